Source: an optimization exercise on an open RTL-to-GDS flow (aim: small area, a short achievable clock period and few clock cycles per item). Production flows keep margins and buffers that such runs may drop. At most, simulation tests tie the RTL to the original design; equivalence was not proved. The runs stand in the order in which they began. Some may have run side by side, so a run need not build on the results above it, and the first need not be the original design. The series may have gaps, and a smaller design here may also do less where the tests do not look. Only the layout flow was run in runs 3, 7 and 8; the RTL was not checked for function there. No driver is modelled on the clock port, so clocking that relies on it looks cheaper here than on a real chip. No activity file was given, so power comes from the tool's default toggle rates.

===== design/flow/config.mk =====
export PLATFORM = sky130hd
export DESIGN_NAME = sdram_pixel_reader
export DESIGN_NICKNAME = sdram_pixel_reader
export VERILOG_FILES = /design/flow/design.v
export SDC_FILE = /design/flow/constraint.sdc
export NUM_CORES = 4
export LEC_CHECK = 0
export CAP_MARGIN = 20
export CORE_MARGIN = 2
export CORE_UTILIZATION = 40
export SLEW_MARGIN = 20

===== design/flow/constraint.sdc =====
create_clock -name core_clock -period 6.5 [get_ports {clk_clk}]
set_input_delay 1.3000 -clock core_clock [delete_from_list [all_inputs] [get_ports {clk_clk}]]
set_output_delay 1.3000 -clock core_clock [all_outputs]
set_load 0.01 [all_outputs]

===== design/flow/design.v =====
package sdram_pixel_reader_pkg;
  typedef enum logic [1:0] {
    ST_IDLE  = 2'd0,
    ST_ISSUE = 2'd1,
    ST_DRAIN = 2'd2
  } state_e;
  localparam int DEF_BURST_LEN = 8;
  localparam int BURST_W = $clog2(DEF_BURST_LEN) + 1;
endpackage
module pixel_rx_fifo #(
  parameter int unsigned DATA_W = 32,
  parameter int unsigned DEPTH  = 32
) (
  input  logic                       clk_clk,
  input  logic                       reset_reset_n,
  input  logic                       push_i,
  input  logic [DATA_W-1:0]          wdata_i,
  input  logic                       pop_i,
  output logic [DATA_W-1:0]          rdata_o,
  output logic [$clog2(DEPTH):0]     count_o,
  output logic                       full_o,
  output logic                       empty_o
);
  localparam int unsigned PTR_W = $clog2(DEPTH);
  localparam int unsigned CNT_W = PTR_W + 1;
  logic [DATA_W-1:0] mem_q [DEPTH];
  logic [PTR_W-1:0]  wr_ptr_q, wr_ptr_d;
  logic [PTR_W-1:0]  rd_ptr_q, rd_ptr_d;
  logic [CNT_W-1:0]  count_q, count_d;
  logic              do_push, do_pop;
  assign empty_o = (count_q == '0);
  assign full_o  = (count_q == CNT_W'(DEPTH));
  assign count_o = count_q;
  assign rdata_o = mem_q[rd_ptr_q];
  assign do_pop  = pop_i && !empty_o;
  assign do_push = push_i && (!full_o || do_pop);
  always_comb begin
    wr_ptr_d = wr_ptr_q;
    rd_ptr_d = rd_ptr_q;
    count_d  = count_q;
    if (do_push) wr_ptr_d = wr_ptr_q + 1'b1;
    if (do_pop)  rd_ptr_d = rd_ptr_q + 1'b1;
    case ({do_push, do_pop})
      2'b10:   count_d = count_q + 1'b1;
      2'b01:   count_d = count_q - 1'b1;
      default: count_d = count_q;
    endcase
  end
  always_ff @(posedge clk_clk) begin
    if (do_push) mem_q[wr_ptr_q] <= wdata_i;
  end
  always_ff @(posedge clk_clk or negedge reset_reset_n) begin
    if (!reset_reset_n) begin
      wr_ptr_q <= '0;
      rd_ptr_q <= '0;
      count_q  <= '0;
    end else begin
      wr_ptr_q <= wr_ptr_d;
      rd_ptr_q <= rd_ptr_d;
      count_q  <= count_d;
    end
  end
endmodule
module sdram_pixel_reader #(
  parameter int unsigned ADDR_W     = 32,
  parameter int unsigned DATA_W     = 32,
  parameter int unsigned LEN_W      = 24,
  parameter int unsigned BURST_LEN  = sdram_pixel_reader_pkg::DEF_BURST_LEN,
  parameter int unsigned FIFO_DEPTH = 32
) (
  input  logic                            clk_clk,
  input  logic                            reset_reset_n,
  input  logic                            start,
  input  logic [ADDR_W-1:0]               base_addr,
  input  logic [LEN_W-1:0]                length_words,
  output logic                            busy,
  output logic                            done,
  output logic [ADDR_W-1:0]               avm_address,
  output logic                            avm_read,
  output logic [$clog2(BURST_LEN):0]     avm_burstcount,
  input  logic                            avm_waitrequest,
  input  logic [DATA_W-1:0]               avm_readdata,
  input  logic                            avm_readdatavalid,
  output logic [DATA_W-1:0]               src_data,
  output logic                            src_valid,
  input  logic                            src_ready,
  output logic                            src_endofpacket
);
  localparam int unsigned BW    = $clog2(BURST_LEN) + 1;
  localparam int unsigned CNT_W = $clog2(FIFO_DEPTH) + 1;
  localparam int unsigned OCC_W = LEN_W + 2;
  sdram_pixel_reader_pkg::state_e            state_q, state_d;
  logic [ADDR_W-1:0] addr_q, addr_d;
  logic [LEN_W-1:0]  remaining_q, remaining_d;
  logic [LEN_W-1:0]  len_q, len_d;
  logic [LEN_W-1:0]  out_cnt_q, out_cnt_d;
  logic [LEN_W-1:0]  in_flight_q, in_flight_d;
  logic [BW-1:0]     burst_q, burst_d;
  logic              read_q, read_d;
  logic              busy_q, busy_d;
  logic              done_q, done_d;
  logic [LEN_W-1:0]  rem_after;
  logic [BW-1:0]     next_burst;
  logic              accept, push, pop, last_word;
  logic [CNT_W-1:0]  fifo_count;
  logic              fifo_full, fifo_empty;
  function automatic logic [BW-1:0] clip_burst(input logic [LEN_W-1:0] rem);
    if (rem >= LEN_W'(BURST_LEN)) clip_burst = BW'(BURST_LEN);
    else                          clip_burst = rem[BW-1:0];
  endfunction
  function automatic logic credit_ok(input logic [LEN_W-1:0] infl,
                                     input logic [CNT_W-1:0] cnt,
                                     input logic [BW-1:0]    pending,
                                     input logic [BW-1:0]    burst);
    logic [OCC_W-1:0] occ;
    occ = OCC_W'(infl) + OCC_W'(cnt) + OCC_W'(pending) + OCC_W'(burst);
    credit_ok = (occ <= OCC_W'(FIFO_DEPTH));
  endfunction
  assign accept = read_q && !avm_waitrequest;
  assign push   = avm_readdatavalid && (in_flight_q != '0);
  assign pop    = src_valid && src_ready;
  assign last_word = ((out_cnt_q + LEN_W'(1)) == len_q);
  pixel_rx_fifo #(
    .DATA_W (DATA_W),
    .DEPTH  (FIFO_DEPTH)
  ) u_fifo (
    .clk_clk       (clk_clk),
    .reset_reset_n (reset_reset_n),
    .push_i        (push),
    .wdata_i       (avm_readdata),
    .pop_i         (pop),
    .rdata_o       (src_data),
    .count_o       (fifo_count),
    .full_o        (fifo_full),
    .empty_o       (fifo_empty)
  );
  always_comb begin
    state_d     = state_q;
    addr_d      = addr_q;
    remaining_d = remaining_q;
    len_d       = len_q;
    burst_d     = burst_q;
    read_d      = read_q;
    busy_d      = busy_q;
    done_d      = 1'b0;
    out_cnt_d   = pop ? out_cnt_q + LEN_W'(1) : out_cnt_q;
    in_flight_d = in_flight_q + (accept ? LEN_W'(burst_q) : '0)
                              - (push   ? LEN_W'(1)       : '0);
    rem_after   = remaining_q - LEN_W'(burst_q);
    next_burst  = clip_burst(rem_after);
    unique case (state_q)
      sdram_pixel_reader_pkg::ST_IDLE: begin
        if (start) begin
          if (length_words == '0) begin
            done_d = 1'b1;
          end else begin
            addr_d      = base_addr;
            remaining_d = length_words;
            len_d       = length_words;
            out_cnt_d   = '0;
            burst_d     = clip_burst(length_words);
            read_d      = 1'b1;
            busy_d      = 1'b1;
            state_d     = sdram_pixel_reader_pkg::ST_ISSUE;
          end
        end
      end
      sdram_pixel_reader_pkg::ST_ISSUE: begin
        if (accept) begin
          addr_d      = addr_q + (ADDR_W'(burst_q) << 2);
          remaining_d = rem_after;
          burst_d     = next_burst;
          if (rem_after == '0) begin
            read_d  = 1'b0;
            state_d = sdram_pixel_reader_pkg::ST_DRAIN;
          end else begin
            read_d = credit_ok(in_flight_q, fifo_count, burst_q, next_burst);
          end
        end else if (!read_q) begin
          read_d = credit_ok(in_flight_q, fifo_count, '0, burst_q);
        end
      end
      sdram_pixel_reader_pkg::ST_DRAIN: begin
        if (pop && last_word) begin
          done_d  = 1'b1;
          busy_d  = 1'b0;
          state_d = sdram_pixel_reader_pkg::ST_IDLE;
        end
      end
      default: state_d = sdram_pixel_reader_pkg::ST_IDLE;
    endcase
  end
  always_ff @(posedge clk_clk or negedge reset_reset_n) begin
    if (!reset_reset_n) begin
      state_q     <= sdram_pixel_reader_pkg::ST_IDLE;
      addr_q      <= '0;
      remaining_q <= '0;
      len_q       <= '0;
      out_cnt_q   <= '0;
      in_flight_q <= '0;
      burst_q     <= '0;
      read_q      <= 1'b0;
      busy_q      <= 1'b0;
      done_q      <= 1'b0;
    end else begin
      state_q     <= state_d;
      addr_q      <= addr_d;
      remaining_q <= remaining_d;
      len_q       <= len_d;
      out_cnt_q   <= out_cnt_d;
      in_flight_q <= in_flight_d;
      burst_q     <= burst_d;
      read_q      <= read_d;
      busy_q      <= busy_d;
      done_q      <= done_d;
    end
  end
  assign avm_address     = addr_q;
  assign avm_read        = read_q;
  assign avm_burstcount  = burst_q;
  assign busy            = busy_q;
  assign done            = done_q;
  assign src_valid       = !fifo_empty;
  assign src_endofpacket = src_valid && last_word;
endmodule

===== design/flow/run.sh =====
#!/bin/bash
# synth_recipe.tcl (not shown) runs the flow's synth.tcl, then flattens the netlist and writes it again
# the make line also repeats each setting of config.mk as NAME=value (left out here)
make -C /OpenROAD-flow-scripts/flow DESIGN_CONFIG=/design/flow/config.mk WORK_HOME=/design/flow/orfs CLKGATE_MAP_FILE= SYNTH_SCRIPT=/design/flow/synth_recipe.tcl finish

==> results of run 1 <==
[cell usage in the layout (no fill, tap or decap), types with 14 or more instances in the layout]
master and count:
edfxtp_1 1024, mux4_2 320, clkdlybuf4s50_1 157, dfrtp_1 148, nor2_1 141, clkbuf_16 122, a21oi_1 114, nand2_1 112
o21ai_0 88, ha_1 83, inv_1 82, xnor2_1 68, mux2_2 62, buf_4 56, nand3_1 42, nor3_1 38
xor2_1 35, nor2_4 33, clkinv_1 32, nand4_1 26, a31oi_1 20, o22ai_1 19, clkbuf_1 19, or3_1 17
clkinv_2 16, nor4_1 15, nor2b_1 14
[flip-flops by register name (all words and copies together) (netlist names)]
| register | count |
|---|---|
| addr_q | 32 |
| burst_q | 4 |
| busy_q | 1 |
| done_q | 1 |
| in_flight_q | 24 |
| len_q | 24 |
| out_cnt_q | 24 |
| read_q | 1 |
| remaining_q | 24 |
| state_q | 2 |
| u_fifo.count_q | 6 |
| u_fifo.mem_q | 1024 |
| u_fifo.rd_ptr_q | 5 |
| u_fifo.wr_ptr_q | 5 |
[final timing paths]
path	start	to	slack, ns	cells past startpoint
max	out_cnt_q[0]$_DFF_PN0_	src_endofpacket	0.38	10
min	remaining_q[3]$_DFFE_PN0P_	remaining_q[3]$_DFFE_PN0P_	0.50	2
max reg2reg	burst_q[3]$_DFFE_PN0P_	read_q$_DFFE_PN0P_	0.60	20
min reg2reg	remaining_q[3]$_DFFE_PN0P_	remaining_q[3]$_DFFE_PN0P_	0.50	2
max in group asynchronous	reset_reset_n	in_flight_q[12]$_DFF_PN0_	4.65	2
min in group asynchronous	reset_reset_n	addr_q[27]$_DFFE_PN0P_	0.63	1
[area by class of cell]
type                       count  area [sq um]  area share [%]
multi-input combinational   1454         15200            26.0
tap                         1650          2060            3.54
inverter                      82           308           0.527
clock inverter                76           806            1.38
antenna                        3          7.51          0.0129
timing repair buffer         232          2250            3.85
sequential                  1177         34600            59.2
clock buffer                 146          3190            5.47
[stage by stage]
step	instances	area (sq um)	total power [uW]
4_1_cts	4816	58400	25500
6_report	4820	58400	25200
2_1_floorplan	2842	50300	15600
3_3_place_gp	4594	54400	18300
5_1_grt	4819	58400	26400
3_5_place_dp	4594	54400	18500
[per-layer routing]
layer / up-vias / wire length, um / global-route usage (%) / share of wire (%)
met5: - / 13 / 0 / 0.011
met4: 2 / 3140 / 5.64 / 2.6
met3: 200 / 7060 / 2.72 / 5.8
met2: 881 / 60300 / 31.3 / 49
met1: 14500 / 52200 / 26.7 / 43
li1: 11900 / - / - / -
[logic make-up after synthesis]
group / count (synthesis)
adders and majority gates: 93
buffers and inverters: 211
xor gates and xnor gates: 103
and+or+nand+nor: 528
muxes: 390
AOI/OAI and AO/OA: 340
DFF: 1177
[critical path, cell delays in order (launching register included)]
cell and delay [ns]:
dfrtp_1 0.45, ha_1 0.25, nand3_1 0.30, or3_1 0.56
nor4_1 0.50, nor2b_1 0.19, o21ai_0 0.08, a31o_1 0.21
a2111oi_2 0.82, and2_1 0.24, clkdlybuf4s50_1 0.55
[power breakdown]
group / total, uW / internal, uW / leakage [uW] / switching [uW]
logic: 8670 / 4280 / 0.00609 / 4390
registers: 9570 / 8880 / 0.0112 / 691
clock network: 6950 / 3970 / 0.00193 / 2980
==> summary.txt, run 1 <==
Area Growth Syn to Fin: 16.2%
Final min period: 6.12 ns
Post-synth ARST share: 13.0%
Starting density of the core: 40.2%
Die X-Extent: 358 um
Via Count: 27.4k
Largest family of logic cells by synthesized area: multiplexers
Setup_tns: 0 ns
Power Density: 431 nW/um^2
Xor and xnor fraction of the mapped netlist area: 1.79%
WP data arrival: 4.82 ns
Synth unique cells: 82
Sequential share of the synthesized area: 68.8%
CP max FO: 10
Cts repair resizes: 0
Yosys reg bits: 1177
CTS tree: built
Final core utilization: 46.7%
Post-DP HPWL: 71.7 mm
Post-synthesis mux area share: 15.9%
Area of the die: 129000 sq um
Fillers: 10.4k
DRT Pass-1 Iters: 7
Hold Fails Final Rpt: 0
Top FF cell, synth: edfxtp_1
CTS Buf Count: 121
Endpoints failing setup: 0
Vias per Instance: 5.69
Fin worst setup slack: 0.384 ns
Worst slew pin tran: 1.11 ns
Area leader, netlist: edfxtp_1
Max VDD drop: 332 uV
Share of cells above drive strength 1: 22.3%
HP Class: flop to flop
Final period util: 94.1%
RePlAce Congestion: 0.836
Setup WS pre-CTS: 0.704 ns
Post-Syn Nets: 3029
Core area: 125000 sq um
Post-synthesis compound-gate area fraction: 4.17%
Clock Pin Slew Worst Setup and Hold Paths: 0.06 ns
Clock tree root driver cell: clkbuf_16
Crit path launch type: flop
Io pins: 167
Rel. slew slack: 26.0%
H-tree depth: 3
Hold WS: 0.503 ns
Final layout net count: 3255
Final ANT Viol Nets: 0
Adder-cell share of the synthesized area: 2.46%
CTS Hold Bufs: 0
Gr ovfl total: 0
Initial DRC Count: 2719
Slew Viols, Final: 0
Largest net degree at the start of global routing: 78
Num rows: 130
Total track usage: 19.1%
F_max: 0.164 GHz
Post-synth top area share: 61.2%
Clk buf depth: 3
Crit path capture type: output pin
Drt wl/cell: 25.5 um
Post-Syn Area: 50300 sq um
Post-CTS setup buffer count: 0
Cell with the most instances after synthesis: edfxtp_1
Mapped Cells: 2842
Worst EP required: 5.20 ns
Simple-Gate Fraction of Synth Area: 5.29%
Lkg Pwr: 0.0192 uW
Remaining DRCs: 0
Post-synth top cells: edfxtp_1 (1024), mux4_2 (320), nor2_1 (174)
Sink Count: 1177
RSZ-0062 raised after global routing: no
First-pass GRT wire length: 182 mm
Synth area leaders: edfxtp_1 (61%), mux4_2 (14%), dfrtp_1 (7.6%), ha_1 (2.1%), mux2_2 (1.4%)
Outcome: complete, no violations
Initial antenna violation count: 3
Number of flops mapped to enable cells by yosys: 1024
Ys Warns: 2
Max cap viols: 0
Clk_skew: 0.0771 ns
Number of global-route vias before repair: 28.0k
Port bufs: 166
Setup Crit Path Kind: flop to output pin
Clock insertion delay at the later pin of the skew report: 0.75 ns
Final wirelength: 123 mm
Mean Syn Cell Area: 17.7 sq um
Chip height: 358 um
Testbench counts, summed over its fixed seeds: cycles 308,066, items 220,665.
==> run 2: changes to the inputs <==
==> design/flow/design.v (replaced) <==
package sdram_pixel_reader_pkg;
  localparam int DEF_BURST_LEN = 8;
  localparam int DEF_FIFO_DEPTH = 16;
endpackage
module pixel_rx_fifo #(
  parameter DATA_W = 32,
  parameter DEPTH  = 24
) (
  input  logic              clk_clk,
  input  logic              reset_reset_n,
  input  logic              push_i,
  input  logic [DATA_W-1:0] wdata_i,
  input  logic              pop_i,
  output logic [DATA_W-1:0] rdata_o,
  output logic              valid_o,
  output logic              valid_d_o
);
  localparam M     = DEPTH - 1;
  localparam CNT_W = $clog2(M + 1);
  logic [DATA_W-1:0] mem_q [M];
  logic [M-1:0]      wr_oh_q, rd_oh_q;
  logic [CNT_W-1:0]  cnt_q;
  logic [DATA_W-1:0] head_q;
  logic              hv_q;
  logic              take, stored, from_mem, bypass, wr_adv;
  logic [DATA_W-1:0] mem_rd;
  always_comb begin
    mem_rd = '0;
    for (int i = 0; i < M; i++)
      mem_rd = mem_rd | (mem_q[i] & {DATA_W{rd_oh_q[i]}});
  end
  assign stored   = (cnt_q != '0);
  assign take     = !hv_q || pop_i;
  assign from_mem = take && stored;
  assign bypass   = take && !stored;
  assign wr_adv   = push_i && !bypass;
  assign valid_d_o = !take || stored || push_i;
  always_ff @(posedge clk_clk) begin
    for (int i = 0; i < M; i++)
      if (push_i && wr_oh_q[i]) mem_q[i] <= wdata_i;
    if (from_mem)                head_q <= mem_rd;
    else if (bypass && push_i)   head_q <= wdata_i;
  end
  always_ff @(posedge clk_clk or negedge reset_reset_n) begin
    if (!reset_reset_n) begin
      wr_oh_q <= M'(1);
      rd_oh_q <= M'(1);
      cnt_q   <= '0;
      hv_q    <= 1'b0;
    end else begin
      if (wr_adv)   wr_oh_q <= {wr_oh_q[M-2:0], wr_oh_q[M-1]};
      if (from_mem) rd_oh_q <= {rd_oh_q[M-2:0], rd_oh_q[M-1]};
      if (wr_adv && !from_mem)      cnt_q <= cnt_q + 1'b1;
      else if (!wr_adv && from_mem) cnt_q <= cnt_q - 1'b1;
      hv_q <= valid_d_o;
    end
  end
  assign rdata_o = head_q;
  assign valid_o = hv_q;
endmodule
module sdram_pixel_reader #(
  parameter DEPTH = sdram_pixel_reader_pkg::DEF_FIFO_DEPTH
) (
  input  logic        clk_clk,
  input  logic        reset_reset_n,
  input  logic        start,
  input  logic [31:0] base_addr,
  input  logic [23:0] length_words,
  output logic        busy,
  output logic        done,
  output logic [31:0] avm_address,
  output logic        avm_read,
  output logic [3:0]  avm_burstcount,
  input  logic        avm_waitrequest,
  input  logic [31:0] avm_readdata,
  input  logic        avm_readdatavalid,
  output logic [31:0] src_data,
  output logic        src_valid,
  input  logic        src_ready,
  output logic        src_endofpacket
);
  localparam UW = $clog2(DEPTH + 1) + 1;
  logic        busy_q, done_q, read_q, pend_q;
  logic [26:0] blk_q;           
  logic [4:0]  off_q;           
  logic [20:0] nb_q;            
  logic [2:0]  part_q;          
  logic [3:0]  burst_q;
  logic [UW-1:0] used_q;
  logic        eop_q;
  logic        accept, pop, len_nz, nb_ge2, nb_nz, pend_after;
  logic [3:0]  burst_after;
  logic [UW-1:0] k_now, k_after;
  logic        ok_now, ok_after;
  logic        fifo_valid, fifo_valid_d;
  logic        last_acc, last_nacc, last_d;
  assign accept = read_q && !avm_waitrequest;
  assign pop    = fifo_valid && src_ready;
  assign len_nz = (length_words != '0);
  assign nb_nz       = (nb_q != '0);
  assign nb_ge2      = (nb_q[20:1] != '0);
  assign burst_after = nb_ge2 ? 4'd8 : {1'b0, part_q};
  assign pend_after  = nb_ge2 || (nb_nz && (part_q != '0));
  assign k_now    = used_q + UW'(burst_q);
  assign k_after  = used_q + UW'(burst_q) + UW'(burst_after);
  assign ok_now   = pop ? (k_now   <= UW'(DEPTH + 1)) : (k_now   <= UW'(DEPTH));
  assign ok_after = pop ? (k_after <= UW'(DEPTH + 1)) : (k_after <= UW'(DEPTH));
  assign last_acc  = !pend_after && (pop ? (k_now == UW'(2)) : (k_now == UW'(1)));
  assign last_nacc = !pend_q     && (pop ? (used_q == UW'(2)) : (used_q == UW'(1)));
  assign last_d    = accept ? last_acc : last_nacc;
  pixel_rx_fifo #(
    .DATA_W (32),
    .DEPTH  (DEPTH)
  ) u_fifo (
    .clk_clk       (clk_clk),
    .reset_reset_n (reset_reset_n),
    .push_i        (avm_readdatavalid),
    .wdata_i       (avm_readdata),
    .pop_i         (pop),
    .rdata_o       (src_data),
    .valid_o       (fifo_valid),
    .valid_d_o     (fifo_valid_d)
  );
  always_ff @(posedge clk_clk) begin
    if (!busy_q) begin
      blk_q   <= base_addr[31:5];
      off_q   <= base_addr[4:0];
      nb_q    <= length_words[23:3];
      part_q  <= length_words[2:0];
      burst_q <= (length_words[23:3] != '0) ? 4'd8 : {1'b0, length_words[2:0]};
    end else if (accept) begin
      blk_q   <= blk_q + 27'd1;
      if (nb_nz) nb_q   <= nb_q - 21'd1;
      else       part_q <= '0;
      burst_q <= burst_after;
    end
  end
  always_ff @(posedge clk_clk or negedge reset_reset_n) begin
    if (!reset_reset_n) begin
      busy_q <= 1'b0;
      done_q <= 1'b0;
      read_q <= 1'b0;
      pend_q <= 1'b0;
      used_q <= '0;
      eop_q  <= 1'b0;
    end else begin
      if (!busy_q) begin
        busy_q <= start && len_nz;
        done_q <= start && !len_nz;
        read_q <= start && len_nz;
        pend_q <= 1'b1;
        used_q <= '0;
        eop_q  <= 1'b0;
      end else begin
        busy_q <= !(pop && eop_q);
        done_q <= pop && eop_q;
        if (accept) begin
          read_q <= pend_after && ok_after;
          pend_q <= pend_after;
        end else if (!read_q) begin
          read_q <= pend_q && ok_now;
        end
        used_q <= used_q + (accept ? UW'(burst_q) : '0) - (pop ? UW'(1) : '0);
        eop_q  <= fifo_valid_d && last_d;
      end
    end
  end
  assign busy            = busy_q;
  assign done            = done_q;
  assign avm_address     = {blk_q, off_q};
  assign avm_read        = read_q;
  assign avm_burstcount  = burst_q;
  assign src_valid       = fifo_valid;
  assign src_endofpacket = eop_q;
endmodule
==> run 2 against run 1 <==
Synthesized cell count down 46%. Hold slack got worse by 0.034 ns. Wire length is 48% lower. Clock skew is 0.040 ns lower. Highest routed layer unchanged.
==> summary.txt, run 2 <==
Outcome: complete, no violations
Port bufs: 166 (unchanged)
Cell with the most instances after synthesis: edfxtp_1
HP Class: flop to flop
Max VDD drop: 272 uV (-18%)
Clock Pin Slew Worst Setup and Hold Paths: 0.06 ns (about the same)
Synth unique cells: 63 (-23%)
Die X-Extent: 250 um (-30%)
Final layout net count: 1838 (-44%)
Clk buf depth: 3 (unchanged)
Lkg Pwr: 0.00968 uW (-50%)
Final ANT Viol Nets: 0 (unchanged)
H-tree depth: 2 (-1)
RePlAce Congestion: 0.820 (-1.9%)
Final period util: 53.9% (-40 points)
Largest register FFs: 480 (-53%)
Non-filler cells, final: 2554 (-47%)
Post-Syn Nets: 1660 (-45%)
Core area: 60100 sq um (-52%)
Number of diodes: 0 (-3)
Sequential share of the synthesized area: 75.6% (+6.8 points)
Area of the die: 62600 sq um (-51%)
Final wirelength: 63.4 mm (-48%)
Mapped Cells: 1541 (-46%)
First-pass GRT wire length: 94.2 mm (-48%)
Ys Warns: 3 (+1)
Commonest non-fill, non-tap cells in the layout: edfxtp_1 (572), clkdlybuf4s50_1 (165), a22oi_1 (128), nor2_1 (108), nand3_1 (79)
Number of global-route vias before repair: 14.7k (-47%)
F_max: 0.285 GHz (+75%)
Post-synth ARST share: 7.44% (-5.6 points)
Num rows: 90 (-31%)
Initial DRC Count: 1411 (-48%)
Post-CTS setup buffer count: 0 (unchanged)
Post-Syn Area: 24300 sq um (-52%)
Clock insertion delay at the later pin of the skew report: 0.65 ns (-0.10 ns)
Top FF cell, synth: edfxtp_1
CTS Hold Bufs: 0 (unchanged)
Post-synth top area share: 70.8% (+9.6 points)
Post-synth top cells: edfxtp_1 (572), a22oi_1 (128), nor2_1 (109)
Largest register by flop count: u_fifo.mem_q
DRT Pass-1 Iters: 7 (unchanged)
Setup_tns: 0 ns (unchanged)
CTS tree: built
Hold_sp: u_fifo.cnt_q[3]$_DFFE_PN0P_
Max incr delay on CP: 0.56 ns (-0.26 ns)
Largest net degree at the start of global routing: 81 (+3.8%)
Max cap viols: 0 (unchanged)
Slew Viols, Final: 0 (unchanged)
Setup Crit Path Kind: flop to flop
Mean Syn Cell Area: 15.7 sq um (-11%)
Sink Count: 618 (-47%)
Endpoints failing setup: 0 (unchanged)
CP max FO: 8 (-2)
Final min period: 3.50 ns (-2.61 ns)
Tot Pwr: 10500 uW (-58%)
Placed insts: 2438 (-47%)
Share of cells above drive strength 1: 11.2% (-11 points)
Most common cell after layout, fill and taps aside: edfxtp_1
Yosys reg bits: 618 (-47%)
Rel. slew slack: 30.2% (+4.2 points)
Crit path capture type: flop
Biggest regs: u_fifo.mem_q (480), u_fifo.head_q (32), blk_q (27)
Starting density of the core: 40.3% (+0.15 points)
Drt wl/cell: 24.8 um (-2.5%)
Cts repair resizes: 0 (unchanged)
Gr ovfl total: 0 (unchanged)
Total track usage: 20.1% (+1.0 points)
Post-DP HPWL: 34.0 mm (-53%)
Chip height: 250 um (-30%)
Power Density: 363 nW/um^2 (-16%)
Remaining DRCs: 0 (unchanged)
CP Launch Point: nb_q[7]$_DFFE_PP_
Clock tree root driver cell: clkbuf_16
Area Growth Syn to Fin: 19.1%
Number of flops mapped to enable cells by yosys: 572 (-44%)
CP max-delay cell: nor4b_4
Io pins: 167 (unchanged)
WP data arrival: 4.03 ns (-0.79 ns)
Worst slew pin tran: 1.05 ns (-0.0607 ns)
CTS Buf Count: 61 (-50%)
Worst r2r src: nb_q[7]$_DFFE_PP_
Worst EP required: 7.03 ns (+1.83 ns)
Crit path launch type: flop
Vias per Instance: 5.69 (about the same)
Clk_skew: 0.0371 ns (-0.0400 ns)
Via Count: 14.5k (-47%)
Hold Fails Final Rpt: 0 (unchanged)
Initial antenna violation count: 3 (unchanged)
RSZ-0062 raised after global routing: no
Worst path cell trace: or3_4, nor4b_4, and3_2, ha_1, inv_1, fa_1, xnor2_1, a211oi_1, a21bo_2, mux2i_1, a221oi_1, o2111ai_1
Hold WS: 0.468 ns (-0.0343 ns)
Synth area leaders: edfxtp_1 (71%), dfrtp_1 (4.5%), a22oi_1 (4.0%), nor2_1 (1.7%), nand3_1 (1.6%)
Area leader, netlist: edfxtp_1
run 2: cell types whose count changed after synthesis, sizes merged, moves of 36 or more:
cell    previous run  this run
dfrtp            153        44
o21ai             91        44
nand3             42        79
inv               82        25
ha                83        21
nor2             174       109
nand2            112        68
xnor2             68        32
edfxtp          1024       572
a22oi              9       128
a21oi            115        55
mux4             320         0
run 2: metal layers:
layer	share of wire, %	routed length, um	vias up	track usage [%]
met5	0.077	49	-	0
met4	1.8	1170	6	4.74
met3	8.5	5400	76	4.83
met2	48	30700	605	33.5
met1	41	26100	7388	26.8
li1	-	-	6459	-
run 2: cell type report:
cell class                      count  area (sq um)
Clock buffer                       88          1720
Clock inverter                     28           319
Fill cell                        5158         31200
Inverter                           25          93.8
Multi-Input combinational cell    813          5540
Sequential cell                   618         18300
Tap cell                          782           978
Timing Repair Buffer              200          1910
run 2: worst paths after layout:
kind,end,slack (ns),cells past startpoint
max,read_q$_DFF_PN0_,3.00,12
min,u_fifo.cnt_q[3]$_DFFE_PN0P_,0.47,1
max reg2reg,read_q$_DFF_PN0_,3.00,12
min reg2reg,u_fifo.cnt_q[3]$_DFFE_PN0P_,0.47,1
max in group asynchronous,busy_q$_DFF_PN0_,5.32,1
min in group asynchronous,busy_q$_DFF_PN0_,0.70,1
run 2: where the power goes:
part / internal, uW / total, uW / switching [uW]
combinational: 876 / 1880 / 1000
sequential: 4780 / 5060 / 278
clock: 2040 / 3540 / 1500
total: 7700 / 10500 / 2780
run 2: per-stage QoR:
step           util (%)  setup slack [ns]  instance area [sq um]
2_1_floorplan         -              2.96                  24300
3_3_place_gp       44.7              2.64                  26900
3_5_place_dp       44.7              2.61                  26900
4_1_cts            48.0              3.00                  28900
5_1_grt            48.1              2.70                  28900
6_report           48.1              3.00                  28900
run 2: logic make-up after synthesis:
logic type	Yosys count	synth area share (%)
flip-flops	618	75.6
buffers and inverters	110	1.78
adder cells (fa/ha/maj)	25	1.41
multiplexers	37	1.70
AND/OR/NAND/NOR	347	6.99
AO/OA/AOI/OAI	350	10.5
XOR/XNOR	54	2.01
run 2: worst max-delay path: cells and delay by family (launching register included):
family | cells | cell delay [ns]
compound gates | 4 | 0.80
xor+xnor | 1 | 0.16
fa+ha+maj | 2 | 0.56
buf+inv | 1 | 0.05
flops | 1 | 0.43
mux | 1 | 0.14
simple gates | 3 | 1.25
Testbench counts for the RTL of run 2, summed over its fixed seeds: cycles 382,109, items 220,665.
==> run 3: changes to the inputs <==
--- a/design/flow/design.v
+++ b/design/flow/design.v
@@ -80,5 +80,5 @@
   output logic        src_endofpacket
 );
-  localparam UW = $clog2(DEPTH + 1) + 1;
+  localparam UW = $clog2(DEPTH + 9);
   logic        busy_q, done_q, read_q, pend_q;
   logic [26:0] blk_q;           
@@ -86,27 +86,27 @@
   logic [20:0] nb_q;            
   logic [2:0]  part_q;          
+  logic [2:0]  ge_q;
+  logic [UW-1:0] room_q;        
   logic [3:0]  burst_q;
-  logic [UW-1:0] used_q;
+  logic [UW-1:0] used_q, sum_q;
   logic        eop_q;
-  logic        accept, pop, len_nz, nb_ge2, nb_nz, pend_after;
-  logic [3:0]  burst_after;
-  logic [UW-1:0] k_now, k_after;
+  logic        accept, pop, len_nz, pend_after;
+  logic [3:0]  burst_after, burst_ld;
   logic        ok_now, ok_after;
   logic        fifo_valid, fifo_valid_d;
-  logic        last_acc, last_nacc, last_d;
+  logic        last_d;
+  logic [UW-1:0] sum_acc;
   assign accept = read_q && !avm_waitrequest;
   assign pop    = fifo_valid && src_ready;
   assign len_nz = (length_words != '0);
-  assign nb_nz       = (nb_q != '0);
-  assign nb_ge2      = (nb_q[20:1] != '0);
-  assign burst_after = nb_ge2 ? 4'd8 : {1'b0, part_q};
-  assign pend_after  = nb_ge2 || (nb_nz && (part_q != '0));
-  assign k_now    = used_q + UW'(burst_q);
-  assign k_after  = used_q + UW'(burst_q) + UW'(burst_after);
-  assign ok_now   = pop ? (k_now   <= UW'(DEPTH + 1)) : (k_now   <= UW'(DEPTH));
-  assign ok_after = pop ? (k_after <= UW'(DEPTH + 1)) : (k_after <= UW'(DEPTH));
-  assign last_acc  = !pend_after && (pop ? (k_now == UW'(2)) : (k_now == UW'(1)));
-  assign last_nacc = !pend_q     && (pop ? (used_q == UW'(2)) : (used_q == UW'(1)));
-  assign last_d    = accept ? last_acc : last_nacc;
+  assign burst_after = ge_q[1] ? 4'd8 : {1'b0, part_q};
+  assign pend_after  = ge_q[1] || (ge_q[0] && (part_q != '0));
+  assign burst_ld    = (length_words[23:3] != '0) ? 4'd8 : {1'b0, length_words[2:0]};
+  assign ok_now   = pop ? (sum_q <= UW'(DEPTH + 1)) : (sum_q <= UW'(DEPTH));
+  assign ok_after = ge_q[1] ? (pop ? (sum_q <= UW'(DEPTH - 7)) : (sum_q <= UW'(DEPTH - 8)))
+                            : (pop ? (sum_q <= room_q + UW'(1)) : (sum_q <= room_q));
+  assign last_d = accept ? (!pend_after && (pop ? (sum_q == UW'(2)) : (sum_q == UW'(1))))
+                         : (!pend_q     && (pop ? (used_q == UW'(2)) : (used_q == UW'(1))));
+  assign sum_acc = sum_q + UW'(burst_after);
   pixel_rx_fifo #(
     .DATA_W (32),
@@ -128,9 +128,14 @@
       nb_q    <= length_words[23:3];
       part_q  <= length_words[2:0];
-      burst_q <= (length_words[23:3] != '0) ? 4'd8 : {1'b0, length_words[2:0]};
+      ge_q[0] <= (length_words[23:3] != '0);
+      ge_q[1] <= (length_words[23:4] != '0);
+      ge_q[2] <= (length_words[23:5] != '0) || (length_words[4] && length_words[3]);
+      room_q  <= UW'(DEPTH) - UW'(length_words[2:0]);
+      burst_q <= burst_ld;
     end else if (accept) begin
       blk_q   <= blk_q + 27'd1;
-      if (nb_nz) nb_q   <= nb_q - 21'd1;
-      else       part_q <= '0;
+      if (ge_q[0]) nb_q   <= nb_q - 21'd1;
+      else         part_q <= '0;
+      ge_q    <= {(nb_q[20:2] != '0), ge_q[2:1]};
       burst_q <= burst_after;
     end
@@ -143,4 +148,5 @@
       pend_q <= 1'b0;
       used_q <= '0;
+      sum_q  <= '0;
       eop_q  <= 1'b0;
     end else begin
@@ -151,4 +157,5 @@
         pend_q <= 1'b1;
         used_q <= '0;
+        sum_q  <= UW'(burst_ld);
         eop_q  <= 1'b0;
       end else begin
@@ -158,8 +165,11 @@
           read_q <= pend_after && ok_after;
           pend_q <= pend_after;
-        end else if (!read_q) begin
-          read_q <= pend_q && ok_now;
+          used_q <= pop ? sum_q - UW'(1) : sum_q;
+          sum_q  <= pop ? sum_acc - UW'(1) : sum_acc;
+        end else begin
+          if (!read_q) read_q <= pend_q && ok_now;
+          used_q <= pop ? used_q - UW'(1) : used_q;
+          sum_q  <= pop ? sum_q - UW'(1) : sum_q;
         end
-        used_q <= used_q + (accept ? UW'(burst_q) : '0) - (pop ? UW'(1) : '0);
         eop_q  <= fifo_valid_d && last_d;
       end
==> run 3 against run 2 <==
Area after synthesis up 2.2%. Clock skew down 0.017 ns. Via count up 1.0%. Synthesized cell count up 2.8%. Non-clock buffer count down 6. Cell count up 1.8%. Utilization up 0.10 points. Final area up 2.5%.
==> summary.txt, run 3 <==
Clock insertion delay at the later pin of the skew report: 0.61 ns (-0.04 ns)
Total track usage: 19.6% (-0.50 points)
Global routing met1 resource utilization: 26.5% (-0.30 points)
Register area: 18600 sq um (+1.7%)
Power Density: 357 nW/um^2 (-1.6%)
Worst slew pin tran: 1.12 ns (+0.0768 ns)
DRT Pass-1 Iters: 5 (-2)
Port bufs: 166 (unchanged)
Endpoints failing setup: 0 (unchanged)
Vias per Instance: 5.65 (-0.74%)
Most common cell after layout, fill and taps aside: edfxtp_1
Clock share of power: 37.1% (+3.3 points)
Power share of the sequential group: 48.1% (-0.2 points)
H-tree depth: 3 (+1)
Setup_tns: 0 ns (unchanged)
Sink Count: 629 (+1.8%)
Logic pwr share: 14.7% (-3.2 points)
Final layout net count: 1878 (+2.2%)
Starting density of the core: 40.3% (about the same)
Largest register FFs: 480 (unchanged)
Commonest non-fill, non-tap cells in the layout: edfxtp_1 (579), clkdlybuf4s50_1 (165), a22oi_1 (128), nor2_1 (110), nand3_1 (80)
Yosys reg bits: 629 (+1.8%)
Placed Area: 27300 sq um (+1.6%)
Final min period: 3.35 ns (-0.151 ns)
Clk_skew: 0.0204 ns (-0.0167 ns)
Sw Share: 25.2% (-1.3 points)
Synth unique cells: 63 (unchanged)
Post-Syn Area: 24800 sq um (+2.2%)
Final period util: 51.6% (-2.3 points)
Cts repair resizes: 0 (unchanged)
Biggest regs: u_fifo.mem_q (480), u_fifo.head_q (32), blk_q (27)
Multi-input gate area: 5710 sq um (+3.0%)
Clk buf depth: 3 (unchanged)
Crit path capture type: output pin
Largest net degree at the start of global routing: 81 (unchanged)
Cell with the most instances after synthesis: edfxtp_1
Area of the die: 64000 sq um (+2.2%)
Hold Fails Final Rpt: 0 (unchanged)
Rel. slew slack: 25.1% (-5.1 points)
Largest register by flop count: u_fifo.mem_q
Setup Crit Path Kind: flop to output pin
Mapped Cells: 1584 (+2.8%)
Mean Syn Cell Area: 15.7 sq um (-0.57%)
WP data arrival: 2.05 ns (-1.98 ns)
Max VDD drop: 189 uV (-31%)
First-pass GRT wire length: 93.8 mm (-0.45%)
HP Class: flop to flop
Post-synth ARST share: 7.95% (+0.51 points)
Area leader, netlist: edfxtp_1
Post-synth top area share: 70.1% (-0.68 points)
CP max FO: 58 (+50)
Io pins: 167 (unchanged)
Slew Viols, Final: 0 (unchanged)
Post-DP HPWL: 34.5 mm (+1.7%)
Chip height: 253 um (+1.1%)
Drt wl/cell: 24.1 um (-3.1%)
Initial antenna violation count: 1 (-2)
Share of cells above drive strength 1: 10.9% (-0.33 points)
Remaining DRCs: 0 (unchanged)
Via Count: 14.7k (+1.0%)
F_max: 0.298 GHz (+4.5%)
Gr ovfl total: 0 (unchanged)
Post-CTS setup buffer count: 0 (unchanged)
Crit path launch type: flop
Sw Pwr: 2670 uW (-4.0%)
CTS tree: built
Internal power: 7900 uW (+2.6%)
Die X-Extent: 253 um (+1.1%)
Num rows: 91 (+1.1%)
CTS Hold Bufs: 0 (unchanged)
RePlAce Congestion: 0.768 (-6.4%)
Final wirelength: 62.6 mm (-1.3%)
Initial DRC Count: 1291 (-8.5%)
Met3 GRT Util: 4.29% (-0.55 points)
Synth area leaders: edfxtp_1 (70%), dfrtp_1 (4.8%), a22oi_1 (3.9%), nor2_1 (1.7%), nand3_1 (1.6%)
Worst EP required: 5.20 ns (-1.83 ns)
Post-Syn Nets: 1708 (+2.9%)
CTS Buf Count: 67 (+9.8%)
RSZ-0062 raised after global routing: no
Number of global-route vias before repair: 15.0k (+1.7%)
Gr busiest metal: met2
Post-synth top cells: edfxtp_1 (579), a22oi_1 (128), nor2_1 (111)
Final ANT Viol Nets: 0 (unchanged)
Final instance area: 29600 sq um (+2.5%)
Number of flops mapped to enable cells by yosys: 579 (+1.2%)
Core area: 61500 sq um (+2.2%)
Outcome: complete, no violations
Clock Pin Slew Worst Setup and Hold Paths: 0.06 ns (about the same)
Top FF cell, synth: edfxtp_1
Area Growth Syn to Fin: 19.4%
Ys Warns: 3 (unchanged)
Clock tree root driver cell: clkbuf_16
Lkg Pwr: 0.00989 uW (+2.2%)
GR Layer Usage met2: 32.5% (-0.95 points)
Fillers: 5274 (+2.2%)
Max cap viols: 0 (unchanged)
Sequential share of the synthesized area: 75.2% (-0.38 points)
-- run 3: through the flow --
stage	hold slack, ns	setup WS [ns]	total power [uW]	instances	util (%)
finish	0.490	3.15	10600	2600	48.2
global route	0.502	3.02	11000	2598	48.2
CTS	0.484	3.12	10600	2596	48.1
detailed placement	0.472	2.79	6720	2473	44.4
global placement	0.475	2.80	6680	2473	44.4
floorplan	0.449	3.09	6050	1584	-
-- run 3: cells by family after synthesis --
logic type | synth area share (%)
AOI/OAI and AO/OA | 10.4
xor gates and xnor gates | 2.15
adders and majority gates | 1.57
buffers and inverters | 1.94
DFF | 75.2
muxes | 1.85
and+or+nand+nor | 6.91
-- run 3: final timing paths --
| kind | slack (ns) | startpoint | cells after the start | endpoint |
|---|---|---|---|---|
| setup reg to reg | 3.89 | u_fifo.cnt_q[0]$_DFFE_PN0P_ | 5 | u_fifo.cnt_q[1]$_DFFE_PN0P_ |
| hold / removal | 0.49 | u_fifo.cnt_q[3]$_DFFE_PN0P_ | 1 | u_fifo.cnt_q[3]$_DFFE_PN0P_ |
| hold reg to reg | 0.49 | u_fifo.cnt_q[3]$_DFFE_PN0P_ | 1 | u_fifo.cnt_q[3]$_DFFE_PN0P_ |
| max in group asynchronous | 5.20 | reset_reset_n | 2 | busy_q$_DFF_PN0_ |
| setup / recovery | 3.15 | busy_q$_DFF_PN0_ | 2 | busy |
| min in group asynchronous | 0.81 | reset_reset_n | 2 | done_q$_DFF_PN0_ |
-- run 3: layout make-up --
cell class / count / area share [%]
inverters: 26 / 0.330
clock buffers: 90 / 6.30
diodes: 2 / 0.0169
well taps: 790 / 3.34
multi-input cells: 836 / 19.3
flip-flops and latches: 629 / 63.0
clock inverters: 33 / 1.37
repair buffers: 194 / 6.41
-- run 3: layer usage --
metal / part of all wire, % / vias up
met2: 48 / 550
met5: 0.018 / -
met4: 1.8 / 2
met1: 43 / 7430
li1: - / 6607
met3: 7.3 / 97
-- run 3: power groups by stage --
stage	registers, uW	clock network, uW	logic, uW
2_1_floorplan	5160	0	886
3_3_place_gp	5160	0	1520
3_5_place_dp	5170	0	1550
4_1_cts	5090	3990	1560
5_1_grt	5130	4130	1740
6_report	5090	3920	1560
-- run 3: worst max-delay path: stages (launching register included) --
cell and delay, ns:
dfrtp_2 0.35, buf_4 0.44, clkdlybuf4s50_1 0.64
==> run 4: changes to the inputs <==
--- a/design/flow/design.v
+++ b/design/flow/design.v
@@ -82,4 +82,5 @@
   localparam UW = $clog2(DEPTH + 9);
   logic        busy_q, done_q, read_q, pend_q;
+  logic        idle_q;
   logic [26:0] blk_q;           
   logic [4:0]  off_q;           
@@ -123,5 +124,5 @@
   );
   always_ff @(posedge clk_clk) begin
-    if (!busy_q) begin
+    if (idle_q) begin
       blk_q   <= base_addr[31:5];
       off_q   <= base_addr[4:0];
@@ -144,4 +145,5 @@
     if (!reset_reset_n) begin
       busy_q <= 1'b0;
+      idle_q <= 1'b1;
       done_q <= 1'b0;
       read_q <= 1'b0;
@@ -151,6 +153,7 @@
       eop_q  <= 1'b0;
     end else begin
-      if (!busy_q) begin
+      if (idle_q) begin
         busy_q <= start && len_nz;
+        idle_q <= !(start && len_nz);
         done_q <= start && !len_nz;
         read_q <= start && len_nz;
@@ -161,4 +164,5 @@
       end else begin
         busy_q <= !(pop && eop_q);
+        idle_q <= pop && eop_q;
         done_q <= pop && eop_q;
         if (accept) begin
--- a/design/flow/config.mk
+++ b/design/flow/config.mk
@@ -9,3 +9,4 @@
 export CORE_MARGIN = 2
 export CORE_UTILIZATION = 40
+export SETUP_SLACK_MARGIN = 3.5
 export SLEW_MARGIN = 20
==> run 4 against run 3 <==
Non-clock buffer count rose by 3. Still clean on timing, DRC and antenna. Sequential share of layout area rose by 0.64 points. Global-route usage rose by 0.36 points. Area after synthesis barely moved. Highest routed layer unchanged. Critical path depth fell by 1. Synthesized cell count rose by 0.38%. Hold slack improved by 0.0024 ns. Largest power group unchanged. Combinational power fell by 17%. Largest cell class unchanged. Sequential power fell by 1%. Setup slack improved by 0.42 ns.
==> summary.txt, run 4 <==
Number of flops mapped to enable cells by yosys: 579 (unchanged)
Clock Pin Slew Worst Setup and Hold Paths: 0.06 ns (about the same)
Post-synth ARST share: 8.10% (+0.15 points)
Outcome: complete, no violations
Final layout net count: 1883 (+0.27%)
Clock tree root driver cell: clkbuf_16
Number of diodes: 0 (-2)
WP data arrival: 1.63 ns (-0.42 ns)
Worst EP required: 5.20 ns (about the same)
Endpoints failing setup: 0 (unchanged)
Most common cell after layout, fill and taps aside: edfxtp_1
Clk buf depth: 3 (unchanged)
Number of global-route vias before repair: 15.5k (+3.3%)
Power Density: 336 nW/um^2 (-5.7%)
Share of cells above drive strength 1: 10.3% (-0.60 points)
Max VDD drop: 214 uV (+13%)
Post-Syn Area: 24800 sq um (about the same)
Clk_skew: 0.0354 ns (+0.0151 ns)
Remaining DRCs: 0 (unchanged)
Placed insts: 2477 (+0.16%)
Largest register by flop count: u_fifo.mem_q
First-pass GRT wire length: 95.3 mm (+1.6%)
Largest net degree at the start of global routing: 126 (+56%)
Starting density of the core: 40.4% (about the same)
Final instance area: 29400 sq um (-0.85%)
Worst R2R Path Depth: 3 (-2)
Initial antenna violation count: 4 (+3)
Max cap viols: 0 (unchanged)
CP bufs+invs: 1 (-1)
Reg2Reg Setup Slack: 3.80 ns (-0.09 ns)
F_max: 0.341 GHz (+14%)
HP Class: flop to flop
CP Launch Point: blk_q[23]$_DFFE_PP_
Final wirelength: 63.5 mm (+1.5%)
Ys Warns: 3 (unchanged)
H-tree depth: 3 (unchanged)
Biggest regs: u_fifo.mem_q (480), u_fifo.head_q (32), blk_q (27)
Synth unique cells: 55 (-13%)
CTS Buf Count: 66 (-1.5%)
CP max-delay cell: clkdlybuf4s50_1
Post-synth top cells: edfxtp_1 (579), a22oi_1 (128), nand2_1 (108)
Largest register FFs: 480 (unchanged)
Core area: 61500 sq um (unchanged)
Post-synth top area share: 70.1% (about the same)
Delay-heaviest family, CP: buffers and inverters
Final ANT Viol Nets: 0 (unchanged)
CTS tree: built
Die X-Extent: 253 um (about the same)
Max incr delay on CP: 0.59 ns (-0.05 ns)
Commonest non-fill, non-tap cells in the layout: edfxtp_1 (579), clkdlybuf4s50_1 (162), a22oi_1 (128), nand2_1 (107), o21ai_0 (85)
Final period util: 45.1% (-6.5 points)
Slew Viols, Final: 0 (unchanged)
Cell with the most instances after synthesis: edfxtp_1
Worst r2r src: idle_q$_DFF_PN1_
Setup_tns: 0 ns (unchanged)
Hold Fails Final Rpt: 0 (unchanged)
Yosys reg bits: 630 (+0.16%)
RSZ-0062 raised after global routing: no
Rel. slew slack: 21.8% (-3.3 points)
Critical Path Stages: 1 (-1)
Vias per Instance: 5.72 (+1.2%)
Sequential share of the synthesized area: 75.2% (about the same)
Area Growth Syn to Fin: 18.3%
Mean Syn Cell Area: 15.6 sq um (-0.30%)
Setup Crit Path Kind: flop to output pin
Multi-input gate area: 5710 sq um (+0.11%)
Gr ovfl total: 0 (unchanged)
Worst path cell trace: clkdlybuf4s50_1
Reg2reg end: blk_q[18]$_DFFE_PP_
Clock insertion delay at the later pin of the skew report: 0.62 ns (about the same)
CTS Hold Bufs: 0 (unchanged)
Post-DP HPWL: 33.5 mm (-3.0%)
Crit path capture type: output pin
Fillers: 5273 (-0.019%)
Non-filler cells, final: 2596 (-0.15%)
Register area: 18700 sq um (+0.15%)
Area leader, netlist: edfxtp_1
Post-Syn Nets: 1714 (+0.35%)
Num rows: 91 (unchanged)
Chip height: 253 um (about the same)
Sink Count: 630 (+0.16%)
Final min period: 2.93 ns (-0.420 ns)
Via Count: 14.8k (+1.0%)
CP max FO: 5 (-91%)
Mapped Cells: 1590 (+0.38%)
Initial DRC Count: 1366 (+5.8%)
Drt wl/cell: 24.5 um (+1.7%)
Placed Area: 27300 sq um (+0.15%)
Critical Path End: avm_address[28]
Area of the die: 64000 sq um (about the same)
Synth area leaders: edfxtp_1 (70%), dfrtp_1 (4.8%), a22oi_1 (3.9%), o21ai_0 (1.7%), nand3_1 (1.7%)
RePlAce Congestion: 0.826 (+7.6%)
Io pins: 167 (unchanged)
DRT Pass-1 Iters: 5 (unchanged)
Crit path launch type: flop
Top FF cell, synth: edfxtp_1
Worst slew pin tran: 1.17 ns (+0.0493 ns)
Lkg Pwr: 0.00969 uW (-2.1%)
Port bufs: 166 (unchanged)
Total track usage: 20.0% (+0.36 points)
==> run 4: per-layer routing <==
layer / global-route usage (%) / vias to the layer above / part of all wire [%]
li1: - / 6616 / -
met1: 27.0 / 7470 / 42
met2: 32.8 / 642 / 48
met3: 4.52 / 105 / 8.4
met4: 5.04 / 6 / 2.1
met5: 0 / - / 0.061
==> run 4: how the worst min path moves through the flow <==
stage	from	endpoint	slack [ns]	cells after the start
6_report	u_fifo.cnt_q[3]$_DFFE_PN0P_	u_fifo.cnt_q[3]$_DFFE_PN0P_	0.49	1
5_1_grt	u_fifo.cnt_q[3]$_DFFE_PN0P_	u_fifo.cnt_q[3]$_DFFE_PN0P_	0.50	1
4_1_cts	u_fifo.cnt_q[3]$_DFFE_PN0P_	u_fifo.cnt_q[3]$_DFFE_PN0P_	0.49	1
3_5_place_dp	u_fifo.cnt_q[3]$_DFFE_PN0P_	u_fifo.cnt_q[3]$_DFFE_PN0P_	0.47	1
3_3_place_gp	u_fifo.cnt_q[3]$_DFFE_PN0P_	u_fifo.cnt_q[3]$_DFFE_PN0P_	0.47	1
2_1_floorplan	u_fifo.cnt_q[3]$_DFFE_PN0P_	u_fifo.cnt_q[3]$_DFFE_PN0P_	0.44	1
==> run 4: cell families after synthesis <==
| family | count (synthesis) | share of synthesized area [%] |
|---|---|---|
| muxes | 37 | 1.76 |
| AOI/OAI and AO/OA | 353 | 10.4 |
| adders and majority gates | 30 | 1.57 |
| xor gates and xnor gates | 63 | 2.28 |
| buffers and inverters | 127 | 2.00 |
| and+or+nand+nor | 350 | 6.80 |
| DFF | 630 | 75.2 |
==> run 4: timing repair <==
action | in CTS | in global routing
setup endpoints to repair | 209 | 23
gates cloned | 1 | 0
pin swaps | 1 | 0
setup buffers | 1 | 2
resized for setup | 5 | 2
==> run 4: layout make-up <==
class	instances	area share [%]
timing repair buffer	197	6.43
clock buffer	90	6.03
multi-input combinational	834	19.5
sequential	630	63.6
clock inverter	25	0.741
inverter	30	0.384
tap	790	3.37
==> run 4: metrics by stage <==
step	worst slack (ns)	total power (uW)	util (%)	hold WS [ns]
floorplan	3.47	5820	-	0.440
detailed placement	2.64	6410	44.4	0.469
global route	3.50	10300	47.8	0.498
global placement	2.72	6370	44.4	0.465
CTS	3.51	9950	47.7	0.485
finish	3.57	9880	47.8	0.492
==> run 4: power by group <==
group / internal (uW) / switching [uW]
logic: 618 / 683
registers: 4770 / 270
clock network: 2000 / 1530
total: 7390 / 2480
Testbench counts for the RTL of run 4, summed over its fixed seeds: cycles 382,109, items 220,665.
==> run 5: changes to the inputs <==
--- a/design/flow/config.mk
+++ b/design/flow/config.mk
@@ -9,4 +9,5 @@
 export CORE_MARGIN = 2
 export CORE_UTILIZATION = 40
-export SETUP_SLACK_MARGIN = 3.5
+export CTS_BUF_LIST = sky130_fd_sc_hd__clkbuf_8
+export SETUP_SLACK_MARGIN = 4.2
 export SLEW_MARGIN = 20
==> run 5 against run 4 <==
Setup slack improved by 0.34 ns. First-iteration DRC count fell by 6.9%. Critical endpoint is now avm_address[23]. Largest cell class unchanged. Register-to-register slack improved by 0.42 ns. Cell count rose by 4.0%. Power fell by 3.0%. Hold slack got worse by 0.011 ns.
==> summary.txt, run 5 <==
CP Launch Point: blk_q[18]$_DFFE_PP_
Hold WS: 0.481 ns (-0.0106 ns)
Sequential share of the synthesized area: 75.2% (unchanged)
RSZ-0062 raised after global routing: yes
CTS tree: built
Endpoints failing setup: 0 (unchanged)
Io pins: 167 (unchanged)
Number of global-route vias before repair: 15.5k (-0.16%)
Tot Pwr: 9580 uW (-3.0%)
Yosys reg bits: 630 (unchanged)
Final layout net count: 1956 (+3.9%)
Ys Warns: 3 (unchanged)
H-tree depth: 3 (unchanged)
Commonest non-fill, non-tap cells in the layout: edfxtp_1 (579), a22oi_1 (128), nand2_1 (103), clkbuf_8 (103), nand3_1 (81)
Lkg Pwr: 0.0101 uW (+4.5%)
Power share of the sequential group: 52.1% (+1.1 points)
CTS Buf Count: 99 (+50%)
Cell with the most instances after synthesis: edfxtp_1
Via Count: 15.2k (+2.5%)
CTS Hold Bufs: 0 (unchanged)
Post-synth top cells: edfxtp_1 (579), a22oi_1 (128), nand2_1 (108)
Synth unique cells: 55 (unchanged)
Remaining DRCs: 0 (unchanged)
Sw Pwr: 2610 uW (+4.9%)
Vias per Instance: 5.63 (-1.5%)
Sw Share: 27.2% (+2.0 points)
Max cap viols: 0 (unchanged)
Adder-cell share of the synthesized area: 1.57% (unchanged)
Hold Path Depth: 1 (unchanged)
Clk_skew: 0.0369 ns (+0.00149 ns)
Hold_sp: u_fifo.cnt_q[3]$_DFFE_PN0P_
CP max-delay cell: edfxtp_1
Most common cell after layout, fill and taps aside: edfxtp_1
Final instance area: 29500 sq um (+0.40%)
Internal power: 6980 uW (-5.6%)
Reg2Reg Setup Slack: 4.22 ns (+0.42 ns)
Core area: 61500 sq um (unchanged)
Crit path launch type: flop
Endpoint, Worst Hold: u_fifo.cnt_q[3]$_DFFE_PN0P_
Fillers: 5320 (+0.89%)
WP data arrival: 1.29 ns (-0.34 ns)
Synth area leaders: edfxtp_1 (70%), dfrtp_1 (4.8%), a22oi_1 (3.9%), o21ai_0 (1.7%), nand3_1 (1.7%)
Slew Viols, Final: 0 (unchanged)
CP bufs+invs: 1 (unchanged)
Initial DRC Count: 1272 (-6.9%)
Reg2reg end: sum_q[1]$_DFF_PN0_
Clock Pin Slew Worst Setup and Hold Paths: 0.06 ns (about the same)
Gr ovfl total: 0 (unchanged)
Drt wl/cell: 23.8 um (-2.9%)
Starting density of the core: 40.4% (unchanged)
Setup_tns: 0 ns (unchanged)
Final ANT Viol Nets: 0 (unchanged)
Xor and xnor fraction of the mapped netlist area: 2.28% (unchanged)
RePlAce Congestion: 0.803 (-2.9%)
Number of flops mapped to enable cells by yosys: 579 (unchanged)
Chip height: 253 um (unchanged)
Global routing met1 resource utilization: 26.2% (-0.86 points)
Final period util: 39.9% (-5.2 points)
Rel. slew slack: 29.9% (+8.0 points)
Largest register by flop count: u_fifo.mem_q
HP Class: flop to flop
Area leader, netlist: edfxtp_1
Clock tree root driver cell: clkbuf_8
Initial antenna violation count: 4 (unchanged)
DRT Pass-1 Iters: 6 (+1)
Max incr delay on CP: 0.42 ns (-0.17 ns)
GR Layer Usage met2: 33.8% (+1.0 points)
Final core utilization: 47.9% (+0.19 points)
CP max FO: 2 (-3)
Worst EP required: 5.20 ns (about the same)
Crit path capture type: output pin
Num rows: 91 (unchanged)
Logic pwr share: 15.8% (+2.6 points)
Largest family of logic cells by synthesized area: compound AO/OA/AOI/OAI gates
Biggest regs: u_fifo.mem_q (480), u_fifo.head_q (32), blk_q (27)
Die X-Extent: 253 um (unchanged)
Post-synth top area share: 70.1% (unchanged)
Area Growth Syn to Fin: 18.8%
Worst path cell trace: buf_2
Met3 GRT Util: 4.31% (-0.22 points)
Worst r2r src: ge_q[1]$_DFFE_PP_
Post-Syn Area: 24800 sq um (unchanged)
First-pass GRT wire length: 95.4 mm (about the same)
Worst R2R Path Depth: 7 (+4)
Largest net degree at the start of global routing: 65 (-48%)
Clock insertion delay at the later pin of the skew report: 0.71 ns (+0.09 ns)
Gr busiest metal: met2
Mean Syn Cell Area: 15.6 sq um (unchanged)
Power Density: 325 nW/um^2 (-3.4%)
F_max: 0.385 GHz (+13%)
Final wirelength: 64.2 mm (+1.0%)
Final min period: 2.59 ns (-0.340 ns)
Post-synth ARST share: 8.10% (unchanged)
Outcome: complete, no violations
Mapped Cells: 1590 (unchanged)
Clock share of power: 32.0% (-3.8 points)
Clk buf depth: 3 (unchanged)
Post-DP HPWL: 33.6 mm (+0.27%)
Max VDD drop: 202 uV (-5.7%)
Hold Fails Final Rpt: 0 (unchanged)
Share of cells above drive strength 1: 19.8% (+9.5 points)
Worst slew pin tran: 1.05 ns (-0.120 ns)
Simple-Gate Fraction of Synth Area: 6.80% (unchanged)
Largest register FFs: 480 (unchanged)
Post-Syn Nets: 1714 (unchanged)
Setup Crit Path Kind: flop to output pin
Port bufs: 166 (unchanged)
Total track usage: 20.0% (+0.033 points)
Sink Count: 630 (unchanged)
Placed Area: 27400 sq um (+0.15%)
Delay-heaviest family, CP: flip-flops
Area of the die: 64000 sq um (unchanged)
Top FF cell, synth: edfxtp_1
Post-synthesis mux area share: 1.76% (unchanged)
Post-synthesis compound-gate area fraction: 10.4% (unchanged)
## run 5: changes by cell type in the layout (fill, tap and decap cells not counted), sizes merged, moves of 2 or more
cell,previous run,this run
inv,34,72
dlymetal6s2s,0,2
clkinv,17,31
buf,32,145
clkbuf,90,103
clkdlybuf4s50,162,75
dlygate4sd2,2,11
## run 5: cell families after synthesis
family                     after synthesis
AOI/OAI and AO/OA                      353
xor gates and xnor gates                63
adders and majority gates               30
DFF                                    630
buffers and inverters                  127
and+or+nand+nor                        350
muxes                                   37
## run 5: per-stage QoR
stage / worst slack, ns / instances
floorplan: 3.79 / 1590
global placement: 2.64 / 2466
detailed placement: 2.55 / 2466
CTS: 3.85 / 2691
global route: 3.84 / 2700
finish: 3.91 / 2701
## run 5: how the worst max path moves through the flow
stage                                     end  slack, ns  depth (start not counted)
6_report                      avm_address[23]       3.91                          1
4_1_cts                       avm_address[28]       3.85                          1
5_1_grt                       avm_address[28]       3.84                          1
3_5_place_dp      u_fifo.head_q[13]$_DFFE_PP_       2.55                          4
2_1_floorplan               ge_q[0]$_DFFE_PP_       3.79                          4
3_3_place_gp   u_fifo.mem_q[12][13]$_DFFE_PP_       2.64                          2
## run 5: cell type report
cell class	instances	area, sq um	share of cell area, %
Sequential cell	630	18700	63.4
Multi-Input combinational cell	835	5970	20.3
Timing Repair Buffer	236	1920	6.52
Clock buffer	103	1420	4.81
Tap cell	790	988	3.35
Clock inverter	76	382	1.29
Inverter	30	116	0.395
Antenna cell	1	2.50	0.00849
## run 5: power by group through the flow
stage	logic (uW)	clock network (uW)	registers, uW
after CTS	1460	3130	4990
after global routing	1680	3300	5030
final	1520	3070	5000
after global placement	1280	0	5120
after floorplan	787	0	5080
after detailed placement	1320	0	5130
## run 5: what timing repair did
action	4_1_cts	5_1_grt
gates resized for setup	348	38
setup buffers	44	9
cloned	2	0
setup endpoints to repair	727	154
pin swaps	18	8
## run 5: routing by layer
metal / share of wire, % / wire (um)
met1: 41 / 26300
met2: 49 / 31700
met3: 7.3 / 4680
met4: 2.3 / 1470
met5: 0.062 / 40
==> run 6: changes to the inputs <==
--- a/design/flow/config.mk
+++ b/design/flow/config.mk
@@ -9,5 +9,5 @@
 export CORE_MARGIN = 2
 export CORE_UTILIZATION = 40
-export CTS_BUF_LIST = sky130_fd_sc_hd__clkbuf_8
-export SETUP_SLACK_MARGIN = 4.2
+export CTS_BUF_LIST = sky130_fd_sc_hd__clkbuf_4 sky130_fd_sc_hd__clkbuf_8
+export SETUP_SLACK_MARGIN = 4.5
 export SLEW_MARGIN = 20
==> run 6 against run 5 <==
Fmax shrank 1.7%. Clock power grew 18%. Highest routed layer unchanged. Critical path depth did not move. Critical path type unchanged.
==> summary.txt, run 6 <==
Clk_skew: 0.0298 ns (-0.00709 ns)
Initial antenna violation count: 3 (-1)
Top FF cell, synth: edfxtp_1
H-tree depth: 3 (unchanged)
Placed Area: 27500 sq um (+0.60%)
Remaining DRCs: 0 (unchanged)
Global routing met1 resource utilization: 26.9% (+0.67 points)
RePlAce Congestion: 0.772 (-3.8%)
First-pass GRT wire length: 101 mm (+6.2%)
Largest register FFs: 480 (unchanged)
Hold Fails Final Rpt: 0 (unchanged)
Clock insertion delay at the later pin of the skew report: 0.70 ns (about the same)
Total track usage: 21.5% (+1.5 points)
CTS tree: built
Power Density: 334 nW/um^2 (+2.7%)
Biggest regs: u_fifo.mem_q (480), u_fifo.head_q (32), blk_q (27)
Rel. slew slack: 50.9% (+21 points)
Final instance area: 31000 sq um (+5.1%)
Num rows: 91 (unchanged)
Mapped Cells: 1590 (unchanged)
Area of the die: 64000 sq um (unchanged)
Synth unique cells: 55 (unchanged)
Worst path cell trace: buf_2
F_max: 0.379 GHz (-1.7%)
RSZ-0062 raised after global routing: yes
Cell with the most instances after synthesis: edfxtp_1
CP max-delay cell: edfxtp_1
Final layout net count: 2026 (+3.6%)
Yosys reg bits: 630 (unchanged)
Post-synth top area share: 70.1% (unchanged)
Chip height: 253 um (unchanged)
Crit path capture type: output pin
DRT Pass-1 Iters: 6 (unchanged)
Mean Syn Cell Area: 15.6 sq um (unchanged)
Outcome: complete, no violations
Number of global-route vias before repair: 15.9k (+2.7%)
Slew Viols, Final: 0 (unchanged)
Initial DRC Count: 1516 (+19%)
Met3 GRT Util: 5.22% (+0.91 points)
Largest register by flop count: u_fifo.mem_q
Post-synth ARST share: 8.10% (unchanged)
Max incr delay on CP: 0.46 ns (+0.04 ns)
Clk buf depth: 3 (unchanged)
Post-Syn Area: 24800 sq um (unchanged)
Post-synth top cells: edfxtp_1 (579), a22oi_1 (128), nand2_1 (108)
Commonest non-fill, non-tap cells in the layout: edfxtp_1 (579), a22oi_1 (128), clkbuf_8 (109), buf_4 (101), nand2_1 (98)
Setup_tns: 0 ns (unchanged)
Gr busiest metal: met2
Gr ovfl total: 0 (unchanged)
CP max FO: 1 (-1)
Most common cell after layout, fill and taps aside: edfxtp_1
Die X-Extent: 253 um (unchanged)
Lkg Pwr: 0.0107 uW (+5.6%)
Max cap viols: 0 (unchanged)
Vias per Instance: 5.61 (-0.44%)
Delay-heaviest family, CP: flip-flops
Number of diodes: 0 (-1)
Clock tree root driver cell: clkbuf_8
Area Growth Syn to Fin: 24.9%
Core area: 61500 sq um (unchanged)
Final wirelength: 68.7 mm (+7.1%)
Post-DP HPWL: 33.8 mm (+0.69%)
WP data arrival: 1.34 ns (+0.05 ns)
Crit path launch type: flop
Final period util: 40.6% (+0.70 points)
CP bufs+invs: 1 (unchanged)
Placed insts: 2468 (+0.081%)
Post-Syn Nets: 1714 (unchanged)
Ys Warns: 3 (unchanged)
Synth area leaders: edfxtp_1 (70%), dfrtp_1 (4.8%), a22oi_1 (3.9%), o21ai_0 (1.7%), nand3_1 (1.7%)
Tot Pwr: 10400 uW (+8.0%)
Fillers: 5176 (-2.7%)
Largest net degree at the start of global routing: 63 (-3.1%)
Port bufs: 166 (unchanged)
HP Class: flop to flop
Sequential share of the synthesized area: 75.2% (unchanged)
Io pins: 167 (unchanged)
GR Layer Usage met2: 36.7% (+2.9 points)
Via Count: 15.6k (+2.4%)
Drt wl/cell: 24.7 um (+4.1%)
Area leader, netlist: edfxtp_1
Number of flops mapped to enable cells by yosys: 579 (unchanged)
Starting density of the core: 40.4% (unchanged)
Final min period: 2.64 ns (+0.0452 ns)
Worst EP required: 5.20 ns (about the same)
Clock Pin Slew Worst Setup and Hold Paths: 0.06 ns (about the same)
Share of cells above drive strength 1: 28.5% (+8.6 points)
Worst slew pin tran: 0.736 ns (-0.316 ns)
Non-filler cells, final: 2777 (+2.8%)
Setup Crit Path Kind: flop to output pin
Final ANT Viol Nets: 0 (unchanged)
Endpoints failing setup: 0 (unchanged)
Max VDD drop: 260 uV (+29%)
Sink Count: 630 (unchanged)
CTS Buf Count: 100 (+1.0%)
[run 6: cell counts after synthesis]
No cell type changed its count.
[run 6: where the power goes]
part / leakage [uW] / total [uW] / switching [uW] / internal (uW)
clock: 0.00114 / 3620 / 1570 / 2050
combinational: 0.00365 / 1730 / 919 / 815
sequential: 0.00589 / 5000 / 224 / 4770
[run 6: worst paths after layout]
| check | start | endpoint | slack, ns | depth (start not counted) |
|---|---|---|---|---|
| setup / recovery | u_fifo.head_q[22]$_DFFE_PP_ | src_data[22] | 3.86 | 1 |
| hold / removal | u_fifo.cnt_q[3]$_DFFE_PN0P_ | u_fifo.cnt_q[3]$_DFFE_PN0P_ | 0.49 | 1 |
| setup reg to reg | ge_q[1]$_DFFE_PP_ | sum_q[1]$_DFF_PN0_ | 4.19 | 7 |
| hold reg to reg | u_fifo.cnt_q[3]$_DFFE_PN0P_ | u_fifo.cnt_q[3]$_DFFE_PN0P_ | 0.49 | 1 |
| max in group asynchronous | reset_reset_n | u_fifo.rd_oh_q[13]$_DFFE_PN0P_ | 5.20 | 2 |
| min in group asynchronous | reset_reset_n | done_q$_DFF_PN0_ | 0.74 | 2 |
[run 6: repair_timing]
item                                    4_1_cts  5_1_grt
cloned                                       10        0
endpoints found under the setup margin      750      258
hold buffers                                  0        0
hold endpoints to repair                      0        0
pin swaps                                    40       31
gates resized for setup                     472       71
setup buffers                                75       37
[run 6: layout make-up]
class	count	area [sq um]	share of cell area [%]
Tap cell	790	988	3.19
Clock buffer	147	1790	5.76
Sequential cell	630	18700	60.4
Multi-Input combinational cell	843	6450	20.8
Inverter	30	116	0.375
Timing Repair Buffer	297	2550	8.22
Clock inverter	40	395	1.28
[run 6: per-stage QoR]
stage / util [%] / worst slack (ns) / hold WS (ns)
5_1_grt: 50.4 / 3.81 / 0.533
4_1_cts: 49.4 / 3.80 / 0.470
6_report: 50.4 / 3.86 / 0.494
3_3_place_gp: 44.8 / 2.63 / 0.453
3_5_place_dp: 44.8 / 2.58 / 0.449
2_1_floorplan: - / 3.79 / 0.431
[run 6: cell families after synthesis]
group                      synth area share [%]
adders and majority gates                  1.57
AOI/OAI and AO/OA                          10.4
DFF                                        75.2
xor gates and xnor gates                   2.28
muxes                                      1.76
buffers and inverters                      2.00
and+or+nand+nor                            6.80
[run 6: per-layer routing]
metal,routed length [um],part of all wire [%]
met2,33900,49
met5,44,0.064
met3,5730,8.3
met4,1920,2.8
met1,27100,40
==> run 7: changes to the inputs <==
--- a/design/flow/design.v
+++ b/design/flow/design.v
@@ -5,5 +5,5 @@
 module pixel_rx_fifo #(
   parameter DATA_W = 32,
-  parameter DEPTH  = 24
+  parameter DEPTH  = 16
 ) (
   input  logic              clk_clk,
@@ -20,5 +20,6 @@
   logic [DATA_W-1:0] mem_q [M];
   logic [M-1:0]      wr_oh_q, rd_oh_q;
-  logic [CNT_W-1:0]  cnt_q;
+  logic [CNT_W-1:0]  cnt_q, cnt_d;
+  logic              full_q;
   logic [DATA_W-1:0] head_q;
   logic              hv_q;
@@ -30,15 +31,20 @@
       mem_rd = mem_rd | (mem_q[i] & {DATA_W{rd_oh_q[i]}});
   end
-  assign stored   = (cnt_q != '0);
-  assign take     = !hv_q || pop_i;
-  assign from_mem = take && stored;
-  assign bypass   = take && !stored;
-  assign wr_adv   = push_i && !bypass;
+  assign stored    = (cnt_q != '0);
+  assign take      = !hv_q || pop_i;
+  assign from_mem  = take && stored;
+  assign bypass    = take && !stored;
+  assign wr_adv    = push_i && !bypass;
   assign valid_d_o = !take || stored || push_i;
+  always_comb begin
+    cnt_d = cnt_q;
+    if (wr_adv && !from_mem)      cnt_d = cnt_q + 1'b1;
+    else if (!wr_adv && from_mem) cnt_d = cnt_q - 1'b1;
+  end
   always_ff @(posedge clk_clk) begin
     for (int i = 0; i < M; i++)
-      if (push_i && wr_oh_q[i]) mem_q[i] <= wdata_i;
-    if (from_mem)                head_q <= mem_rd;
-    else if (bypass && push_i)   head_q <= wdata_i;
+      if (wr_oh_q[i] && !full_q) mem_q[i] <= wdata_i;
+    if (from_mem)    head_q <= mem_rd;
+    else if (bypass) head_q <= wdata_i;
   end
   always_ff @(posedge clk_clk or negedge reset_reset_n) begin
@@ -47,11 +53,12 @@
       rd_oh_q <= M'(1);
       cnt_q   <= '0;
+      full_q  <= 1'b0;
       hv_q    <= 1'b0;
     end else begin
       if (wr_adv)   wr_oh_q <= {wr_oh_q[M-2:0], wr_oh_q[M-1]};
       if (from_mem) rd_oh_q <= {rd_oh_q[M-2:0], rd_oh_q[M-1]};
-      if (wr_adv && !from_mem)      cnt_q <= cnt_q + 1'b1;
-      else if (!wr_adv && from_mem) cnt_q <= cnt_q - 1'b1;
-      hv_q <= valid_d_o;
+      cnt_q  <= cnt_d;
+      full_q <= (cnt_d == CNT_W'(M));
+      hv_q   <= valid_d_o;
     end
   end
--- a/design/flow/config.mk
+++ b/design/flow/config.mk
@@ -9,5 +9,4 @@
 export CORE_MARGIN = 2
 export CORE_UTILIZATION = 40
-export CTS_BUF_LIST = sky130_fd_sc_hd__clkbuf_4 sky130_fd_sc_hd__clkbuf_8
-export SETUP_SLACK_MARGIN = 4.5
+export SETUP_SLACK_MARGIN = 4.2
 export SLEW_MARGIN = 20
==> run 7 against run 6 <==
Flip-flop and latch count up 1. Wire length down 0.58%. Highest routed layer unchanged. Still clean. Critical path type unchanged. Final area down 2.4%.
==> summary.txt, run 7 <==
Outcome: complete, no violations
Power Density: 328 nW/um^2 (-1.9%)
Post-synth top area share: 69.5% (-0.61 points)
F_max: 0.396 GHz (+4.6%)
Area of the die: 64600 sq um (+0.86%)
Io pins: 167 (unchanged)
WP data arrival: 1.22 ns (-0.12 ns)
Largest family of logic cells by synthesized area: compound AO/OA/AOI/OAI gates
Clock insertion delay at the later pin of the skew report: 0.61 ns (-0.09 ns)
H-tree depth: 3 (unchanged)
Mapped Cells: 1557 (-2.1%)
Endpoints failing setup: 0 (unchanged)
Initial antenna violation count: 2 (-1)
Die X-Extent: 254 um (+0.43%)
Worst path cell trace: buf_6
Crit path launch type: flop
CTS Hold Bufs: 0 (unchanged)
CP bufs+invs: 1 (unchanged)
Worst slew pin tran: 1.08 ns (+0.344 ns)
Fillers: 5290 (+2.2%)
Top FF cell, synth: edfxtp_1
Core area: 61800 sq um (+0.56%)
Initial DRC Count: 1530 (+0.92%)
CP max FO: 1 (unchanged)
Post-synth ARST share: 8.24% (+0.15 points)
DRT Pass-1 Iters: 6 (unchanged)
Placed Area: 27800 sq um (+1.1%)
Max cap viols: 0 (unchanged)
Post-Syn Nets: 1680 (-2.0%)
Biggest regs: u_fifo.mem_q (480), u_fifo.head_q (32), blk_q (27)
Crit path capture type: output pin
Mean Syn Cell Area: 16.1 sq um (+3.0%)
Non-filler cells, final: 2687 (-3.2%)
Largest register FFs: 480 (unchanged)
Most common cell after layout, fill and taps aside: edfxtp_1
Number of flops mapped to enable cells by yosys: 579 (unchanged)
Xor and xnor fraction of the mapped netlist area: 2.15% (-0.12 points)
Share of cells above drive strength 1: 19.1% (-9.4 points)
Simple-Gate Fraction of Synth Area: 7.21% (+0.41 points)
Slew Viols, Final: 0 (unchanged)
Cell with the most instances after synthesis: edfxtp_1
Setup WS pre-CTS: 2.44 ns (-0.135 ns)
Remaining DRCs: 0 (unchanged)
Post-synthesis compound-gate area fraction: 11.4% (+1.0 points)
RSZ-0062 raised after global routing: yes
Post-synthesis mux area share: 1.10% (-0.66 points)
Final ANT Viol Nets: 0 (unchanged)
Sequential share of the synthesized area: 74.7% (-0.55 points)
Drt wl/cell: 25.4 um (+2.8%)
Hold Fails Final Rpt: 0 (unchanged)
Final instance area: 30300 sq um (-2.4%)
Tot Pwr: 9920 uW (-4.2%)
HP Class: flop to flop
Vias per Instance: 5.75 (+2.5%)
Fin worst setup slack: 3.98 ns (+0.116 ns)
Clk_skew: 0.0353 ns (+0.00545 ns)
Placed insts: 2501 (+1.3%)
Adder-cell share of the synthesized area: 1.48% (-0.094 points)
Setup Crit Path Kind: flop to output pin
Largest net degree at the start of global routing: 79 (+25%)
Max VDD drop: 211 uV (-19%)
Synth area leaders: edfxtp_1 (69%), dfrtp_1 (4.9%), a221oi_1 (2.3%), a22o_1 (2.3%), a22oi_1 (1.9%)
Max incr delay on CP: 0.45 ns (about the same)
Gr ovfl total: 0 (unchanged)
Post-DP HPWL: 34.6 mm (+2.4%)
First-pass GRT wire length: 99.5 mm (-1.7%)
Commonest non-fill, non-tap cells in the layout: edfxtp_1 (579), nand2_1 (117), buf_4 (90), clkdlybuf4s50_1 (71), clkbuf_16 (69)
RePlAce Congestion: 0.794 (+2.8%)
Final period util: 38.8% (-1.8 points)
Yosys reg bits: 631 (+0.16%)
Clk buf depth: 3 (unchanged)
Final min period: 2.52 ns (-0.116 ns)
CP max-delay cell: edfxtp_1
Area leader, netlist: edfxtp_1
Starting density of the core: 40.5% (+0.13 points)
Post-Syn Area: 25000 sq um (+0.88%)
Chip height: 254 um (+0.43%)
Rel. slew slack: 28.0% (-23 points)
Lkg Pwr: 0.0101 uW (-5.6%)
Via Count: 15.4k (-0.83%)
Worst EP required: 5.20 ns (about the same)
Largest register by flop count: u_fifo.mem_q
Setup_tns: 0 ns (unchanged)
Num rows: 91 (unchanged)
Synth unique cells: 74 (+35%)
Sink Count: 631 (+0.16%)
Ys Warns: 3 (unchanged)
CTS tree: built
Final wirelength: 68.3 mm (-0.58%)
CTS Buf Count: 67 (-33%)
Clock tree root driver cell: clkbuf_16
Area Growth Syn to Fin: 20.9%
Delay-heaviest family, CP: flip-flops
Number of global-route vias before repair: 15.3k (-4.0%)
Total track usage: 21.1% (-0.46 points)
Post-synth top cells: edfxtp_1 (579), nand2_1 (120), clkbuf_1 (68)
Clock Pin Slew Worst Setup and Hold Paths: 0.06 ns (about the same)
Port bufs: 166 (unchanged)
Final layout net count: 1924 (-5.0%)
## run 7: where the power goes
| part | switching [uW] | internal (uW) | total (uW) |
|---|---|---|---|
| Combinational | 820 | 668 | 1490 |
| Sequential | 198 | 4710 | 4910 |
| Clock | 1540 | 1970 | 3520 |
| Total | 2560 | 7360 | 9920 |
## run 7: cells by family after synthesis
kind of cell	after synthesis
muxes	23
xor gates and xnor gates	60
DFF	631
AOI/OAI and AO/OA	359
and+or+nand+nor	334
adders and majority gates	29
buffers and inverters	121
## run 7: stage by stage
stage	util [%]	hold WS [ns]
after CTS	48.6	0.516
after floorplan	-	0.467
after global placement	45.0	0.495
after detailed placement	45.0	0.503
final	48.9	0.510
after global routing	48.9	0.541
## run 7: what timing repair did
| action | 4_1_cts | 5_1_grt |
|---|---|---|
| resized for setup | 340 | 37 |
| gates cloned | 4 | 1 |
| setup endpoints to repair | 249 | 134 |
| setup buffers | 49 | 14 |
| pin swaps | 10 | 10 |
## run 7: area by class of cell
class                      count  area (sq um)  share of cell area [%]
inverter                      27           114                   0.376
multi-input combinational    806          6170                    20.4
clock buffer                  89          1780                    5.88
sequential                   631         18700                    61.8
timing repair inverter         1          8.76                  0.0289
timing repair buffer         267          2240                    7.39
antenna                        2          5.00                  0.0165
tap                          837          1050                    3.46
clock inverter                27           201                   0.666
## run 7: path summary, 6_finish.rpt
kind                                                from                              to  slack, ns  cells past startpoint
max in group asynchronous                  reset_reset_n           u_fifo.hv_q$_DFF_PN0_       5.12                      2
hold / removal             u_fifo.wr_oh_q[6]$_DFFE_PN0P_   u_fifo.wr_oh_q[6]$_DFFE_PN0P_       0.51                      1
hold reg to reg            u_fifo.wr_oh_q[6]$_DFFE_PN0P_   u_fifo.wr_oh_q[6]$_DFFE_PN0P_       0.51                      1
min in group asynchronous                  reset_reset_n  u_fifo.rd_oh_q[13]$_DFFE_PN0P_       0.84                      2
setup / recovery              u_fifo.head_q[6]$_DFFE_PP_                     src_data[6]       3.98                      1
setup reg to reg                       ge_q[1]$_DFFE_PP_              sum_q[4]$_DFF_PN0_       4.14                      9
## run 7: routing by layer
metal  part of all wire (%)  track usage [%]  vias up
met3                    8.7             4.20      105
li1                       -                -     6735
met1                     41             28.8     7874
met5                  0.016                0        -
met2                     48             34.6      723
met4                    2.2             5.71        2
==> run 8: changes to the inputs <==
--- a/design/flow/config.mk
+++ b/design/flow/config.mk
@@ -9,4 +9,6 @@
 export CORE_MARGIN = 2
 export CORE_UTILIZATION = 40
+export CTS_CLUSTER_DIAMETER = 60
+export CTS_CLUSTER_SIZE = 24
 export SETUP_SLACK_MARGIN = 4.2
 export SLEW_MARGIN = 20
==> run 8 against run 7 <==
Synthesized cell count stayed put. Fmax shrank 1.0%. Critical path depth unchanged. Area after synthesis did not move. Largest power group unchanged. Via count is 1.5% lower. Combinational power is 3% lower. Flip-flop and latch count did not move. Sequential share of layout area rose by 1.3 points. Still clean on timing, DRC and antenna. Non-clock buffer count is 3 lower. Clock power down about 20%. Die area did not move. Critical path type unchanged.
==> summary.txt, run 8 <==
Starting density of the core: 40.5% (unchanged)
Crit path launch type: flop
Synth area leaders: edfxtp_1 (69%), dfrtp_1 (4.9%), a221oi_1 (2.3%), a22o_1 (2.3%), a22oi_1 (1.9%)
Critical Path Stages: 1 (unchanged)
Drt wl/cell: 25.4 um (about the same)
Sequential share of the synthesized area: 74.7% (unchanged)
Max VDD drop: 260 uV (+23%)
Final layout net count: 1897 (-1.4%)
Via Count: 15.2k (-1.5%)
Crit path capture type: output pin
Area of the die: 64600 sq um (unchanged)
Cell with the most instances after synthesis: edfxtp_1
Top FF cell, synth: edfxtp_1
Clock insertion delay at the later pin of the skew report: 0.62 ns (about the same)
Max cap viols: 0 (unchanged)
Worst EP required: 5.20 ns (about the same)
Final ANT Viol Nets: 0 (unchanged)
Tot Pwr: 9180 uW (-7.4%)
RePlAce Congestion: 0.794 (unchanged)
Post-synth top cells: edfxtp_1 (579), nand2_1 (120), clkbuf_1 (68)
Setup_tns: 0 ns (unchanged)
Placed insts: 2501 (unchanged)
Largest register FFs: 480 (unchanged)
GR Layer Usage met2: 34.4% (-0.16 points)
F_max: 0.392 GHz (-1.0%)
Sink Count: 631 (unchanged)
CP bufs+invs: 1 (unchanged)
Yosys reg bits: 631 (unchanged)
Die X-Extent: 254 um (unchanged)
RSZ-0062 raised after global routing: yes
Vias per Instance: 5.75 (+0.13%)
Largest register by flop count: u_fifo.mem_q
Max incr delay on CP: 0.47 ns (+0.02 ns)
H-tree depth: 2 (-1)
Most common cell after layout, fill and taps aside: edfxtp_1
Total track usage: 20.6% (-0.43 points)
Slew Viols, Final: 0 (unchanged)
HP Class: flop to flop
Port bufs: 166 (unchanged)
Worst R2R Path Depth: 9 (unchanged)
Number of global-route vias before repair: 15.0k (-1.6%)
First-pass GRT wire length: 98.0 mm (-1.5%)
Clk buf depth: 3 (unchanged)
Ys Warns: 3 (unchanged)
Outcome: complete, no violations
Gr ovfl total: 0 (unchanged)
Global routing met1 resource utilization: 28.0% (-0.73 points)
Rel. slew slack: 30.8% (+2.8 points)
Fillers: 5315 (+0.47%)
CP max-delay cell: edfxtp_1
Chip height: 254 um (unchanged)
Initial DRC Count: 1486 (-2.9%)
Clock tree root driver cell: clkbuf_16
Post-Syn Area: 25000 sq um (unchanged)
CTS tree: built
Number of flops mapped to enable cells by yosys: 579 (unchanged)
Worst slew pin tran: 1.04 ns (-0.0421 ns)
Synth unique cells: 74 (unchanged)
Multi-input gate area: 6160 sq um (about the same)
Mapped Cells: 1557 (unchanged)
Area Growth Syn to Fin: 18.4%
Io pins: 167 (unchanged)
Area leader, netlist: edfxtp_1
Gr busiest metal: met2
Remaining DRCs: 0 (unchanged)
Final core utilization: 47.9% (-1.0 points)
Initial antenna violation count: 2 (unchanged)
Num rows: 91 (unchanged)
Hold Fails Final Rpt: 0 (unchanged)
CP max FO: 1 (unchanged)
Clock Pin Slew Worst Setup and Hold Paths: 0.09 ns (+0.03 ns)
Lkg Pwr: 0.00980 uW (-2.9%)
Final wirelength: 67.3 mm (-1.5%)
Largest net degree at the start of global routing: 79 (unchanged)
Worst path cell trace: buf_6
Met3 GRT Util: 3.77% (-0.44 points)
Mean Syn Cell Area: 16.1 sq um (unchanged)
Post-synth top area share: 69.5% (unchanged)
Number of diodes: 0 (-2)
Share of cells above drive strength 1: 18.6% (-0.51 points)
Non-filler cells, final: 2644 (-1.6%)
CTS Buf Count: 43 (-36%)
Hold Path Depth: 1 (unchanged)
Post-Syn Nets: 1680 (unchanged)
Final min period: 2.55 ns (+0.0257 ns)
Register area: 18700 sq um (unchanged)
Core area: 61800 sq um (unchanged)
Delay-heaviest family, CP: flip-flops
Post-DP HPWL: 34.6 mm (unchanged)
Endpoints failing setup: 0 (unchanged)
WP data arrival: 1.25 ns (+0.03 ns)
Commonest non-fill, non-tap cells in the layout: edfxtp_1 (579), nand2_1 (117), buf_4 (90), clkdlybuf4s50_1 (71), nor2_1 (67)
Setup Crit Path Kind: flop to output pin
Clk_skew: 0.0426 ns (+0.00726 ns)
Post-synth ARST share: 8.24% (unchanged)
Power Density: 310 nW/um^2 (-5.5%)
Final period util: 39.2% (+0.39 points)
Biggest regs: u_fifo.mem_q (480), u_fifo.head_q (32), blk_q (27)
CTS Hold Bufs: 0 (unchanged)
DRT Pass-1 Iters: 6 (unchanged)
## run 8: cell count changes in the layout (fill, tap and decap cells not counted), sizes merged
cell / change
buf: -3
bufinv: -1
clkbuf: -40
clkdlybuf4s15: +1
clkinv: -10
diode: -2
dlygate4sd2: +1
inv: +11
## run 8: report_power, final
group	leakage (uW)	switching, uW	internal [uW]
clock	0.000700	1480	1340
combinational	0.00316	810	643
sequential	0.00593	198	4710
## run 8: stage by stage
step	setup WS [ns]	cell area, sq um	hold slack (ns)
5_1_grt	3.91	29600	0.545
2_1_floorplan	3.82	25200	0.467
6_report	3.95	29600	0.516
3_3_place_gp	2.54	27800	0.495
3_5_place_dp	2.44	27800	0.503
4_1_cts	3.90	29400	0.519
## run 8: logic make-up (layout without fill, tap and decap cells)
family	count (synthesis)	after routing	synth area share [%]
AOI/OAI and AO/OA	359	360	11.4
and+or+nand+nor	334	334	7.21
adders and majority gates	29	29	1.48
muxes	23	23	1.10
buffers and inverters	121	370	2.00
xor gates and xnor gates	60	60	2.15
DFF	631	631	74.7
## run 8: worst paths after layout
check                           slack (ns)                          start                              to
worst max-delay path                  3.95     u_fifo.head_q[6]$_DFFE_PP_                     src_data[6]
worst min-delay path                  0.52  u_fifo.wr_oh_q[6]$_DFFE_PN0P_   u_fifo.wr_oh_q[6]$_DFFE_PN0P_
worst max register to register        4.12              ge_q[1]$_DFFE_PP_              sum_q[4]$_DFF_PN0_
worst min register to register        0.52  u_fifo.wr_oh_q[6]$_DFFE_PN0P_   u_fifo.wr_oh_q[6]$_DFFE_PN0P_
max in group asynchronous             5.09                  reset_reset_n           u_fifo.hv_q$_DFF_PN0_
min in group asynchronous             0.83                  reset_reset_n  u_fifo.rd_oh_q[13]$_DFFE_PN0P_
## run 8: metal layers
metal,wire [um],vias up
met5,25,-
met3,5680,92
met2,32200,677
met1,27900,7779
met4,1450,4
li1,-,6660
## run 8: area by class of cell
class                   count  area share (%)
inverters                  27           0.384
well taps                 837            3.53
clock inverters            27           0.967
clock buffers              51            3.87
repair buffers            264            7.33
flip-flops and latches    631            63.1
multi-input cells         806            20.8
repair inverters            1          0.0295
## run 8: timing repair
item	in CTS	in global routing
pin swaps	11	11
setup buffers	49	13
endpoints found under the setup margin	248	110
gates cloned	3	0
gates resized for setup	338	33
==> run 9: changes to the inputs <==
--- a/design/flow/design.v
+++ b/design/flow/design.v
@@ -5,5 +5,5 @@
 module pixel_rx_fifo #(
   parameter DATA_W = 32,
-  parameter DEPTH  = 16
+  parameter DEPTH  = 24
 ) (
   input  logic              clk_clk,
@@ -20,6 +20,5 @@
   logic [DATA_W-1:0] mem_q [M];
   logic [M-1:0]      wr_oh_q, rd_oh_q;
-  logic [CNT_W-1:0]  cnt_q, cnt_d;
-  logic              full_q;
+  logic [CNT_W-1:0]  cnt_q;
   logic [DATA_W-1:0] head_q;
   logic              hv_q;
@@ -31,20 +30,15 @@
       mem_rd = mem_rd | (mem_q[i] & {DATA_W{rd_oh_q[i]}});
   end
-  assign stored    = (cnt_q != '0);
-  assign take      = !hv_q || pop_i;
-  assign from_mem  = take && stored;
-  assign bypass    = take && !stored;
-  assign wr_adv    = push_i && !bypass;
+  assign stored   = (cnt_q != '0);
+  assign take     = !hv_q || pop_i;
+  assign from_mem = take && stored;
+  assign bypass   = take && !stored;
+  assign wr_adv   = push_i && !bypass;
   assign valid_d_o = !take || stored || push_i;
-  always_comb begin
-    cnt_d = cnt_q;
-    if (wr_adv && !from_mem)      cnt_d = cnt_q + 1'b1;
-    else if (!wr_adv && from_mem) cnt_d = cnt_q - 1'b1;
-  end
   always_ff @(posedge clk_clk) begin
     for (int i = 0; i < M; i++)
-      if (wr_oh_q[i] && !full_q) mem_q[i] <= wdata_i;
-    if (from_mem)    head_q <= mem_rd;
-    else if (bypass) head_q <= wdata_i;
+      if (push_i && wr_oh_q[i]) mem_q[i] <= wdata_i;
+    if (from_mem)                head_q <= mem_rd;
+    else if (bypass && push_i)   head_q <= wdata_i;
   end
   always_ff @(posedge clk_clk or negedge reset_reset_n) begin
@@ -53,12 +47,11 @@
       rd_oh_q <= M'(1);
       cnt_q   <= '0;
-      full_q  <= 1'b0;
       hv_q    <= 1'b0;
     end else begin
       if (wr_adv)   wr_oh_q <= {wr_oh_q[M-2:0], wr_oh_q[M-1]};
       if (from_mem) rd_oh_q <= {rd_oh_q[M-2:0], rd_oh_q[M-1]};
-      cnt_q  <= cnt_d;
-      full_q <= (cnt_d == CNT_W'(M));
-      hv_q   <= valid_d_o;
+      if (wr_adv && !from_mem)      cnt_q <= cnt_q + 1'b1;
+      else if (!wr_adv && from_mem) cnt_q <= cnt_q - 1'b1;
+      hv_q <= valid_d_o;
     end
   end
--- a/design/flow/config.mk
+++ b/design/flow/config.mk
@@ -9,6 +9,4 @@
 export CORE_MARGIN = 2
 export CORE_UTILIZATION = 40
-export CTS_CLUSTER_DIAMETER = 60
-export CTS_CLUSTER_SIZE = 24
 export SETUP_SLACK_MARGIN = 4.2
 export SLEW_MARGIN = 20
==> run 9 against run 8 <==
Sequential share of layout area decreased by 0.65 points. Via count increased by 0.67%. Setup slack improved by 0.054 ns. Final area increased by 0.92%. Cell count increased by 0.34%. Area after synthesis decreased by 0.87%. Critical path type unchanged. Largest cell class unchanged.
==> summary.txt, run 9 <==
Outcome: complete, no violations
Post-Syn Nets: 1714 (+2.0%)
Max cap viols: 0 (unchanged)
Worst r2r src: ge_q[1]$_DFFE_PP_
Area leader, netlist: edfxtp_1
Setup_tns: 0 ns (unchanged)
Clock Pin Slew Worst Setup and Hold Paths: 0.06 ns (-0.03 ns)
Biggest regs: u_fifo.mem_q (480), u_fifo.head_q (32), blk_q (27)
Commonest non-fill, non-tap cells in the layout: edfxtp_1 (579), a22oi_1 (128), nand2_1 (103), nand3_1 (82), o21ai_0 (78)
Synth area leaders: edfxtp_1 (70%), dfrtp_1 (4.8%), a22oi_1 (3.9%), o21ai_0 (1.7%), nand3_1 (1.7%)
Io pins: 167 (unchanged)
Setup WS pre-CTS: 2.55 ns (+0.108 ns)
Tot Pwr: 10300 uW (+12%)
Chip height: 253 um (-0.43%)
Largest register FFs: 480 (unchanged)
Initial antenna violation count: 4 (+2)
Yosys reg bits: 630 (-0.16%)
Internal power: 7660 uW (+15%)
DRT Pass-1 Iters: 5 (-1)
HP Class: flop to flop
Logic pwr share: 14.7% (-1.1 points)
Vias per Instance: 5.77 (+0.33%)
Slew Viols, Final: 0 (unchanged)
WP data arrival: 1.19 ns (-0.06 ns)
Final min period: 2.49 ns (-0.0545 ns)
Power share of the sequential group: 48.7% (-4.7 points)
RSZ-0062 raised after global routing: yes
Sink Count: 630 (-0.16%)
Worst EP required: 5.20 ns (about the same)
Via Count: 15.3k (+0.67%)
Max incr delay on CP: 0.44 ns (-0.03 ns)
First-pass GRT wire length: 98.2 mm (+0.21%)
Delay-heaviest family, CP: flip-flops
Final wirelength: 66.8 mm (-0.68%)
Reg2Reg Setup Slack: 4.24 ns (+0.12 ns)
Largest register by flop count: u_fifo.mem_q
Drt wl/cell: 25.2 um (-1.0%)
CTS tree: built
Worst slew pin tran: 0.988 ns (-0.0496 ns)
F_max: 0.401 GHz (+2.2%)
Hold_sp: u_fifo.cnt_q[3]$_DFFE_PN0P_
Mean Syn Cell Area: 15.6 sq um (-2.9%)
Core area: 61500 sq um (-0.55%)
Rel. slew slack: 34.1% (+3.3 points)
Worst path cell trace: buf_6
Remaining DRCs: 0 (unchanged)
Final layout net count: 1934 (+2.0%)
CP bufs+invs: 1 (unchanged)
Clock tree root driver cell: clkbuf_16
Setup Crit Path Kind: flop to output pin
Die X-Extent: 253 um (-0.43%)
Endpoint, Worst Hold: u_fifo.cnt_q[3]$_DFFE_PN0P_
Post-synth ARST share: 8.10% (-0.15 points)
Gr ovfl total: 0 (unchanged)
CTS Hold Bufs: 0 (unchanged)
Max VDD drop: 198 uV (-24%)
Final period util: 38.4% (-0.84 points)
Area Growth Syn to Fin: 20.6%
Number of flops mapped to enable cells by yosys: 579 (unchanged)
Mapped Cells: 1590 (+2.1%)
Clock share of power: 36.6% (+5.9 points)
Fillers: 5244 (-1.3%)
Worst R2R Path Depth: 7 (-2)
CTS Buf Count: 66 (+53%)
Largest net degree at the start of global routing: 65 (-18%)
Clk_skew: 0.0271 ns (-0.0155 ns)
Sequential share of the synthesized area: 75.2% (+0.55 points)
Final ANT Viol Nets: 0 (unchanged)
Hold Path Depth: 1 (unchanged)
Ys Warns: 3 (unchanged)
Cell with the most instances after synthesis: edfxtp_1
CP max-delay cell: edfxtp_1
Clk buf depth: 3 (unchanged)
Most common cell after layout, fill and taps aside: edfxtp_1
Total track usage: 20.9% (+0.28 points)
Sw Pwr: 2600 uW (+4.3%)
Sw Share: 25.3% (-1.8 points)
CP Launch Point: blk_q[23]$_DFFE_PP_
Fin worst setup slack: 4.01 ns (+0.0545 ns)
Endpoints failing setup: 0 (unchanged)
H-tree depth: 3 (+1)
Crit path capture type: output pin
CP max FO: 2 (+1)
Clock insertion delay at the later pin of the skew report: 0.61 ns (about the same)
Post-DP HPWL: 33.6 mm (-3.0%)
Top FF cell, synth: edfxtp_1
Initial DRC Count: 1435 (-3.4%)
Power Density: 343 nW/um^2 (+11%)
Num rows: 91 (unchanged)
Synth unique cells: 55 (-26%)
Number of global-route vias before repair: 15.3k (+1.7%)
Crit path launch type: flop
Post-synth top cells: edfxtp_1 (579), a22oi_1 (128), nand2_1 (108)
Starting density of the core: 40.4% (-0.13 points)
Post-Syn Area: 24800 sq um (-0.87%)
Hold Fails Final Rpt: 0 (unchanged)
RePlAce Congestion: 0.803 (+1.0%)
Reg2reg end: sum_q[1]$_DFF_PN0_
Share of cells above drive strength 1: 19.4% (+0.85 points)
Post-synth top area share: 70.1% (+0.61 points)
Area of the die: 64000 sq um (-0.86%)
Lkg Pwr: 0.0101 uW (+3.4%)
Port bufs: 166 (unchanged)
## run 9: logic make-up after synthesis
family | share of synthesized area (%)
compound gates | 10.4
xor+xnor | 2.28
fa+ha+maj | 1.57
buf+inv | 2.00
flops | 75.2
mux | 1.76
simple gates | 6.80
## run 9: area by class of cell
class / count / area, sq um / area share (%)
clock inverter: 31 / 345 / 1.15
tap: 790 / 988 / 3.30
sequential: 630 / 18700 / 62.4
antenna: 1 / 2.50 / 0.00837
inverter: 30 / 116 / 0.389
multi-input combinational: 847 / 6080 / 20.3
clock buffer: 89 / 1810 / 6.05
timing repair buffer: 235 / 1890 / 6.33
## run 9: how the worst max path moves through the flow
stage                                                end  cells past startpoint
after floorplan                        ge_q[0]$_DFFE_PP_                      4
after global placement    u_fifo.mem_q[12][13]$_DFFE_PP_                      2
after detailed placement     u_fifo.head_q[13]$_DFFE_PP_                      4
after CTS                                avm_address[28]                      1
after global routing                     avm_address[28]                      1
final                                    avm_address[28]                      1
## run 9: layer usage
metal  wire (um)  GRT usage [%]  vias up
li1            -              -     6732
met1       27100           27.5     7869
met2       32700           34.8      572
met3        5030           4.68      135
met4        1890           6.15        6
met5          44              0        -
## run 9: power by group through the flow
stage               registers [uW]  clock network [uW]  logic, uW
finish                        4990                3760       1510
global route                  5030                3960       1680
CTS                           4990                3820       1460
detailed placement            5130                   0       1320
global placement              5120                   0       1280
floorplan                     5080                   0        787
## run 9: metrics by stage
stage                     area, sq um  hold slack (ns)  std cells  util [%]
after floorplan                 25000            0.431       1590         -
after global placement          27400            0.456       2466      44.5
after detailed placement        27400            0.456       2466      44.5
after CTS                       29700            0.476       2643      48.3
after global routing            29900            0.511       2652      48.6
final                           29900            0.492       2653      48.7
## run 9: what timing repair did
action,in CTS,in global routing
pin swaps,27,7
setup buffers,43,9
setup endpoints to repair,733,155
gates resized for setup,381,35
cloned,14,0
Testbench counts for the RTL of run 9, summed over its fixed seeds: cycles 382,109, items 220,665.
==> run 10: changes to the inputs <==
--- a/design/flow/design.v
+++ b/design/flow/design.v
@@ -5,5 +5,5 @@
 module pixel_rx_fifo #(
   parameter DATA_W = 32,
-  parameter DEPTH  = 24
+  parameter DEPTH  = 16
 ) (
   input  logic              clk_clk,
@@ -11,7 +11,8 @@
   input  logic              push_i,
   input  logic [DATA_W-1:0] wdata_i,
-  input  logic              pop_i,
+  input  logic              ready_i,
   output logic [DATA_W-1:0] rdata_o,
   output logic              valid_o,
+  output logic              pop_o,
   output logic              valid_d_o
 );
@@ -20,7 +21,9 @@
   logic [DATA_W-1:0] mem_q [M];
   logic [M-1:0]      wr_oh_q, rd_oh_q;
-  logic [CNT_W-1:0]  cnt_q;
-  logic [DATA_W-1:0] head_q;
-  logic              hv_q;
+  logic [CNT_W-1:0]  cnt_q, cnt_d;
+  logic              full_q;
+  logic [DATA_W-1:0] head_q, head_d;
+  logic              hv_q;      
+  logic              hvn_q;     
   logic              take, stored, from_mem, bypass, wr_adv;
   logic [DATA_W-1:0] mem_rd;
@@ -30,15 +33,23 @@
       mem_rd = mem_rd | (mem_q[i] & {DATA_W{rd_oh_q[i]}});
   end
-  assign stored   = (cnt_q != '0);
-  assign take     = !hv_q || pop_i;
-  assign from_mem = take && stored;
-  assign bypass   = take && !stored;
-  assign wr_adv   = push_i && !bypass;
+  assign stored    = (cnt_q != '0);
+  assign pop_o     = !hvn_q && ready_i;
+  assign take      = hvn_q || ready_i;
+  assign from_mem  = take && stored;
+  assign bypass    = take && !stored;
+  assign wr_adv    = push_i && !bypass;
   assign valid_d_o = !take || stored || push_i;
+  assign head_d = ({DATA_W{from_mem}} & mem_rd)
+                | ({DATA_W{bypass}}   & wdata_i)
+                | ({DATA_W{!take}}    & head_q);
+  always_comb begin
+    cnt_d = cnt_q;
+    if (wr_adv && !from_mem)      cnt_d = cnt_q + 1'b1;
+    else if (!wr_adv && from_mem) cnt_d = cnt_q - 1'b1;
+  end
   always_ff @(posedge clk_clk) begin
     for (int i = 0; i < M; i++)
-      if (push_i && wr_oh_q[i]) mem_q[i] <= wdata_i;
-    if (from_mem)                head_q <= mem_rd;
-    else if (bypass && push_i)   head_q <= wdata_i;
+      if (wr_oh_q[i] && !full_q) mem_q[i] <= wdata_i;
+    head_q <= head_d;
   end
   always_ff @(posedge clk_clk or negedge reset_reset_n) begin
@@ -47,11 +58,14 @@
       rd_oh_q <= M'(1);
       cnt_q   <= '0;
+      full_q  <= 1'b0;
       hv_q    <= 1'b0;
+      hvn_q   <= 1'b1;
     end else begin
       if (wr_adv)   wr_oh_q <= {wr_oh_q[M-2:0], wr_oh_q[M-1]};
       if (from_mem) rd_oh_q <= {rd_oh_q[M-2:0], rd_oh_q[M-1]};
-      if (wr_adv && !from_mem)      cnt_q <= cnt_q + 1'b1;
-      else if (!wr_adv && from_mem) cnt_q <= cnt_q - 1'b1;
-      hv_q <= valid_d_o;
+      cnt_q  <= cnt_d;
+      full_q <= (cnt_d == CNT_W'(M));
+      hv_q   <= valid_d_o;
+      hvn_q  <= !valid_d_o;
     end
   end
@@ -81,23 +95,22 @@
 );
   localparam UW = $clog2(DEPTH + 9);
-  logic        busy_q, done_q, read_q, pend_q;
+  logic        busy_q, done_q, read_q, pend_q, acc_q;
   logic        idle_q;
-  logic [26:0] blk_q;           
-  logic [4:0]  off_q;           
+  logic [26:0] blk_q, blk_d;    
+  logic [4:0]  off_q, off_d;    
   logic [20:0] nb_q;            
   logic [2:0]  part_q;          
   logic [2:0]  ge_q;
   logic [UW-1:0] room_q;        
-  logic [3:0]  burst_q;
+  logic [3:0]  burst_q, burst_d;
   logic [UW-1:0] used_q, sum_q;
   logic        eop_q;
-  logic        accept, pop, len_nz, pend_after;
+  logic        accept, pop, len_nz, pend_after, hold;
   logic [3:0]  burst_after, burst_ld;
   logic        ok_now, ok_after;
-  logic        fifo_valid, fifo_valid_d;
+  logic        fifo_valid_d;
   logic        last_d;
   logic [UW-1:0] sum_acc;
   assign accept = read_q && !avm_waitrequest;
-  assign pop    = fifo_valid && src_ready;
   assign len_nz = (length_words != '0);
   assign burst_after = ge_q[1] ? 4'd8 : {1'b0, part_q};
@@ -107,6 +120,6 @@
   assign ok_after = ge_q[1] ? (pop ? (sum_q <= UW'(DEPTH - 7)) : (sum_q <= UW'(DEPTH - 8)))
                             : (pop ? (sum_q <= room_q + UW'(1)) : (sum_q <= room_q));
-  assign last_d = accept ? (!pend_after && (pop ? (sum_q == UW'(2)) : (sum_q == UW'(1))))
-                         : (!pend_q     && (pop ? (used_q == UW'(2)) : (used_q == UW'(1))));
+  assign last_d = acc_q ? (!pend_after && (pop ? (sum_q == UW'(2)) : (sum_q == UW'(1))))
+                        : (!pend_q     && (pop ? (used_q == UW'(2)) : (used_q == UW'(1))));
   assign sum_acc = sum_q + UW'(burst_after);
   pixel_rx_fifo #(
@@ -118,13 +131,24 @@
     .push_i        (avm_readdatavalid),
     .wdata_i       (avm_readdata),
-    .pop_i         (pop),
+    .ready_i       (src_ready),
     .rdata_o       (src_data),
-    .valid_o       (fifo_valid),
+    .valid_o       (src_valid),
+    .pop_o         (pop),
     .valid_d_o     (fifo_valid_d)
   );
+  assign hold    = !idle_q && !acc_q;
+  assign blk_d   = ({27{idle_q}} & base_addr[31:5])
+                 | ({27{acc_q}}  & (blk_q + 27'd1))
+                 | ({27{hold}}   & blk_q);
+  assign off_d   = ({5{idle_q}}  & base_addr[4:0])
+                 | ({5{!idle_q}} & off_q);
+  assign burst_d = ({4{idle_q}}  & burst_ld)
+                 | ({4{acc_q}}   & burst_after)
+                 | ({4{hold}}    & burst_q);
   always_ff @(posedge clk_clk) begin
+    blk_q   <= blk_d;
+    off_q   <= off_d;
+    burst_q <= burst_d;
     if (idle_q) begin
-      blk_q   <= base_addr[31:5];
-      off_q   <= base_addr[4:0];
       nb_q    <= length_words[23:3];
       part_q  <= length_words[2:0];
@@ -133,11 +157,8 @@
       ge_q[2] <= (length_words[23:5] != '0) || (length_words[4] && length_words[3]);
       room_q  <= UW'(DEPTH) - UW'(length_words[2:0]);
-      burst_q <= burst_ld;
-    end else if (accept) begin
-      blk_q   <= blk_q + 27'd1;
+    end else if (acc_q) begin
       if (ge_q[0]) nb_q   <= nb_q - 21'd1;
       else         part_q <= '0;
       ge_q    <= {(nb_q[20:2] != '0), ge_q[2:1]};
-      burst_q <= burst_after;
     end
   end
@@ -148,4 +169,5 @@
       done_q <= 1'b0;
       read_q <= 1'b0;
+      acc_q  <= 1'b0;
       pend_q <= 1'b0;
       used_q <= '0;
@@ -153,4 +175,5 @@
       eop_q  <= 1'b0;
     end else begin
+      acc_q <= !idle_q && accept;
       if (idle_q) begin
         busy_q <= start && len_nz;
@@ -166,5 +189,5 @@
         idle_q <= pop && eop_q;
         done_q <= pop && eop_q;
-        if (accept) begin
+        if (acc_q) begin
           read_q <= pend_after && ok_after;
           pend_q <= pend_after;
@@ -172,5 +195,6 @@
           sum_q  <= pop ? sum_acc - UW'(1) : sum_acc;
         end else begin
-          if (!read_q) read_q <= pend_q && ok_now;
+          if (accept)       read_q <= 1'b0;
+          else if (!read_q) read_q <= pend_q && ok_now;
           used_q <= pop ? used_q - UW'(1) : used_q;
           sum_q  <= pop ? sum_q - UW'(1) : sum_q;
@@ -185,5 +209,4 @@
   assign avm_read        = read_q;
   assign avm_burstcount  = burst_q;
-  assign src_valid       = fifo_valid;
   assign src_endofpacket = eop_q;
 endmodule
==> run 10 against run 9 <==
Sequential power grew 1%. Wire length up 7.1%. Register-to-register slack lost 0.04 ns. Utilization grew 1.1 points. First-iteration DRC count is 9.7% higher. Largest power group unchanged. Non-clock buffer count up 33. Setup slack gained 0.016 ns. Highest routed layer is now met4. Largest cell class unchanged.
==> summary.txt, run 10 <==
Largest register by flop count: u_fifo.mem_q
Post-synth ARST share: 8.52% (+0.42 points)
Setup Crit Path Kind: flop to output pin
CP max-delay cell: dfrtp_1
Final ANT Viol Nets: 0 (unchanged)
Ys Warns: 3 (unchanged)
Sink Count: 634 (+0.63%)
Final instance area: 30500 sq um (+2.1%)
Hold Fails Final Rpt: 0 (unchanged)
Starting density of the core: 40.3% (-0.10 points)
Chip height: 253 um (-0.22%)
Clock insertion delay at the later pin of the skew report: 0.60 ns (about the same)
Final period util: 38.1% (-0.25 points)
Number of diodes: 0 (-1)
RePlAce Congestion: 0.802 (about the same)
Biggest regs: u_fifo.mem_q (480), u_fifo.head_q (32), blk_q (27)
Area of the die: 63800 sq um (-0.44%)
Clock Pin Slew Worst Setup and Hold Paths: 0.06 ns (about the same)
Final wirelength: 71.5 mm (+7.1%)
Core area: 61400 sq um (-0.19%)
Post-DP HPWL: 38.1 mm (+13%)
Area leader, netlist: edfxtp_1
Num rows: 91 (unchanged)
Placed Area: 27400 sq um (+0.15%)
Top FF cell, synth: edfxtp_1
Worst EP required: 5.20 ns (about the same)
CP bufs+invs: 1 (unchanged)
Area Growth Syn to Fin: 23.6%
Largest register FFs: 480 (unchanged)
DRT Pass-1 Iters: 6 (+1)
Mapped Cells: 1652 (+3.9%)
CTS Hold Bufs: 0 (unchanged)
Number of global-route vias before repair: 16.3k (+6.7%)
Non-filler cells, final: 2732 (+3.0%)
Clock tree root driver cell: clkbuf_16
RSZ-0062 raised after global routing: yes
Post-Syn Nets: 1775 (+3.6%)
Synth area leaders: edfxtp_1 (63%), a22oi_1 (6.6%), dfxtp_1 (5.1%), dfrtp_1 (5.1%), o21ai_0 (1.7%)
Crit path capture type: output pin
WP data arrival: 1.18 ns (about the same)
Worst path cell trace: buf_2
CTS tree: built
Vias per Instance: 5.89 (+2.0%)
Endpoints failing setup: 0 (unchanged)
Lkg Pwr: 0.0104 uW (+3.0%)
Rel. slew slack: 23.3% (-11 points)
Outcome: complete, no violations
Cell with the most instances after synthesis: edfxtp_1
Mean Syn Cell Area: 15.0 sq um (-4.2%)
Power Density: 353 nW/um^2 (+3.0%)
Via Count: 16.1k (+5.0%)
Drt wl/cell: 26.2 um (+4.0%)
Final min period: 2.48 ns (-0.0161 ns)
Yosys reg bits: 634 (+0.63%)
Gr ovfl total: 0 (unchanged)
Io pins: 167 (unchanged)
Delay-heaviest family, CP: flip-flops
Clk buf depth: 3 (unchanged)
Max incr delay on CP: 0.42 ns (-0.02 ns)
Post-Syn Area: 24700 sq um (-0.44%)
First-pass GRT wire length: 105 mm (+7.0%)
HP Class: flop to flop
Commonest non-fill, non-tap cells in the layout: edfxtp_1 (517), a22oi_1 (217), buf_4 (93), o21ai_0 (85), nand2_1 (84)
Initial antenna violation count: 0 (-4)
F_max: 0.403 GHz (+0.65%)
Clk_skew: 0.0346 ns (+0.00750 ns)
Most common cell after layout, fill and taps aside: edfxtp_1
Port bufs: 166 (unchanged)
Post-synth top area share: 62.8% (-7.2 points)
Slew Viols, Final: 0 (unchanged)
CP max FO: 1 (-1)
Tot Pwr: 10800 uW (+5.2%)
Placed insts: 2541 (+3.0%)
Die X-Extent: 253 um (-0.22%)
Worst slew pin tran: 1.15 ns (+0.163 ns)
Initial DRC Count: 1574 (+9.7%)
Sequential share of the synthesized area: 73.4% (-1.8 points)
Total track usage: 22.3% (+1.4 points)
Setup_tns: 0 ns (unchanged)
Final layout net count: 2008 (+3.8%)
Post-synth top cells: edfxtp_1 (517), a22oi_1 (217), clkbuf_1 (95)
Max VDD drop: 233 uV (+18%)
CTS Buf Count: 69 (+4.5%)
H-tree depth: 3 (unchanged)
Share of cells above drive strength 1: 22.7% (+3.3 points)
Synth unique cells: 65 (+18%)
Number of flops mapped to enable cells by yosys: 517 (-11%)
Max cap viols: 0 (unchanged)
Largest net degree at the start of global routing: 61 (-6.2%)
Crit path launch type: flop
Fillers: 5137 (-2.0%)
Remaining DRCs: 0 (unchanged)
[run 10: what timing repair did]
action                                  CTS  global route
pin swaps                                 9            14
gates cloned                              1             0
endpoints found under the setup margin  179           115
setup buffers                            47            15
gates resized for setup                 495            38
[run 10: path summary, 6_finish.rpt]
| path | from | end | slack [ns] | cells after the start |
|---|---|---|---|---|
| setup / recovery | u_fifo.hv_q$_DFF_PN0_ | src_valid | 4.02 | 1 |
| hold / removal | u_fifo.head_q[11]$_DFF_P_ | u_fifo.head_q[11]$_DFF_P_ | 0.47 | 2 |
| setup reg to reg | part_q[0]$_SDFFCE_PN0P_ | sum_q[3]$_DFF_PN0_ | 4.20 | 8 |
| hold reg to reg | u_fifo.head_q[11]$_DFF_P_ | u_fifo.head_q[11]$_DFF_P_ | 0.47 | 2 |
| max in group asynchronous | reset_reset_n | u_fifo.rd_oh_q[14]$_DFFE_PN0P_ | 5.13 | 2 |
| min in group asynchronous | reset_reset_n | acc_q$_DFF_PN0_ | 0.83 | 2 |
[run 10: area by class of cell]
class / instances / area, sq um / share of cell area (%)
multi-input cells: 885 / 6370 / 20.9
well taps: 790 / 988 / 3.24
inverters: 27 / 103 / 0.336
repair buffers: 268 / 2500 / 8.17
clock buffers: 90 / 1890 / 6.18
clock inverters: 38 / 402 / 1.32
flip-flops and latches: 634 / 18300 / 59.9
[run 10: kinds of logic (layout without fill, tap and decap cells)]
| kind of cell | count (synthesis) | count (layout) | share of synthesized area, % |
|---|---|---|---|
| flops | 634 | 634 | 73.4 |
| fa+ha+maj | 29 | 29 | 1.50 |
| simple gates | 339 | 339 | 7.12 |
| mux | 38 | 38 | 1.69 |
| compound gates | 419 | 419 | 12.0 |
| xor+xnor | 60 | 60 | 2.13 |
| buf+inv | 133 | 423 | 2.15 |
[run 10: layer usage]
layer / track usage, % / part of all wire (%) / up-vias
met2: 36.8 / 49 / 726
met5: 0 / 0 / -
met4: 7.25 / 2.9 / 0
li1: - / - / 7048
met3: 4.61 / 8.1 / 128
met1: 29.7 / 41 / 8180
[run 10: power by group]
group	total (uW)	switching, uW	leakage, uW	internal [uW]
clock network	3900	1650	0.00111	2240
logic	1850	960	0.00343	885
registers	5050	290	0.00589	4760
total	10800	2900	0.0104	7890
[run 10: stage by stage]
step | util [%] | hold WS, ns | worst slack, ns
floorplan | - | 0.482 | 3.85
global placement | 44.7 | 0.459 | 2.89
detailed placement | 44.7 | 0.454 | 2.78
CTS | 49.4 | 0.469 | 4.01
global route | 49.8 | 0.491 | 3.98
finish | 49.8 | 0.469 | 4.02
Testbench counts for the RTL of run 10, summed over its fixed seeds: cycles 382,195, items 220,665.
==> run 11: changes to the inputs <==
==> design/flow/flow/run.sh (new file) <==
#!/bin/bash
# Layout flow: the standard ORFS flow, unchanged except that the port
# buffers that global placement inserts are buf_1 cells (later resized by
# timing repair as needed) instead of the default delay-type buffer.
set -e
cp standard.sh standard.sh.txt
export BUFFER_PORTS_ARGS="-buffer_cell sky130_fd_sc_hd__buf_1"
bash standard.sh > standard.log 2>&1
==> design/flow/standard.sh (new file) <==
#!/bin/bash
# synth_recipe.tcl (not shown) runs the flow's synth.tcl, then flattens the netlist and writes it again
# the make line also repeats each setting of config.mk as NAME=value (left out here)
make -C /OpenROAD-flow-scripts/flow DESIGN_CONFIG=/design/flow/config.mk WORK_HOME=/design/flow/orfs CLKGATE_MAP_FILE= SYNTH_SCRIPT=/design/flow/synth_recipe.tcl "${@:-finish}"
removed: design/flow/run.sh
==> run 11 against run 10 <==
Non-clock buffer count fell by 9. Cell count down 0.48%. Final area decreased by 2.5%. Flip-flop and latch count unchanged.
==> summary.txt, run 11 <==
Share of cells above drive strength 1: 21.5% (-1.2 points)
Biggest regs: u_fifo.mem_q (480), u_fifo.head_q (32), blk_q (27)
Sink Count: 634 (unchanged)
Synth unique cells: 65 (unchanged)
Worst R2R Path Depth: 9 (+1)
Clock Pin Slew Worst Setup and Hold Paths: 0.06 ns (about the same)
RSZ-0062 raised after global routing: yes
F_max: 0.404 GHz (+0.11%)
Post-Syn Area: 24700 sq um (unchanged)
Worst r2r src: room_q[0]$_DFFE_PP_
Initial DRC Count: 1756 (+12%)
CP max-delay cell: dfrtp_1
Endpoints failing setup: 0 (unchanged)
Chip height: 253 um (unchanged)
Num rows: 91 (unchanged)
Final layout net count: 1998 (-0.50%)
Largest register FFs: 480 (unchanged)
Io pins: 167 (unchanged)
Hold Path Depth: 2 (unchanged)
DRT Pass-1 Iters: 6 (unchanged)
RePlAce Congestion: 0.786 (-2.0%)
Final instance area: 29800 sq um (-2.5%)
Crit path launch type: flop
Remaining DRCs: 0 (unchanged)
Post-synth ARST share: 8.52% (unchanged)
Commonest non-fill, non-tap cells in the layout: edfxtp_1 (517), a22oi_1 (217), buf_1 (91), buf_4 (86)
Area of the die: 63800 sq um (unchanged)
Clk buf depth: 3 (unchanged)
Lkg Pwr: 0.0101 uW (-3.6%)
CTS Buf Count: 67 (-2.9%)
Final min period: 2.48 ns (-0.00284 ns)
Setup_tns: 0 ns (unchanged)
Largest net degree at the start of global routing: 57 (-6.6%)
Most common cell after layout, fill and taps aside: edfxtp_1
CTS Hold Bufs: 0 (unchanged)
Initial antenna violation count: 4 (+4)
Core area: 61400 sq um (unchanged)
Cell with the most instances after synthesis: edfxtp_1
Number of global-route vias before repair: 15.8k (-2.9%)
Number of flops mapped to enable cells by yosys: 517 (unchanged)
Clock insertion delay at the later pin of the skew report: 0.61 ns (about the same)
Final wirelength: 69.7 mm (-2.6%)
Max incr delay on CP: 0.42 ns (about the same)
Area Growth Syn to Fin: 20.5%
Mapped Cells: 1652 (unchanged)
Yosys reg bits: 634 (unchanged)
Final core utilization: 48.5% (-1.3 points)
H-tree depth: 3 (unchanged)
Largest register by flop count: u_fifo.mem_q
Setup Crit Path Kind: flop to output pin
Reg2reg end: read_q$_DFF_PN0_
Slew Viols, Final: 0 (unchanged)
WP data arrival: 1.18 ns (about the same)
Drt wl/cell: 25.6 um (-2.1%)
Delay-heaviest family, CP: flip-flops
Post-synth top cells: edfxtp_1 (517), a22oi_1 (217), clkbuf_1 (95)
Ys Warns: 3 (unchanged)
Outcome: complete, no violations
Fillers: 5178 (+0.80%)
Final ANT Viol Nets: 0 (unchanged)
Placed Area: 26400 sq um (-3.7%)
Port bufs: 166 (unchanged)
Mean Syn Cell Area: 15.0 sq um (unchanged)
Post-DP HPWL: 35.7 mm (-6.2%)
Rel. slew slack: 30.5% (+7.2 points)
Die X-Extent: 253 um (unchanged)
Post-synth top area share: 62.8% (unchanged)
HP Class: flop to flop
First-pass GRT wire length: 102 mm (-2.7%)
Reg2Reg Setup Slack: 4.24 ns (+0.04 ns)
Worst EP required: 5.20 ns (about the same)
Power Density: 355 nW/um^2 (+0.35%)
Total track usage: 21.7% (-0.69 points)
Gr ovfl total: 0 (unchanged)
Max VDD drop: 237 uV (+1.6%)
Worst slew pin tran: 1.04 ns (-0.108 ns)
Top FF cell, synth: edfxtp_1
Max cap viols: 0 (unchanged)
Clk_skew: 0.0194 ns (-0.0152 ns)
CP bufs+invs: 1 (unchanged)
CP max FO: 2 (+1)
Starting density of the core: 40.3% (unchanged)
Post-Syn Nets: 1775 (unchanged)
Vias per Instance: 5.92 (+0.62%)
Hold WS: 0.457 ns (-0.0116 ns)
Endpoint, Worst Hold: u_fifo.head_q[2]$_DFF_P_
Worst path cell trace: buf_2
Hold Fails Final Rpt: 0 (unchanged)
Clock tree root driver cell: clkbuf_16
Sequential share of the synthesized area: 73.4% (unchanged)
Hold_sp: u_fifo.head_q[2]$_DFF_P_
Final period util: 38.1% (-0.044 points)
Via Count: 16.1k (+0.14%)
Area leader, netlist: edfxtp_1
CTS tree: built
Synth area leaders: edfxtp_1 (63%), a22oi_1 (6.6%), dfxtp_1 (5.1%), dfrtp_1 (5.1%), o21ai_0 (1.7%)
Crit path capture type: output pin
## run 11: cell counts after synthesis
No cell type changed its count.
## run 11: kinds of logic (layout without fill, tap and decap cells)
family                     after synthesis  in the layout  share of synthesized area (%)
buffers and inverters                  133            408                           2.15
muxes                                   38             38                           1.69
and+or+nand+nor                        339            340                           7.12
adders and majority gates               29             29                           1.50
AOI/OAI and AO/OA                      419            419                           12.0
xor gates and xnor gates                60             60                           2.13
DFF                                    634            634                           73.4
other                                    0              1                              0
## run 11: power by group
group	switching [uW]	leakage (uW)	internal [uW]	total, uW
sequential	293	0.00589	4750	5050
clock	1580	0.00104	2140	3730
combinational	937	0.00312	844	1780
total	2810	0.0101	7740	10600
## run 11: worst max-delay path by stage
stage	startpoint	endpoint	slack, ns	depth (start not counted)
6_report	eop_q$_DFF_PN0_	src_endofpacket	4.02	1
3_3_place_gp	src_ready	read_q$_DFF_PN0_	3.05	7
2_1_floorplan	length_words[22]	busy_q$_DFF_PN0_	3.85	4
4_1_cts	eop_q$_DFF_PN0_	src_endofpacket	3.99	1
5_1_grt	eop_q$_DFF_PN0_	src_endofpacket	3.98	1
3_5_place_dp	src_ready	read_q$_DFF_PN0_	3.05	7
## run 11: worst register-to-register path, delay by kind of cell, from the launching register on
| family | cells | cell delay (ns) |
|---|---|---|
| AO/OA/AOI/OAI | 3 | 0.31 |
| AND/OR/NAND/NOR | 3 | 0.78 |
| XOR/XNOR | 1 | 0.08 |
| flip-flops | 1 | 0.44 |
| adder cells (fa/ha/maj) | 2 | 0.57 |
## run 11: per-layer routing
metal	vias to the layer above	GRT usage, %	wire [um]
met5	-	0	27
met4	4	5.87	1520
met3	115	3.93	5810
met2	737	35.6	33500
met1	8217	29.7	28800
li1	7032	-	-
## run 11: timing repair
action	in CTS	in global routing
pin swaps	5	11
endpoints found under the setup margin	156	114
gates resized for setup	234	36
setup buffers	40	13
cloned	2	0
## run 11: per-stage QoR
step	total power (uW)	cells	setup slack, ns
after floorplan	5940	1652	3.85
after global placement	6410	2541	3.05
after detailed placement	6460	2541	3.05
after CTS	10600	2705	3.99
after global routing	11000	2719	3.98
final	10600	2719	4.02
## run 11: layout make-up
cell class,instances,area (sq um),area share [%]
Sequential cell,634,18300,61.4
Multi-Input combinational cell,886,6340,21.3
Clock buffer,100,1910,6.42
Timing Repair Buffer,259,1890,6.35
Tap cell,790,988,3.32
Clock inverter,22,246,0.828
Inverter,27,106,0.357
Antenna cell,1,2.50,0.00841
==> run 12: changes to the inputs <==
==> design/flow/design.v: back to that of run 4 <==
==> run 12 against run 11 <==
Highest routed layer unchanged. Sequential share of layout area up 2.4 points. Largest power group unchanged. Flip-flop and latch count decreased by 4. Wire length decreased by 8.3%. Still clean. Critical endpoint is now src_data[13]. Area after synthesis up 0.45%.
==> summary.txt, run 12 <==
Worst slew pin tran: 1.04 ns (-0.00759 ns)
Num rows: 91 (unchanged)
Final core utilization: 47.6% (-0.89 points)
Setup Crit Path Kind: flop to output pin
Hold Fails Final Rpt: 0 (unchanged)
Ys Warns: 3 (unchanged)
Tot Pwr: 10100 uW (-3.9%)
Non-filler cells, final: 2650 (-2.5%)
Clk buf depth: 3 (unchanged)
Post-synth top area share: 70.1% (+7.2 points)
CP bufs+invs: 1 (unchanged)
Adder-cell share of the synthesized area: 1.57% (+0.074 points)
Core area: 61500 sq um (+0.19%)
Endpoints failing setup: 0 (unchanged)
Final layout net count: 1932 (-3.3%)
Post-Syn Area: 24800 sq um (+0.45%)
F_max: 0.398 GHz (-1.6%)
Post-synthesis mux area share: 1.76% (+0.068 points)
Starting density of the core: 40.4% (+0.10 points)
RePlAce Congestion: 0.804 (+2.2%)
Share of cells above drive strength 1: 18.8% (-2.7 points)
H-tree depth: 3 (unchanged)
Max cap viols: 0 (unchanged)
Area leader, netlist: edfxtp_1
Post-synth ARST share: 8.10% (-0.42 points)
Cell with the most instances after synthesis: edfxtp_1
Xor and xnor fraction of the mapped netlist area: 2.28% (+0.15 points)
Setup_tns: 0 ns (unchanged)
Clock tree root driver cell: clkbuf_16
Delay-heaviest family, CP: flip-flops
Most common cell after layout, fill and taps aside: edfxtp_1
Worst path cell trace: buf_6
DRT Pass-1 Iters: 7 (+1)
Lkg Pwr: 0.00981 uW (-2.5%)
Vias per Instance: 5.67 (-4.3%)
Post-synthesis compound-gate area fraction: 10.4% (-1.6 points)
Post-Syn Nets: 1714 (-3.4%)
Max incr delay on CP: 0.45 ns (+0.03 ns)
Initial DRC Count: 1392 (-21%)
Top FF cell, synth: edfxtp_1
Power Density: 347 nW/um^2 (-2.3%)
CP max FO: 1 (-1)
Biggest regs: u_fifo.mem_q (480), u_fifo.head_q (32), blk_q (27)
Worst EP required: 5.20 ns (about the same)
Clock insertion delay at the later pin of the skew report: 0.61 ns (about the same)
Port bufs: 166 (unchanged)
Total track usage: 19.8% (-1.9 points)
Final min period: 2.51 ns (+0.0391 ns)
Largest family of logic cells by synthesized area: compound AO/OA/AOI/OAI gates
Synth unique cells: 55 (-15%)
Drt wl/cell: 24.1 um (-5.9%)
Io pins: 167 (unchanged)
HP Class: flop to flop
Post-DP HPWL: 33.6 mm (-6.1%)
Clock Pin Slew Worst Setup and Hold Paths: 0.06 ns (about the same)
Mean Syn Cell Area: 15.6 sq um (+4.4%)
Max VDD drop: 237 uV (about the same)
CP max-delay cell: edfxtp_1
Remaining DRCs: 0 (unchanged)
Outcome: complete, no violations
Commonest non-fill, non-tap cells in the layout: edfxtp_1 (579), a22oi_1 (128), nand2_1 (103), buf_1 (90), nand3_1 (83)
Placed insts: 2467 (-2.9%)
Area Growth Syn to Fin: 18.0%
Largest register by flop count: u_fifo.mem_q
Via Count: 15.0k (-6.7%)
Area of the die: 64000 sq um (+0.44%)
Mapped Cells: 1590 (-3.8%)
Clk_skew: 0.0239 ns (+0.00453 ns)
Sequential share of the synthesized area: 75.2% (+1.8 points)
Post-synth top cells: edfxtp_1 (579), a22oi_1 (128), nand2_1 (108)
CTS tree: built
First-pass GRT wire length: 94.2 mm (-7.9%)
WP data arrival: 1.21 ns (+0.03 ns)
Largest register FFs: 480 (unchanged)
Crit path launch type: flop
Number of global-route vias before repair: 15.0k (-4.9%)
Final wirelength: 63.9 mm (-8.3%)
Largest net degree at the start of global routing: 65 (+14%)
CTS Buf Count: 67 (unchanged)
Hold WS: 0.481 ns (+0.0233 ns)
Yosys reg bits: 630 (-0.63%)
Initial antenna violation count: 3 (-1)
Final period util: 38.7% (+0.60 points)
Die X-Extent: 253 um (+0.22%)
Chip height: 253 um (+0.22%)
Final ANT Viol Nets: 0 (unchanged)
Slew Viols, Final: 0 (unchanged)
Rel. slew slack: 31.0% (+0.51 points)
Number of diodes: 0 (-1)
Number of flops mapped to enable cells by yosys: 579 (+12%)
Crit path capture type: output pin
Simple-Gate Fraction of Synth Area: 6.80% (-0.32 points)
RSZ-0062 raised after global routing: yes
Gr ovfl total: 0 (unchanged)
Synth area leaders: edfxtp_1 (70%), dfrtp_1 (4.8%), a22oi_1 (3.9%), o21ai_0 (1.7%), nand3_1 (1.7%)
Sink Count: 630 (-0.63%)
[run 12: final timing paths]
kind                                                   from                            end  slack [ns]  depth (start not counted)
worst max-delay path            u_fifo.head_q[13]$_DFFE_PP_                   src_data[13]        3.99                          1
worst min-delay path            u_fifo.cnt_q[3]$_DFFE_PN0P_    u_fifo.cnt_q[3]$_DFFE_PN0P_        0.48                          1
worst max register to register            ge_q[1]$_DFFE_PP_             sum_q[1]$_DFF_PN0_        4.21                          7
worst min register to register  u_fifo.cnt_q[3]$_DFFE_PN0P_    u_fifo.cnt_q[3]$_DFFE_PN0P_        0.48                          1
max in group asynchronous                     reset_reset_n  u_fifo.rd_oh_q[8]$_DFFE_PN0P_        5.06                          2
min in group asynchronous                     reset_reset_n  u_fifo.wr_oh_q[1]$_DFFE_PN0P_        0.85                          2
[run 12: area by class of cell]
class,count,area (sq um)
sequential,630,18700
inverter,30,116
clock inverter,30,323
clock buffer,91,1790
tap,790,988
multi-input combinational,835,5940
timing repair buffer,244,1430
fill,5307,32200
[run 12: report_power, final]
part	leakage, uW	switching (uW)	internal [uW]	total, uW
combinational	0.00289	832	638	1470
sequential	0.00590	218	4770	4990
clock	0.00102	1580	2110	3690
[run 12: metrics by stage]
step           setup slack (ns)  area [sq um]
3_3_place_gp               3.04         26300
2_1_floorplan              3.79         25000
3_5_place_dp               2.99         26300
6_report                   3.99         29300
5_1_grt                    3.94         29300
4_1_cts                    3.96         28900
[run 12: what timing repair did]
item,4_1_cts,5_1_grt
cloned,2,0
setup buffers,39,21
pin swaps,5,11
gates resized for setup,61,79
endpoints found under the setup margin,374,110
hold buffers,0,0
[run 12: kinds of logic after synthesis]
logic type,after synthesis
buf+inv,127
simple gates,350
fa+ha+maj,30
flops,630
compound gates,353
xor+xnor,63
mux,37
[run 12: per-layer routing]
metal,global-route usage (%),up-vias,share of wire (%)
li1,-,6717,-
met1,26.8,7714,43
met2,32.5,494,49
met3,4.20,91,6.4
met4,4.97,6,1.8
met5,0,-,0.069
Testbench counts for the RTL of run 12, summed over its fixed seeds: cycles 382,109, items 220,665.
==> run 13: changes to the inputs <==
==> design/flow/flow/run.sh (replaced) <==
#!/bin/bash
# Layout flow: the standard ORFS flow, with two changes:
#  - the port buffers that global placement inserts are buf_1 cells (timing
#    repair resizes them as needed) instead of the default delay-type buffer;
#  - clock tree synthesis clusters up to 30 sinks within 100 um per leaf
#    buffer, which needs fewer clock buffers.
set -e
cp standard.sh standard.sh.txt
export BUFFER_PORTS_ARGS="-buffer_cell sky130_fd_sc_hd__buf_1"
export CTS_ARGS="-sink_clustering_enable -sink_clustering_size 30 -sink_clustering_max_diameter 100 -repair_clock_nets"
bash standard.sh > standard.log 2>&1
==> run 13 against run 12 <==
Still clean. Via count decreased by 2.7%. Hold slack improved by 0.011 ns. Utilization decreased by 2.3 points. Power decreased by 17%. Non-clock buffer count decreased by 12. Setup slack got worse by 0.028 ns. Global-route usage decreased by 0.62 points. Final area decreased by 4.9%. Wire length decreased by 2.3%. Clock power decreased by 45%. Sequential power about the same. Clock-buffer cell count decreased by 60.
==> summary.txt, run 13 <==
Worst R2R Path Depth: 7 (unchanged)
Rel. slew slack: 32.6% (+1.6 points)
Sink Count: 630 (unchanged)
Worst EP required: 5.20 ns (about the same)
Worst path cell trace: buf_6
Starting density of the core: 40.4% (unchanged)
Outcome: complete, no violations
Drt wl/cell: 24.4 um (+1.3%)
HP Class: flop to flop
Crit path launch type: flop
Hold WS: 0.491 ns (+0.0108 ns)
Biggest regs: u_fifo.mem_q (480), u_fifo.head_q (32), blk_q (27)
DRT Pass-1 Iters: 8 (+1)
Max VDD drop: 203 uV (-14%)
Chip height: 253 um (unchanged)
Post-synth top cells: edfxtp_1 (579), a22oi_1 (128), nand2_1 (108)
Remaining DRCs: 0 (unchanged)
Post-DP HPWL: 33.6 mm (unchanged)
Most common cell after layout, fill and taps aside: edfxtp_1
Setup_tns: 0 ns (unchanged)
CP Launch Point: u_fifo.head_q[13]$_DFFE_PP_
Post-synth top area share: 70.1% (unchanged)
Max incr delay on CP: 0.47 ns (+0.02 ns)
Num rows: 91 (unchanged)
Synth area leaders: edfxtp_1 (70%), dfrtp_1 (4.8%), a22oi_1 (3.9%), o21ai_0 (1.7%), nand3_1 (1.7%)
Die X-Extent: 253 um (unchanged)
CP bufs+invs: 1 (unchanged)
Critical Path Stages: 1 (unchanged)
Ys Warns: 3 (unchanged)
Mapped Cells: 1590 (unchanged)
Setup Crit Path Kind: flop to output pin
Largest net degree at the start of global routing: 65 (unchanged)
H-tree depth: 1 (-2)
Post-Syn Area: 24800 sq um (unchanged)
WP data arrival: 1.24 ns (+0.03 ns)
Final min period: 2.54 ns (+0.0284 ns)
Final period util: 39.1% (+0.44 points)
Lkg Pwr: 0.00912 uW (-7.1%)
Hold Path Depth: 1 (unchanged)
CTS Buf Count: 26 (-61%)
Final wirelength: 62.4 mm (-2.3%)
Clk_skew: 0.0444 ns (+0.0206 ns)
Number of flops mapped to enable cells by yosys: 579 (unchanged)
Endpoints failing setup: 0 (unchanged)
First-pass GRT wire length: 92.2 mm (-2.2%)
Clock Pin Slew Worst Setup and Hold Paths: 0.12 ns (+0.06 ns)
Setup WS pre-CTS: 2.99 ns (unchanged)
RePlAce Congestion: 0.804 (unchanged)
Port bufs: 166 (unchanged)
Number of diodes: 0 (unchanged)
Power Density: 303 nW/um^2 (-13%)
Crit path capture type: output pin
Commonest non-fill, non-tap cells in the layout: edfxtp_1 (579), a22oi_1 (128), nand2_1 (103), buf_1 (90), nand3_1 (82)
Clock tree root driver cell: clkbuf_16
Mean Syn Cell Area: 15.6 sq um (unchanged)
Synth unique cells: 55 (unchanged)
Gr ovfl total: 0 (unchanged)
Area Growth Syn to Fin: 12.2%
Hold_sp: u_fifo.cnt_q[3]$_DFFE_PN0P_
Core area: 61500 sq um (unchanged)
Worst slew pin tran: 1.01 ns (-0.0240 ns)
Cell with the most instances after synthesis: edfxtp_1
Post-synth ARST share: 8.10% (unchanged)
Io pins: 167 (unchanged)
F_max: 0.393 GHz (-1.1%)
Post-Syn Nets: 1714 (unchanged)
Max cap viols: 0 (unchanged)
Worst r2r src: ge_q[1]$_DFFE_PP_
Via Count: 14.6k (-2.7%)
Final layout net count: 1879 (-2.7%)
Area of the die: 64000 sq um (unchanged)
CTS tree: built
Initial DRC Count: 1394 (+0.14%)
Delay-heaviest family, CP: flip-flops
CTS Hold Bufs: 0 (unchanged)
Share of cells above drive strength 1: 16.1% (-2.7 points)
Largest register by flop count: u_fifo.mem_q
Clock insertion delay at the later pin of the skew report: 0.62 ns (about the same)
CP max FO: 1 (unchanged)
Initial antenna violation count: 3 (unchanged)
Fin worst setup slack: 3.96 ns (-0.0284 ns)
Final ANT Viol Nets: 0 (unchanged)
Largest register FFs: 480 (unchanged)
Number of global-route vias before repair: 14.5k (-3.2%)
Clk buf depth: 3 (unchanged)
Reg2Reg Setup Slack: 4.19 ns (-0.02 ns)
Endpoint, Worst Hold: u_fifo.cnt_q[3]$_DFFE_PN0P_
Slew Viols, Final: 0 (unchanged)
Sequential share of the synthesized area: 75.2% (unchanged)
Hold Fails Final Rpt: 0 (unchanged)
RSZ-0062 raised after global routing: yes
CP max-delay cell: edfxtp_1
Vias per Instance: 5.72 (+0.94%)
Area leader, netlist: edfxtp_1
Top FF cell, synth: edfxtp_1
Reg2reg end: sum_q[1]$_DFF_PN0_
Total track usage: 19.2% (-0.62 points)
Yosys reg bits: 630 (unchanged)
run 13: cell count changes in the layout (fill, tap and decap cells not counted), sizes merged:
| cell | before | now |
|---|---|---|
| bufinv | 4 | 0 |
| buf | 199 | 186 |
| clkinvlp | 1 | 0 |
| clkbuf | 136 | 77 |
| clkinv | 23 | 5 |
run 13: cell families after synthesis:
logic type	Yosys count	share of synthesized area (%)
AOI/OAI and AO/OA	353	10.4
xor gates and xnor gates	63	2.28
adders and majority gates	30	1.57
buffers and inverters	127	2.00
DFF	630	75.2
muxes	37	1.76
and+or+nand+nor	350	6.80
run 13: worst max-delay path by stage:
| stage | endpoint | slack [ns] |
|---|---|---|
| 2_1_floorplan | ge_q[0]$_DFFE_PP_ | 3.79 |
| 5_1_grt | avm_address[16] | 3.92 |
| 3_5_place_dp | u_fifo.rd_oh_q[13]$_DFFE_PN0P_ | 2.99 |
| 3_3_place_gp | u_fifo.rd_oh_q[4]$_DFFE_PN0P_ | 3.04 |
| 4_1_cts | src_data[13] | 3.94 |
| 6_report | src_data[13] | 3.96 |
run 13: power breakdown:
part | internal, uW | switching (uW) | leakage [uW]
Clock | 786 | 1230 | 0.000378
Combinational | 626 | 828 | 0.00283
Sequential | 4760 | 214 | 0.00591
Total | 6170 | 2270 | 0.00912
run 13: final cells by class:
type / count / area [sq um]
well taps: 790 / 988
clock inverters: 7 / 85.1
flip-flops and latches: 630 / 18700
fillers: 5405 / 33600
clock buffers: 31 / 691
repair buffers: 232 / 1340
inverters: 30 / 113
multi-input cells: 835 / 5950
run 13: repair_timing:
action | in CTS | in global routing
gates cloned | 2 | 0
gates resized for setup | 59 | 81
endpoints found under the setup margin | 373 | 111
setup buffers | 40 | 8
pin swaps | 3 | 11
run 13: layer usage:
layer	share of wire [%]	up-vias	GRT usage (%)
met5	0.071	-	0
met4	1.6	6	3.31
met3	6.6	57	3.14
met2	49	435	32.4
met1	43	7572	26.4
li1	-	6550	-
run 13: stage by stage:
stage	power, uW	utilization (%)	cells	area, sq um
after floorplan	5860	-	1590	25000
after global placement	6230	42.8	2467	26300
after detailed placement	6270	42.8	2467	26300
after CTS	8430	44.9	2547	27600
after global routing	8800	45.3	2555	27800
final	8440	45.3	2555	27800
==> run 14: changes to the inputs <==
==> design/flow/design.v: back to that of run 10 <==
==> run 14 against run 13 <==
Still clean on timing, DRC and antenna. Combinational power is 23% higher. Critical path depth unchanged. Area after synthesis down 0.44%. Clock skew fell by 0.0017 ns. Synthesized cell count is 3.9% higher. Hold slack got worse by 0.026 ns. Power grew 5.3%. Setup slack better by 0.029 ns. Flip-flop and latch count increased by 4. Clock power grew 3%. Cell count increased by 3.6%.
==> summary.txt, run 14 <==
Top FF cell, synth: edfxtp_1
RePlAce Congestion: 0.786 (-2.2%)
Post-DP HPWL: 35.7 mm (+6.5%)
Global routing met1 resource utilization: 29.1% (+2.7 points)
Ys Warns: 3 (unchanged)
Hold Fails Final Rpt: 0 (unchanged)
Max incr delay on CP: 0.44 ns (-0.03 ns)
Post-Syn Area: 24700 sq um (-0.44%)
Synth unique cells: 65 (+18%)
Register area: 18300 sq um (-2.2%)
Remaining DRCs: 0 (unchanged)
Clock Pin Slew Worst Setup and Hold Paths: 0.12 ns (about the same)
HP Class: flop to flop
Area Growth Syn to Fin: 15.2%
Outcome: complete, no violations
Initial antenna violation count: 4 (+1)
DRT Pass-1 Iters: 7 (-1)
Placed insts: 2541 (+3.0%)
Chip height: 253 um (-0.22%)
Endpoints failing setup: 0 (unchanged)
Setup WS pre-CTS: 3.05 ns (+0.0611 ns)
Max VDD drop: 239 uV (+18%)
Crit path capture type: output pin
Setup Crit Path Kind: flop to output pin
Largest register FFs: 480 (unchanged)
Simple-Gate Fraction of Synth Area: 7.12% (+0.32 points)
Clk_skew: 0.0427 ns (-0.00175 ns)
Gr ovfl total: 0 (unchanged)
Fin worst setup slack: 3.99 ns (+0.0291 ns)
Rel. slew slack: 47.2% (+15 points)
F_max: 0.398 GHz (+1.2%)
Clk buf depth: 3 (unchanged)
Multi-input gate area: 6330 sq um (+6.4%)
Most common cell after layout, fill and taps aside: edfxtp_1
Crit path launch type: flop
Xor and xnor fraction of the mapped netlist area: 2.13% (-0.15 points)
Port bufs: 166 (unchanged)
Gr busiest metal: met2
Post-synth ARST share: 8.52% (+0.42 points)
Mean Syn Cell Area: 15.0 sq um (-4.2%)
First-pass GRT wire length: 101 mm (+9.2%)
Yosys reg bits: 634 (+0.63%)
Share of cells above drive strength 1: 19.3% (+3.2 points)
GR Layer Usage met2: 35.9% (+3.5 points)
Number of global-route vias before repair: 15.4k (+5.7%)
Clock insertion delay at the later pin of the skew report: 0.63 ns (about the same)
Starting density of the core: 40.3% (-0.10 points)
Post-synthesis compound-gate area fraction: 12.0% (+1.6 points)
Drt wl/cell: 25.9 um (+6.1%)
Largest register by flop count: u_fifo.mem_q
CTS Buf Count: 26 (unchanged)
Max cap viols: 0 (unchanged)
Num rows: 91 (unchanged)
Slew Viols, Final: 0 (unchanged)
Commonest non-fill, non-tap cells in the layout: edfxtp_1 (517), a22oi_1 (217), buf_1 (91), buf_4 (89), o21ai_0 (85)
CTS Hold Bufs: 0 (unchanged)
Final ANT Viol Nets: 0 (unchanged)
Die X-Extent: 253 um (-0.22%)
Adder-cell share of the synthesized area: 1.50% (-0.074 points)
Setup_tns: 0 ns (unchanged)
H-tree depth: 1 (unchanged)
WP data arrival: 1.21 ns (-0.03 ns)
Area leader, netlist: edfxtp_1
Largest net degree at the start of global routing: 57 (-12%)
Final layout net count: 1960 (+4.3%)
Placed Area: 26400 sq um (+0.14%)
Final wirelength: 68.6 mm (+10%)
Lkg Pwr: 0.00941 uW (+3.2%)
RSZ-0062 raised after global routing: yes
Biggest regs: u_fifo.mem_q (480), u_fifo.head_q (32), blk_q (27)
CP max FO: 2 (+1)
Post-Syn Nets: 1775 (+3.6%)
Via Count: 15.8k (+8.1%)
Area of the die: 63800 sq um (-0.44%)
Worst r2r src: part_q[0]$_SDFFCE_PN0P_
Power Density: 312 nW/um^2 (+3.0%)
Worst EP required: 5.20 ns (about the same)
Sequential share of the synthesized area: 73.4% (-1.8 points)
Final instance area: 28400 sq um (+2.2%)
Delay-heaviest family, CP: flip-flops
Fillers: 5293 (-2.1%)
Number of flops mapped to enable cells by yosys: 517 (-11%)
Largest family of logic cells by synthesized area: compound AO/OA/AOI/OAI gates
Post-synthesis mux area share: 1.69% (-0.068 points)
Vias per Instance: 5.97 (+4.3%)
Sink Count: 634 (+0.63%)
Clock tree root driver cell: clkbuf_16
Met3 GRT Util: 2.62% (-0.52 points)
Post-synth top area share: 62.8% (-7.2 points)
Initial DRC Count: 1733 (+24%)
CP Launch Point: eop_q$_DFF_PN0_
Final core utilization: 46.4% (+1.1 points)
CTS tree: built
Hold_sp: u_fifo.head_q[2]$_DFF_P_
Core area: 61400 sq um (-0.19%)
Io pins: 167 (unchanged)
Final min period: 2.51 ns (-0.0291 ns)
CP max-delay cell: dfrtp_1
Worst slew pin tran: 0.792 ns (-0.219 ns)
Cell with the most instances after synthesis: edfxtp_1
Total track usage: 21.1% (+2.0 points)
Synth area leaders: edfxtp_1 (63%), a22oi_1 (6.6%), dfxtp_1 (5.1%), dfrtp_1 (5.1%), o21ai_0 (1.7%)
Mapped Cells: 1652 (+3.9%)
CP bufs+invs: 1 (unchanged)
Post-synth top cells: edfxtp_1 (517), a22oi_1 (217), clkbuf_1 (95)
Non-filler cells, final: 2648 (+3.6%)
Worst path cell trace: buf_2
Final period util: 38.7% (-0.45 points)
[run 14: cell types whose count changed after synthesis, moves of 17 or more]
cell / delta
nand2_1: -22
a221oi_1: -30
edfxtp_1: -62
nor2_1: -30
o22ai_1: +33
nor2b_1: +17
dfxtp_1: +63
a22oi_1: +89
nand4_1: +36
a22o_1: -28
and2_1: -18
nand3_1: -30
nor3_1: +30
[run 14: timing repair]
item,CTS,global route
pin swaps,3,15
setup buffers,43,13
gates cloned,2,0
endpoints found under the setup margin,155,128
hold endpoints to repair,0,0
resized for setup,232,38
[run 14: stage by stage]
step	hold WS (ns)	power (uW)
4_1_cts	0.472	8880
5_1_grt	0.504	9280
3_3_place_gp	0.442	6410
3_5_place_dp	0.447	6460
2_1_floorplan	0.482	5940
6_report	0.465	8890
[run 14: cell families (layout without fill, tap and decap cells)]
family | count (synthesis) | count (layout)
compound gates | 419 | 419
flops | 634 | 634
xor+xnor | 60 | 60
other cells | 0 | 1
fa+ha+maj | 29 | 29
simple gates | 339 | 340
mux | 38 | 38
buf+inv | 133 | 337
[run 14: cell type report]
cell class | count | share of cell area, %
timing repair buffer | 262 | 6.73
tap | 790 | 3.47
inverter | 27 | 0.374
clock inverter | 6 | 0.347
sequential | 634 | 64.2
antenna | 1 | 0.00880
multi-input combinational | 886 | 22.3
clock buffer | 42 | 2.57
[run 14: where the power goes]
part           internal [uW]  switching, uW
Combinational            842            935
Sequential              4740            292
Clock                    812           1260
[run 14: worst paths after layout]
path / end / slack (ns) / depth (start not counted)
min reg2reg: u_fifo.head_q[2]$_DFF_P_ / 0.47 / 2
max in group asynchronous: u_fifo.rd_oh_q[9]$_DFFE_PN0P_ / 5.16 / 2
max: src_endofpacket / 3.99 / 1
min in group asynchronous: done_q$_DFF_PN0_ / 0.80 / 2
max reg2reg: sum_q[4]$_DFF_PN0_ / 4.29 / 9
min: u_fifo.head_q[2]$_DFF_P_ / 0.47 / 2
[run 14: per-layer routing]
| metal | vias to the layer above | wire (um) |
|---|---|---|
| li1 | 6904 | - |
| met4 | 4 | 1500 |
| met2 | 662 | 33400 |
| met3 | 93 | 4950 |
| met1 | 8142 | 28700 |
| met5 | - | 24 |
Testbench counts for the RTL of run 14, summed over its fixed seeds: cycles 382,195, items 220,665.
==> run 15: changes to the inputs <==
==> design/flow/design.v: back to that of run 4 <==
==> design/flow/flow/run.sh (replaced) <==
#!/bin/bash
# Layout flow: the standard ORFS flow, with two changes:
#  - the port buffers that global placement inserts are buf_1 cells (timing
#    repair resizes them as needed) instead of the default delay-type buffer;
#  - clock tree synthesis clusters up to 25 sinks within 90 um per leaf
#    buffer, which needs fewer clock buffers.
set -e
cp standard.sh standard.sh.txt
export BUFFER_PORTS_ARGS="-buffer_cell sky130_fd_sc_hd__buf_1"
export CTS_ARGS="-sink_clustering_enable -sink_clustering_size 25 -sink_clustering_max_diameter 90 -repair_clock_nets"
bash standard.sh > standard.log 2>&1
==> run 15 against run 14 <==
Cell count fell by 3.3%. Critical path depth stayed put. Synthesized cell count down 3.8%. Fmax fell by 1.8%. Utilization shrank 0.93 points. Wire length fell by 9.1%. Still clean. Largest power group unchanged.
==> summary.txt, run 15 <==
Outcome: complete, no violations
Max cap viols: 0 (unchanged)
Max VDD drop: 242 uV (+1.1%)
Final core utilization: 45.4% (-0.93 points)
Via Count: 14.7k (-7.2%)
Worst r2r src: ge_q[1]$_DFFE_PP_
Hold Path Depth: 1 (-1)
Largest register by flop count: u_fifo.mem_q
Setup_tns: 0 ns (unchanged)
Ys Warns: 3 (unchanged)
Endpoints failing setup: 0 (unchanged)
Mapped Cells: 1590 (-3.8%)
Final ANT Viol Nets: 0 (unchanged)
H-tree depth: 1 (unchanged)
Number of global-route vias before repair: 14.6k (-4.8%)
Gr ovfl total: 0 (unchanged)
Clock tree root driver cell: clkbuf_16
Crit path launch type: flop
Setup Crit Path Kind: flop to output pin
Most common cell after layout, fill and taps aside: edfxtp_1
Final period util: 39.4% (+0.70 points)
DRT Pass-1 Iters: 8 (+1)
CTS Hold Bufs: 0 (unchanged)
Commonest non-fill, non-tap cells in the layout: edfxtp_1 (579), a22oi_1 (128), nand2_1 (103), buf_1 (90), nand3_1 (82)
Placed Area: 26300 sq um (-0.14%)
Die X-Extent: 253 um (+0.22%)
Hold_sp: u_fifo.cnt_q[3]$_DFFE_PN0P_
RSZ-0062 raised after global routing: yes
Power Density: 306 nW/um^2 (-2.0%)
Final instance area: 27900 sq um (-1.8%)
Number of flops mapped to enable cells by yosys: 579 (+12%)
First-pass GRT wire length: 92.5 mm (-8.1%)
Clock insertion delay at the later pin of the skew report: 0.64 ns (about the same)
Yosys reg bits: 630 (-0.63%)
Total track usage: 19.2% (-1.9 points)
Rel. slew slack: 32.4% (-15 points)
CP max-delay cell: edfxtp_1
Cell with the most instances after synthesis: edfxtp_1
Port bufs: 166 (unchanged)
Post-Syn Area: 24800 sq um (+0.45%)
Clock Pin Slew Worst Setup and Hold Paths: 0.10 ns (-0.02 ns)
Slew Viols, Final: 0 (unchanged)
Share of cells above drive strength 1: 16.3% (-3.1 points)
Post-Syn Nets: 1714 (-3.4%)
Initial antenna violation count: 3 (-1)
Remaining DRCs: 0 (unchanged)
Vias per Instance: 5.73 (-4.1%)
Largest register FFs: 480 (unchanged)
Top FF cell, synth: edfxtp_1
Reg2Reg Setup Slack: 4.19 ns (-0.10 ns)
Crit path capture type: output pin
Starting density of the core: 40.4% (+0.10 points)
Sequential share of the synthesized area: 75.2% (+1.8 points)
HP Class: flop to flop
Hold WS: 0.489 ns (+0.0233 ns)
CTS tree: built
Worst path cell trace: buf_6
Lkg Pwr: 0.00916 uW (-2.6%)
Area leader, netlist: edfxtp_1
Largest net degree at the start of global routing: 65 (+14%)
Number of diodes: 0 (-1)
Sink Count: 630 (-0.63%)
RePlAce Congestion: 0.804 (+2.2%)
Synth unique cells: 55 (-15%)
Final layout net count: 1884 (-3.9%)
WP data arrival: 1.26 ns (+0.05 ns)
Post-DP HPWL: 33.6 mm (-6.1%)
Clk buf depth: 3 (unchanged)
Io pins: 167 (unchanged)
Worst slew pin tran: 1.01 ns (+0.222 ns)
Final wirelength: 62.4 mm (-9.1%)
Final min period: 2.56 ns (+0.0456 ns)
Area Growth Syn to Fin: 12.6%
Post-synth top area share: 70.1% (+7.2 points)
Mean Syn Cell Area: 15.6 sq um (+4.4%)
Initial DRC Count: 1362 (-21%)
Synth area leaders: edfxtp_1 (70%), dfrtp_1 (4.8%), a22oi_1 (3.9%), o21ai_0 (1.7%), nand3_1 (1.7%)
Post-synth top cells: edfxtp_1 (579), a22oi_1 (128), nand2_1 (108)
Endpoint, Worst Hold: u_fifo.cnt_q[3]$_DFFE_PN0P_
CP max FO: 1 (-1)
Biggest regs: u_fifo.mem_q (480), u_fifo.head_q (32), blk_q (27)
Num rows: 91 (unchanged)
Core area: 61500 sq um (+0.19%)
Worst R2R Path Depth: 9 (unchanged)
F_max: 0.391 GHz (-1.8%)
Worst EP required: 5.20 ns (about the same)
Area of the die: 64000 sq um (+0.44%)
Post-synth ARST share: 8.10% (-0.42 points)
Chip height: 253 um (+0.22%)
Max incr delay on CP: 0.47 ns (+0.03 ns)
Hold Fails Final Rpt: 0 (unchanged)
Drt wl/cell: 24.4 um (-6.0%)
Reg2reg end: sum_q[3]$_DFF_PN0_
Delay-heaviest family, CP: flip-flops
CP bufs+invs: 1 (unchanged)
Clk_skew: 0.0430 ns (+0.000284 ns)
CTS Buf Count: 30 (+15%)
run 15: layer usage:
metal | global-route usage, % | wire length (um) | vias to the layer above
met5 | 0 | 44 | -
met4 | 3.26 | 920 | 6
met3 | 3.33 | 4200 | 67
met2 | 32.4 | 30600 | 476
met1 | 26.4 | 26600 | 7551
li1 | - | - | 6564
run 15: what timing repair did:
| item | 4_1_cts | 5_1_grt |
|---|---|---|
| pin swaps | 7 | 9 |
| setup buffers | 41 | 8 |
| endpoints found under the setup margin | 339 | 96 |
| gates resized for setup | 61 | 73 |
| gates cloned | 2 | 0 |
run 15: kinds of logic (layout without fill, tap and decap cells):
kind of cell	count (synthesis)	in the layout	synth area share, %
flip-flops	630	630	75.2
AO/OA/AOI/OAI	353	355	10.4
AND/OR/NAND/NOR	350	350	6.80
buffers and inverters	127	306	2.00
XOR/XNOR	63	63	2.28
multiplexers	37	37	1.76
adder cells (fa/ha/maj)	30	30	1.57
run 15: area by class of cell:
cell class                      instances  area [sq um]
Sequential cell                       630         18700
Clock buffer                           37           787
Inverter                               30           113
Clock inverter                          6          81.3
Tap cell                              790           988
Timing Repair Buffer                  233          1340
Multi-Input combinational cell        835          5940
Fill cell                            5401         33600
run 15: metrics by stage:
| stage | cells | total power [uW] | setup WS, ns |
|---|---|---|---|
| global route | 2561 | 8920 | 3.91 |
| detailed placement | 2467 | 6270 | 2.99 |
| global placement | 2467 | 6230 | 3.04 |
| CTS | 2553 | 8540 | 3.91 |
| floorplan | 1590 | 5860 | 3.79 |
| finish | 2561 | 8550 | 3.94 |
run 15: where the power goes:
group	total [uW]	switching, uW	leakage (uW)	internal, uW
sequential	4980	217	0.00591	4760
clock	2120	1250	0.000423	877
combinational	1450	828	0.00284	626
run 15: worst max path at each step:
stage / from / to / slack, ns / cells after the start
final: u_fifo.head_q[13]$_DFFE_PP_ / src_data[13] / 3.94 / 1
after global routing: u_fifo.head_q[13]$_DFFE_PP_ / src_data[13] / 3.91 / 1
after CTS: u_fifo.head_q[13]$_DFFE_PP_ / src_data[13] / 3.91 / 1
after detailed placement: src_ready / u_fifo.rd_oh_q[13]$_DFFE_PN0P_ / 2.99 / 4
after global placement: src_ready / u_fifo.rd_oh_q[4]$_DFFE_PN0P_ / 3.04 / 4
after floorplan: length_words[14] / ge_q[0]$_DFFE_PP_ / 3.79 / 4
Testbench counts for the RTL of run 15, summed over its fixed seeds: cycles 382,109, items 220,665.
==> run 16: changes to the inputs <==
==> design/flow/flow/run.sh (replaced) <==
#!/bin/bash
# Layout flow: the standard ORFS flow, with two changes:
#  - the port buffers that global placement inserts are buf_1 cells (timing
#    repair resizes them as needed) instead of the default delay-type buffer;
#  - clock tree synthesis clusters up to 30 sinks within 100 um per leaf
#    buffer, which needs fewer clock buffers.
set -e
cp standard.sh standard.sh.txt
export BUFFER_PORTS_ARGS="-buffer_cell sky130_fd_sc_hd__buf_1"
export CTS_ARGS="-sink_clustering_enable -sink_clustering_size 30 -sink_clustering_max_diameter 100 -repair_clock_nets"
bash standard.sh > standard.log 2>&1
--- a/design/flow/config.mk
+++ b/design/flow/config.mk
@@ -9,4 +9,4 @@
 export CORE_MARGIN = 2
 export CORE_UTILIZATION = 40
-export SETUP_SLACK_MARGIN = 4.2
+export SETUP_SLACK_MARGIN = 4.0
 export SLEW_MARGIN = 20
==> run 16 against run 15 <==
Fmax up 1.7%. Clock skew up 0.0059 ns. First-iteration DRC count is 9.0% higher. Still clean on timing, DRC and antenna. Cell count about the same. Clock-buffer cell count rose by 4. Largest cell class unchanged. Setup slack better by 0.043 ns. Register-to-register slack lost 0.11 ns.
==> summary.txt, run 16 <==
Post-synth top cells: edfxtp_1 (579), a22oi_1 (128), nand2_1 (108)
Max VDD drop: 230 uV (-4.8%)
Vias per Instance: 5.72 (about the same)
Setup Crit Path Kind: flop to output pin
Post-synth ARST share: 8.10% (unchanged)
Commonest non-fill, non-tap cells in the layout: edfxtp_1 (579), buf_1 (134), a22oi_1 (128), nand2_1 (105), nand3_1 (84)
CTS Hold Bufs: 0 (unchanged)
Die X-Extent: 253 um (unchanged)
Final min period: 2.52 ns (-0.0428 ns)
Lkg Pwr: 0.00896 uW (-2.3%)
Total track usage: 19.0% (-0.21 points)
Outcome: complete, no violations
Clock Pin Slew Worst Setup and Hold Paths: 0.11 ns (about the same)
Final period util: 38.7% (-0.66 points)
DRT Pass-1 Iters: 5 (-3)
CTS tree: built
Power Density: 305 nW/um^2 (-0.47%)
Slew Viols, Final: 0 (unchanged)
Area of the die: 64000 sq um (unchanged)
Sink Count: 630 (unchanged)
RSZ-0062 raised after global routing: yes
Rel. slew slack: 26.8% (-5.6 points)
Met3 GRT Util: 2.31% (-1.0 points)
CTS Buf Count: 26 (-13%)
Cell with the most instances after synthesis: edfxtp_1
Drt wl/cell: 24.3 um (-0.22%)
Max incr delay on CP: 0.46 ns (about the same)
Ys Warns: 3 (unchanged)
Port bufs: 166 (unchanged)
Io pins: 167 (unchanged)
Global routing met1 resource utilization: 26.0% (-0.41 points)
Post-synth top area share: 70.1% (unchanged)
CP max FO: 3 (+2)
Worst path cell trace: buf_2
Setup WS pre-CTS: 2.95 ns (-0.0381 ns)
Largest net degree at the start of global routing: 65 (unchanged)
Crit path launch type: flop
Initial DRC Count: 1484 (+9.0%)
Clk buf depth: 3 (unchanged)
Setup_tns: 0 ns (unchanged)
Mean Syn Cell Area: 15.6 sq um (unchanged)
Mapped Cells: 1590 (unchanged)
Core area: 61500 sq um (unchanged)
First-pass GRT wire length: 91.6 mm (-0.99%)
CP bufs+invs: 1 (unchanged)
Synth unique cells: 55 (unchanged)
CP max-delay cell: dfrtp_1
Number of diodes: 0 (unchanged)
RePlAce Congestion: 0.774 (-3.6%)
Number of global-route vias before repair: 14.6k (-0.18%)
Non-filler cells, final: 2560 (-0.039%)
Area leader, netlist: edfxtp_1
Largest register by flop count: u_fifo.mem_q
Via Count: 14.6k (-0.12%)
Top FF cell, synth: edfxtp_1
Chip height: 253 um (unchanged)
Crit path capture type: output pin
Final layout net count: 1874 (-0.53%)
Share of cells above drive strength 1: 12.0% (-4.3 points)
Initial antenna violation count: 3 (unchanged)
Endpoints failing setup: 0 (unchanged)
HP Class: flop to flop
Clk_skew: 0.0489 ns (+0.00595 ns)
Area Growth Syn to Fin: 11.4%
Largest register FFs: 480 (unchanged)
H-tree depth: 1 (unchanged)
Number of flops mapped to enable cells by yosys: 579 (unchanged)
Sequential share of the synthesized area: 75.2% (unchanged)
Final wirelength: 62.2 mm (-0.26%)
Hold WS: 0.483 ns (-0.00573 ns)
Gr busiest metal: met2
F_max: 0.397 GHz (+1.7%)
Yosys reg bits: 630 (unchanged)
Biggest regs: u_fifo.mem_q (480), u_fifo.head_q (32), blk_q (27)
Fin worst setup slack: 3.98 ns (+0.0428 ns)
Delay-heaviest family, CP: flip-flops
Clock insertion delay at the later pin of the skew report: 0.62 ns (-0.02 ns)
Post-Syn Area: 24800 sq um (unchanged)
Tot Pwr: 8420 uW (-1.5%)
Post-Syn Nets: 1714 (unchanged)
Worst slew pin tran: 1.10 ns (+0.0838 ns)
Post-DP HPWL: 33.8 mm (+0.64%)
Most common cell after layout, fill and taps aside: edfxtp_1
Worst EP required: 5.20 ns (about the same)
Starting density of the core: 40.4% (unchanged)
Clock tree root driver cell: clkbuf_16
Gr ovfl total: 0 (unchanged)
Max cap viols: 0 (unchanged)
Remaining DRCs: 0 (unchanged)
Placed insts: 2467 (unchanged)
Synth area leaders: edfxtp_1 (70%), dfrtp_1 (4.8%), a22oi_1 (3.9%), o21ai_0 (1.7%), nand3_1 (1.7%)
WP data arrival: 1.22 ns (-0.04 ns)
Hold Fails Final Rpt: 0 (unchanged)
Num rows: 91 (unchanged)
Final ANT Viol Nets: 0 (unchanged)
GR Layer Usage met2: 32.9% (+0.49 points)
## run 16: cell types whose count changed in the layout (fill, tap and decap cells not counted), moves of 5 or more
| cell | before | now |
|---|---|---|
| buf_4 | 64 | 59 |
| clkbuf_1 | 6 | 15 |
| clkbuf_2 | 46 | 22 |
| buf_6 | 14 | 6 |
| buf_2 | 16 | 3 |
| nor4_1 | 11 | 16 |
| o21ai_0 | 78 | 83 |
| buf_1 | 90 | 134 |
| dfrtp_1 | 42 | 47 |
## run 16: logic make-up after synthesis
group / share of synthesized area, %
xor+xnor: 2.28
fa+ha+maj: 1.57
flops: 75.2
compound gates: 10.4
simple gates: 6.80
buf+inv: 2.00
mux: 1.76
## run 16: cell type report
class / instances / area (sq um)
Clock inverter: 7 / 92.6
Inverter: 30 / 113
Fill cell: 5444 / 33900
Multi-Input combinational cell: 833 / 5800
Clock buffer: 41 / 707
Timing Repair Buffer: 229 / 1260
Tap cell: 790 / 988
Sequential cell: 630 / 18700
## run 16: per-stage QoR
stage,instance area [sq um],util [%]
floorplan,24900,-
global placement,26300,42.7
detailed placement,26300,42.7
CTS,27500,44.7
global route,27600,44.9
finish,27600,44.9
## run 16: final timing paths
| check | start | end | slack (ns) | cells past startpoint |
|---|---|---|---|---|
| worst min register to register | u_fifo.cnt_q[3]$_DFFE_PN0P_ | u_fifo.cnt_q[3]$_DFFE_PN0P_ | 0.48 | 1 |
| worst max-delay path | eop_q$_DFF_PN0_ | src_endofpacket | 3.98 | 1 |
| max in group asynchronous | reset_reset_n | u_fifo.hv_q$_DFF_PN0_ | 5.15 | 2 |
| min in group asynchronous | reset_reset_n | u_fifo.wr_oh_q[2]$_DFFE_PN0P_ | 0.82 | 2 |
| worst max register to register | ge_q[1]$_DFFE_PP_ | sum_q[3]$_DFF_PN0_ | 4.08 | 9 |
| worst min-delay path | u_fifo.cnt_q[3]$_DFFE_PN0P_ | u_fifo.cnt_q[3]$_DFFE_PN0P_ | 0.48 | 1 |
## run 16: metal layers
metal  vias to the layer above  part of all wire [%]
li1                       6554                     -
met3                        61                   6.5
met5                         -                 0.043
met1                      7482                    42
met4                         4                   1.6
met2                       546                    50
## run 16: repair_timing
action                     CTS  global route
gates resized for setup     33            37
setup buffers               30            13
setup endpoints to repair  612            57
gates cloned                 2             0
pin swaps                    1             3
hold endpoints to repair     0             0
## run 16: report_power, final
part | internal, uW | total, uW | leakage [uW] | switching, uW
registers | 4760 | 4970 | 0.00591 | 215
clock network | 789 | 2040 | 0.000381 | 1250
logic | 611 | 1410 | 0.00266 | 798
total | 6160 | 8420 | 0.00896 | 2260
## run 16: worst register-to-register path, delay by kind of cell (launching register included)
family                   cells  cell delay [ns]
AND/OR/NAND/NOR              2             0.41
flip-flops                   1             0.50
AO/OA/AOI/OAI                1             0.08
multiplexers                 1             0.14
XOR/XNOR                     2             0.52
adder cells (fa/ha/maj)      2             0.58
buffers and inverters        1             0.05
==> run 17: changes to the inputs <==
==> design/flow/design.v: back to that of run 10 <==
==> design/flow/flow/run.sh (replaced) <==
#!/bin/bash
# Layout flow: the standard ORFS flow (standard.sh), with three changes:
#  - the port buffers that global placement inserts are buf_1 cells (timing
#    repair resizes them as needed) instead of the default delay-type buffer;
#  - clock tree synthesis clusters up to 30 sinks within 100 um per leaf
#    buffer, which needs fewer clock buffers;
#  - after clock tree synthesis, flip-flops that drive an output port buffer
#    are given the _4 drive strength of the same cell (flow/upsize.tcl), and
#    the placement is legalised again before routing.
set -e
cp standard.sh standard.sh.txt
export BUFFER_PORTS_ARGS="-buffer_cell sky130_fd_sc_hd__buf_1"
export CTS_ARGS="-sink_clustering_enable -sink_clustering_size 30 -sink_clustering_max_diameter 100 -repair_clock_nets"
bash standard.sh cts > standard_to_cts.log 2>&1
openroad -no_init -exit flow/upsize.tcl > upsize.log 2>&1
bash standard.sh finish > standard_finish.log 2>&1
==> design/flow/flow/upsize.tcl (new file) <==
# Give every flip-flop that drives an output port's buffer the _4 drive
# strength of its own cell type, then legalise the placement again.
set res orfs/results/sky130hd/sdram_pixel_reader/base
read_liberty $::env(FLOW_HOME)/platforms/sky130hd/lib/sky130_fd_sc_hd__tt_025C_1v80.lib
read_db $res/4_cts.odb
set db [ord::get_db]
set block [ord::get_db_block]
set n 0
foreach bt [$block getBTerms] {
  if {[$bt getIoType] ne "OUTPUT"} { continue }
  set net [$bt getNet]
  foreach it [$net getITerms] {
    if {![$it isOutputSignal]} { continue }
    set buf [$it getInst]
    foreach bit [$buf getITerms] {
      if {![$bit isInputSignal]} { continue }
      set inet [$bit getNet]
      if {$inet eq "NULL"} { continue }
      foreach dit [$inet getITerms] {
        if {![$dit isOutputSignal]} { continue }
        set ff [$dit getInst]
        set ref [[$ff getMaster] getName]
        if {[regexp {^sky130_fd_sc_hd__(dfrtp|dfxtp|dfstp)_[12]$} $ref -> kind]} {
          set m [$db findMaster sky130_fd_sc_hd__${kind}_4]
          puts "upsize [$ff getName] $ref -> [$m getName]"
          $ff swapMaster $m
          incr n
        }
      }
    }
  }
}
puts "upsized $n flip-flops"
detailed_placement
check_placement
write_db $res/4_cts.odb
==> run 17 against run 16 <==
Combinational power decreased by 3%. Clock-buffer cell count decreased by 1. Hold slack got worse by 0.010 ns. Cell count increased by 1.6%. Wire length increased by 9.5%. Flip-flop and latch count increased by 4. Power about the same. Register-to-register slack improved by 0.05 ns. Die area decreased by 0.44%. Clock skew decreased by 0.026 ns. Setup slack got worse by 0.025 ns. Critical path type unchanged.
==> summary.txt, run 17 <==
Remaining DRCs: 0 (unchanged)
Worst EP required: 5.20 ns (about the same)
Area of the die: 63800 sq um (-0.44%)
Gr ovfl total: 0 (unchanged)
Largest register FFs: 480 (unchanged)
HP Class: flop to flop
Setup_tns: 0 ns (unchanged)
CTS Hold Bufs: 0 (unchanged)
CTS Buf Count: 25 (-3.8%)
Total track usage: 21.0% (+2.0 points)
Via Count: 15.5k (+5.8%)
Biggest regs: u_fifo.mem_q (480), u_fifo.head_q (32), blk_q (27)
Max cap viols: 0 (unchanged)
Initial antenna violation count: 3 (unchanged)
Non-filler cells, final: 2600 (+1.6%)
Setup Crit Path Kind: flop to output pin
Max VDD drop: 265 uV (+15%)
Outcome: complete, no violations
Final ANT Viol Nets: 0 (unchanged)
Ys Warns: 3 (unchanged)
Die X-Extent: 253 um (-0.22%)
Initial DRC Count: 1952 (+32%)
Clk buf depth: 3 (unchanged)
Post-DP HPWL: 37.2 mm (+10%)
Slew Viols, Final: 0 (unchanged)
Port bufs: 166 (unchanged)
Largest register by flop count: u_fifo.mem_q
Post-Syn Area: 24700 sq um (-0.44%)
Chip height: 253 um (-0.22%)
WP data arrival: 1.24 ns (+0.02 ns)
Mapped Cells: 1652 (+3.9%)
Power Density: 306 nW/um^2 (+0.41%)
Worst slew pin tran: 1.06 ns (-0.0427 ns)
Vias per Instance: 5.96 (+4.2%)
Endpoints failing setup: 0 (unchanged)
Crit path launch type: flop
DRT Pass-1 Iters: 8 (+3)
Placed insts: 2542 (+3.0%)
Io pins: 167 (unchanged)
Num rows: 91 (unchanged)
H-tree depth: 1 (unchanged)
Crit path capture type: output pin
Number of flops mapped to enable cells by yosys: 517 (-11%)
Delay-heaviest family, CP: flip-flops
Post-synth top area share: 62.8% (-7.2 points)
Hold Fails Final Rpt: 0 (unchanged)
Clock insertion delay at the later pin of the skew report: 0.61 ns (about the same)
Synth unique cells: 65 (+18%)
Lkg Pwr: 0.00888 uW (-0.89%)
Final wirelength: 68.1 mm (+9.5%)
Clock Pin Slew Worst Setup and Hold Paths: 0.11 ns (about the same)
Max incr delay on CP: 0.52 ns (+0.06 ns)
Sink Count: 634 (+0.63%)
First-pass GRT wire length: 99.6 mm (+8.7%)
CP max-delay cell: dfrtp_4
Final layout net count: 1913 (+2.1%)
Final min period: 2.54 ns (+0.0249 ns)
Area leader, netlist: edfxtp_1
Yosys reg bits: 634 (+0.63%)
Clk_skew: 0.0232 ns (-0.0257 ns)
RePlAce Congestion: 0.775 (+0.12%)
Worst path cell trace: buf_6
Sequential share of the synthesized area: 73.4% (-1.8 points)
Rel. slew slack: 29.6% (+2.8 points)
CP max FO: 2 (-1)
Largest net degree at the start of global routing: 60 (-7.7%)
Final period util: 39.1% (+0.38 points)
Reg2Reg Setup Slack: 4.13 ns (+0.05 ns)
Most common cell after layout, fill and taps aside: edfxtp_1
Mean Syn Cell Area: 15.0 sq um (-4.2%)
F_max: 0.393 GHz (-0.98%)
Area Growth Syn to Fin: 11.5%
RSZ-0062 raised after global routing: yes
Drt wl/cell: 26.2 um (+7.8%)
Post-synth top cells: edfxtp_1 (517), a22oi_1 (217), clkbuf_1 (95)
Starting density of the core: 40.3% (-0.10 points)
Core area: 61400 sq um (-0.19%)
Number of global-route vias before repair: 15.1k (+3.3%)
Cell with the most instances after synthesis: edfxtp_1
CTS tree: built
Commonest non-fill, non-tap cells in the layout: edfxtp_1 (517), a22oi_1 (217), buf_1 (134), o21ai_0 (86), nand2_1 (85)
CP bufs+invs: 1 (unchanged)
Post-Syn Nets: 1775 (+3.6%)
Clock tree root driver cell: clkbuf_16
Synth area leaders: edfxtp_1 (63%), a22oi_1 (6.6%), dfxtp_1 (5.1%), dfrtp_1 (5.1%), o21ai_0 (1.7%)
Top FF cell, synth: edfxtp_1
Share of cells above drive strength 1: 13.9% (+1.9 points)
Post-synth ARST share: 8.52% (+0.42 points)
==> run 17: cell count changes in the layout (fill, tap and decap cells not counted), sizes merged, moves of 28 or more <==
| cell | before | now |
|---|---|---|
| a22o | 32 | 4 |
| edfxtp | 579 | 517 |
| nor2 | 66 | 36 |
| nor3 | 16 | 48 |
| dfxtp | 0 | 63 |
| nand4 | 8 | 44 |
| nand3 | 85 | 54 |
| o22ai | 0 | 33 |
| a22oi | 128 | 217 |
| a221oi | 32 | 2 |
==> run 17: worst register-to-register path: cells and delay by family, from the launching register on <==
family	cells	cell delay (ns)
compound gates	1	0.45
buf+inv	2	0.70
flops	1	0.59
mux	1	0.40
simple gates	1	0.13
==> run 17: path summary, 6_finish.rpt <==
check                      cells past startpoint                              to                       from
max in group asynchronous                      2                 eop_q$_DFF_PN0_              reset_reset_n
hold / removal                                 2       u_fifo.head_q[28]$_DFF_P_  u_fifo.head_q[28]$_DFF_P_
min in group asynchronous                      2                done_q$_DFF_PN0_              reset_reset_n
hold reg to reg                                2       u_fifo.head_q[28]$_DFF_P_  u_fifo.head_q[28]$_DFF_P_
setup reg to reg                               5  u_fifo.wr_oh_q[12]$_DFFE_PN0P_     u_fifo.hvn_q$_DFF_PN1_
setup / recovery                               1                 src_endofpacket            eop_q$_DFF_PN0_
==> run 17: cell families after synthesis <==
group | count (synthesis) | share of synthesized area [%]
muxes | 38 | 1.69
adders and majority gates | 29 | 1.50
DFF | 634 | 73.4
and+or+nand+nor | 339 | 7.12
buffers and inverters | 133 | 2.15
AOI/OAI and AO/OA | 419 | 12.0
xor gates and xnor gates | 60 | 2.13
==> run 17: where the power goes <==
group          total [uW]  switching [uW]  internal, uW  leakage, uW
Clock                1960            1210           750     0.000354
Combinational        1370             810           557      0.00262
Sequential           5100             329          4770      0.00590
Total                8430            2350          6080      0.00888
==> run 17: final cells by class <==
type                            instances  area, sq um
Multi-Input combinational cell        885         6220
Clock inverter                          6         55.1
Sequential cell                       634        18400
Clock buffer                           40          682
Antenna cell                            1         2.50
Tap cell                              790          988
Timing Repair Buffer                  217         1090
Inverter                               27          105
Fill cell                            5404        33800
==> run 17: metrics by stage <==
stage               hold slack (ns)  worst slack, ns  area, sq um  power [uW]  utilization (%)
finish                        0.472             3.96        27500        8430             44.9
global route                  0.482             3.93        27500        8820             44.9
CTS                           0.471             3.99        27300        8410             44.4
detailed placement            0.449             2.76        26400        6430             42.9
global placement              0.440             2.82        26400        6400             42.9
floorplan                     0.482             3.85        24700        5920                -
==> run 17: layer usage <==
layer  vias up  routed length (um)  track usage [%]
met4         4                1230             4.16
met5         -                  26                0
li1       6797                   -                -
met2       693               33400             36.0
met1      7930               28000             28.7
met3        77                5460             2.82
==> run 17: repair_timing <==
| action | in CTS | in global routing |
|---|---|---|
| setup endpoints to repair | 103 | 34 |
| setup buffers | 9 | 2 |
| pin swaps | 2 | 2 |
| resized for setup | 60 | 21 |
Testbench counts for the RTL of run 17, summed over its fixed seeds: cycles 382,195, items 220,665.
==> run 18: changes to the inputs <==
==> design/flow/flow/run.sh (replaced) <==
#!/bin/bash
# Layout flow: the standard ORFS flow, with two changes:
#  - the port buffers that global placement inserts are buf_1 cells (timing
#    repair resizes them as needed) instead of the default delay-type buffer;
#  - clock tree synthesis clusters up to 30 sinks within 100 um per leaf
#    buffer, which needs fewer clock buffers.
set -e
cp standard.sh standard.sh.txt
export BUFFER_PORTS_ARGS="-buffer_cell sky130_fd_sc_hd__buf_1"
export CTS_ARGS="-sink_clustering_enable -sink_clustering_size 30 -sink_clustering_max_diameter 100 -repair_clock_nets"
bash standard.sh > standard.log 2>&1
removed: design/flow/flow/upsize.tcl
==> run 18 against run 17 <==
Still clean. Final area fell by 0.72%. Flip-flop and latch count did not move. Die area did not move. Critical path depth did not move. Register-to-register slack barely moved. Critical endpoint unchanged. Largest cell class unchanged. Largest power group unchanged.
==> summary.txt, run 18 <==
Outcome: complete, no violations
Max incr delay on CP: 0.45 ns (-0.07 ns)
WP data arrival: 1.19 ns (-0.05 ns)
HP Class: flop to flop
Ys Warns: 3 (unchanged)
Fillers: 5431 (+0.50%)
Post-DP HPWL: 37.2 mm (unchanged)
DRT Pass-1 Iters: 7 (-1)
Max VDD drop: 289 uV (+9.3%)
Num rows: 91 (unchanged)
Rel. slew slack: 29.2% (-0.48 points)
Synth unique cells: 65 (unchanged)
Area of the die: 63800 sq um (unchanged)
Final layout net count: 1913 (unchanged)
Commonest non-fill, non-tap cells in the layout: edfxtp_1 (517), a22oi_1 (217), buf_1 (124), o21ai_0 (86), nand2_1 (85)
H-tree depth: 1 (unchanged)
Post-Syn Area: 24700 sq um (unchanged)
Setup_tns: 0 ns (unchanged)
Largest net degree at the start of global routing: 60 (unchanged)
Slew Viols, Final: 0 (unchanged)
Register area: 18200 sq um (-1.0%)
Starting density of the core: 40.3% (unchanged)
Power Density: 307 nW/um^2 (+0.29%)
Clock tree root driver cell: clkbuf_16
Hold Path Depth: 2 (unchanged)
Final ANT Viol Nets: 0 (unchanged)
Clk_skew: 0.0231 ns (-0.0000573 ns)
Endpoints failing setup: 0 (unchanged)
Final period util: 38.3% (-0.80 points)
Final core utilization: 44.6% (-0.32 points)
CP max-delay cell: dfrtp_1
Multi-input gate area: 6220 sq um (unchanged)
Initial antenna violation count: 3 (unchanged)
Worst slew pin tran: 1.06 ns (+0.00714 ns)
Post-Syn Nets: 1775 (unchanged)
Most common cell after layout, fill and taps aside: edfxtp_1
Area leader, netlist: edfxtp_1
Largest register FFs: 480 (unchanged)
Post-synth ARST share: 8.52% (unchanged)
Clk buf depth: 3 (unchanged)
Worst R2R Path Depth: 5 (unchanged)
RePlAce Congestion: 0.775 (unchanged)
Crit path launch type: flop
F_max: 0.402 GHz (+2.1%)
Total track usage: 20.9% (-0.087 points)
Drt wl/cell: 26.2 um (-0.11%)
Biggest regs: u_fifo.mem_q (480), u_fifo.head_q (32), blk_q (27)
Worst EP required: 5.20 ns (about the same)
Max cap viols: 0 (unchanged)
Hold Fails Final Rpt: 0 (unchanged)
Die X-Extent: 253 um (unchanged)
Setup Crit Path Kind: flop to output pin
Crit path capture type: output pin
Chip height: 253 um (unchanged)
RSZ-0062 raised after global routing: yes
Lkg Pwr: 0.00888 uW (about the same)
Post-synth top area share: 62.8% (unchanged)
Via Count: 15.5k (+0.25%)
Io pins: 167 (unchanged)
Mean Syn Cell Area: 15.0 sq um (unchanged)
Synth area leaders: edfxtp_1 (63%), a22oi_1 (6.6%), dfxtp_1 (5.1%), dfrtp_1 (5.1%), o21ai_0 (1.7%)
CTS Buf Count: 25 (unchanged)
Final wirelength: 68.1 mm (-0.11%)
First-pass GRT wire length: 99.2 mm (-0.36%)
Clock insertion delay at the later pin of the skew report: 0.61 ns (about the same)
CTS Hold Bufs: 0 (unchanged)
Core area: 61400 sq um (unchanged)
Post-synth top cells: edfxtp_1 (517), a22oi_1 (217), clkbuf_1 (95)
Port bufs: 166 (unchanged)
Yosys reg bits: 634 (unchanged)
Clock Pin Slew Worst Setup and Hold Paths: 0.11 ns (about the same)
Remaining DRCs: 0 (unchanged)
Area Growth Syn to Fin: 10.7%
Gr ovfl total: 0 (unchanged)
Sequential share of the synthesized area: 73.4% (unchanged)
Vias per Instance: 5.98 (+0.25%)
Share of cells above drive strength 1: 12.6% (-1.3 points)
Delay-heaviest family, CP: flip-flops
Sink Count: 634 (unchanged)
Number of flops mapped to enable cells by yosys: 517 (unchanged)
Cell with the most instances after synthesis: edfxtp_1
Final min period: 2.49 ns (-0.0520 ns)
Number of global-route vias before repair: 15.0k (-0.42%)
CP bufs+invs: 1 (unchanged)
CP max FO: 2 (unchanged)
Initial DRC Count: 1923 (-1.5%)
Largest register by flop count: u_fifo.mem_q
Mapped Cells: 1652 (unchanged)
Worst path cell trace: buf_6
Critical Path Stages: 1 (unchanged)
Top FF cell, synth: edfxtp_1
CTS tree: built
-- run 18: changes by cell type in the layout (fill, tap and decap cells not counted) --
cell / previous run / this run
clkbuf_2: 9 / 22
dfrtp_1: 45 / 50
dfxtp_2: 0 / 26
dfxtp_4: 63 / 9
buf_1: 134 / 124
dfrtp_4: 5 / 0
buf_4: 48 / 49
buf_6: 5 / 1
dfxtp_1: 0 / 28
-- run 18: worst reg2reg max path, stage by stage, from the launching register on --
cell     delay [ns]
dfstp_2        0.59
buf_4          0.52
nor2_4         0.13
buf_4          0.19
o21ai_4        0.44
mux2_2         0.40
-- run 18: final cells by class --
cell class / count / area share, %
sequential: 634 / 66.6
antenna: 1 / 0.00915
clock inverter: 6 / 0.201
timing repair buffer: 217 / 3.97
clock buffer: 40 / 2.49
tap: 790 / 3.61
inverter: 27 / 0.384
multi-input combinational: 885 / 22.7
-- run 18: timing repair --
item                       in CTS  in global routing
setup buffers                   9                  2
resized for setup              60                 33
setup endpoints to repair     103                 51
pin swaps                       2                  2
-- run 18: cell families after synthesis --
logic type | synth area share, %
DFF | 73.4
AOI/OAI and AO/OA | 12.0
and+or+nand+nor | 7.12
buffers and inverters | 2.15
xor gates and xnor gates | 2.13
muxes | 1.69
adders and majority gates | 1.50
-- run 18: where the power goes --
group | switching (uW) | internal, uW | total [uW]
combinational | 811 | 558 | 1370
sequential | 327 | 4730 | 5060
clock | 1220 | 750 | 1970
total | 2360 | 6040 | 8390
-- run 18: final timing paths --
check	startpoint	endpoint	slack (ns)
hold reg to reg	u_fifo.head_q[28]$_DFF_P_	u_fifo.head_q[28]$_DFF_P_	0.47
hold / removal	u_fifo.head_q[28]$_DFF_P_	u_fifo.head_q[28]$_DFF_P_	0.47
setup / recovery	eop_q$_DFF_PN0_	src_endofpacket	4.01
max in group asynchronous	reset_reset_n	u_fifo.cnt_q[0]$_DFF_PN0_	5.14
setup reg to reg	u_fifo.hvn_q$_DFF_PN1_	u_fifo.wr_oh_q[12]$_DFFE_PN0P_	4.12
min in group asynchronous	reset_reset_n	done_q$_DFF_PN0_	0.83
-- run 18: per-stage QoR --
step	hold slack (ns)	power (uW)	setup slack [ns]	area (sq um)	cells
2_1_floorplan	0.482	5920	3.85	24700	1652
3_5_place_dp	0.449	6430	2.76	26400	2542
4_1_cts	0.471	8410	3.99	27300	2597
6_report	0.472	8390	4.01	27300	2600
5_1_grt	0.479	8770	3.96	27300	2600
3_3_place_gp	0.440	6400	2.82	26400	2542
-- run 18: layer usage --
metal	wire length [um]	vias up	GRT usage, %
met5	26	-	0
met3	5100	73	2.79
met4	1270	4	4.16
li1	-	6789	-
met2	33100	658	35.7
met1	28600	8015	28.7
==> run 19: changes to the inputs <==
--- a/design/flow/config.mk
+++ b/design/flow/config.mk
@@ -8,5 +8,5 @@
 export CAP_MARGIN = 20
 export CORE_MARGIN = 2
-export CORE_UTILIZATION = 40
+export CORE_UTILIZATION = 60
 export SETUP_SLACK_MARGIN = 4.0
 export SLEW_MARGIN = 20
==> run 19 against run 18 <==
Largest power group unchanged. First-iteration DRC count grew 2.6%. Power is essentially flat. Combinational power is essentially flat. Critical path type unchanged. Fmax grew 0.41%. Area after synthesis is the same. Clock skew grew 0.0027 ns. Highest routed layer unchanged. Critical endpoint is now src_data[13].
==> summary.txt, run 19 <==
Outcome: complete, no violations
CP bufs+invs: 1 (unchanged)
Final wirelength: 63.6 mm (-6.5%)
Rel. slew slack: 19.8% (-9.4 points)
Critical Path End: src_data[13]
Mapped Cells: 1652 (unchanged)
Io pins: 167 (unchanged)
Clock tree root driver cell: clkbuf_16
Post-synth top cells: edfxtp_1 (517), a22oi_1 (217), clkbuf_1 (95)
Num rows: 74 (-19%)
Sink Count: 634 (unchanged)
Number of flops mapped to enable cells by yosys: 517 (unchanged)
Vias per Instance: 6.62 (+11%)
Starting density of the core: 60.6% (+20 points)
Non-filler cells, final: 2329 (-10%)
Reg2Reg Setup Slack: 4.13 ns (about the same)
Core area: 40700 sq um (-34%)
Port bufs: 166 (unchanged)
Multi-input gate area: 6220 sq um (+0.10%)
Clk_skew: 0.0258 ns (+0.00267 ns)
Commonest non-fill, non-tap cells in the layout: edfxtp_1 (517), a22oi_1 (217), buf_1 (126), o21ai_0 (86), nand2_1 (85)
Post-DP HPWL: 32.3 mm (-13%)
Clk buf depth: 3 (unchanged)
Power Density: 311 nW/um^2 (+1.4%)
Worst slew pin tran: 1.20 ns (+0.141 ns)
Crit path capture type: output pin
Share of cells above drive strength 1: 12.0% (-0.64 points)
Post-synth ARST share: 8.52% (unchanged)
Clock insertion delay at the later pin of the skew report: 0.61 ns (about the same)
Setup Crit Path Kind: flop to output pin
Die X-Extent: 207 um (-18%)
Post-Syn Nets: 1775 (unchanged)
Crit path launch type: flop
Clock Pin Slew Worst Setup and Hold Paths: 0.12 ns (about the same)
Delay-heaviest family, CP: flip-flops
Max VDD drop: 279 uV (-3.6%)
Post-synth top area share: 62.8% (unchanged)
CTS tree: built
CP Launch Point: u_fifo.head_q[13]$_DFF_P_
CTS Buf Count: 25 (unchanged)
Number of global-route vias before repair: 14.6k (-3.2%)
Endpoints failing setup: 0 (unchanged)
Worst r2r src: u_fifo.hvn_q$_DFF_PN1_
DRT Pass-1 Iters: 5 (-2)
HP Class: flop to flop
Max incr delay on CP: 0.40 ns (-0.05 ns)
Gr ovfl total: 0 (unchanged)
Final period util: 38.1% (-0.16 points)
Synth unique cells: 65 (unchanged)
Top FF cell, synth: edfxtp_1
Lkg Pwr: 0.00878 uW (-1.1%)
Largest net degree at the start of global routing: 65 (+8.3%)
Synth area leaders: edfxtp_1 (63%), a22oi_1 (6.6%), dfxtp_1 (5.1%), dfrtp_1 (5.1%), o21ai_0 (1.7%)
Fillers: 2943 (-46%)
Setup_tns: 0 ns (unchanged)
Number of diodes: 0 (-1)
Critical Path Stages: 1 (unchanged)
Chip height: 207 um (-18%)
Slew Viols, Final: 0 (unchanged)
RePlAce Congestion: 0.801 (+3.3%)
H-tree depth: 1 (unchanged)
Most common cell after layout, fill and taps aside: edfxtp_1
F_max: 0.403 GHz (+0.41%)
Hold Fails Final Rpt: 0 (unchanged)
Ys Warns: 3 (unchanged)
Placed insts: 2273 (-11%)
CTS Hold Bufs: 0 (unchanged)
Yosys reg bits: 634 (unchanged)
Post-Syn Area: 24700 sq um (unchanged)
Final layout net count: 1901 (-0.63%)
Area Growth Syn to Fin: 9.18%
RSZ-0062 raised after global routing: no
Drt wl/cell: 27.3 um (+4.3%)
Total track usage: 29.6% (+8.7 points)
Reg2reg end: read_q$_DFF_PN0_
Mean Syn Cell Area: 15.0 sq um (unchanged)
Largest register by flop count: u_fifo.mem_q
Cell with the most instances after synthesis: edfxtp_1
First-pass GRT wire length: 92.3 mm (-7.0%)
Worst path cell trace: buf_1
Initial DRC Count: 1973 (+2.6%)
WP data arrival: 1.18 ns (about the same)
CP max FO: 2 (unchanged)
Via Count: 15.4k (-0.78%)
CP max-delay cell: dfxtp_1
Final min period: 2.48 ns (-0.0102 ns)
Area of the die: 42800 sq um (-33%)
Max cap viols: 0 (unchanged)
Largest register FFs: 480 (unchanged)
Worst EP required: 5.20 ns (about the same)
Worst R2R Path Depth: 6 (+1)
Final ANT Viol Nets: 0 (unchanged)
Remaining DRCs: 0 (unchanged)
Sequential share of the synthesized area: 73.4% (unchanged)
Area leader, netlist: edfxtp_1
Initial antenna violation count: 1 (-2)
Biggest regs: u_fifo.mem_q (480), u_fifo.head_q (32), blk_q (27)
Register area: 18200 sq um (+0.10%)
-- run 19: cell counts after synthesis --
No cell type changed its count.
-- run 19: stage by stage --
stage                     hold WS, ns  util, %  power, uW  setup WS, ns  instance area, sq um
after floorplan                 0.482        -       5920          3.85                 24700
after global placement          0.447     63.7       6360          2.92                 26000
after detailed placement        0.471     63.7       6420          2.86                 26000
after CTS                       0.492     65.9       8360          4.00                 26800
after global routing            0.510     66.2       8750          4.00                 27000
final                           0.488     66.2       8390          4.02                 27000
-- run 19: worst min path at each step --
stage                                 to  slack (ns)  cells past startpoint                 startpoint
6_report        u_fifo.head_q[4]$_DFF_P_        0.49                      2   u_fifo.head_q[4]$_DFF_P_
5_1_grt        u_fifo.head_q[26]$_DFF_P_        0.51                      2  u_fifo.head_q[26]$_DFF_P_
4_1_cts         u_fifo.head_q[6]$_DFF_P_        0.49                      2   u_fifo.head_q[6]$_DFF_P_
3_5_place_dp    u_fifo.head_q[2]$_DFF_P_        0.47                      2   u_fifo.head_q[2]$_DFF_P_
3_3_place_gp    u_fifo.head_q[2]$_DFF_P_        0.45                      2   u_fifo.head_q[2]$_DFF_P_
2_1_floorplan         burst_q[2]$_DFF_P_        0.48                      2    part_q[2]$_SDFFCE_PN0P_
-- run 19: metal layers --
layer	wire length, um	up-vias	track usage (%)	part of all wire, %
met2	30700	687	48.9	48
met1	26100	7858	42.5	41
met4	1410	2	6.71	2.2
met3	5450	96	3.81	8.6
met5	13	-	0	0.020
li1	-	6775	-	-
-- run 19: layout make-up --
type | count | share of cell area [%]
Multi-Input combinational cell | 886 | 23.1
Sequential cell | 634 | 67.6
Tap cell | 532 | 2.47
Timing Repair Buffer | 204 | 3.70
Inverter | 27 | 0.390
Clock inverter | 3 | 0.204
Clock buffer | 43 | 2.57
-- run 19: power by group --
part	internal [uW]	leakage [uW]	switching (uW)
registers	4730	0.00586	321
clock network	756	0.000354	1210
logic	562	0.00257	803
-- run 19: kinds of logic after synthesis --
group / share of synthesized area (%)
xor+xnor: 2.13
flops: 73.4
fa+ha+maj: 1.50
buf+inv: 2.15
compound gates: 12.0
simple gates: 7.12
mux: 1.69
-- run 19: what timing repair did --
| item | 4_1_cts | 5_1_grt |
|---|---|---|
| hold endpoints to repair | 0 | 0 |
| resized for setup | 40 | 52 |
| cloned | 1 | 0 |
| pin swaps | 3 | 3 |
| endpoints found under the setup margin | 60 | 94 |
| setup buffers | 5 | 4 |
==> run 20: changes to the inputs <==
==> design/flow/flow/run.sh (replaced) <==
#!/bin/bash
# Layout flow: the standard ORFS flow, with two changes:
#  - the port buffers that global placement inserts are buf_1 cells (timing
#    repair resizes them as needed) instead of the default delay-type buffer;
#  - clock tree synthesis clusters up to 25 sinks within 90 um per leaf
#    buffer, which needs fewer clock buffers.
set -e
cp standard.sh standard.sh.txt
export BUFFER_PORTS_ARGS="-buffer_cell sky130_fd_sc_hd__buf_1"
export CTS_ARGS="-sink_clustering_enable -sink_clustering_size 25 -sink_clustering_max_diameter 90 -repair_clock_nets"
bash standard.sh > standard.log 2>&1
--- a/design/flow/config.mk
+++ b/design/flow/config.mk
@@ -8,5 +8,5 @@
 export CAP_MARGIN = 20
 export CORE_MARGIN = 2
-export CORE_UTILIZATION = 60
+export CORE_UTILIZATION = 70
 export SETUP_SLACK_MARGIN = 4.0
 export SLEW_MARGIN = 20
==> run 20 against run 19 <==
Critical endpoint is now avm_read. Cell count decreased by 2.5%. Largest cell class unchanged. Global-route usage increased by 4.3 points. Sequential power about the same. Fmax increased by 0.44%. Critical path type unchanged.
==> summary.txt, run 20 <==
Outcome: complete, no violations
Initial antenna violation count: 0 (-1)
Max incr delay on CP: 0.41 ns (about the same)
Final min period: 2.47 ns (-0.0110 ns)
Rel. slew slack: 18.1% (-1.7 points)
First-pass GRT wire length: 91.0 mm (-1.4%)
Num rows: 68 (-8.1%)
Sequential share of the synthesized area: 73.4% (unchanged)
Placed Area: 25900 sq um (-0.19%)
Number of global-route vias before repair: 15.0k (+3.2%)
Clk buf depth: 3 (unchanged)
Largest net degree at the start of global routing: 76 (+17%)
Mean Syn Cell Area: 15.0 sq um (unchanged)
Crit path launch type: flop
H-tree depth: 1 (unchanged)
Ys Warns: 3 (unchanged)
CP bufs+invs: 1 (unchanged)
Max cap viols: 0 (unchanged)
Chip height: 192 um (-7.3%)
Via Count: 15.8k (+2.2%)
Core area: 34600 sq um (-15%)
HP Class: flop to flop
Share of cells above drive strength 1: 12.1% (+0.16 points)
Endpoints failing setup: 0 (unchanged)
Delay-heaviest family, CP: flip-flops
CP max FO: 3 (+1)
Starting density of the core: 71.3% (+11 points)
CP max-delay cell: dfrtp_1
Hold Fails Final Rpt: 0 (unchanged)
Synth area leaders: edfxtp_1 (63%), a22oi_1 (6.6%), dfxtp_1 (5.1%), dfrtp_1 (5.1%), o21ai_0 (1.7%)
Setup Crit Path Kind: flop to output pin
Clock tree root driver cell: clkbuf_16
Number of flops mapped to enable cells by yosys: 517 (unchanged)
Initial DRC Count: 2025 (+2.6%)
Port bufs: 166 (unchanged)
CTS Hold Bufs: 0 (unchanged)
DRT Pass-1 Iters: 6 (+1)
Die X-Extent: 192 um (-7.3%)
Worst slew pin tran: 1.23 ns (+0.0256 ns)
Post-synth top area share: 62.8% (unchanged)
Worst EP required: 5.20 ns (about the same)
Synth unique cells: 65 (unchanged)
WP data arrival: 1.17 ns (about the same)
Largest register by flop count: u_fifo.mem_q
Final period util: 38.0% (-0.17 points)
Vias per Instance: 6.94 (+4.9%)
Area leader, netlist: edfxtp_1
Worst path cell trace: clkbuf_2
Post-Syn Area: 24700 sq um (unchanged)
Most common cell after layout, fill and taps aside: edfxtp_1
Placed insts: 2204 (-3.0%)
Io pins: 167 (unchanged)
Post-DP HPWL: 32.8 mm (+1.5%)
Crit path capture type: output pin
Final layout net count: 1914 (+0.68%)
Drt wl/cell: 27.6 um (+0.89%)
Slew Viols, Final: 0 (unchanged)
Post-synth top cells: edfxtp_1 (517), a22oi_1 (217), clkbuf_1 (95)
Post-synth ARST share: 8.52% (unchanged)
Sink Count: 634 (unchanged)
Largest register FFs: 480 (unchanged)
Lkg Pwr: 0.00891 uW (+1.4%)
Area Growth Syn to Fin: 9.38%
Final instance area: 27000 sq um (+0.18%)
Mapped Cells: 1652 (unchanged)
Yosys reg bits: 634 (unchanged)
Final ANT Viol Nets: 0 (unchanged)
Remaining DRCs: 0 (unchanged)
F_max: 0.405 GHz (+0.44%)
Top FF cell, synth: edfxtp_1
Post-Syn Nets: 1775 (unchanged)
Biggest regs: u_fifo.mem_q (480), u_fifo.head_q (32), blk_q (27)
Total track usage: 33.9% (+4.3 points)
Cell with the most instances after synthesis: edfxtp_1
Gr ovfl total: 0 (unchanged)
CTS tree: built
Clock insertion delay at the later pin of the skew report: 0.62 ns (about the same)
Clk_skew: 0.0227 ns (-0.00315 ns)
Power Density: 315 nW/um^2 (+1.1%)
Non-filler cells, final: 2270 (-2.5%)
RSZ-0062 raised after global routing: no
Max VDD drop: 362 uV (+30%)
Clock Pin Slew Worst Setup and Hold Paths: 0.10 ns (-0.02 ns)
Commonest non-fill, non-tap cells in the layout: edfxtp_1 (517), a22oi_1 (217), buf_1 (123), o21ai_0 (86), nand2_1 (85)
CTS Buf Count: 29 (+16%)
Area of the die: 36800 sq um (-14%)
RePlAce Congestion: 0.836 (+4.4%)
Final wirelength: 62.6 mm (-1.7%)
Setup_tns: 0 ns (unchanged)
[run 20: cell counts after synthesis]
No cell type changed its count.
[run 20: per-stage QoR]
stage	power [uW]	setup slack, ns	hold WS (ns)	util (%)
after floorplan	5920	3.85	0.482	-
after global placement	6340	2.89	0.439	74.8
after detailed placement	6410	2.83	0.446	74.8
after CTS	8450	4.00	0.469	77.7
after global routing	8840	4.00	0.512	78.0
final	8500	4.03	0.472	78.0
[run 20: cell families (layout without fill, tap and decap cells)]
family          Yosys count  count (layout)  share of synthesized area, %
compound gates          419             419                          12.0
xor+xnor                 60              60                          2.13
fa+ha+maj                29              29                          1.50
buf+inv                 133             294                          2.15
flops                   634             634                          73.4
mux                      38              38                          1.69
other cells               0               1                             0
simple gates            339             340                          7.12
[run 20: timing repair]
action	in CTS	in global routing
cloned	1	0
setup endpoints to repair	62	82
setup buffers	7	3
pin swaps	2	1
gates resized for setup	39	48
[run 20: metal layers]
layer	track usage [%]	wire length, um	vias to the layer above
li1	-	-	6807
met4	11.1	2020	0
met3	5.32	7190	152
met2	55.7	30500	1074
met1	47.1	22900	7730
met5	0	0	-
[run 20: worst paths after layout]
check                                         startpoint                   endpoint  slack, ns  cells past startpoint
worst max-delay path                    read_q$_DFF_PN0_                   avm_read       4.03                      1
min in group asynchronous                  reset_reset_n         sum_q[3]$_DFF_PN0_       0.81                      2
max in group asynchronous                  reset_reset_n  u_fifo.cnt_q[0]$_DFF_PN0_       5.23                      2
worst min register to register  u_fifo.head_q[1]$_DFF_P_   u_fifo.head_q[1]$_DFF_P_       0.47                      2
worst min-delay path            u_fifo.head_q[1]$_DFF_P_   u_fifo.head_q[1]$_DFF_P_       0.47                      2
worst max register to register    u_fifo.hvn_q$_DFF_PN1_           read_q$_DFF_PN0_       4.03                      5
[run 20: power by group]
part	switching, uW	internal (uW)	leakage (uW)
logic	815	568	0.00263
registers	319	4730	0.00587
clock network	1210	865	0.000402
[run 20: area by class of cell]
cell class / count / area [sq um]
fillers: 2012 / 7610
clock buffers: 52 / 812
repair buffers: 213 / 1070
well taps: 455 / 569
multi-input cells: 886 / 6220
diodes: 1 / 2.50
inverters: 27 / 105
clock inverters: 2 / 36.3
flip-flops and latches: 634 / 18200
[run 20: tightest hold or removal path: cells and delay by family (launching register included)]
family          cells  cell delay [ns]
compound gates      1             0.06
flops               1             0.34
simple gates        1             0.05
==> run 21: changes to the inputs <==
--- a/design/flow/config.mk
+++ b/design/flow/config.mk
@@ -8,5 +8,5 @@
 export CAP_MARGIN = 20
 export CORE_MARGIN = 2
-export CORE_UTILIZATION = 70
-export SETUP_SLACK_MARGIN = 4.0
+export CORE_UTILIZATION = 60
+export SETUP_SLACK_MARGIN = 3.9
 export SLEW_MARGIN = 20
==> run 21 against run 20 <==
Still clean. Largest cell class unchanged. Utilization decreased by 12 points. Cell count increased by 2.4%. Highest routed layer is now met5. Final area decreased by 0.66%. Clock skew increased by 0.0070 ns.
==> summary.txt, run 21 <==
Outcome: complete, no violations
Post-DP HPWL: 32.6 mm (-0.48%)
Mean Syn Cell Area: 15.0 sq um (unchanged)
Final wirelength: 63.4 mm (+1.4%)
Die X-Extent: 207 um (+7.8%)
Power Density: 313 nW/um^2 (-0.54%)
Simple-Gate Fraction of Synth Area: 7.12% (unchanged)
First-pass GRT wire length: 93.3 mm (+2.5%)
Area of the die: 42800 sq um (+16%)
Final min period: 2.63 ns (+0.158 ns)
Tot Pwr: 8400 uW (-1.2%)
Total track usage: 29.7% (-4.1 points)
Core area: 40700 sq um (+18%)
Post-synthesis compound-gate area fraction: 12.0% (unchanged)
WP data arrival: 3.16 ns (+1.99 ns)
Crit path capture type: flop
Initial antenna violation count: 1 (+1)
Post-synthesis mux area share: 1.69% (unchanged)
Max cap viols: 0 (unchanged)
Worst EP required: 7.03 ns (+1.83 ns)
Sequential share of the synthesized area: 73.4% (unchanged)
Fin worst setup slack: 3.87 ns (-0.158 ns)
Placed Area: 25900 sq um (about the same)
Post-synth top area share: 62.8% (unchanged)
Lkg Pwr: 0.00862 uW (-3.2%)
Worst path cell trace: buf_4, nand2b_4, a211oi_1, o311a_1, or4_1, o211ai_1
CTS tree: built
DRT Pass-1 Iters: 6 (unchanged)
Via Count: 15.3k (-3.1%)
Synth unique cells: 65 (unchanged)
Top FF cell, synth: edfxtp_1
Setup Crit Path Kind: flop to flop
Initial DRC Count: 1692 (-16%)
Largest net degree at the start of global routing: 71 (-6.6%)
Clock Pin Slew Worst Setup and Hold Paths: 0.11 ns (about the same)
Final period util: 40.4% (+2.4 points)
Ys Warns: 3 (unchanged)
Yosys reg bits: 634 (unchanged)
CP bufs+invs: 1 (unchanged)
Port bufs: 166 (unchanged)
Slew Viols, Final: 0 (unchanged)
RePlAce Congestion: 0.811 (-3.1%)
Sink Count: 634 (unchanged)
Fillers: 3001 (+49%)
Max incr delay on CP: 0.82 ns (+0.41 ns)
Final instance area: 26800 sq um (-0.66%)
Largest register FFs: 480 (unchanged)
Largest register by flop count: u_fifo.mem_q
Post-synth top cells: edfxtp_1 (517), a22oi_1 (217), clkbuf_1 (95)
Starting density of the core: 60.6% (-11 points)
Largest family of logic cells by synthesized area: compound AO/OA/AOI/OAI gates
Number of flops mapped to enable cells by yosys: 517 (unchanged)
F_max: 0.381 GHz (-6.0%)
CP max-delay cell: dfstp_4
Io pins: 167 (unchanged)
Post-Syn Nets: 1775 (unchanged)
Final ANT Viol Nets: 0 (unchanged)
Number of diodes: 0 (-1)
Crit path launch type: flop
HP Class: flop to flop
Number of global-route vias before repair: 14.7k (-1.9%)
Commonest non-fill, non-tap cells in the layout: edfxtp_1 (517), a22oi_1 (217), buf_1 (164), o21ai_0 (86), nand2_1 (86)
Setup WS pre-CTS: 2.71 ns (-0.124 ns)
Vias per Instance: 6.57 (-5.4%)
Max VDD drop: 263 uV (-27%)
CTS Hold Bufs: 0 (unchanged)
Drt wl/cell: 27.3 um (-1.0%)
RSZ-0062 raised after global routing: yes
Num rows: 74 (+8.8%)
CTS Buf Count: 29 (unchanged)
Final core utilization: 65.9% (-12 points)
Clk buf depth: 3 (unchanged)
Clk_skew: 0.0297 ns (+0.00698 ns)
Delay-heaviest family, CP: flip-flops
Adder-cell share of the synthesized area: 1.50% (unchanged)
CP max FO: 20 (+17)
H-tree depth: 1 (unchanged)
Chip height: 207 um (+7.8%)
Mapped Cells: 1652 (unchanged)
Post-synth ARST share: 8.52% (unchanged)
Endpoints failing setup: 0 (unchanged)
Synth area leaders: edfxtp_1 (63%), a22oi_1 (6.6%), dfxtp_1 (5.1%), dfrtp_1 (5.1%), o21ai_0 (1.7%)
Remaining DRCs: 0 (unchanged)
Multi-input gate area: 6200 sq um (-0.32%)
Gr ovfl total: 0 (unchanged)
Xor and xnor fraction of the mapped netlist area: 2.13% (unchanged)
Biggest regs: u_fifo.mem_q (480), u_fifo.head_q (32), blk_q (27)
Clock insertion delay at the later pin of the skew report: 0.61 ns (about the same)
Area leader, netlist: edfxtp_1
Register area: 18200 sq um (-0.12%)
Share of cells above drive strength 1: 8.37% (-3.8 points)
Worst slew pin tran: 1.19 ns (-0.0380 ns)
Rel. slew slack: 20.6% (+2.5 points)
Clock tree root driver cell: clkbuf_16
Setup_tns: 0 ns (unchanged)
Area Growth Syn to Fin: 8.66%
Cell with the most instances after synthesis: edfxtp_1
Post-Syn Area: 24700 sq um (unchanged)
Most common cell after layout, fill and taps aside: edfxtp_1
Final layout net count: 1894 (-1.0%)
Hold Fails Final Rpt: 0 (unchanged)
-- run 21: cell counts after synthesis --
Identical to the previous run, type by type.
-- run 21: kinds of logic after synthesis --
family / count (synthesis)
simple gates: 339
mux: 38
compound gates: 419
flops: 634
xor+xnor: 60
fa+ha+maj: 29
buf+inv: 133
-- run 21: metrics by stage --
| stage | hold slack [ns] | instances |
|---|---|---|
| after detailed placement | 0.460 | 2269 |
| final | 0.474 | 2325 |
| after global routing | 0.500 | 2325 |
| after global placement | 0.437 | 2269 |
| after floorplan | 0.482 | 1652 |
| after CTS | 0.484 | 2322 |
-- run 21: worst paths after layout --
path | start | end | depth (start not counted) | slack [ns]
worst max-delay path | u_fifo.hvn_q$_DFF_PN1_ | read_q$_DFF_PN0_ | 6 | 3.87
worst min-delay path | u_fifo.head_q[2]$_DFF_P_ | u_fifo.head_q[2]$_DFF_P_ | 2 | 0.47
worst max register to register | u_fifo.hvn_q$_DFF_PN1_ | read_q$_DFF_PN0_ | 6 | 3.87
worst min register to register | u_fifo.head_q[2]$_DFF_P_ | u_fifo.head_q[2]$_DFF_P_ | 2 | 0.47
max in group asynchronous | reset_reset_n | u_fifo.rd_oh_q[9]$_DFFE_PN0P_ | 2 | 5.14
min in group asynchronous | reset_reset_n | busy_q$_DFF_PN0_ | 2 | 0.80
-- run 21: layer usage --
metal | global-route usage (%) | share of wire [%] | vias up
li1 | - | - | 6772
met1 | 42.4 | 40 | 7673
met2 | 49.1 | 49 | 716
met3 | 3.67 | 8.7 | 105
met4 | 7.88 | 2.4 | 2
met5 | 0 | 0.021 | -
-- run 21: final cells by class --
type	count	share of cell area [%]
Clock inverter	2	0.0746
Inverter	27	0.378
Sequential cell	634	67.7
Multi-Input combinational cell	885	23.1
Timing Repair Buffer	194	3.21
Tap cell	532	2.48
Clock buffer	51	3.01
-- run 21: worst reg2reg max path, delay by kind of cell, from the launching register on --
kind / cells / cell delay [ns]
buffers and inverters: 1 / 0.39
and+or+nand+nor: 2 / 0.81
DFF: 1 / 0.82
AOI/OAI and AO/OA: 3 / 0.52
-- run 21: power breakdown --
group | total, uW | internal [uW] | switching [uW]
sequential | 5040 | 4710 | 330
combinational | 1300 | 521 | 781
clock | 2060 | 856 | 1200
total | 8400 | 6080 | 2310
-- run 21: what timing repair did --
action	CTS	global route
endpoints found under the hold margin	0	0
gates resized for setup	9	10
setup endpoints to repair	39	12
setup buffers	0	2
==> run 22: changes to the inputs <==
--- a/design/flow/config.mk
+++ b/design/flow/config.mk
@@ -9,4 +9,4 @@
 export CORE_MARGIN = 2
 export CORE_UTILIZATION = 60
-export SETUP_SLACK_MARGIN = 3.9
+export SETUP_SLACK_MARGIN = 4.0
 export SLEW_MARGIN = 20
==> run 22 against run 21 <==
Via count up 1.4%. Hold slack worse by 0.0019 ns. Area after synthesis unchanged. Combinational power rose by 5%. Clock power is 2% higher. Setup slack better by 0.15 ns. Clock-buffer cell count down 2. Critical path depth shrank 5. Power grew 1.4%. Global-route usage is 0.060 points lower. Largest cell class unchanged. Highest routed layer unchanged.
==> summary.txt, run 22 <==
Critical Path Stages: 1 (-5)
Post-synth top cells: edfxtp_1 (517), a22oi_1 (217), clkbuf_1 (95)
Clock Pin Slew Worst Setup and Hold Paths: 0.10 ns (about the same)
Clk buf depth: 3 (unchanged)
Adder-cell share of the synthesized area: 1.50% (unchanged)
Number of global-route vias before repair: 14.6k (-0.96%)
Worst r2r src: u_fifo.hvn_q$_DFF_PN1_
Clock insertion delay at the later pin of the skew report: 0.63 ns (+0.02 ns)
Final ANT Viol Nets: 0 (unchanged)
Non-filler cells, final: 2336 (+0.47%)
Via Count: 15.5k (+1.4%)
Worst path cell trace: buf_1
Die X-Extent: 207 um (unchanged)
Synth area leaders: edfxtp_1 (63%), a22oi_1 (6.6%), dfxtp_1 (5.1%), dfrtp_1 (5.1%), o21ai_0 (1.7%)
Final min period: 2.48 ns (-0.146 ns)
Delay-heaviest family, CP: flip-flops
Remaining DRCs: 0 (unchanged)
Simple-Gate Fraction of Synth Area: 7.12% (unchanged)
Cell with the most instances after synthesis: edfxtp_1
F_max: 0.403 GHz (+5.9%)
Total track usage: 29.7% (-0.060 points)
Commonest non-fill, non-tap cells in the layout: edfxtp_1 (517), a22oi_1 (217), buf_1 (120), o21ai_0 (86), nand2_1 (85)
Number of flops mapped to enable cells by yosys: 517 (unchanged)
Starting density of the core: 60.6% (unchanged)
WL met3: 5.88 mm (+6.7%)
Largest net degree at the start of global routing: 65 (-8.5%)
Worst R2R Path Depth: 6 (unchanged)
Num rows: 74 (unchanged)
Largest register by flop count: u_fifo.mem_q
RePlAce Congestion: 0.801 (-1.2%)
Placed insts: 2273 (+0.18%)
Setup Crit Path Kind: flop to output pin
Port bufs: 166 (unchanged)
Worst slew pin tran: 1.19 ns (-0.00218 ns)
Met2 wire len: 30.5 mm (-0.99%)
Post-Syn Nets: 1775 (unchanged)
Hold Path Depth: 2 (unchanged)
Ys Warns: 3 (unchanged)
Max cap viols: 0 (unchanged)
Final layout net count: 1904 (+0.53%)
Setup_tns: 0 ns (unchanged)
Endpoint, Worst Hold: u_fifo.head_q[24]$_DFF_P_
RSZ-0062 raised after global routing: no
Mapped Cells: 1652 (unchanged)
Post-synthesis compound-gate area fraction: 12.0% (unchanged)
Largest register FFs: 480 (unchanged)
HP Class: flop to flop
CP bufs+invs: 1 (unchanged)
Post-Syn Area: 24700 sq um (unchanged)
Yosys reg bits: 634 (unchanged)
Vias per Instance: 6.63 (+0.96%)
Initial DRC Count: 1845 (+9.0%)
Core area: 40700 sq um (unchanged)
Crit path capture type: output pin
Mean Syn Cell Area: 15.0 sq um (unchanged)
Post-synthesis mux area share: 1.69% (unchanged)
Number of diodes: 0 (unchanged)
Io pins: 167 (unchanged)
Post-synth top area share: 62.8% (unchanged)
Endpoints failing setup: 0 (unchanged)
Lkg Pwr: 0.00886 uW (+2.7%)
Final core utilization: 66.4% (+0.57 points)
Reg2Reg Setup Slack: 4.14 ns (+0.27 ns)
CP max-delay cell: dfxtp_1
Hold WS: 0.472 ns (-0.00185 ns)
Area Growth Syn to Fin: 9.59%
Outcome: complete, no violations
Max incr delay on CP: 0.39 ns (-0.43 ns)
Top FF cell, synth: edfxtp_1
Initial antenna violation count: 1 (unchanged)
Slew Viols, Final: 0 (unchanged)
Rel. slew slack: 20.7% (+0.15 points)
CTS tree: built
Gr ovfl total: 0 (unchanged)
WP data arrival: 1.18 ns (-1.98 ns)
Most common cell after layout, fill and taps aside: edfxtp_1
Post-DP HPWL: 32.3 mm (-0.97%)
Max VDD drop: 247 uV (-5.9%)
Synth unique cells: 65 (unchanged)
Hold Fails Final Rpt: 0 (unchanged)
DRT Pass-1 Iters: 8 (+2)
Clk_skew: 0.0160 ns (-0.0136 ns)
Sink Count: 634 (unchanged)
Reg2reg end: read_q$_DFF_PN0_
Sequential share of the synthesized area: 73.4% (unchanged)
Area of the die: 42800 sq um (unchanged)
First-pass GRT wire length: 92.4 mm (-0.90%)
Wl on met1: 25.5 mm (-0.23%)
Tot Pwr: 8520 uW (+1.4%)
Worst EP required: 5.20 ns (-1.83 ns)
Crit path launch type: flop
Area leader, netlist: edfxtp_1
Final period util: 38.2% (-2.2 points)
H-tree depth: 1 (unchanged)
Post-synth ARST share: 8.52% (unchanged)
Final wirelength: 63.6 mm (+0.23%)
Chip height: 207 um (unchanged)
Clock tree root driver cell: clkbuf_16
Largest family of logic cells by synthesized area: compound AO/OA/AOI/OAI gates
CP max FO: 2 (-90%)
CTS Buf Count: 29 (unchanged)
Share of cells above drive strength 1: 12.6% (+4.2 points)
Biggest regs: u_fifo.mem_q (480), u_fifo.head_q (32), blk_q (27)
Top layer in use: met5
Drt wl/cell: 27.2 um (-0.24%)
Hold_sp: u_fifo.head_q[24]$_DFF_P_
Xor and xnor fraction of the mapped netlist area: 2.13% (unchanged)
Power Density: 315 nW/um^2 (+0.55%)
==> run 22: changes by cell type in the layout (fill, tap and decap cells not counted), moves of 2 or more <==
| cell | delta |
|---|---|
| dfrtp_2 | -4 |
| buf_1 | -44 |
| dfxtp_2 | +11 |
| buf_8 | +2 |
| buf_2 | +6 |
| clkbuf_2 | +39 |
| buf_12 | +2 |
| dfxtp_4 | +9 |
| clkbuf_1 | -2 |
| dfrtp_1 | +4 |
| dfxtp_1 | -20 |
| clkinvlp_4 | +2 |
| buf_4 | +7 |
==> run 22: metrics by stage <==
stage	instance area, sq um	setup slack, ns
CTS	26900	4.00
detailed placement	26000	2.86
global placement	26000	2.92
finish	27100	4.02
global route	27100	4.00
floorplan	24700	3.85
==> run 22: cells by family after synthesis <==
group / count (synthesis)
mux: 38
xor+xnor: 60
simple gates: 339
flops: 634
buf+inv: 133
compound gates: 419
fa+ha+maj: 29
==> run 22: worst min-delay path, stage by stage (launching register included) <==
cell     delay (ns)
dfxtp_2        0.35
nand2_1        0.04
o21ai_0        0.05
==> run 22: layer usage <==
layer	vias to the layer above	track usage, %
met5	-	0
met4	2	8.13
met3	108	4.00
met2	774	48.6
met1	7814	42.4
li1	6789	-
==> run 22: repair_timing <==
item                                   4_1_cts  5_1_grt
setup buffers                                5        3
pin swaps                                    2        3
gates cloned                                 1        0
hold buffers                                 0        0
setup endpoints to repair                   61       95
resized for setup                           41       53
endpoints found under the hold margin        0        0
==> run 22: final cells by class <==
type,count,area (sq um)
timing repair buffer,203,998
multi-input combinational,886,6220
fill,2913,13700
clock buffer,49,801
sequential,634,18200
inverter,27,105
tap,532,666
clock inverter,5,58.8
==> run 22: power breakdown <==
part           internal, uW  switching [uW]
sequential             4730             321
clock                   878            1230
combinational           560             801
total                  6170            2350
==> run 22: how the worst max path moves through the flow <==
stage	startpoint	end	slack [ns]
after floorplan	length_words[22]	busy_q$_DFF_PN0_	3.85
after global placement	src_ready	u_fifo.rd_oh_q[11]$_DFFE_PN0P_	2.92
after detailed placement	src_ready	u_fifo.rd_oh_q[1]$_DFFE_PN0P_	2.86
after CTS	u_fifo.head_q[23]$_DFF_P_	src_data[23]	4.00
after global routing	u_fifo.head_q[15]$_DFF_P_	src_data[15]	4.00
final	u_fifo.head_q[9]$_DFF_P_	src_data[9]	4.02
==> run 23: changes to the inputs <==
--- a/design/flow/config.mk
+++ b/design/flow/config.mk
@@ -6,4 +6,5 @@
 export NUM_CORES = 4
 export LEC_CHECK = 0
+export ABC_AREA = 1
 export CAP_MARGIN = 20
 export CORE_MARGIN = 2
==> run 23 against run 22 <==
Still clean. Register-to-register slack worse by 0.03 ns. Final area increased by 5.1%. Wire length rose by 5.6%. Sequential share of layout area is 3.2 points lower. Cell count rose by 34%. Area after synthesis grew 5.7%. Sequential power up 12%. Flip-flop and latch count is the same. Hold slack improved by 0.012 ns. Non-clock buffer count fell by 3.
==> summary.txt, run 23 <==
Post-Syn Area: 26100 sq um (+5.7%)
Internal power: 6930 uW (+12%)
Power Density: 384 nW/um^2 (+22%)
Die X-Extent: 213 um (+2.8%)
Via Count: 18.1k (+17%)
Mapped Cells: 2388 (+45%)
Final wirelength: 67.1 mm (+5.6%)
Clock insertion delay at the later pin of the skew report: 0.63 ns (about the same)
Tot Pwr: 10900 uW (+28%)
Delay-heaviest family, CP: flip-flops
RePlAce Congestion: 0.900 (+12%)
Most common cell after layout, fill and taps aside: nand2_1
Post-synth ARST share: 8.52% (unchanged)
WP data arrival: 1.21 ns (+0.03 ns)
Final layout net count: 2648 (+39%)
DRT Pass-1 Iters: 5 (-3)
Mean Syn Cell Area: 10.9 sq um (-27%)
Commonest non-fill, non-tap cells in the layout: nand2_1 (828), edfxtp_1 (517), nor2_1 (169), nand3_1 (147), inv_1 (140)
Rel. slew slack: 19.4% (-1.4 points)
Max cap viols: 0 (unchanged)
Final period util: 38.6% (+0.48 points)
Fillers: 3324 (+14%)
Remaining DRCs: 0 (unchanged)
Largest register FFs: 480 (unchanged)
Non-filler cells, final: 3135 (+34%)
Number of flops mapped to enable cells by yosys: 517 (unchanged)
Vias per Instance: 5.76 (-13%)
Clk buf depth: 3 (unchanged)
CTS tree: built
Gr ovfl total: 0 (unchanged)
Logic pwr share: 28.7% (+13 points)
Fin worst setup slack: 3.99 ns (-0.0312 ns)
Cell with the most instances after synthesis: nand2_1
Biggest regs: u_fifo.mem_q (480), u_fifo.head_q (32), blk_q (27)
Setup_tns: 0 ns (unchanged)
Port bufs: 166 (unchanged)
Sw Pwr: 3990 uW (+70%)
Area leader, netlist: edfxtp_1
Worst path cell trace: buf_6
Slew Viols, Final: 0 (unchanged)
Core area: 43000 sq um (+5.5%)
Register area: 18200 sq um (about the same)
Total track usage: 29.9% (+0.18 points)
Largest net degree at the start of global routing: 72 (+11%)
Final min period: 2.51 ns (+0.0312 ns)
Starting density of the core: 60.8% (+0.14 points)
Sequential share of the synthesized area: 69.5% (-4.0 points)
Share of cells above drive strength 1: 7.93% (-4.7 points)
H-tree depth: 1 (unchanged)
Hold Fails Final Rpt: 0 (unchanged)
Number of global-route vias before repair: 16.8k (+15%)
Post-synth top area share: 59.4% (-3.4 points)
Drt wl/cell: 21.4 um (-21%)
Clock share of power: 19.3% (-5.4 points)
First-pass GRT wire length: 100 mm (+8.1%)
Largest register by flop count: u_fifo.mem_q
Worst EP required: 5.20 ns (about the same)
Final core utilization: 66.2% (-0.25 points)
Reg2Reg Setup Slack: 4.11 ns (-0.03 ns)
CP bufs+invs: 1 (unchanged)
Worst slew pin tran: 1.21 ns (+0.0207 ns)
Initial antenna violation count: 1 (unchanged)
Outcome: complete, no violations
Area Growth Syn to Fin: 8.94%
Yosys reg bits: 634 (unchanged)
CTS Hold Bufs: 0 (unchanged)
Max incr delay on CP: 0.46 ns (+0.07 ns)
Sw Share: 36.5% (+8.9 points)
Crit path capture type: output pin
Initial DRC Count: 1847 (+0.11%)
Area of the die: 45200 sq um (+5.6%)
HP Class: flop to flop
F_max: 0.398 GHz (-1.2%)
CP max FO: 2 (unchanged)
Placed insts: 3070 (+35%)
Sink Count: 634 (unchanged)
Post-synth top cells: nand2_1 (830), edfxtp_1 (517), nor2_1 (184)
Synth unique cells: 40 (-38%)
Endpoints failing setup: 0 (unchanged)
RSZ-0062 raised after global routing: yes
Max VDD drop: 298 uV (+21%)
Lkg Pwr: 0.0107 uW (+20%)
Io pins: 167 (unchanged)
Setup WS pre-CTS: 3.20 ns (+0.349 ns)
Clk_skew: 0.0161 ns (+0.000116 ns)
Clock tree root driver cell: clkbuf_16
Post-DP HPWL: 36.0 mm (+11%)
Post-Syn Nets: 2511 (+41%)
Setup Crit Path Kind: flop to output pin
Final ANT Viol Nets: 0 (unchanged)
Num rows: 76 (+2.7%)
Multi-input gate area: 7110 sq um (+14%)
Clock Pin Slew Worst Setup and Hold Paths: 0.11 ns (about the same)
Power share of the sequential group: 52.0% (-7.3 points)
Crit path launch type: flop
Top FF cell, synth: edfxtp_1
Ys Warns: 3 (unchanged)
Chip height: 213 um (+2.8%)
CTS Buf Count: 29 (unchanged)
CP max-delay cell: dfrtp_2
Synth area leaders: edfxtp_1 (59%), nand2_1 (12%), dfxtp_1 (4.8%), dfrtp_1 (4.8%), nand3_1 (2.8%)
## run 23: cell types whose count changed in the layout (fill, tap and decap cells not counted), moves of 28 or more
cell,previous run,this run
nor2_1,33,169
mux2_2,30,0
nor3_1,46,11
nand3_1,54,147
inv_1,25,140
o22ai_1,33,1
a22oi_1,217,44
xnor2_1,33,2
a222oi_1,32,0
nand2_1,85,828
nand4_1,44,72
## run 23: stage by stage
stage,area (sq um),hold slack [ns]
2_1_floorplan,26100,0.453
3_3_place_gp,27400,0.457
3_5_place_dp,27400,0.461
4_1_cts,28300,0.487
5_1_grt,28400,0.511
6_report,28500,0.484
## run 23: cell type report
| class | count | share of cell area (%) |
|---|---|---|
| flip-flops and latches | 634 | 64.1 |
| multi-input cells | 1512 | 25.0 |
| repair buffers | 200 | 3.37 |
| clock buffers | 50 | 2.83 |
| well taps | 585 | 2.57 |
| inverters | 148 | 1.98 |
| clock inverters | 4 | 0.198 |
| diodes | 2 | 0.0176 |
## run 23: final timing paths
path,depth (start not counted),end,startpoint
worst max-delay path,1,src_endofpacket,eop_q$_DFF_PN0_
min in group asynchronous,2,u_fifo.wr_oh_q[4]$_DFFE_PN0P_,reset_reset_n
max in group asynchronous,2,u_fifo.rd_oh_q[5]$_DFFE_PN0P_,reset_reset_n
worst min register to register,2,burst_q[3]$_DFF_P_,burst_q[3]$_DFF_P_
worst min-delay path,2,burst_q[3]$_DFF_P_,burst_q[3]$_DFF_P_
worst max register to register,12,sum_q[4]$_DFF_PN0_,ge_q[1]$_DFFE_PP_
## run 23: logic make-up (layout without fill, tap and decap cells)
| family | count (synthesis) | count (layout) | synth area share (%) |
|---|---|---|---|
| compound gates | 207 | 207 | 5.03 |
| other cells | 0 | 2 | 0 |
| flops | 634 | 634 | 69.5 |
| simple gates | 1262 | 1262 | 19.8 |
| xor+xnor | 14 | 14 | 0.469 |
| fa+ha+maj | 29 | 29 | 1.42 |
| buf+inv | 242 | 402 | 3.80 |
## run 23: timing repair
item / 4_1_cts / 5_1_grt
setup buffers: 0 / 9
setup endpoints to repair: 108 / 78
resized for setup: 65 / 40
## run 23: power by group through the flow
stage	sequential (uW)	combinational [uW]	clock (uW)
final	5680	3130	2110
after floorplan	5240	2340	0
after CTS	5660	3070	2130
after detailed placement	5720	3030	0
after global placement	5710	2930	0
after global routing	5710	3590	2260
## run 23: per-layer routing
metal / global-route usage (%) / vias to the layer above / share of wire [%]
met5: 0 / - / 0.024
met2: 49.2 / 727 / 48
met1: 42.2 / 8796 / 42
met3: 3.90 / 125 / 8.2
li1: - / 8419 / -
met4: 8.27 / 2 / 2.7
==> run 24: changes to the inputs <==
==> design/flow/design.v: back to that of run 4 <==
--- a/design/flow/config.mk
+++ b/design/flow/config.mk
@@ -6,5 +6,4 @@
 export NUM_CORES = 4
 export LEC_CHECK = 0
-export ABC_AREA = 1
 export CAP_MARGIN = 20
 export CORE_MARGIN = 2
==> run 24 against run 23 <==
Still clean. Clock-buffer cell count rose by 1. Synthesized cell count fell by 33%. Non-clock buffer count rose by 24. Critical path type unchanged. Critical endpoint is now avm_address[25]. Largest cell class unchanged.
==> summary.txt, run 24 <==
Most common cell after layout, fill and taps aside: edfxtp_1
HP Class: flop to flop
Initial DRC Count: 1587 (-14%)
Post-Syn Area: 24800 sq um (-5.0%)
Final layout net count: 1874 (-29%)
Sw Pwr: 2240 uW (-44%)
Remaining DRCs: 0 (unchanged)
Clock tree root driver cell: clkbuf_16
First-pass GRT wire length: 89.3 mm (-11%)
Final wirelength: 58.9 mm (-12%)
Worst slew pin tran: 1.07 ns (-0.141 ns)
Commonest non-fill, non-tap cells in the layout: edfxtp_1 (579), buf_1 (133), a22oi_1 (128), nand2_1 (105), o21ai_0 (85)
Synth area leaders: edfxtp_1 (70%), dfrtp_1 (4.8%), a22oi_1 (3.9%), o21ai_0 (1.7%), nand3_1 (1.7%)
DRT Pass-1 Iters: 5 (unchanged)
CP bufs+invs: 1 (unchanged)
Ys Warns: 3 (unchanged)
Post-synth top area share: 70.1% (+11 points)
Power share of the sequential group: 58.3% (+6.3 points)
Core area: 40800 sq um (-5.0%)
Mapped Cells: 1590 (-33%)
Hold Fails Final Rpt: 0 (unchanged)
Vias per Instance: 6.40 (+11%)
Lkg Pwr: 0.00897 uW (-16%)
Slew Viols, Final: 0 (unchanged)
Gr ovfl total: 0 (unchanged)
Final min period: 2.55 ns (+0.0392 ns)
Power Density: 312 nW/um^2 (-19%)
Biggest regs: u_fifo.mem_q (480), u_fifo.head_q (32), blk_q (27)
Clk buf depth: 3 (unchanged)
RePlAce Congestion: 0.785 (-13%)
Max VDD drop: 325 uV (+8.8%)
Placed Area: 25900 sq um (-5.2%)
Worst EP required: 5.20 ns (about the same)
Delay-heaviest family, CP: flip-flops
Drt wl/cell: 25.5 um (+19%)
Largest register FFs: 480 (unchanged)
CP max FO: 2 (unchanged)
Setup WS pre-CTS: 2.88 ns (-0.329 ns)
Via Count: 14.8k (-18%)
Final instance area: 27400 sq um (-3.7%)
Non-filler cells, final: 2307 (-26%)
Logic pwr share: 16.1% (-13 points)
WP data arrival: 1.25 ns (+0.04 ns)
Top FF cell, synth: edfxtp_1
Internal power: 6320 uW (-8.7%)
Cell with the most instances after synthesis: edfxtp_1
Outcome: complete, no violations
Area leader, netlist: edfxtp_1
Post-synth top cells: edfxtp_1 (579), a22oi_1 (128), nand2_1 (108)
Io pins: 167 (unchanged)
Port bufs: 166 (unchanged)
Fin worst setup slack: 3.95 ns (-0.0392 ns)
Post-synth ARST share: 8.10% (-0.42 points)
Area of the die: 43000 sq um (-4.9%)
Clk_skew: 0.0259 ns (+0.00978 ns)
Post-DP HPWL: 31.9 mm (-11%)
Clock Pin Slew Worst Setup and Hold Paths: 0.10 ns (about the same)
Starting density of the core: 60.8% (about the same)
Setup_tns: 0 ns (unchanged)
Share of cells above drive strength 1: 12.2% (+4.3 points)
RSZ-0062 raised after global routing: yes
Yosys reg bits: 630 (-0.63%)
Worst path cell trace: buf_6
Mean Syn Cell Area: 15.6 sq um (+43%)
CP max-delay cell: edfxtp_1
Rel. slew slack: 28.8% (+9.4 points)
Crit path launch type: flop
Crit path capture type: output pin
Clock share of power: 25.6% (+6.3 points)
CTS tree: built
Number of flops mapped to enable cells by yosys: 579 (+12%)
Post-Syn Nets: 1714 (-32%)
Num rows: 74 (-2.6%)
Final period util: 39.2% (+0.60 points)
Chip height: 207 um (-2.5%)
CTS Buf Count: 30 (+3.4%)
F_max: 0.392 GHz (-1.5%)
Largest register by flop count: u_fifo.mem_q
Sink Count: 630 (-0.63%)
Largest net degree at the start of global routing: 65 (-9.7%)
Placed insts: 2206 (-28%)
Final ANT Viol Nets: 0 (unchanged)
Number of global-route vias before repair: 14.6k (-13%)
Endpoints failing setup: 0 (unchanged)
Synth unique cells: 55 (+38%)
Area Growth Syn to Fin: 10.4%
Die X-Extent: 207 um (-2.5%)
Initial antenna violation count: 2 (+1)
Total track usage: 27.2% (-2.7 points)
Max incr delay on CP: 0.47 ns (about the same)
H-tree depth: 1 (unchanged)
Setup Crit Path Kind: flop to output pin
Max cap viols: 0 (unchanged)
Clock insertion delay at the later pin of the skew report: 0.62 ns (about the same)
Sequential share of the synthesized area: 75.2% (+5.8 points)
Final core utilization: 67.1% (+0.90 points)
Sw Share: 26.1% (-10 points)
==> run 24: area by class of cell <==
type | count | area, sq um
fillers | 2861 | 13400
clock inverters | 5 | 80.1
well taps | 532 | 666
repair buffers | 224 | 1220
clock buffers | 51 | 851
inverters | 30 | 113
multi-input cells | 834 | 5790
flip-flops and latches | 630 | 18700
diodes | 1 | 2.50
==> run 24: logic make-up (layout without fill, tap and decap cells) <==
kind of cell	count (synthesis)	after routing	share of synthesized area, %
DFF	630	630	75.2
AOI/OAI and AO/OA	353	354	10.4
and+or+nand+nor	350	350	6.80
buffers and inverters	127	310	2.00
xor gates and xnor gates	63	63	2.28
muxes	37	37	1.76
adders and majority gates	30	30	1.57
other	0	1	0
==> run 24: final timing paths <==
| check | endpoint | start | slack, ns | cells past startpoint |
|---|---|---|---|---|
| setup reg to reg | u_fifo.head_q[25]$_DFFE_PP_ | u_fifo.rd_oh_q[6]$_DFFE_PN0P_ | 4.12 | 6 |
| min in group asynchronous | sum_q[1]$_DFF_PN0_ | reset_reset_n | 0.80 | 2 |
| setup / recovery | avm_address[25] | blk_q[20]$_DFFE_PP_ | 3.95 | 1 |
| max in group asynchronous | u_fifo.rd_oh_q[8]$_DFFE_PN0P_ | reset_reset_n | 5.17 | 2 |
| hold / removal | u_fifo.cnt_q[3]$_DFFE_PN0P_ | u_fifo.cnt_q[3]$_DFFE_PN0P_ | 0.49 | 1 |
| hold reg to reg | u_fifo.cnt_q[3]$_DFFE_PN0P_ | u_fifo.cnt_q[3]$_DFFE_PN0P_ | 0.49 | 1 |
==> run 24: metrics by stage <==
step,total power [uW],hold WS (ns)
after floorplan,5840,0.431
after global placement,6200,0.456
after detailed placement,6240,0.462
after CTS,8530,0.475
after global routing,8920,0.512
final,8560,0.490
==> run 24: power by group through the flow <==
| stage | sequential, uW | combinational [uW] | clock, uW |
|---|---|---|---|
| after floorplan | 5080 | 761 | 0 |
| after global placement | 5120 | 1080 | 0 |
| after detailed placement | 5130 | 1110 | 0 |
| after CTS | 4990 | 1320 | 2230 |
| after global routing | 5020 | 1550 | 2350 |
| final | 4990 | 1380 | 2190 |
==> run 24: what timing repair did <==
action | 4_1_cts | 5_1_grt
hold endpoints to repair | 0 | 0
hold buffers | 0 | 0
pin swaps | 1 | 1
setup buffers | 30 | 13
gates cloned | 0 | 1
gates resized for setup | 49 | 24
setup endpoints to repair | 627 | 48
==> run 24: per-layer routing <==
| layer | global-route usage, % | part of all wire [%] | vias up |
|---|---|---|---|
| li1 | - | - | 6548 |
| met1 | 39.4 | 41 | 7503 |
| met2 | 45.2 | 49 | 633 |
| met3 | 3.45 | 8.2 | 71 |
| met4 | 5.12 | 1.7 | 2 |
| met5 | 0 | 0.020 | - |
Testbench counts for the RTL of run 24, summed over its fixed seeds: cycles 382,109, items 220,665.
==> run 25: changes to the inputs <==
==> design/flow/design.v: back to that of run 10 <==
--- a/design/flow/config.mk
+++ b/design/flow/config.mk
@@ -6,7 +6,7 @@
 export NUM_CORES = 4
 export LEC_CHECK = 0
-export CAP_MARGIN = 20
+export CAP_MARGIN = 5
 export CORE_MARGIN = 2
 export CORE_UTILIZATION = 60
 export SETUP_SLACK_MARGIN = 4.0
-export SLEW_MARGIN = 20
+export SLEW_MARGIN = 5
==> run 25 against run 24 <==
Still clean. Fmax grew 2.8%. Final area shrank 1.2%. Clock power shrank 4%. Clock skew shrank 0.0099 ns. Power shrank 0.51%. Flip-flop and latch count grew 4. Cell count grew 1.3%. Critical endpoint is now src_data[9]. Highest routed layer unchanged.
==> summary.txt, run 25 <==
Io pins: 167 (unchanged)
Power Density: 315 nW/um^2 (+0.70%)
CP max FO: 2 (unchanged)
Worst slew pin tran: 1.19 ns (+0.121 ns)
Ys Warns: 3 (unchanged)
Slew Viols, Final: 0 (unchanged)
Delay-heaviest family, CP: flip-flops
Largest net degree at the start of global routing: 65 (unchanged)
Area Growth Syn to Fin: 9.59%
Share of cells above drive strength 1: 12.6% (+0.35 points)
Mean Syn Cell Area: 15.0 sq um (-4.2%)
Port bufs: 166 (unchanged)
Post-synth top cells: edfxtp_1 (517), a22oi_1 (217), clkbuf_1 (95)
CTS tree: built
Area of the die: 42800 sq um (-0.43%)
Most common cell after layout, fill and taps aside: edfxtp_1
Via Count: 15.5k (+4.9%)
Clk_skew: 0.0160 ns (-0.00989 ns)
Crit path launch type: flop
Rel. slew slack: 20.7% (-8.0 points)
Biggest regs: u_fifo.mem_q (480), u_fifo.head_q (32), blk_q (27)
Post-Syn Nets: 1775 (+3.6%)
Post-synth top area share: 62.8% (-7.2 points)
Die X-Extent: 207 um (-0.22%)
Post-DP HPWL: 32.3 mm (+1.1%)
Power share of the sequential group: 59.3% (+1.0 points)
Area leader, netlist: edfxtp_1
Largest register FFs: 480 (unchanged)
Core area: 40700 sq um (-0.23%)
RSZ-0062 raised after global routing: no
Chip height: 207 um (-0.22%)
Post-Syn Area: 24700 sq um (-0.44%)
Tot Pwr: 8520 uW (-0.51%)
CP bufs+invs: 1 (unchanged)
Yosys reg bits: 634 (+0.63%)
CP max-delay cell: dfxtp_1
Outcome: complete, no violations
Crit path capture type: output pin
Number of diodes: 0 (-1)
Logic pwr share: 16.0% (about the same)
Starting density of the core: 60.6% (-0.13 points)
First-pass GRT wire length: 92.4 mm (+3.5%)
H-tree depth: 1 (unchanged)
Internal power: 6170 uW (-2.5%)
Clock share of power: 24.7% (-0.9 points)
CTS Buf Count: 29 (-3.3%)
Clock insertion delay at the later pin of the skew report: 0.63 ns (about the same)
WP data arrival: 1.18 ns (-0.07 ns)
Final wirelength: 63.6 mm (+8.0%)
Num rows: 74 (unchanged)
Sequential share of the synthesized area: 73.4% (-1.8 points)
F_max: 0.403 GHz (+2.8%)
Sw Pwr: 2350 uW (+5.0%)
Vias per Instance: 6.63 (+3.6%)
Largest register by flop count: u_fifo.mem_q
Fillers: 2913 (+1.8%)
DRT Pass-1 Iters: 8 (+3)
Initial antenna violation count: 1 (-1)
Initial DRC Count: 1845 (+16%)
Synth area leaders: edfxtp_1 (63%), a22oi_1 (6.6%), dfxtp_1 (5.1%), dfrtp_1 (5.1%), o21ai_0 (1.7%)
Clock tree root driver cell: clkbuf_16
Final layout net count: 1904 (+1.6%)
Hold Fails Final Rpt: 0 (unchanged)
Endpoints failing setup: 0 (unchanged)
Cell with the most instances after synthesis: edfxtp_1
Sink Count: 634 (+0.63%)
Max cap viols: 0 (unchanged)
Worst EP required: 5.20 ns (about the same)
Number of global-route vias before repair: 14.6k (-0.0068%)
Setup_tns: 0 ns (unchanged)
Remaining DRCs: 0 (unchanged)
Gr ovfl total: 0 (unchanged)
Setup Crit Path Kind: flop to output pin
Drt wl/cell: 27.2 um (+6.6%)
Max VDD drop: 247 uV (-24%)
Synth unique cells: 65 (+18%)
Commonest non-fill, non-tap cells in the layout: edfxtp_1 (517), a22oi_1 (217), buf_1 (120), o21ai_0 (86), nand2_1 (85)
Hold WS: 0.472 ns (-0.0181 ns)
Worst path cell trace: buf_1
RePlAce Congestion: 0.801 (+2.0%)
Clock Pin Slew Worst Setup and Hold Paths: 0.10 ns (about the same)
Number of flops mapped to enable cells by yosys: 517 (-11%)
Total track usage: 29.7% (+2.5 points)
Sw Share: 27.6% (+1.5 points)
Lkg Pwr: 0.00886 uW (-1.3%)
Final period util: 38.2% (-1.1 points)
Clk buf depth: 3 (unchanged)
Final min period: 2.48 ns (-0.0703 ns)
Mapped Cells: 1652 (+3.9%)
HP Class: flop to flop
Final ANT Viol Nets: 0 (unchanged)
CTS Hold Bufs: 0 (unchanged)
Max incr delay on CP: 0.39 ns (-0.08 ns)
Post-synth ARST share: 8.52% (+0.42 points)
Top FF cell, synth: edfxtp_1
## run 25: cell count changes in the layout (fill, tap and decap cells not counted), sizes merged, moves of 18 or more
cell    delta
a221oi    -30
a22o      -28
a22oi     +89
and2      -18
buf       -44
clkbuf    +22
dfxtp     +63
edfxtp    -62
nand2     -22
nand3     -31
nand4     +36
nor2      -29
nor3      +32
o22ai     +33
## run 25: layout make-up
cell class / count / area (sq um) / share of cell area [%]
repair buffers: 203 / 998 / 3.69
multi-input cells: 886 / 6220 / 23.0
clock inverters: 5 / 58.8 / 0.217
well taps: 532 / 666 / 2.46
clock buffers: 49 / 801 / 2.96
inverters: 27 / 105 / 0.388
flip-flops and latches: 634 / 18200 / 67.3
## run 25: per-layer routing
layer | routed length (um) | vias to the layer above | global-route usage (%)
li1 | - | 6789 | -
met1 | 25500 | 7814 | 42.4
met2 | 30500 | 774 | 48.6
met3 | 5880 | 108 | 4.00
met4 | 1660 | 2 | 8.13
met5 | 11 | - | 0
## run 25: through the flow
| stage | area, sq um | setup slack [ns] | utilization, % | std cells |
|---|---|---|---|---|
| 2_1_floorplan | 24700 | 3.85 | - | 1652 |
| 3_3_place_gp | 26000 | 2.92 | 63.7 | 2273 |
| 3_5_place_dp | 26000 | 2.86 | 63.7 | 2273 |
| 4_1_cts | 26900 | 4.00 | 66.1 | 2333 |
| 5_1_grt | 27100 | 4.00 | 66.4 | 2336 |
| 6_report | 27100 | 4.02 | 66.4 | 2336 |
## run 25: kinds of logic after synthesis
logic type	Yosys count	share of synthesized area (%)
muxes	38	1.69
AOI/OAI and AO/OA	419	12.0
and+or+nand+nor	339	7.12
adders and majority gates	29	1.50
xor gates and xnor gates	60	2.13
buffers and inverters	133	2.15
DFF	634	73.4
## run 25: what timing repair did
action | in CTS | in global routing
cloned | 1 | 0
resized for setup | 41 | 53
setup buffers | 5 | 3
endpoints found under the setup margin | 61 | 95
pin swaps | 2 | 3
hold endpoints to repair | 0 | 0
## run 25: final timing paths
kind / slack (ns) / end / start / depth (start not counted)
max: 4.02 / src_data[9] / u_fifo.head_q[9]$_DFF_P_ / 1
max reg2reg: 4.14 / read_q$_DFF_PN0_ / u_fifo.hvn_q$_DFF_PN1_ / 6
max in group asynchronous: 5.17 / u_fifo.rd_oh_q[6]$_DFFE_PN0P_ / reset_reset_n / 2
min: 0.47 / u_fifo.head_q[24]$_DFF_P_ / u_fifo.head_q[24]$_DFF_P_ / 2
min in group asynchronous: 0.79 / done_q$_DFF_PN0_ / reset_reset_n / 2
min reg2reg: 0.47 / u_fifo.head_q[24]$_DFF_P_ / u_fifo.head_q[24]$_DFF_P_ / 2
## run 25: power groups by stage
stage          sequential (uW)  clock [uW]  combinational, uW
2_1_floorplan             5080           0                844
5_1_grt                   5090        2250               1540
3_3_place_gp              5100           0               1260
4_1_cts                   5040        2120               1340
3_5_place_dp              5110           0               1300
6_report                  5050        2110               1360
Testbench counts for the RTL of run 25, summed over its fixed seeds: cycles 382,195, items 220,665.
==> run 26: changes to the inputs <==
--- a/design/flow/config.mk
+++ b/design/flow/config.mk
@@ -6,7 +6,7 @@
 export NUM_CORES = 4
 export LEC_CHECK = 0
-export CAP_MARGIN = 5
+export CAP_MARGIN = 20
 export CORE_MARGIN = 2
-export CORE_UTILIZATION = 60
+export CORE_UTILIZATION = 50
 export SETUP_SLACK_MARGIN = 4.0
-export SLEW_MARGIN = 5
+export SLEW_MARGIN = 20
==> run 26 against run 25 <==
Still clean on timing, DRC and antenna. Register-to-register slack got worse by 0.03 ns. Cell count grew 5.6%. Flip-flop and latch count did not move. Non-clock buffer count shrank 2. Power about the same.
==> summary.txt, run 26 <==
Outcome: complete, no violations
Clock tree root driver cell: clkbuf_16
Synth unique cells: 65 (unchanged)
CP max FO: 2 (unchanged)
Area of the die: 51200 sq um (+20%)
DRT Pass-1 Iters: 7 (-1)
CTS tree: built
F_max: 0.406 GHz (+0.69%)
Total track usage: 25.5% (-4.2 points)
Max VDD drop: 219 uV (-11%)
Vias per Instance: 6.20 (-6.4%)
Top FF cell, synth: edfxtp_1
Number of flops mapped to enable cells by yosys: 517 (unchanged)
Setup_tns: 0 ns (unchanged)
HP Class: flop to flop
Endpoints failing setup: 0 (unchanged)
Ys Warns: 3 (unchanged)
Hold Fails Final Rpt: 0 (unchanged)
Port bufs: 166 (unchanged)
Synth area leaders: edfxtp_1 (63%), a22oi_1 (6.6%), dfxtp_1 (5.1%), dfrtp_1 (5.1%), o21ai_0 (1.7%)
Via Count: 15.3k (-1.2%)
Post-synth top area share: 62.8% (unchanged)
Rel. slew slack: 20.3% (-0.49 points)
Share of cells above drive strength 1: 13.2% (+0.63 points)
Core area: 48800 sq um (+20%)
Die X-Extent: 226 um (+9.4%)
Critical Path Stages: 1 (unchanged)
Post-synth top cells: edfxtp_1 (517), a22oi_1 (217), clkbuf_1 (95)
Worst R2R Path Depth: 6 (unchanged)
Largest net degree at the start of global routing: 55 (-15%)
Sink Count: 634 (unchanged)
Number of global-route vias before repair: 15.0k (+2.8%)
Largest register by flop count: u_fifo.mem_q
Power Density: 313 nW/um^2 (-0.59%)
First-pass GRT wire length: 96.1 mm (+4.0%)
Clock Pin Slew Worst Setup and Hold Paths: 0.10 ns (about the same)
Final min period: 2.46 ns (-0.0170 ns)
Placed Area: 26100 sq um (+0.61%)
Clk_skew: 0.0289 ns (+0.0129 ns)
Drt wl/cell: 26.5 um (-2.5%)
Initial DRC Count: 1786 (-3.2%)
Wl on met1: 26.8 mm (+5.4%)
Setup Crit Path Kind: flop to output pin
Worst EP required: 5.20 ns (about the same)
Post-synth ARST share: 8.52% (unchanged)
CP max-delay cell: dfxtp_2
Fin worst setup slack: 4.04 ns (+0.0170 ns)
Most common cell after layout, fill and taps aside: edfxtp_1
Area Growth Syn to Fin: 10.2%
Final instance area: 27200 sq um (+0.59%)
Clock insertion delay at the later pin of the skew report: 0.63 ns (about the same)
Sequential share of the synthesized area: 73.4% (unchanged)
Mapped Cells: 1652 (unchanged)
Met2 wire len: 33.0 mm (+8.2%)
Lkg Pwr: 0.00886 uW (about the same)
Biggest regs: u_fifo.mem_q (480), u_fifo.head_q (32), blk_q (27)
H-tree depth: 1 (unchanged)
Num rows: 81 (+9.5%)
Final ANT Viol Nets: 0 (unchanged)
Slew Viols, Final: 0 (unchanged)
Crit path capture type: output pin
Post-Syn Area: 24700 sq um (unchanged)
CTS Hold Bufs: 0 (unchanged)
Setup WS pre-CTS: 2.97 ns (+0.113 ns)
Worst slew pin tran: 1.20 ns (+0.00730 ns)
Top layer in use: met5
Cell with the most instances after synthesis: edfxtp_1
Post-DP HPWL: 33.0 mm (+2.3%)
Max cap viols: 0 (unchanged)
Final period util: 37.9% (-0.26 points)
RePlAce Congestion: 0.778 (-2.8%)
Delay-heaviest family, CP: flip-flops
Crit path launch type: flop
Initial antenna violation count: 2 (+1)
Largest register FFs: 480 (unchanged)
Chip height: 226 um (+9.4%)
Commonest non-fill, non-tap cells in the layout: edfxtp_1 (517), a22oi_1 (217), buf_1 (118), o21ai_0 (86), nand2_1 (85)
Max incr delay on CP: 0.39 ns (about the same)
Final core utilization: 55.7% (-11 points)
CTS Buf Count: 29 (unchanged)
Worst path cell trace: buf_2
Fillers: 4031 (+38%)
CP bufs+invs: 1 (unchanged)
Hold Path Depth: 2 (unchanged)
Reg2Reg Setup Slack: 4.11 ns (-0.03 ns)
Clk buf depth: 3 (unchanged)
Gr ovfl total: 0 (unchanged)
Final wirelength: 65.4 mm (+2.9%)
Io pins: 167 (unchanged)
Area leader, netlist: edfxtp_1
Remaining DRCs: 0 (unchanged)
WL met3: 4.22 mm (-28%)
Yosys reg bits: 634 (unchanged)
RSZ-0062 raised after global routing: no
Mean Syn Cell Area: 15.0 sq um (unchanged)
Starting density of the core: 50.6% (-10 points)
Final layout net count: 1901 (-0.16%)
Post-Syn Nets: 1775 (unchanged)
WP data arrival: 1.16 ns (-0.02 ns)
[run 26: power breakdown]
group / internal, uW / switching, uW / total (uW)
combinational: 568 / 795 / 1360
sequential: 4730 / 337 / 5070
clock: 860 / 1220 / 2080
[run 26: repair_timing]
item | 4_1_cts | 5_1_grt
setup buffers | 5 | 2
endpoints found under the setup margin | 99 | 73
gates resized for setup | 63 | 44
pin swaps | 0 | 1
[run 26: final cells by class]
class                      count  area, sq um  area share, %
multi-input combinational    885         6210           22.8
antenna                        1         2.50        0.00919
sequential                   634        18200           67.0
clock inverter                 4         38.8          0.142
clock buffer                  50          805           2.95
tap                          664          831           3.05
inverter                      27          105          0.386
timing repair buffer         201          998           3.67
[run 26: path summary, 6_finish.rpt]
kind / start / to
setup / recovery: u_fifo.head_q[30]$_DFF_P_ / src_data[30]
hold / removal: u_fifo.head_q[7]$_DFF_P_ / u_fifo.head_q[7]$_DFF_P_
setup reg to reg: u_fifo.hvn_q$_DFF_PN1_ / u_fifo.rd_oh_q[3]$_DFFE_PN0P_
hold reg to reg: u_fifo.head_q[7]$_DFF_P_ / u_fifo.head_q[7]$_DFF_P_
max in group asynchronous: reset_reset_n / u_fifo.rd_oh_q[3]$_DFFE_PN0P_
min in group asynchronous: reset_reset_n / u_fifo.wr_oh_q[2]$_DFFE_PN0P_
[run 26: kinds of logic after synthesis]
family	after synthesis	share of synthesized area, %
buffers and inverters	133	2.15
adders and majority gates	29	1.50
and+or+nand+nor	339	7.12
xor gates and xnor gates	60	2.13
muxes	38	1.69
AOI/OAI and AO/OA	419	12.0
DFF	634	73.4
[run 26: routing by layer]
layer | up-vias | GRT usage (%)
met2 | 596 | 45.0
li1 | 6780 | -
met3 | 85 | 2.46
met1 | 7833 | 34.7
met4 | 2 | 5.03
met5 | - | 0
[run 26: stage by stage]
step                power (uW)  instances  hold slack [ns]
detailed placement        6430       2404            0.475
CTS                       8530       2463            0.495
finish                    8520       2466            0.481
floorplan                 5920       1652            0.482
global route              8920       2466            0.512
global placement          6390       2404            0.462
==> run 27: changes to the inputs <==
--- a/design/flow/config.mk
+++ b/design/flow/config.mk
@@ -8,5 +8,5 @@
 export CAP_MARGIN = 20
 export CORE_MARGIN = 2
-export CORE_UTILIZATION = 50
+export CORE_UTILIZATION = 65
 export SETUP_SLACK_MARGIN = 4.0
 export SLEW_MARGIN = 20
==> run 27 against run 26 <==
Still clean. Fmax down 0.16%. Hold slack lost 0.014 ns. Via count up 2.4%. Global-route usage is 6.5 points higher. Clock power about the same. Combinational power is essentially flat. Utilization up 16 points. Largest power group unchanged.
==> summary.txt, run 27 <==
Outcome: complete, no violations
Port bufs: 166 (unchanged)
Area leader, netlist: edfxtp_1
Mapped Cells: 1652 (unchanged)
Multi-input gate area: 6220 sq um (+0.14%)
DRT Pass-1 Iters: 5 (-2)
Sw Share: 27.4% (-0.29 points)
Clock tree root driver cell: clkbuf_16
Mean Syn Cell Area: 15.0 sq um (unchanged)
Yosys reg bits: 634 (unchanged)
Post-synth top area share: 62.8% (unchanged)
H-tree depth: 1 (unchanged)
Worst slew pin tran: 1.17 ns (-0.0229 ns)
Chip height: 199 um (-12%)
Register area: 18200 sq um (-0.28%)
GR Layer Usage met2: 54.1% (+9.0 points)
CP max-delay cell: dfxtp_1
Die X-Extent: 199 um (-12%)
Max cap viols: 0 (unchanged)
Num rows: 71 (-12%)
Number of flops mapped to enable cells by yosys: 517 (unchanged)
Final period util: 38.0% (+0.062 points)
Vias per Instance: 6.72 (+8.3%)
Placed insts: 2261 (-5.9%)
Worst r2r src: u_fifo.hvn_q$_DFF_PN1_
Sw Pwr: 2330 uW (-1.3%)
Area of the die: 39600 sq um (-23%)
Core area: 37600 sq um (-23%)
Slew Viols, Final: 0 (unchanged)
Endpoints failing setup: 0 (unchanged)
Gr busiest metal: met2
Post-synth ARST share: 8.52% (unchanged)
Hold WS: 0.467 ns (-0.0141 ns)
Clock share of power: 24.6% (about the same)
Most common cell after layout, fill and taps aside: edfxtp_1
Lkg Pwr: 0.00886 uW (about the same)
Synth unique cells: 65 (unchanged)
Cell with the most instances after synthesis: edfxtp_1
Logic pwr share: 16.1% (about the same)
Number of diodes: 0 (-1)
Gr ovfl total: 0 (unchanged)
Largest net degree at the start of global routing: 76 (+38%)
Post-Syn Nets: 1775 (unchanged)
Largest register FFs: 480 (unchanged)
Power Density: 313 nW/um^2 (+0.15%)
Ys Warns: 3 (unchanged)
Clk buf depth: 3 (unchanged)
Post-synth top cells: edfxtp_1 (517), a22oi_1 (217), clkbuf_1 (95)
Post-DP HPWL: 33.3 mm (+0.90%)
Rel. slew slack: 21.8% (+1.5 points)
Io pins: 167 (unchanged)
Setup_tns: 0 ns (unchanged)
Synth area leaders: edfxtp_1 (63%), a22oi_1 (6.6%), dfxtp_1 (5.1%), dfrtp_1 (5.1%), o21ai_0 (1.7%)
Final ANT Viol Nets: 0 (unchanged)
Internal power: 6160 uW (about the same)
Commonest non-fill, non-tap cells in the layout: edfxtp_1 (517), a22oi_1 (217), buf_1 (148), o21ai_0 (86), nand2_1 (85)
Starting density of the core: 65.7% (+15 points)
Crit path launch type: flop
CP max FO: 2 (unchanged)
WP data arrival: 1.17 ns (about the same)
Clock insertion delay at the later pin of the skew report: 0.61 ns (-0.02 ns)
Final layout net count: 1920 (+1.0%)
Hold Fails Final Rpt: 0 (unchanged)
Biggest regs: u_fifo.mem_q (480), u_fifo.head_q (32), blk_q (27)
CP Launch Point: u_fifo.head_q[8]$_DFF_P_
Sink Count: 634 (unchanged)
Global routing met1 resource utilization: 44.0% (+9.3 points)
Non-filler cells, final: 2330 (-5.5%)
CTS Buf Count: 29 (unchanged)
Clk_skew: 0.0163 ns (-0.0126 ns)
Crit path capture type: output pin
RePlAce Congestion: 0.824 (+5.9%)
Largest register by flop count: u_fifo.mem_q
Setup Crit Path Kind: flop to output pin
Drt wl/cell: 27.2 um (+2.5%)
Via Count: 15.7k (+2.4%)
Remaining DRCs: 0 (unchanged)
CTS tree: built
Top FF cell, synth: edfxtp_1
CP bufs+invs: 1 (unchanged)
Fillers: 2509 (-38%)
Sequential share of the synthesized area: 73.4% (unchanged)
Post-Syn Area: 24700 sq um (unchanged)
Hold_sp: u_fifo.head_q[0]$_DFF_P_
RSZ-0062 raised after global routing: yes
Area Growth Syn to Fin: 9.72%
HP Class: flop to flop
Worst path cell trace: buf_1
Max incr delay on CP: 0.40 ns (about the same)
F_max: 0.405 GHz (-0.16%)
Final min period: 2.47 ns (+0.00406 ns)
Share of cells above drive strength 1: 11.0% (-2.2 points)
Max VDD drop: 324 uV (+48%)
Met3 GRT Util: 4.49% (+2.0 points)
First-pass GRT wire length: 92.6 mm (-3.6%)
Final wirelength: 63.4 mm (-3.1%)
Power share of the sequential group: 59.4% (about the same)
Initial antenna violation count: 2 (unchanged)
Delay-heaviest family, CP: flip-flops
Total track usage: 32.1% (+6.5 points)
Number of global-route vias before repair: 15.1k (+0.63%)
Initial DRC Count: 1700 (-4.8%)
Clock Pin Slew Worst Setup and Hold Paths: 0.10 ns (about the same)
CTS Hold Bufs: 0 (unchanged)
Worst EP required: 5.20 ns (about the same)
==> run 27: cell counts after synthesis <==
No cell type changed its count.
==> run 27: cells by family (layout without fill, tap and decap cells) <==
logic type                 Yosys count  count (layout)  synth area share, %
adders and majority gates           29              29                 1.50
xor gates and xnor gates            60              60                 2.13
AOI/OAI and AO/OA                  419             419                 12.0
DFF                                634             634                 73.4
buffers and inverters              133             299                 2.15
muxes                               38              38                 1.69
and+or+nand+nor                    339             340                 7.12
==> run 27: timing repair <==
action / 4_1_cts / 5_1_grt
hold endpoints to repair: 0 / 0
pin swaps: 2 / 2
resized for setup: 33 / 23
setup buffers: 8 / 6
endpoints found under the setup margin: 57 / 73
cloned: 1 / 0
==> run 27: layout make-up <==
| class | instances | area share, % |
|---|---|---|
| clock buffers | 52 | 3.11 |
| clock inverters | 1 | 0.0415 |
| inverters | 27 | 0.388 |
| multi-input cells | 886 | 23.0 |
| flip-flops and latches | 634 | 67.1 |
| well taps | 511 | 2.36 |
| repair buffers | 219 | 4.04 |
==> run 27: worst paths after layout <==
path / to / slack [ns] / depth (start not counted)
worst min-delay path: u_fifo.head_q[0]$_DFF_P_ / 0.47 / 2
worst max register to register: read_q$_DFF_PN0_ / 4.09 / 6
min in group asynchronous: sum_q[3]$_DFF_PN0_ / 0.83 / 2
worst min register to register: u_fifo.head_q[0]$_DFF_P_ / 0.47 / 2
worst max-delay path: src_data[8] / 4.03 / 1
max in group asynchronous: u_fifo.wr_oh_q[1]$_DFFE_PN0P_ / 5.18 / 2
==> run 27: metrics by stage <==
step | worst slack [ns] | power, uW | cell area [sq um] | utilization, %
floorplan | 3.85 | 5920 | 24700 | -
global placement | 2.92 | 6360 | 26000 | 69.2
detailed placement | 2.86 | 6410 | 26000 | 69.2
CTS | 4.00 | 8470 | 27000 | 71.8
global route | 4.00 | 8830 | 27100 | 72.1
finish | 4.03 | 8490 | 27100 | 72.1
==> run 27: power groups by stage <==
stage / clock, uW / combinational (uW) / sequential [uW]
floorplan: 0 / 844 / 5080
global placement: 0 / 1260 / 5100
detailed placement: 0 / 1310 / 5110
CTS: 2100 / 1330 / 5040
global route: 2230 / 1530 / 5070
finish: 2090 / 1360 / 5040
==> run 27: worst min-delay path: stages, from the launching register on <==
cell and delay, ns:
dfxtp_1 0.34, nand2_1 0.05, o21ai_0 0.05
==> run 27: per-layer routing <==
metal	routed length [um]	part of all wire (%)	vias up
li1	-	-	6829
met1	24300	38	7831
met2	31300	49	882
met3	6270	9.9	111
met4	1470	2.3	4
met5	31	0.049	-

-- static timing again, ports no longer ideal --
No port has a modelled driver above. Below, the same layouts with a new extraction and two added sets of constraints.
Step 1 sets driving cells, clkbuf_16 on the clock port and buf_2 on the other inputs (assumed; they add their load-dependent delay and slew).
Step 2 moves the port delays by t, midway between the first and last clock arrival at a register: inputs arrive t later, outputs are due t later. That takes back most of the time a late clock gives input paths.
Three values: no drivers, after step 1, after step 2; two values: the first two.
| run | shift t [ns] | setup WS [ns] | worst setup path after step 2 | latest minus earliest clock arrival (ns) | pins driven straight from the clock port |
|---|---|---|---|---|---|
| run 1 | 0.777 | 0.384 / 0.319 / 0.600 | register to register | 0.078 / 0.078 | 1 |
| run 2 | 0.684 | 2.996 / 2.996 / 2.621 | input to register | 0.040 / 0.040 | 1 |
| run 3 | 0.656 | 3.146 / 3.086 / 2.794 | input to register | 0.020 / 0.020 | 1 |
| run 4 | 0.659 | 3.566 / 3.506 / 2.918 | input to register | 0.036 / 0.036 | 1 |
| run 5 | 0.748 | 3.906 / 3.851 / 3.496 | input to register | 0.038 / 0.039 | 1 |
| run 6 | 0.742 | 3.860 / 3.806 / 3.645 | input to register | 0.033 / 0.033 | 1 |
| run 7 | 0.649 | 3.976 / 3.917 / 3.598 | input to register | 0.043 / 0.043 | 1 |
| run 8 | 0.659 | 3.951 / 3.887 / 3.630 | input to register | 0.045 / 0.044 | 1 |
| run 9 | 0.650 | 4.005 / 3.947 / 3.624 | input to register | 0.028 / 0.028 | 1 |
| run 10 | 0.657 | 4.021 / 3.959 / 3.598 | input to register | 0.052 / 0.052 | 1 |
| run 11 | 0.654 | 4.024 / 3.966 / 3.546 | input to register | 0.023 / 0.022 | 1 |
| run 12 | 0.655 | 3.985 / 3.927 / 3.572 | input to register | 0.025 / 0.025 | 1 |
| run 13 | 0.651 | 3.957 / 3.902 / 3.589 | input to register | 0.044 / 0.044 | 1 |
| run 14 | 0.673 | 3.986 / 3.925 / 3.579 | input to register | 0.043 / 0.043 | 1 |
| run 15 | 0.680 | 3.940 / 3.877 / 3.566 | input to register | 0.043 / 0.043 | 1 |
| run 16 | 0.650 | 3.983 / 3.928 / 3.449 | input to register | 0.050 / 0.050 | 1 |
| run 17 | 0.659 | 3.958 / 3.899 / 3.386 | input to register | 0.028 / 0.029 | 1 |
| run 18 | 0.661 | 4.010 / 3.950 / 3.391 | input to register | 0.027 / 0.027 | 1 |
| run 19 | 0.659 | 4.020 / 3.965 / 3.451 | input to register | 0.031 / 0.030 | 1 |
| run 20 | 0.667 | 4.031 / 3.975 / 3.465 | input to register | 0.025 / 0.025 | 1 |
| run 21 | 0.651 | 3.873 / 3.873 / 3.247 | input to register | 0.031 / 0.031 | 1 |
| run 22 | 0.679 | 4.019 / 3.960 / 3.483 | input to register | 0.018 / 0.017 | 1 |
| run 23 | 0.680 | 3.988 / 3.926 / 3.630 | input to register | 0.017 / 0.017 | 1 |
| run 24 | 0.659 | 3.949 / 3.895 / 3.425 | input to register | 0.029 / 0.029 | 1 |
| run 25 | 0.679 | 4.019 / 3.960 / 3.483 | input to register | 0.018 / 0.017 | 1 |
| run 26 | 0.669 | 4.036 / 3.980 / 3.431 | input to register | 0.031 / 0.031 | 1 |
| run 27 | 0.652 | 4.032 / 3.977 / 3.444 | input to register | 0.020 / 0.020 | 1 |
After both steps every run listed still meets setup and hold. For run 4, which loses most, drivers alone change the setup slack by -0.060 ns; drivers and shift together by -0.648 ns.
